Context: an optimization exercise on an open-source flow, tuned for small area. The choices shown serve that exercise and are no tape-out recipe.
RTL that was checked went through simulation tests only; none was proved equivalent to the original.
Runs are listed by start time; runs that overlapped did not see each other's results, and the first one shown may already differ from the original design.
Some runs may be left out. An edit can pass the tests and still lose a function that they never use.
Only the layout flow was run in runs 3 to 9 and 11; the RTL was not checked for function there.
No activity file was given, so power comes from the tool's default toggle rates.

File: descr_rom.hex
// descriptor bytes, four per word, first byte in bits 31:24
12012003
EF020109
B404F100
00010102
00010000
09021900
010100C0
00090400
00000E01
00000724
01000100
00000000
04030904
0A035500
56004300
33000000
0A034300
41004D00
30000000
050F1600
02071002
00000000
0A100300
0E00010A
FF070000
00000000
00000000
00000000
00000000
00000000
00000000
00000000

File: run.sh
#!/bin/bash
# synth_recipe.tcl (not shown) runs the flow's synth.tcl, then flattens the netlist and writes it again
# the make line also repeats each setting of config.mk as NAME=value (left out here)
make -C /OpenROAD-flow-scripts/flow DESIGN_CONFIG=/design/flow/config.mk WORK_HOME=/design/flow/orfs CLKGATE_MAP_FILE= SYNTH_SCRIPT=/design/flow/synth_recipe.tcl finish
File: config.mk
export PLATFORM = sky130hd
export DESIGN_NAME = usb_ep0_ctrl
export DESIGN_NICKNAME = usb_ep0_ctrl
export VERILOG_FILES = /design/flow/design.v
export SDC_FILE = /design/flow/constraint.sdc
export NUM_CORES = 4
export LEC_CHECK = 0
export CAP_MARGIN = 20
export CORE_MARGIN = 2
export CORE_UTILIZATION = 40
export SLEW_MARGIN = 20
File: constraint.sdc
create_clock -name core_clock -period 10.0 [get_ports {clk}]
set_input_delay 2.0000 -clock core_clock [delete_from_list [all_inputs] [get_ports {clk}]]
set_output_delay 2.0000 -clock core_clock [all_outputs]
set_load 0.01 [all_outputs]
File: design.v
`timescale 1ns/100ps
`default_nettype none
package usb_ctrl_pkg;
	typedef logic [7:0] req_byte_t;
	typedef struct packed {
		req_byte_t   bm_request_type;
		req_byte_t   b_request;
		logic [15:0] w_value;
		logic [15:0] w_index;
		logic [15:0] w_length;
	} setup_pkt_t;
	typedef enum logic [1:0] {kind_standard, kind_class, kind_other} req_kind_t;
	typedef enum logic [2:0] {
		reply_none,
		reply_descr,
		reply_config,
		reply_status,
		reply_probe
	} reply_src_t;
	typedef struct packed {
		logic        start;
		reply_src_t  src;
		req_byte_t   descr_type;
		req_byte_t   descr_index;
		logic [15:0] w_length;
	} reply_req_t;
	typedef struct packed {
		req_byte_t config_value;
		logic      u1_enable;
		logic      u2_enable;
		logic      ltm_enable;
		logic      remote_wakeup;
	} dev_state_t;
	typedef struct packed {
		logic        strobe;
		logic [15:0] num;
		logic [15:0] alt;
	} intf_sel_t;
	localparam req_byte_t req_get_status        = 8'h00;
	localparam req_byte_t req_set_feature       = 8'h03;
	localparam req_byte_t req_get_descriptor    = 8'h06;
	localparam req_byte_t req_get_configuration = 8'h08;
	localparam req_byte_t req_set_configuration = 8'h09;
	localparam req_byte_t req_set_interface     = 8'h0B;
	localparam req_byte_t req_set_cur      = 8'h01;
	localparam req_byte_t req_get_cur      = 8'h81;
	localparam req_byte_t vs_probe_control = 8'h01;
	localparam req_byte_t recipient_device = 8'h00;
	localparam logic [15:0] feat_remote_wakeup = 16'd0;
	localparam logic [15:0] feat_u1_enable     = 16'd48;
	localparam logic [15:0] feat_u2_enable     = 16'd49;
	localparam logic [15:0] feat_ltm_enable    = 16'd50;
	localparam req_byte_t descr_device = 8'd1;
	localparam req_byte_t descr_config = 8'd2;
	localparam req_byte_t descr_string = 8'd3;
	localparam req_byte_t descr_bos    = 8'd15;
endpackage
`default_nettype wire
`timescale 1ns/100ps
`default_nettype none
package ep0_buf_pkg;
	typedef logic [31:0] buf_word_t;
	typedef logic [10:0] pkt_len_t;
	typedef logic [15:0] xfer_len_t;
	typedef logic [3:0]  word_idx_t;
	typedef struct packed {
		buf_word_t data;
		logic      wren;
		logic      commit;
		pkt_len_t  commit_len;
	} in_buf_t;
	typedef struct packed {
		buf_word_t data;
		pkt_len_t  len;
		logic      has_data;
	} out_buf_t;
endpackage
`default_nettype wire
`timescale 1ns/100ps
`default_nettype none
module descr_rom (
	input  wire [4:0]  addr,
	output wire [31:0] data
);
	logic [31:0] mem [32];
	initial begin
		$readmemh("descr_rom.hex", mem);
	end
	assign data = mem[addr];
endmodule
`default_nettype wire
`timescale 1ns/100ps
`default_nettype none
module usb_ep0_ctrl (
	input  wire        clk,
	input  wire        rst_n,
	input  wire        request_active,
	input  wire [7:0]  setup_bm_request_type,
	input  wire [7:0]  setup_b_request,
	input  wire [15:0] setup_w_value,
	input  wire [15:0] setup_w_index,
	input  wire [15:0] setup_w_length,
	input  wire        in_ready,
	output wire [31:0] in_data,
	output wire        in_wren,
	output wire        in_commit,
	output wire [10:0] in_commit_len,
	input  wire [31:0] out_data,
	input  wire [10:0] out_len,
	input  wire        out_has_data,
	output wire        out_rden,
	output wire        out_ack,
	output logic [7:0] current_config_value,
	output logic       intf_strobe,
	output logic [15:0] intf_num,
	output logic [15:0] intf_alt
);
	localparam logic [1:0] src_descr = 2'd0;
	localparam logic [1:0] src_config = 2'd1;
	localparam logic [1:0] src_status = 2'd2;
	localparam logic [1:0] src_probe = 2'd3;
	wire is_std = setup_bm_request_type[6:5] == 2'b00;
	wire is_class = setup_bm_request_type[6:5] == 2'b01;
	wire probe_ctl = setup_w_value[15:8] == 8'h01;
	wire [7:0] breq = setup_b_request;
	logic       u1_enable, u2_enable, ltm_enable, remote_wakeup;
	logic       probe_arm;
	logic       has_src;
	logic [1:0] src_c;
	logic [5:0] nat_len;
	logic [4:0] base_c;
	always_comb begin
		has_src = 1'b0;
		src_c = src_descr;
		nat_len = '0;
		base_c = '0;
		if (is_std && breq == 8'h06) begin
			has_src = 1'b1;
			src_c = src_descr;
			case (setup_w_value[15:8])
				8'd1: begin base_c = 5'd0; nat_len = 6'(16'd18); end
				8'd2: begin base_c = 5'd5; nat_len = 6'(16'd25); end
				8'd3: begin
					case (setup_w_value[7:0])
						8'd0: begin base_c = 5'd12; nat_len = 6'(16'd4); end
						8'd1: begin base_c = 5'd13; nat_len = 6'(16'd10); end
						8'd2: begin base_c = 5'd16; nat_len = 6'(16'd10); end
						default: ;
					endcase
				end
				8'd15: begin base_c = 5'd19; nat_len = 6'(16'd22); end
				default: ;
			endcase
		end else if (is_std && breq == 8'h08) begin
			has_src = 1'b1;
			src_c = src_config;
			nat_len = 6'd1;
		end else if (is_std && breq == 8'h00) begin
			has_src = 1'b1;
			src_c = src_status;
			nat_len = 6'd2;
		end else if (is_class && probe_ctl && breq == 8'h81) begin
			has_src = 1'b1;
			src_c = src_probe;
			nat_len = 6'(16'd34);
		end
	end
	wire [5:0] clamp_c = (setup_w_length < 16'(nat_len)) ? setup_w_length[5:0] : nat_len;
	wire       go_c = request_active && has_src && clamp_c != '0;
	always_ff @(posedge clk or negedge rst_n) begin
		if (!rst_n) begin
			current_config_value <= '0;
			u1_enable <= 1'b0;
			u2_enable <= 1'b0;
			ltm_enable <= 1'b0;
			remote_wakeup <= 1'b0;
			intf_strobe <= 1'b0;
			intf_num <= '0;
			intf_alt <= '0;
			probe_arm <= 1'b0;
		end else begin
			intf_strobe <= 1'b0;
			probe_arm <= 1'b0;
			if (request_active) begin
				if (is_std && breq == 8'h09)
					current_config_value <= setup_w_value[7:0];
				if (is_std && breq == 8'h0B) begin
					intf_strobe <= 1'b1;
					intf_num <= setup_w_index;
					intf_alt <= setup_w_value;
				end
				if (is_std && breq == 8'h03 && setup_w_index[7:0] == 8'h00) begin
					case (setup_w_value)
						16'd48: u1_enable <= 1'b1;
						16'd49: u2_enable <= 1'b1;
						16'd50: ltm_enable <= 1'b1;
						16'd0: remote_wakeup <= setup_w_index[9];
						default: ;
					endcase
				end
				probe_arm <= is_class && probe_ctl && breq == 8'h01;
			end
		end
	end
	typedef enum logic [1:0] {st_idle, st_fetch, st_write, st_commit} state_t;
	state_t     state;
	logic       pend;       
	logic [1:0] src_q;
	logic [4:0] base_q;
	logic [5:0] remain;     
	logic [3:0] ptr;        
	wire wr_fire = state == st_write && in_ready;
	wire pkt_last = ptr[1:0] == 2'd3 || {2'b00, ptr[1:0], 2'b00} + 6'd4 >= remain;
	wire reply_done = remain <= 6'd16;
	wire idle_nxt = (state == st_idle && !pend) || (state == st_commit && reply_done);
	wire accept = go_c && idle_nxt;
	always_ff @(posedge clk or negedge rst_n) begin
		if (!rst_n) begin
			state <= st_idle;
			pend <= 1'b0;
		end else begin
			pend <= accept;
			case (state)
				st_idle: if (pend) state <= st_fetch;
				st_fetch: state <= st_write;
				st_write: if (wr_fire && pkt_last) state <= st_commit;
				st_commit: state <= reply_done ? st_idle : st_fetch;
				default: state <= st_idle;
			endcase
		end
	end
	always_ff @(posedge clk) begin
		if (accept) begin
			src_q <= src_c;
			base_q <= base_c;
			remain <= clamp_c;
		end else if (state == st_commit) begin
			remain[5:4] <= remain[5:4] - 2'd1;
		end
		if (pend)
			ptr <= '0;
		else if (wr_fire)
			ptr <= ptr + 4'd1;
	end
	logic [31:0] rom_data;
	logic [31:0] probe_word;
	descr_rom u_rom (
		.addr (base_q + 5'(ptr)),
		.data (rom_data)
	);
	always_comb begin
		case (src_q)
			src_descr: in_data_c = rom_data;
			src_config: in_data_c = {current_config_value, 24'h0};
			src_status: in_data_c = {3'b000, ltm_enable, u2_enable, u1_enable, remote_wakeup,
				1'b1, 24'h0};
			default: in_data_c = probe_word;
		endcase
	end
	logic [31:0] in_data_c;
	assign in_data = in_data_c;
	assign in_wren = wr_fire;
	assign in_commit = state == st_commit;
	assign in_commit_len = {6'd0, (remain > 6'd16) ? 5'd16 : remain[4:0]};
	logic       busy;
	logic [8:0] rd_left;
	logic       word_valid;
	logic [3:0] word_idx;
	wire [10:0] len_p3 = out_len + 11'd3;
	assign out_rden = busy && rd_left != '0;
	assign out_ack = busy && rd_left == '0;
	always_ff @(posedge clk or negedge rst_n) begin
		if (!rst_n) begin
			busy <= 1'b0;
			rd_left <= '0;
			word_valid <= 1'b0;
			word_idx <= '0;
		end else begin
			word_valid <= out_rden;
			if (!busy) begin
				if (out_has_data) begin
					busy <= 1'b1;
					rd_left <= len_p3[10:2];
				end
			end else if (out_rden) begin
				rd_left <= rd_left - 9'd1;
			end else begin
				busy <= 1'b0;
			end
			if (!busy)
				word_idx <= '0;
			else if (word_valid)
				word_idx <= word_idx + 4'd1;
		end
	end
	logic       armed;
	logic       commit_q, commit_q2;
	logic [9:0][31:0] sr;
	logic [8:0][31:0] cur;
	always_ff @(posedge clk)
		sr <= {sr[8:0], out_data};
	always_ff @(posedge clk or negedge rst_n) begin
		if (!rst_n) begin
			armed <= 1'b0;
			commit_q <= 1'b0;
			commit_q2 <= 1'b0;
			cur <= {32'h0000_0000, 32'h7307_0000, 32'h0000_4059,
				32'h9900_D049, 32'h0000_00C6, 32'h0000_0000,
				32'h0000_0000, 32'h2A2C_0A00, 32'h0000_0101};
		end else begin
			commit_q <= 1'b0;
			commit_q2 <= commit_q;
			if (probe_arm) begin
				armed <= 1'b1;
			end else if (armed && word_valid && word_idx == 4'd8) begin
				armed <= 1'b0;
				commit_q <= 1'b1;
			end
			if (commit_q2)
				cur <= {sr[1], sr[2], sr[3], sr[4], sr[5], sr[6], sr[7], sr[8], sr[9]};
		end
	end
	assign probe_word = ptr[3] ? cur[8] : cur[ptr[2:0]];
endmodule
`default_nettype wire
==> flow_summary.toml, run 1 <==
[outcome]
outcome = "finished clean"

[clock_network]
hold_buffers = 0
root_buffer = "clkbuf_16"
post_cts.repair.setup_buffers = 0
tritoncts = "done"
cts-buffers-inserted = 73
clockBufferDepth = 3
clock_latency_ps = 610
post_cts_resize_count = 0
clock_sinks = 692
clkTransAtPathRegs_ps = 60
htree_num_levels = 3

[min_path]
hp-start = "sr[3]$_DFF_P_"
hp-class = "flop to flop"
min_path_cells = 0
whs_endpoint = "sr[35]$_DFF_P_"

[routing]
ant_nets = 0
finalWirelength_mm = 50.70
drc_errors = 0
drt_pass1_iterations = 7
drt-initial-drc-count = 772
vias_per_cell = 5.111
num_vias = 14087
wl_per_cell_um = 18.40

[logic_synthesis]
syn_area_um2 = 24770
ys_seq_elements = 692
yosysWarnings = 2
yosysUniqueCellTypes = 70
synth_ff_type = "dfxtp_1"
async_reset_ff_share_pct = 51.30
synth_edf_count = 13
ys_seq_area_share_pct = 63.82
syn_avg_cell_area_um2 = 14.48
synth_cells = 1711

[placed_design]
place_ws_ps = 3658
io_buffers = 187
post-dp-hpwl_mm = 32.63
numPlacedInstances = 2621
gp_congestion = 0.8610

[die]
core_area_um2 = 61480
rows = 91
die_area_um2 = 63930
die_w_um = 252.8
ios = 200
start_util_pct = 40.28
dieHeight_um = 252.8

[layout]
finish.utilization_pct = 48.62
nNetsFinal = 2051
final_common_cell = "mux2_2"
synthToLayoutAreaGrowth_pct = 20.70
antenna_cells = 0
final_cells = 2756
final_cell_mix = "334 x mux2_2, 320 x dfxtp_1, 317 x dfrtp_1, 186 x clkdlybuf4s50_1, 74 x clkbuf_16"
fillCellCount = 5338
layout-drive-gt1-share_pct = 30.37

[sta]
fmax_mhz = 145.2
rsz0062_at_grt = "no"
finalCritPeriodShare_pct = 68.86
clock-skew-final_ps = 20.70
slew_headroom_pct = 30.14
report.final.slew_viol_count = 0
hold_viol = 0
setup_slack_ps = 3114
fin_setup_tns_ps = 0
worstMarginPinSlew_ps = 1048
setup_viol = 0
min_period_ps = 6886
timing.hold.ws_ps = 324.4

[global_route]
grt_overflow = 0
grt_max_degree = 136
grt_pass1_vias = 15002
grt_use_total_pct = 16.16
antenna_found_initial = 0
grt_pass1_wl_mm = 81.60

[setup_path]
crit_fanout = 24
crit_required_ps = 8000
critPathTopFamily = "compound AO/OA/AOI/OAI gates"
worst_path_most_repeated_cell = "o21ai_0"
slowest_stage = "xor2_1"
arrival_ps = 4890
crit_type = "flop to output port"
startpoint_type = "flop"
crit_buf_inv = 1
rr_worst_depth = 9
path_cells = "ha_1, a21oi_1, xor2_1, nor2_1, o21ai_0, o21ai_0, a22o_1, clkdlybuf4s50_1"
timing.rr.start = "ptr[1]$_SDFFE_PP0P_"
slowest_delay_ps = 840
r2r_end = "state[0]$_DFFE_PN0P_"
ff2ff_setup_slack_ps = 7100
critPathCaptureType = "output port"

[job]
maxCapViolCount = 0

[pwr]
peakVddDrop_uv = 160.5
p_per_area_nw_per_um2 = 229.9
leakage_nw = 13.22
-- per-layer routing --
metal	wire length (um)	track usage, %	vias to the layer above	part of all wire [%]
met1	22480	21.43	7133	44
met2	23460	25.27	326	46
li1	-	-	6540	-
met5	0	0	-	0
met3	3666	4.975	88	7.2
met4	1091	5.309	0	2.2
-- final cells by class --
type	count	area, um^2	share of cell area (%)
timing repair buffer	202	2006	6.709
inverter	24	90.09	0.3013
sequential	692	15820	52.91
clock buffer	112	2195	7.341
multi-input combinational	913	8544	28.58
clock inverter	23	254.0	0.8496
tap	790	988.4	3.306
-- cell usage after synthesis (16+ instances only) --
cell      number  area (um^2)
mux2i_1       38        380.4
nor3_1        20        100.1
dfrtp_1      318         7958
nand2_1       60        225.2
nand3_1       21        105.1
dfstp_2       37        972.2
inv_1         24        90.09
ha_1          32        400.4
mux2_2       334         3761
o21ai_0       47        235.2
nor2_1        73        274.0
a21oi_1       47        235.2
mux4_2        65         1464
clkbuf_1      62        232.7
dfxtp_1      324         6486
xor2_1        16        140.1
-- registers in the layout, indices dropped and copies added, names as in the netlist, 2 cells and up --
signal	cells
word_idx	4
cur	288
intf_alt	16
sr	320
state	2
src_q	2
base_q	5
remain	6
ptr	4
intf_num	16
current_config_value	8
rd_left	9
-- where the power goes --
part           switching, W  internal, W
sequential         0.000151      0.00291
combinational      0.000665     0.000456
clock               0.00109      0.00160
-- worst max-delay path by stage --
| stage | start | end | cells past startpoint |
|---|---|---|---|
| 6_report | ptr[2]$_SDFFE_PP0P_ | in_data[17] | 8 |
| 5_1_grt | ptr[0]$_SDFFE_PP0P_ | in_data[25] | 9 |
| 4_1_cts | ptr[0]$_SDFFE_PP0P_ | in_data[25] | 9 |
| 3_5_place_dp | ptr[0]$_SDFFE_PP0P_ | in_data[25] | 9 |
| 3_3_place_gp | ptr[0]$_SDFFE_PP0P_ | in_data[25] | 9 |
| 2_1_floorplan | setup_w_value[5] | remain[5]$_DFFE_PP_ | 13 |
-- through the flow --
| stage | cell area [um^2] | total power (W) |
|---|---|---|
| finish | 29890 | 0.006874 |
| global route | 29890 | 0.007208 |
| CTS | 29890 | 0.006970 |
| detailed placement | 27440 | 0.004246 |
| global placement | 27440 | 0.004223 |
| floorplan | 24790 | 0.003838 |
-- logic make-up (layout without fill, tap and decap cells) --
family | count (synthesis) | count (layout) | share of synthesized area (%)
simple gates | 251 | 251 | 5.127
mux | 437 | 437 | 22.63
buf+inv | 111 | 361 | 1.839
compound gates | 162 | 162 | 4.026
flops | 692 | 692 | 63.82
xor+xnor | 24 | 24 | 0.8486
other cells | 1 | 6 | 0.01514
fa+ha+maj | 33 | 33 | 1.697
==> inputs of run 2 (changes only) <==
--- a/design.v
+++ b/design.v
@@ -263,16 +263,18 @@
 	assign in_commit = state == st_commit;
 	assign in_commit_len = {6'd0, (remain > 6'd16) ? 5'd16 : remain[4:0]};
 	logic       busy;
-	logic [8:0] rd_left;
+	logic [8:0] cnt;
+	logic       p;
 	logic       word_valid;
 	logic [3:0] word_idx;
-	wire [10:0] len_p3 = out_len + 11'd3;
-	assign out_rden = busy && rd_left != '0;
-	assign out_ack = busy && rd_left == '0;
+	wire len_wrap = out_len[10:2] == 9'h1FF && out_len[1:0] != 2'b00;
+	assign out_rden = busy && (cnt != '0 || p);
+	assign out_ack = busy && cnt == '0 && !p;
 	always_ff @(posedge clk or negedge rst_n) begin
 		if (!rst_n) begin
 			busy <= 1'b0;
-			rd_left <= '0;
+			cnt <= '0;
+			p <= 1'b0;
 			word_valid <= 1'b0;
 			word_idx <= '0;
 		end else begin
@@ -280,10 +282,14 @@
 			if (!busy) begin
 				if (out_has_data) begin
 					busy <= 1'b1;
-					rd_left <= len_p3[10:2];
+					cnt <= len_wrap ? 9'd0 : out_len[10:2];
+					p <= out_len[1:0] != 2'b00 && !len_wrap;
 				end
 			end else if (out_rden) begin
-				rd_left <= rd_left - 9'd1;
+				if (p)
+					p <= 1'b0;
+				else
+					cnt <= cnt - 9'd1;
 			end else begin
 				busy <= 1'b0;
 			end
@@ -295,8 +301,13 @@
 	end
 	logic       armed;
 	logic       commit_q, commit_q2;
+	logic       cur_valid;
 	logic [9:0][31:0] sr;
 	logic [8:0][31:0] cur;
+	logic [8:0][31:0] rst_blk;
+	assign rst_blk = {32'h0000_0000, 32'h7307_0000, 32'h0000_4059,
+		32'h9900_D049, 32'h0000_00C6, 32'h0000_0000,
+		32'h0000_0000, 32'h2A2C_0A00, 32'h0000_0101};
 	always_ff @(posedge clk)
 		sr <= {sr[8:0], out_data};
 	always_ff @(posedge clk or negedge rst_n) begin
@@ -304,9 +315,7 @@
 			armed <= 1'b0;
 			commit_q <= 1'b0;
 			commit_q2 <= 1'b0;
-			cur <= {32'h0000_0000, 32'h7307_0000, 32'h0000_4059,
-				32'h9900_D049, 32'h0000_00C6, 32'h0000_0000,
-				32'h0000_0000, 32'h2A2C_0A00, 32'h0000_0101};
+			cur_valid <= 1'b0;
 		end else begin
 			commit_q <= 1'b0;
 			commit_q2 <= commit_q;
@@ -317,9 +326,13 @@
 				commit_q <= 1'b1;
 			end
 			if (commit_q2)
-				cur <= {sr[1], sr[2], sr[3], sr[4], sr[5], sr[6], sr[7], sr[8], sr[9]};
+				cur_valid <= 1'b1;
 		end
 	end
-	assign probe_word = ptr[3] ? cur[8] : cur[ptr[2:0]];
+	always_ff @(posedge clk)
+		if (commit_q2)
+			cur <= {sr[1], sr[2], sr[3], sr[4], sr[5], sr[6], sr[7], sr[8], sr[9]};
+	assign probe_word = cur_valid ? (ptr[3] ? cur[8] : cur[ptr[2:0]]) :
+		(ptr[3] ? rst_blk[8] : rst_blk[ptr[2:0]]);
 endmodule
 `default_nettype wire
==> run 2 against run 1 <==
Against the previous run:
- largest cell class unchanged
- non-clock buffer count shrank 1
- sequential cell count grew 2
- worst setup slack gained 51 ps
- via count shrank 11%
- critical path type unchanged
- first-iteration DRC count grew 18%
- synthesized cell count shrank 15%
- cell area shrank 5.6%
- clock skew shrank 5.4 ps
- register-to-register slack lost 670 ps
==> flow_summary.toml, run 2 <==
[layout]
nNetsFinal = 1831
layout-drive-gt1-share_pct = 14.23
register_area_um2 = 17260
final_common_cell = "dfxtp_1"
largest_register_ffs = 320
final_cell_mix = "321 x dfxtp_1, 301 x edfxtp_1, 186 x clkdlybuf4s50_1, 119 x nand2_1, 73 x clkbuf_16"
fillCellCount = 4863
finish.utilization_pct = 49.22
multi_input_area_um2 = 5497
synthToLayoutAreaGrowth_pct = 22.26
top_register = "sr"
top_regs = "sr (320), cur (288)"
antenna_cells = 0

[pwr]
p_per_area_nw_per_um2 = 259.4
peakVddDrop_uv = 179.3
leakage_nw = 10.51

[sta]
worstMarginPinSlew_ps = 1039
report.final.slew_viol_count = 0
clock-skew-final_ps = 15.25
hold_viol = 0
fmax_mhz = 146.3
rsz0062_at_grt = "no"
setup_viol = 0
slew_headroom_pct = 30.74
timing.hold.ws_ps = 324.7
fin_setup_tns_ps = 0
finalCritPeriodShare_pct = 68.35
min_period_ps = 6835

[die]
ios = 200
die_area_um2 = 59670
dieHeight_um = 244.3
core_area_um2 = 57370
rows = 88
die_w_um = 244.3
start_util_pct = 40.25

[job]
maxCapViolCount = 0

[global_route]
grt_overflow = 0
grt_max_degree = 87
grt_pass1_vias = 12477
grt_pass1_wl_mm = 71.65
antenna_found_initial = 0
grt_use_total_pct = 15.60

[clock_network]
htree_num_levels = 3
tritoncts = "done"
post_cts_resize_count = 0
hold_buffers = 0
post_cts.repair.setup_buffers = 0
root_buffer = "clkbuf_16"
clock_latency_ps = 600
clock_sinks = 694
clockBufferDepth = 3
clkTransAtPathRegs_ps = 60
cts-buffers-inserted = 71

[setup_path]
crit_required_ps = 8000
startpoint_type = "flop"
critPathCaptureType = "output port"
crit_type = "flop to output port"
arrival_ps = 4840
crit_fanout = 36

[logic_synthesis]
ys_seq_area_share_pct = 74.71
yosysTopAreaCell = "edfxtp_1"
yosysWarnings = 2
ys_seq_elements = 694
yosysTopAreaCellShare_pct = 39.14
syn_area_um2 = 23090
synth_cells = 1458
synth_ff_type = "dfxtp_1"
async_reset_ff_share_pct = 9.942
yosysMostFrequentCell = "dfxtp_1"
yosysUniqueCellTypes = 76
yosys-top-cells-area = "edfxtp_1 39%, dfxtp_1 28%, dfrtp_1 7.5%"
yosys-top-cells-count = "324 x dfxtp_1, 301 x edfxtp_1, 119 x nand2_1"
syn_avg_cell_area_um2 = 15.84
synth_edf_count = 301

[routing]
drt-initial-drc-count = 910
wl_per_cell_um = 18.61
drc_errors = 0
ant_nets = 0
vias_per_cell = 4.996
drt_pass1_iterations = 5
finalWirelength_mm = 46.55
num_vias = 12496

[outcome]
outcome = "finished clean"

[placed_design]
io_buffers = 187
post-dp-hpwl_mm = 30.58
gp_congestion = 0.8827

[min_path]
hp-class = "flop to flop"
## run 2: cell count changes after synthesis, sizes merged, moves of 9 or more
cell / delta
mux2i: -15
clkbuf: -25
dfrtp: -249
nand2: +59
edfxtp: +288
xor2: -9
mux2: -297
nor2: -11
dfstp: -37
## run 2: kinds of logic after synthesis
family	share of synthesized area (%)
XOR/XNOR	0.4931
flip-flops	74.71
AO/OA/AOI/OAI	5.700
multiplexers	9.238
buffers and inverters	1.571
AND/OR/NAND/NOR	6.182
other	0.01624
adder cells (fa/ha/maj)	2.091
## run 2: area by class of cell
class	instances	area share, %
Sequential cell	694	61.14
Inverter	31	0.4121
Clock inverter	28	1.365
Multi-Input combinational cell	682	19.47
Tap cell	765	3.390
Clock buffer	100	7.219
Timing Repair Buffer	201	7.006
## run 2: through the flow
stage          instances  instance area, um^2  total power, W  setup WS [ps]
3_3_place_gp        2373                25810        0.004704           3298
3_5_place_dp        2373                25810        0.004719           3193
5_1_grt             2501                28230        0.007661           2862
4_1_cts             2501                28230        0.007427           3077
6_report            2501                28230        0.007323           3165
2_1_floorplan       1463                23110        0.004149           3116
## run 2: critical path, stage by stage, from the launching register on
cell and delay [ps]:
dfxtp_4 820, ha_1 310, fa_1 600, inv_1 320, ha_1 380, nand2_1 170, o21ai_1 350, nand2_1 140
a211oi_1 490, clkdlybuf4s50_1 630
## run 2: layer usage
layer / wire length (um) / part of all wire (%) / global-route usage, %
met2: 21090 / 45 / 23.97
met4: 1064 / 2.3 / 4.986
met1: 21610 / 46 / 22.11
met5: 0 / 0 / 0
met3: 2781 / 6.0 / 3.424
## run 2: where the power goes
part	internal [W]	switching [W]
Sequential	0.00308	0.000131
Combinational	0.000658	0.000771
Clock	0.00164	0.00105
## run 2: path summary, 6_finish.rpt
path                                      from              endpoint  slack [ps]  cells past startpoint
min reg2reg                     sr[22]$_DFF_P_        sr[54]$_DFF_P_         320                      0
max in group asynchronous                rst_n   commit_q2$_DFF_PN0_        7810                      1
max                        ptr[0]$_SDFFE_PP0P_           in_data[25]        3160                      9
min                             sr[22]$_DFF_P_        sr[54]$_DFF_P_         320                      0
min in group asynchronous                rst_n         p$_DFFE_PN0P_        1520                      1
max reg2reg                ptr[1]$_SDFFE_PP0P_  state[1]$_DFFE_PN0P_        6430                      9
==> inputs of run 3 (changes only) <==
--- a/design.v
+++ b/design.v
@@ -332,7 +332,13 @@
 	always_ff @(posedge clk)
 		if (commit_q2)
 			cur <= {sr[1], sr[2], sr[3], sr[4], sr[5], sr[6], sr[7], sr[8], sr[9]};
-	assign probe_word = cur_valid ? (ptr[3] ? cur[8] : cur[ptr[2:0]]) :
-		(ptr[3] ? rst_blk[8] : rst_blk[ptr[2:0]]);
+	always_comb begin
+		probe_word = '0;
+		for (int k = 0; k < 9; k++)
+			if (cur_valid && (k == 8 ? ptr[3] : (!ptr[3] && ptr[2:0] == 3'(k))))
+				probe_word = probe_word | cur[k];
+		if (!cur_valid)
+			probe_word = ptr[3] ? rst_blk[8] : rst_blk[ptr[2:0]];
+	end
 endmodule
 `default_nettype wire
--- a/config.mk
+++ b/config.mk
@@ -8,4 +8,7 @@
 export CAP_MARGIN = 20
 export CORE_MARGIN = 2
 export CORE_UTILIZATION = 40
+export CTS_BUF_LIST = sky130_fd_sc_hd__clkbuf_8
+export CTS_CLUSTER_DIAMETER = 50
+export CTS_CLUSTER_SIZE = 20
 export SLEW_MARGIN = 20
==> run 3 against run 2 <==
Against the previous run:
- largest cell class unchanged
- first-iteration DRC count is 30% higher
- non-clock buffer count up 3
- final cell count decreased by 2.4%
- combinational power down 42%
- clock power down 35%
- clock skew grew 23 ps
- largest power group unchanged
- synthesized cell count fell by 1.3%
- sequential cell count did not move
- register-to-register slack improved by 740 ps
- worst setup slack improved by 320 ps
- power down 22%
==> flow_summary.toml, run 3 <==
[pwr]
power.switching_w = 0.001580
peakVddDrop_uv = 98.41
clkPwrFrac_pct = 30.3
switching_share_pct = 27.53
p_seq_share_pct = 55.1
p_per_area_nw_per_um2 = 217.1
leakage_nw = 9.688
p_comb_share_pct = 14.6
p_int_w = 0.004159

[logic_synthesis]
async_reset_ff_share_pct = 9.942
synth_edf_count = 301
synth_cells = 1439
syn_avg_cell_area_um2 = 15.54
syn_area_um2 = 22360
yosys-top-cells-count = "324 x dfxtp_1, 301 x edfxtp_1, 71 x nand2_1"
yosysWarnings = 2
yosysMostFrequentCell = "dfxtp_1"
ys_seq_area_share_pct = 77.14
yosysTopAreaCell = "edfxtp_1"
yosysUniqueCellTypes = 75
ys_seq_elements = 694
yosysTopAreaCellShare_pct = 40.42
yosys-top-cells-area = "edfxtp_1 40%, dfxtp_1 29%, dfrtp_1 7.7%"
synth_ff_type = "dfxtp_1"

[layout]
layout-drive-gt1-share_pct = 10.93
largest_register_ffs = 320
final_area_um2 = 26430
antenna_cells = 0
synthToLayoutAreaGrowth_pct = 18.20
nNetsFinal = 1795
top_register = "sr"
final_cell_mix = "324 x dfxtp_1, 301 x edfxtp_1, 186 x clkdlybuf4s50_1, 71 x nand2_1, 68 x dfrtp_1"
top_regs = "sr (320), cur (288)"
final_common_cell = "dfxtp_1"

[sta]
worstMarginPinSlew_ps = 1064
fmax_mhz = 153.4
min_period_ps = 6517
finalCritPeriodShare_pct = 65.17
report.final.slew_viol_count = 0
fin_setup_tns_ps = 0
clock-skew-final_ps = 38.41
setup_viol = 0
hold_viol = 0
rsz0062_at_grt = "no"
slew_headroom_pct = 29.04

[die]
die_w_um = 240.4
die_area_um2 = 57810
start_util_pct = 40.51
core_area_um2 = 55200
ios = 200
dieHeight_um = 240.4
rows = 86

[min_path]
hp-class = "flop to flop"

[placed_design]
io_buffers = 187
post-dp-hpwl_mm = 31.58
placed_cell_area_um2 = 25080
gp_congestion = 0.8763

[routing]
drt_pass1_iterations = 7
num_vias = 12612
vias_per_cell = 5.169
drc_errors = 0
drt-initial-drc-count = 1180
finalWirelength_mm = 50.28
ant_nets = 0
wl_per_cell_um = 20.61

[job]
maxCapViolCount = 0

[global_route]
grt_pass1_wl_mm = 74.81
grt_use_total_pct = 17.16
antenna_found_initial = 2
grt_overflow = 0
grt_pass1_vias = 12550
grt_max_degree = 84

[setup_path]
crit_type = "flop to output port"
crit_required_ps = 8000
startpoint_type = "flop"
crit_fanout = 12
critPathCaptureType = "output port"
arrival_ps = 4520

[clock_network]
tritoncts = "done"
clkTransAtPathRegs_ps = 110
clock_sinks = 694
clockBufferDepth = 3
post_cts_resize_count = 0
clock_latency_ps = 690
hold_buffers = 0
root_buffer = "clkbuf_8"
post_cts.repair.setup_buffers = 0
cts-buffers-inserted = 56
htree_num_levels = 2

[outcome]
outcome = "finished clean"
-- run 3: critical path: stages, from the launching register on --
cell             delay [ps]
dfxtp_1                 490
ha_1                    290
a21o_1                  150
a21oi_1                 310
xor2_1                  840
mux4_2                  600
nor3_1                  150
a211oi_1                 80
or4_1                   420
clkdlybuf4s50_1         530
-- run 3: layout make-up --
type | count | area (um^2)
clock buffers | 60 | 825.8
clock inverters | 46 | 520.5
fillers | 4791 | 28770
inverters | 27 | 101.3
multi-input cells | 661 | 4797
flip-flops and latches | 694 | 17260
well taps | 748 | 935.9
repair buffers | 204 | 1997
-- run 3: cell families (layout without fill, tap and decap cells) --
logic type	Yosys count	in the layout	share of synthesized area, %
fa+ha+maj	39	39	2.216
flops	694	694	77.14
compound gates	289	289	9.629
mux	50	50	2.546
other cells	1	6	0.01677
simple gates	263	263	6.272
buf+inv	89	337	1.628
xor+xnor	14	14	0.5483
-- run 3: power by group through the flow --
stage	clock network [W]	registers (W)	logic [W]
after CTS	0.00180	0.00316	0.000832
final	0.00174	0.00316	0.000835
after floorplan	0	0.00320	0.000469
after global routing	0.00191	0.00318	0.000909
after global placement	0	0.00322	0.000817
after detailed placement	0	0.00323	0.000827
-- run 3: worst paths after layout --
kind,startpoint,end,slack (ps),cells after the start
min in group asynchronous,rst_n,intf_alt[14]$_DFFE_PN0P_,1430,1
max in group asynchronous,rst_n,commit_q2$_DFF_PN0_,7900,1
hold / removal,sr[0]$_DFF_P_,sr[32]$_DFF_P_,330,0
setup / recovery,ptr[1]$_SDFFE_PP0P_,in_data[24],3480,9
setup reg to reg,ptr[0]$_SDFFE_PP0P_,state[0]$_DFFE_PN0P_,7170,9
hold reg to reg,sr[0]$_DFF_P_,sr[32]$_DFF_P_,330,0
-- run 3: metal layers --
metal  up-vias  track usage [%]  share of wire, %
met5         -                0             0.024
met2       416            27.14                46
met4         2            5.063               2.5
met1      6252            23.71                45
met3        82            3.766               6.7
li1       5860                -                 -
-- run 3: metrics by stage --
stage | instances | power, W | setup slack (ps) | hold slack (ps) | utilization, %
after floorplan | 1444 | 0.003666 | 3116 | 309.6 | -
after global placement | 2334 | 0.004037 | 3145 | 310.9 | 45.43
after detailed placement | 2334 | 0.004054 | 3127 | 313.2 | 45.43
after CTS | 2440 | 0.005798 | 3454 | 333.2 | 47.87
after global routing | 2440 | 0.005999 | 3190 | 334.9 | 47.89
final | 2440 | 0.005739 | 3483 | 325.8 | 47.89
==> inputs of run 4 (changes only) <==
--- a/config.mk
+++ b/config.mk
@@ -8,7 +8,7 @@
 export CAP_MARGIN = 20
 export CORE_MARGIN = 2
 export CORE_UTILIZATION = 40
-export CTS_BUF_LIST = sky130_fd_sc_hd__clkbuf_8
-export CTS_CLUSTER_DIAMETER = 50
-export CTS_CLUSTER_SIZE = 20
+export CTS_BUF_LIST = sky130_fd_sc_hd__clkbuf_16
+export CTS_CLUSTER_DIAMETER = 60
+export CTS_CLUSTER_SIZE = 30
 export SLEW_MARGIN = 20
==> run 4 against run 3 <==
Against the previous run:
- utilization up 0.47 points
- power up 4.5%
- routed wire length down 0.61%
- count of clock-buffer cells in the layout down 15
- sequential power about the same
- worst setup slack better by 90 ps
- die area unchanged
- sequential share of layout area down 0.64 points
- global-route usage down 0.11 points
- critical path type unchanged
==> flow_summary.toml, run 4 <==
[outcome]
outcome = "finished clean"

[logic_synthesis]
ys_seq_area_share_pct = 77.14
yosys-top-cells-area = "edfxtp_1 40%, dfxtp_1 29%, dfrtp_1 7.7%"
syn_avg_cell_area_um2 = 15.54
ys_seq_elements = 694
yosysMostFrequentCell = "dfxtp_1"
yosysUniqueCellTypes = 75
yosysTopAreaCellShare_pct = 40.42
yosysWarnings = 2
synth_ff_type = "dfxtp_1"
async_reset_ff_share_pct = 9.942
yosys-top-cells-count = "324 x dfxtp_1, 301 x edfxtp_1, 71 x nand2_1"
syn_area_um2 = 22360
synth_cells = 1439
synth_edf_count = 301
yosysTopAreaCell = "edfxtp_1"

[sta]
clock-skew-final_ps = 26.80
finalCritPeriodShare_pct = 64.27
setup_viol = 0
fin_setup_tns_ps = 0
worstMarginPinSlew_ps = 1049
hold_viol = 0
fmax_mhz = 155.6
slew_headroom_pct = 30.09
rsz0062_at_grt = "no"
min_period_ps = 6427
report.final.slew_viol_count = 0

[die]
start_util_pct = 40.51
die_area_um2 = 57810
rows = 86
ios = 200
dieHeight_um = 240.4
core_area_um2 = 55200
die_w_um = 240.4

[setup_path]
slowest_stage = "nor3_1"
slowest_delay_ps = 740
path_cells = "ha_1, fa_1, a21o_1, a21oi_1, xnor2_1, buf_4, nor3_1, nand2_1, o22ai_1, clkdlybuf4s50_1"
rr_worst_depth = 9
critPathCaptureType = "output port"
crit_required_ps = 8000
crit_buf_inv = 2
ff2ff_setup_slack_ps = 7170
r2r_end = "state[0]$_DFFE_PN0P_"
crit_type = "flop to output port"
timing.rr.start = "ptr[0]$_SDFFE_PP0P_"
critPathTopFamily = "compound AO/OA/AOI/OAI gates"
arrival_ps = 4430
crit_fanout = 15
startpoint_type = "flop"

[min_path]
whs_endpoint = "sr[47]$_DFF_P_"
hp-class = "flop to flop"
min_path_cells = 0
hp-start = "sr[15]$_DFF_P_"

[placed_design]
io_buffers = 187
post-dp-hpwl_mm = 31.58
placed_cell_area_um2 = 25080
gp_congestion = 0.8763

[global_route]
grt_use_total_pct = 17.04
grt_overflow = 0
antenna_found_initial = 2
grt_pass1_vias = 12454
grt_max_degree = 84
grt_pass1_wl_mm = 74.22

[routing]
wl_per_cell_um = 20.72
finalWirelength_mm = 49.97
drt-initial-drc-count = 1288
ant_nets = 0
vias_per_cell = 5.179
drc_errors = 0
num_vias = 12492
drt_pass1_iterations = 5

[layout]
top_register = "sr"
nNetsFinal = 1781
antenna_cells = 0
largest_register_ffs = 320
final_area_um2 = 26690
layout-drive-gt1-share_pct = 9.675
synthToLayoutAreaGrowth_pct = 19.37
final_cell_mix = "324 x dfxtp_1, 301 x edfxtp_1, 186 x clkdlybuf4s50_1, 71 x nand2_1, 68 x dfrtp_1"
final_common_cell = "dfxtp_1"
top_regs = "sr (320), cur (288)"

[pwr]
peakVddDrop_uv = 110.5
leakage_nw = 9.768
p_per_area_nw_per_um2 = 224.7

[clock_network]
cts-buffers-inserted = 42
post_cts.repair.setup_buffers = 0
clock_latency_ps = 600
hold_buffers = 0
root_buffer = "clkbuf_16"
clockBufferDepth = 3
tritoncts = "done"
htree_num_levels = 2
post_cts_resize_count = 0
clkTransAtPathRegs_ps = 90
clock_sinks = 694

[job]
maxCapViolCount = 0
run 4: cell types whose count changed in the layout (fill, tap and decap cells not counted), moves of 3 or more:
cell | before | now
clkinv_8 | 8 | 3
clkbuf_16 | 0 | 45
clkbuf_8 | 60 | 0
clkinvlp_4 | 4 | 1
clkinv_2 | 5 | 1
clkinv_16 | 0 | 5
inv_1 | 35 | 30
run 4: power by group:
group	internal, W	leakage (nW)	switching (W)
Clock	0.000933	0.779	0.00107
Sequential	0.00307	6.38	0.0000902
Combinational	0.000376	2.61	0.000461
run 4: kinds of logic after synthesis:
group / Yosys count / synth area share, %
compound gates: 289 / 9.629
xor+xnor: 14 / 0.5483
fa+ha+maj: 39 / 2.216
buf+inv: 89 / 1.628
flops: 694 / 77.14
mux: 50 / 2.546
other cells: 1 / 0.01677
simple gates: 263 / 6.272
run 4: worst max path at each step:
stage | cells after the start | endpoint | slack, ps | from
final | 10 | in_data[5] | 3570 | ptr[0]$_SDFFE_PP0P_
after global routing | 8 | in_data[24] | 3310 | ptr[2]$_SDFFE_PP0P_
after CTS | 10 | in_data[13] | 3570 | ptr[0]$_SDFFE_PP0P_
after detailed placement | 12 | remain[4]$_DFFE_PP_ | 3130 | setup_w_value[5]
after global placement | 12 | remain[4]$_DFFE_PP_ | 3150 | setup_w_value[5]
after floorplan | 1 | cur_valid$_DFFE_PN0P_ | 3120 | commit_q2$_DFF_PN0_
run 4: final cells by class:
class	count	area, um^2
Multi-Input combinational cell	661	4797
Clock buffer	45	1126
Clock inverter	33	481.7
Inverter	27	101.3
Fill cell	4743	28510
Sequential cell	694	17260
Timing Repair Buffer	204	1997
Tap cell	748	935.9
run 4: routing by layer:
metal | vias to the layer above | part of all wire [%] | GRT usage, %
li1 | 5822 | - | -
met1 | 6184 | 45 | 23.44
met2 | 404 | 46 | 27.45
met3 | 80 | 6.4 | 3.180
met4 | 2 | 2.4 | 5.195
met5 | - | 0.024 | 0
run 4: worst register-to-register path, delay by kind of cell (launching register included):
kind | cells | cell delay (ps)
AO/OA/AOI/OAI | 5 | 1250
adder cells (fa/ha/maj) | 2 | 660
buffers and inverters | 1 | 140
flip-flops | 1 | 500
AND/OR/NAND/NOR | 1 | 150
run 4: per-stage QoR:
step	utilization [%]	setup WS [ps]	std cells	hold WS (ps)	power [W]
floorplan	-	3116	1444	309.6	0.003666
detailed placement	45.43	3127	2334	313.2	0.004054
finish	48.36	3573	2412	322.6	0.005999
CTS	48.35	3569	2412	322.1	0.006049
global placement	45.43	3145	2334	310.9	0.004037
global route	48.36	3306	2412	323.6	0.006244
==> inputs of run 5 (changes only) <==
==> flow/run.sh (new file) <==
#!/bin/bash
# The standard layout, with the port buffers made from the smallest
# buffer cell instead of the one buffer_ports picks by itself.
set -euo pipefail
export BUFFER_PORTS_ARGS="-buffer_cell sky130_fd_sc_hd__buf_1"
bash standard.sh > standard.log 2>&1
==> standard.sh (new file) <==
#!/bin/bash
# synth_recipe.tcl (not shown) runs the flow's synth.tcl, then flattens the netlist and writes it again
# the make line also repeats each setting of config.mk as NAME=value (left out here)
make -C /OpenROAD-flow-scripts/flow DESIGN_CONFIG=/design/flow/config.mk WORK_HOME=/design/flow/orfs CLKGATE_MAP_FILE= SYNTH_SCRIPT=/design/flow/synth_recipe.tcl "${@:-finish}"
removed: run.sh
==> run 5 against run 4 <==
Against the previous run:
- non-clock buffer count decreased by 3
- critical path depth unchanged
- routed wire length decreased by 2.8%
- area after synthesis unchanged
- fmax decreased by 1.2%
- via count decreased by 0.29%
- die area unchanged
- power decreased by 1.3%
- clock power about the same
- clock skew increased by 2.5 ps
- critical endpoint is now in_data[27]
- highest routed layer unchanged
==> flow_summary.toml, run 5 <==
[setup_path]
arrival_ps = 4510
critPathCaptureType = "output port"
crit_fanout = 17
crit_required_ps = 8000
startpoint_type = "flop"
ff2ff_setup_slack_ps = 6980
timing.rr.start = "remain[5]$_DFFE_PP_"
slowest_delay_ps = 890
rr_worst_depth = 8
crit_type = "flop to output port"
slowest_stage = "and3_1"
path_cells = "ha_1, ha_1, and3_1, buf_4, a22o_1, a221oi_1, a31oi_1, a31oi_1, o211ai_1, buf_1"
r2r_end = "remain[4]$_DFFE_PP_"
startpoint = "ptr[1]$_SDFFE_PP0P_"

[die]
ios = 200
die_area_um2 = 57810
start_util_pct = 40.51
core_area_um2 = 55200
die_w_um = 240.4
rows = 86
dieHeight_um = 240.4

[clock_network]
hold_buffers = 0
clkTransAtPathRegs_ps = 90
cts-buffers-inserted = 43
htree_num_levels = 2
root_buffer = "clkbuf_16"
clock_latency_ps = 600
tritoncts = "done"
clock_sinks = 694
post_cts_resize_count = 0
clockBufferDepth = 3
post_cts.repair.setup_buffers = 0

[sta]
clock-skew-final_ps = 29.30
fin_setup_tns_ps = 0
rsz0062_at_grt = "no"
setup_viol = 0
min_period_ps = 6506
finalCritPeriodShare_pct = 65.06
slew_headroom_pct = 27.93
setup_slack_ps = 3494
report.final.slew_viol_count = 0
fmax_mhz = 153.7
hold_viol = 0
worstMarginPinSlew_ps = 1079

[min_path]
hp-start = "sr[7]$_DFF_P_"
min_path_cells = 0
whs_endpoint = "sr[39]$_DFF_P_"
hp-class = "flop to flop"

[layout]
final_common_cell = "dfxtp_1"
fillCellCount = 4805
top_register = "sr"
largest_register_ffs = 320
layout-drive-gt1-share_pct = 9.802
final_cell_mix = "324 x dfxtp_1, 301 x edfxtp_1, 186 x buf_1, 71 x nand2_1, 68 x dfrtp_1"
finish.utilization_pct = 46.34
antenna_cells = 0
final_cells = 2411
nNetsFinal = 1779
synthToLayoutAreaGrowth_pct = 14.39
top_regs = "sr (320), cur (288)"

[global_route]
grt_max_degree = 164
grt_pass1_wl_mm = 72.65
grt_overflow = 0
antenna_found_initial = 2
grt_pass1_vias = 12236
grt_use_total_pct = 16.63

[pwr]
peakVddDrop_uv = 121.9
leakage_nw = 9.290
p_total_w = 0.005919
p_per_area_nw_per_um2 = 231.4

[placed_design]
io_buffers = 187
gp_congestion = 0.8794
post-dp-hpwl_mm = 30.95
numPlacedInstances = 2331
place_ws_ps = 3628

[routing]
num_vias = 12456
wl_per_cell_um = 20.15
vias_per_cell = 5.166
ant_nets = 0
drt-initial-drc-count = 1078
finalWirelength_mm = 48.58
drc_errors = 0
drt_pass1_iterations = 5

[logic_synthesis]
yosysTopAreaCellShare_pct = 40.42
synth_cells = 1439
yosys-top-cells-count = "324 x dfxtp_1, 301 x edfxtp_1, 71 x nand2_1"
yosysUniqueCellTypes = 75
yosysMostFrequentCell = "dfxtp_1"
async_reset_ff_share_pct = 9.942
yosysTopAreaCell = "edfxtp_1"
synth_ff_type = "dfxtp_1"
ys_seq_elements = 694
syn_area_um2 = 22360
synth_edf_count = 301
yosys-top-cells-area = "edfxtp_1 40%, dfxtp_1 29%, dfrtp_1 7.7%"
ys_seq_area_share_pct = 77.14
syn_avg_cell_area_um2 = 15.54
yosysWarnings = 2

[job]
maxCapViolCount = 0

[outcome]
outcome = "finished clean"
run 5: power by group:
group | switching (W) | leakage, nW | total [W] | internal (W)
clock network | 0.00111 | 0.791 | 0.00202 | 0.000916
logic | 0.000459 | 2.12 | 0.000733 | 0.000274
registers | 0.0000898 | 6.38 | 0.00316 | 0.00307
run 5: cell families (layout without fill, tap and decap cells):
kind of cell	Yosys count	count (layout)	synth area share [%]
other	1	6	0.01677
adder cells (fa/ha/maj)	39	39	2.216
AO/OA/AOI/OAI	289	289	9.629
AND/OR/NAND/NOR	263	263	6.272
XOR/XNOR	14	14	0.5483
multiplexers	50	50	2.546
flip-flops	694	694	77.14
buffers and inverters	89	308	1.628
run 5: cell type report:
| type | count | area [um^2] | share of cell area (%) |
|---|---|---|---|
| flip-flops and latches | 694 | 17260 | 67.45 |
| multi-input cells | 661 | 4787 | 18.71 |
| clock buffers | 44 | 1101 | 4.304 |
| well taps | 748 | 935.9 | 3.659 |
| repair buffers | 201 | 823.3 | 3.218 |
| clock inverters | 36 | 576.8 | 2.255 |
| inverters | 27 | 101.3 | 0.3962 |
run 5: routing by layer:
layer | track usage [%] | share of wire, % | up-vias
met5 | 0 | 0.025 | -
met1 | 22.96 | 45 | 6190
li1 | - | - | 5845
met4 | 5.044 | 2.0 | 2
met2 | 26.43 | 46 | 356
met3 | 3.444 | 6.4 | 63
run 5: worst max path at each step:
stage | end | slack [ps] | cells after the start
after floorplan | cur_valid$_DFFE_PN0P_ | 3120 | 1
after global placement | remain[4]$_DFFE_PP_ | 3670 | 12
after detailed placement | remain[5]$_DFFE_PP_ | 3630 | 12
after CTS | in_data[27] | 3430 | 10
after global routing | in_data[27] | 3320 | 10
final | in_data[27] | 3490 | 10
run 5: metrics by stage:
step                area [um^2]  hold WS [ps]
floorplan                 22380         309.6
global placement          23900         312.0
detailed placement        23900         312.1
CTS                       25580         328.0
global route              25580         328.1
finish                    25580         319.7
run 5: critical path, delay by kind of cell (launching register included):
kind	cells	cell delay (ps)
fa+ha+maj	2	850
flops	1	510
simple gates	1	890
buf+inv	2	720
compound gates	5	930
==> inputs of run 6 (changes only) <==
--- a/config.mk
+++ b/config.mk
@@ -8,7 +8,7 @@
 export CAP_MARGIN = 20
 export CORE_MARGIN = 2
 export CORE_UTILIZATION = 40
-export CTS_BUF_LIST = sky130_fd_sc_hd__clkbuf_16
-export CTS_CLUSTER_DIAMETER = 60
-export CTS_CLUSTER_SIZE = 30
+export CTS_BUF_LIST = sky130_fd_sc_hd__clkbuf_8
+export CTS_CLUSTER_DIAMETER = 50
+export CTS_CLUSTER_SIZE = 20
 export SLEW_MARGIN = 20
==> run 6 against run 5 <==
Against the previous run:
- die area stayed put
- global-route usage hardly changed
- non-clock buffer count is 1 higher
- register-to-register slack worse by 30 ps
- sequential cell count stayed put
- cell area is 1.2% lower
- combinational power hardly changed
- power is 4.7% lower
- utilization is 0.56 points lower
- fmax is 1.5% lower
- via count is 1.2% higher
- sequential share of layout area is 0.82 points higher
- largest power group unchanged
==> flow_summary.toml, run 6 <==
[outcome]
outcome = "finished clean"

[pwr]
switching_share_pct = 27.92
clkPwrFrac_pct = 30.9
p_per_area_nw_per_um2 = 223.2
peakVddDrop_uv = 96.68
p_total_w = 0.005640
leakage_nw = 9.183
p_seq_share_pct = 56.1
p_int_w = 0.004066
power.switching_w = 0.001574
p_comb_share_pct = 13.0

[layout]
antenna_cells = 0
synthToLayoutAreaGrowth_pct = 13.01
fillCellCount = 4845
nNetsFinal = 1793
final_area_um2 = 25270
multi_input_area_um2 = 4787
final_cell_mix = "324 x dfxtp_1, 301 x edfxtp_1, 186 x buf_1, 71 x nand2_1, 68 x dfrtp_1"
register_area_um2 = 17260
final_cells = 2438
layout-drive-gt1-share_pct = 11.12
top_regs = "sr (320), cur (288)"
final_common_cell = "dfxtp_1"
top_register = "sr"
largest_register_ffs = 320

[logic_synthesis]
yosysWarnings = 2
syn_area_um2 = 22360
yosys-top-cells-area = "edfxtp_1 40%, dfxtp_1 29%, dfrtp_1 7.7%"
synth_edf_count = 301
synth-compound-area-share_pct = 9.629
synth_fa_ha_area_share_pct = 2.216
ys_seq_elements = 694
ys_seq_area_share_pct = 77.14
yosysUniqueCellTypes = 75
synth-simple-area-share_pct = 6.272
synthMuxAreaShare_pct = 2.546
yosysTopAreaCellShare_pct = 40.42
async_reset_ff_share_pct = 9.942
synth_cells = 1439
synth-xor-area-share_pct = 0.5483
yosys-top-cells-count = "324 x dfxtp_1, 301 x edfxtp_1, 71 x nand2_1"
synth_ff_type = "dfxtp_1"
yosysMostFrequentCell = "dfxtp_1"
yosysTopAreaCell = "edfxtp_1"
syn_avg_cell_area_um2 = 15.54
synth_comb_area_leader = "compound AO/OA/AOI/OAI gates"

[routing]
drt-initial-drc-count = 1038
drc_errors = 0
ant_nets = 0
finalWirelength_mm = 48.77
num_vias = 12606
drt_pass1_iterations = 7
vias_per_cell = 5.171
wl_per_cell_um = 20.00

[job]
maxCapViolCount = 0

[placed_design]
place_ws_ps = 3628
gp_congestion = 0.8794
numPlacedInstances = 2331
post-dp-hpwl_mm = 30.95
io_buffers = 187
placed_cell_area_um2 = 23900

[setup_path]
critPathCaptureType = "output port"
crit_required_ps = 8000
startpoint_type = "flop"
startpoint = "ptr[1]$_SDFFE_PP0P_"
rr_worst_depth = 8
crit_fanout = 17
arrival_ps = 4610
ff2ff_setup_slack_ps = 6950
crit_type = "flop to output port"
crit_end = "in_data[27]"
r2r_end = "remain[4]$_DFFE_PP_"
timing.rr.start = "remain[5]$_DFFE_PP_"

[sta]
fin_setup_tns_ps = 0
slew_headroom_pct = 26.19
min_period_ps = 6607
hold_viol = 0
report.final.slew_viol_count = 0
worstMarginPinSlew_ps = 1105
setup_viol = 0
setup_slack_ps = 3393
finalCritPeriodShare_pct = 66.07
rsz0062_at_grt = "no"
clock-skew-final_ps = 33.06
fmax_mhz = 151.4

[clock_network]
hold_buffers = 0
root_buffer = "clkbuf_8"
cts-buffers-inserted = 56
clockBufferDepth = 3
post_cts.repair.setup_buffers = 0
clkTransAtPathRegs_ps = 100
post_cts_resize_count = 0
clock_sinks = 694
clock_latency_ps = 700
htree_num_levels = 2
tritoncts = "done"

[global_route]
grt_pass1_wl_mm = 72.80
met2_usage_pct = 26.42
use_met1_pct = 22.99
antenna_found_initial = 2
grt_use_total_pct = 16.66
grt_overflow = 0
busiest_layer = "met2"
use_met3_pct = 3.617
grt_max_degree = 164
grt_pass1_vias = 12382

[die]
start_util_pct = 40.51
rows = 86
core_area_um2 = 55200
die_area_um2 = 57810
ios = 200
dieHeight_um = 240.4
die_w_um = 240.4

[min_path]
hp-class = "flop to flop"
[run 6: worst min-delay path by stage]
stage | cells past startpoint | startpoint | endpoint
after CTS | 0 | sr[19]$_DFF_P_ | sr[51]$_DFF_P_
final | 0 | sr[19]$_DFF_P_ | sr[51]$_DFF_P_
after global routing | 0 | sr[19]$_DFF_P_ | sr[51]$_DFF_P_
after detailed placement | 0 | sr[0]$_DFF_P_ | sr[32]$_DFF_P_
after global placement | 0 | sr[17]$_DFF_P_ | sr[49]$_DFF_P_
after floorplan | 0 | sr[0]$_DFF_P_ | sr[32]$_DFF_P_
[run 6: cell families after synthesis]
| logic type | Yosys count |
|---|---|
| AND/OR/NAND/NOR | 263 |
| buffers and inverters | 89 |
| adder cells (fa/ha/maj) | 39 |
| other | 1 |
| XOR/XNOR | 14 |
| flip-flops | 694 |
| AO/OA/AOI/OAI | 289 |
| multiplexers | 50 |
[run 6: cell type report]
class	count	area share [%]
clock buffers	58	3.159
clock inverters	48	2.183
inverters	27	0.4010
multi-input cells	661	18.94
flip-flops and latches	694	68.28
well taps	748	3.703
repair buffers	202	3.337
[run 6: power groups by stage]
stage | combinational, W | clock [W] | sequential, W
after global placement | 0.000720 | 0 | 0.00322
after global routing | 0.000814 | 0.00190 | 0.00318
after floorplan | 0.000469 | 0 | 0.00320
after CTS | 0.000732 | 0.00181 | 0.00316
after detailed placement | 0.000728 | 0 | 0.00323
final | 0.000733 | 0.00175 | 0.00316
[run 6: stage by stage]
stage | hold slack, ps | util [%]
after global placement | 312.0 | 43.30
after detailed placement | 312.1 | 43.30
after CTS | 317.8 | 45.75
final | 318.7 | 45.78
after global routing | 324.4 | 45.78
after floorplan | 309.6 | -
[run 6: per-layer routing]
layer	vias up	part of all wire, %
met3	75	6.8
met4	2	2.0
li1	5879	-
met1	6253	45
met5	-	0.025
met2	397	46
[run 6: critical path, stage by stage, from the launching register on]
cell and delay [ps]:
dfxtp_1 500, ha_1 380, ha_1 500, and3_1 910
buf_4 450, a22o_1 190, a221oi_1 60, a31oi_1 410
a31oi_1 80, o211ai_1 170, buf_1 270
==> inputs of run 7 (changes only) <==
==> flow/run.sh (replaced) <==
#!/bin/bash
# The standard layout, with the port buffers made from the smallest
# buffer cell and a clock tree without dummy balancing loads.
set -euo pipefail
export BUFFER_PORTS_ARGS="-buffer_cell sky130_fd_sc_hd__buf_1"
export CTS_ARGS="-sink_clustering_enable -repair_clock_nets -dont_use_dummy_load -buf_list sky130_fd_sc_hd__clkbuf_8 -sink_clustering_size 20 -sink_clustering_max_diameter 50"
bash standard.sh > standard.log 2>&1
--- a/config.mk
+++ b/config.mk
@@ -8,7 +8,4 @@
 export CAP_MARGIN = 20
 export CORE_MARGIN = 2
 export CORE_UTILIZATION = 40
-export CTS_BUF_LIST = sky130_fd_sc_hd__clkbuf_8
-export CTS_CLUSTER_DIAMETER = 50
-export CTS_CLUSTER_SIZE = 20
 export SLEW_MARGIN = 20
==> run 7 against run 6 <==
Against the previous run:
- critical path type unchanged
- still clean on timing, DRC and antenna
- synthesized cell count unchanged
- combinational power about the same
- die area unchanged
==> flow_summary.toml, run 7 <==
[outcome]
outcome = "finished clean"

[routing]
drc_errors = 0
wl_per_cell_um = 20.39
vias_per_cell = 5.245
ant_nets = 0
finalWirelength_mm = 48.67
drt_pass1_iterations = 6
num_vias = 12519
drt-initial-drc-count = 1064

[setup_path]
ff2ff_setup_slack_ps = 6970
critPathCaptureType = "output port"
crit_required_ps = 8000
startpoint = "ptr[1]$_SDFFE_PP0P_"
crit_type = "flop to output port"
crit_fanout = 17
startpoint_type = "flop"
arrival_ps = 4520
timing.rr.start = "remain[5]$_DFFE_PP_"
path_cells = "ha_1, ha_1, and3_1, buf_4, a22o_1, a221oi_1, a31oi_1, a31oi_1, o211ai_1, buf_1"
slowest_stage = "and3_1"
slowest_delay_ps = 890

[layout]
synthToLayoutAreaGrowth_pct = 10.33
top_register = "sr"
antenna_cells = 0
top_regs = "sr (320), cur (288)"
final_area_um2 = 24670
layout-drive-gt1-share_pct = 8.603
fillCellCount = 4888
nNetsFinal = 1792
finish.utilization_pct = 44.70
largest_register_ffs = 320
final_common_cell = "dfxtp_1"
final_cell_mix = "324 x dfxtp_1, 301 x edfxtp_1, 186 x buf_1, 71 x nand2_1, 68 x dfrtp_1"

[die]
die_area_um2 = 57810
ios = 200
dieHeight_um = 240.4
rows = 86
die_w_um = 240.4
start_util_pct = 40.51
core_area_um2 = 55200

[sta]
fin_setup_tns_ps = 0
rsz0062_at_grt = "no"
slew_headroom_pct = 26.44
report.final.slew_viol_count = 0
setup_slack_ps = 3477
clock-skew-final_ps = 89.27
worstMarginPinSlew_ps = 1101
setup_viol = 0
fmax_mhz = 153.3
hold_viol = 0
finalCritPeriodShare_pct = 65.23
timing.hold.ws_ps = 280.2
min_period_ps = 6523

[pwr]
leakage_nw = 8.902
p_per_area_nw_per_um2 = 211.2
peakVddDrop_uv = 97.13

[clock_network]
post_cts.repair.setup_buffers = 0
root_buffer = "clkbuf_8"
htree_num_levels = 2
clock_sinks = 694
hold_buffers = 0
post_cts_resize_count = 0
clock_latency_ps = 690
tritoncts = "done"
cts-buffers-inserted = 56
clockBufferDepth = 3
clkTransAtPathRegs_ps = 90

[global_route]
grt_max_degree = 164
grt_pass1_vias = 12343
grt_pass1_wl_mm = 72.48
grt_overflow = 0
antenna_found_initial = 1
met2_usage_pct = 26.35
use_met3_pct = 3.617
busiest_layer = "met2"
use_met1_pct = 22.80
grt_use_total_pct = 16.59

[placed_design]
gp_congestion = 0.8794
place_ws_ps = 3628
io_buffers = 187
post-dp-hpwl_mm = 30.95
placed_cell_area_um2 = 23900

[min_path]
hp-class = "flop to flop"
hp-start = "sr[222]$_DFF_P_"

[logic_synthesis]
yosys-top-cells-count = "324 x dfxtp_1, 301 x edfxtp_1, 71 x nand2_1"
syn_area_um2 = 22360
yosysTopAreaCellShare_pct = 40.42
yosys-top-cells-area = "edfxtp_1 40%, dfxtp_1 29%, dfrtp_1 7.7%"
synth_edf_count = 301
synth_ff_type = "dfxtp_1"
async_reset_ff_share_pct = 9.942
ys_seq_elements = 694
synth_cells = 1439
yosysTopAreaCell = "edfxtp_1"
yosysWarnings = 2
yosysUniqueCellTypes = 75
ys_seq_area_share_pct = 77.14
syn_avg_cell_area_um2 = 15.54
yosysMostFrequentCell = "dfxtp_1"

[job]
maxCapViolCount = 0
run 7: cell counts after synthesis:
No cell type changed its count.
run 7: final cells by class:
| cell class | count | area (um^2) | share of cell area [%] |
|---|---|---|---|
| multi-input combinational | 661 | 4787 | 19.40 |
| clock buffer | 56 | 770.7 | 3.124 |
| inverter | 27 | 101.3 | 0.4107 |
| tap | 748 | 935.9 | 3.793 |
| timing repair buffer | 201 | 823.3 | 3.337 |
| sequential | 694 | 17260 | 69.93 |
run 7: cell families after synthesis:
logic type               Yosys count  share of synthesized area [%]
other                              1                        0.01677
adder cells (fa/ha/maj)           39                          2.216
flip-flops                       694                          77.14
multiplexers                      50                          2.546
XOR/XNOR                          14                         0.5483
AO/OA/AOI/OAI                    289                          9.629
buffers and inverters             89                          1.628
AND/OR/NAND/NOR                  263                          6.272
run 7: stage by stage:
stage          cells  total power, W
2_1_floorplan   1444        0.003666
3_3_place_gp    2331        0.003939
3_5_place_dp    2331        0.003953
4_1_cts         2387        0.005266
5_1_grt         2387        0.005452
6_report        2387        0.005211
run 7: routing by layer:
metal | part of all wire, % | wire length [um] | vias to the layer above
li1 | - | - | 5816
met1 | 45 | 21870 | 6227
met2 | 46 | 22350 | 405
met3 | 7.1 | 3433 | 71
met4 | 2.1 | 1005 | 0
met5 | 0 | 0 | -
run 7: final timing paths:
| path | end | cells after the start |
|---|---|---|
| worst min register to register | sr[254]$_DFF_P_ | 0 |
| min in group asynchronous | intf_num[7]$_DFFE_PN0P_ | 1 |
| worst max register to register | remain[4]$_DFFE_PP_ | 8 |
| worst min-delay path | sr[254]$_DFF_P_ | 0 |
| max in group asynchronous | commit_q2$_DFF_PN0_ | 1 |
| worst max-delay path | in_data[27] | 10 |
run 7: where the power goes:
group          total (W)  switching, W  leakage (nW)  internal, W
combinational   0.000735      0.000461          2.12     0.000275
sequential       0.00316     0.0000896          6.38      0.00307
clock            0.00131      0.000814         0.403     0.000498
total            0.00521       0.00136          8.90      0.00385
run 7: worst max-delay path, delay by kind of cell, from the launching register on:
kind            cells  cell delay, ps
compound gates      5             920
fa+ha+maj           2             860
buf+inv             2             720
flops               1             510
simple gates        1             890
==> inputs of run 8 (changes only) <==
==> flow/run.sh (replaced) <==
#!/bin/bash
# The standard layout, with the port buffers made from the smallest
# buffer cell and a clock tree without dummy balancing loads.
set -euo pipefail
export BUFFER_PORTS_ARGS="-buffer_cell sky130_fd_sc_hd__buf_1"
export CTS_ARGS="-sink_clustering_enable -repair_clock_nets -dont_use_dummy_load -buf_list sky130_fd_sc_hd__clkbuf_16 -sink_clustering_size 40 -sink_clustering_max_diameter 60"
bash standard.sh > standard.log 2>&1
--- a/config.mk
+++ b/config.mk
@@ -7,5 +7,6 @@
 export LEC_CHECK = 0
 export CAP_MARGIN = 20
 export CORE_MARGIN = 2
-export CORE_UTILIZATION = 40
+export CORE_UTILIZATION = 65
+export PLACE_DENSITY = 0.75
 export SLEW_MARGIN = 20
==> run 8 against run 7 <==
Against the previous run:
- still clean
- sequential share of layout area increased by 0.52 points
- fmax increased by 11%
- first-iteration DRC count decreased by 4.6%
- combinational power decreased by 2%
- power increased by 1.6%
- die area decreased by 38%
- count of clock-buffer cells in the layout decreased by 21
- largest cell class unchanged
==> flow_summary.toml, run 8 <==
[routing]
vias_per_cell = 6.059
drt_pass1_iterations = 7
wl_per_cell_um = 22.00
finalWirelength_mm = 45.62
num_vias = 12560
ant_nets = 0
drc_errors = 0
drt-initial-drc-count = 1015

[logic_synthesis]
synth-xor-area-share_pct = 0.5483
synth-simple-area-share_pct = 6.272
syn_avg_cell_area_um2 = 15.54
synth_comb_area_leader = "compound AO/OA/AOI/OAI gates"
yosysTopAreaCell = "edfxtp_1"
syn_area_um2 = 22360
synthMuxAreaShare_pct = 2.546
ys_seq_elements = 694
synth_edf_count = 301
yosys-top-cells-area = "edfxtp_1 40%, dfxtp_1 29%, dfrtp_1 7.7%"
yosysUniqueCellTypes = 75
yosysMostFrequentCell = "dfxtp_1"
synth-compound-area-share_pct = 9.629
synth_ff_type = "dfxtp_1"
synth_cells = 1439
yosys-top-cells-count = "324 x dfxtp_1, 301 x edfxtp_1, 71 x nand2_1"
yosysWarnings = 2
async_reset_ff_share_pct = 9.942
synth_fa_ha_area_share_pct = 2.216
ys_seq_area_share_pct = 77.14
yosysTopAreaCellShare_pct = 40.42

[clock_network]
htree_num_levels = 2
hold_buffers = 0
clkTransAtPathRegs_ps = 110
post_cts_resize_count = 0
clock_latency_ps = 550
tritoncts = "done"
clock_sinks = 694
post_cts.repair.setup_buffers = 0
root_buffer = "clkbuf_16"
clockBufferDepth = 3
cts-buffers-inserted = 35

[setup_path]
timing.rr.start = "ptr[0]$_SDFFE_PP0P_"
path_cells = "ha_1, ha_1, and3_1, buf_4, a22o_1, a221oi_1, a31oi_1, a31oi_1, o211ai_1, buf_1"
crit_type = "flop to output port"
r2r_end = "state[0]$_DFFE_PN0P_"
startpoint = "ptr[1]$_SDFFE_PP0P_"
critPathCaptureType = "output port"
startpoint_type = "flop"
slowest_stage = "a31oi_1"
crit_required_ps = 8000
arrival_ps = 3860
rr_worst_depth = 9
ff2ff_setup_slack_ps = 7160
crit_fanout = 30
slowest_delay_ps = 510

[sta]
worstMarginPinSlew_ps = 906.1
setup_viol = 0
min_period_ps = 5860
finalCritPeriodShare_pct = 58.60
report.final.slew_viol_count = 0
timing.hold.ws_ps = 296.6
slew_headroom_pct = 39.59
clock-skew-final_ps = 69.04
fmax_mhz = 170.6
fin_setup_tns_ps = 0
setup_slack_ps = 4140
rsz0062_at_grt = "no"
hold_viol = 0

[layout]
antenna_cells = 0
synthToLayoutAreaGrowth_pct = 9.523
nNetsFinal = 1778
top_regs = "sr (320), cur (288)"
final_cells = 2073
top_register = "sr"
final_cell_mix = "324 x dfxtp_1, 301 x edfxtp_1, 186 x buf_1, 71 x nand2_1, 68 x dfrtp_1"
final_common_cell = "dfxtp_1"
layout-drive-gt1-share_pct = 7.692
largest_register_ffs = 320

[pwr]
leakage_nw = 8.975
peakVddDrop_uv = 220.4
p_total_w = 0.005292
p_per_area_nw_per_um2 = 216.1

[die]
core_area_um2 = 33700
die_area_um2 = 35900
die_w_um = 189.5
rows = 67
dieHeight_um = 189.5
ios = 200
start_util_pct = 66.36

[placed_design]
numPlacedInstances = 2036
place_ws_ps = 3722
post-dp-hpwl_mm = 28.66
io_buffers = 187
gp_congestion = 0.9026

[min_path]
min_path_cells = 0
whs_endpoint = "sr[116]$_DFF_P_"
hp-class = "flop to flop"
hp-start = "sr[84]$_DFF_P_"

[global_route]
grt_pass1_wl_mm = 68.56
grt_overflow = 0
grt_pass1_vias = 12277
antenna_found_initial = 0
grt_use_total_pct = 25.12
grt_max_degree = 204

[job]
maxCapViolCount = 0

[outcome]
outcome = "finished clean"
run 8: cell counts after synthesis:
Identical to the previous run, type by type.
run 8: worst max path at each step:
stage | cells past startpoint | end | slack (ps)
after floorplan | 1 | cur_valid$_DFFE_PN0P_ | 3120
after global placement | 11 | remain[4]$_DFFE_PP_ | 3840
after detailed placement | 11 | remain[5]$_DFFE_PP_ | 3720
after CTS | 11 | remain[5]$_DFFE_PP_ | 4150
after global routing | 11 | remain[5]$_DFFE_PP_ | 3960
final | 10 | in_data[27] | 4140
run 8: cell families (layout without fill, tap and decap cells):
group | after synthesis | count (layout)
AO/OA/AOI/OAI | 289 | 289
other | 1 | 6
XOR/XNOR | 14 | 14
AND/OR/NAND/NOR | 263 | 263
adder cells (fa/ha/maj) | 39 | 39
multiplexers | 50 | 50
flip-flops | 694 | 694
buffers and inverters | 89 | 270
run 8: cell type report:
class	count	area, um^2
Clock buffer	35	875.8
Fill cell	2158	9208
Inverter	27	101.3
Multi-Input combinational cell	661	4786
Sequential cell	694	17260
Tap cell	448	560.5
Timing Repair Buffer	208	913.4
run 8: power by group:
group	switching (W)	internal (W)	leakage (nW)	total (W)
logic	0.000444	0.000275	2.16	0.000719
clock network	0.000779	0.000627	0.431	0.00141
registers	0.0000923	0.00307	6.38	0.00317
total	0.00132	0.00398	8.97	0.00529
run 8: routing by layer:
metal | vias to the layer above | GRT usage (%) | wire length (um)
met5 | - | 0 | 0
met4 | 0 | 8.945 | 1529
met3 | 90 | 4.245 | 3115
met2 | 482 | 42.34 | 22060
met1 | 6192 | 33.35 | 18910
li1 | 5796 | - | -
run 8: through the flow:
step           cell area [um^2]  utilization [%]
2_1_floorplan             22380                -
3_3_place_gp              23550            69.89
3_5_place_dp              23550            69.89
4_1_cts                   24430            72.49
5_1_grt                   24490            72.68
6_report                  24490            72.68
run 8: worst max-delay path: cells and delay by family (launching register included):
kind / cells / cell delay (ps)
compound gates: 5 / 1120
fa+ha+maj: 2 / 780
buf+inv: 2 / 720
flops: 1 / 500
simple gates: 1 / 210
==> inputs of run 9 (changes only) <==
==> flow/run.sh (replaced) <==
#!/bin/bash
# The standard layout, with the port buffers made from the smallest
# buffer cell and a clock tree without dummy balancing loads.
set -euo pipefail
export BUFFER_PORTS_ARGS="-buffer_cell sky130_fd_sc_hd__buf_1"
export CTS_ARGS="-sink_clustering_enable -repair_clock_nets -dont_use_dummy_load -buf_list sky130_fd_sc_hd__clkbuf_8 -sink_clustering_size 20 -sink_clustering_max_diameter 50"
bash standard.sh > standard.log 2>&1
==> run 9 against run 8 <==
Against the previous run:
- still clean
- via count down 0.21%
- die area unchanged
- area after synthesis unchanged
- critical path type unchanged
- highest routed layer unchanged
==> flow_summary.toml, run 9 <==
[outcome]
outcome = "finished clean"

[sta]
fin_setup_tns_ps = 0
rsz0062_at_grt = "no"
worstMarginPinSlew_ps = 1089
min_period_ps = 5913
finalCritPeriodShare_pct = 59.13
fmax_mhz = 169.1
slew_headroom_pct = 27.40
hold_viol = 0
report.final.slew_viol_count = 0
clock-skew-final_ps = 65.84
setup_viol = 0
setup_slack_ps = 4087

[routing]
drt-initial-drc-count = 963
drt_pass1_iterations = 5
drc_errors = 0
wl_per_cell_um = 21.61
ant_nets = 0
vias_per_cell = 6.014
finalWirelength_mm = 45.04
num_vias = 12534

[logic_synthesis]
yosysMostFrequentCell = "dfxtp_1"
async_reset_ff_share_pct = 9.942
yosysWarnings = 2
synth_cells = 1439
yosys-top-cells-area = "edfxtp_1 40%, dfxtp_1 29%, dfrtp_1 7.7%"
yosysTopAreaCellShare_pct = 40.42
yosysTopAreaCell = "edfxtp_1"
syn_area_um2 = 22360
synth_ff_type = "dfxtp_1"
synth_edf_count = 301
syn_avg_cell_area_um2 = 15.54
yosys-top-cells-count = "324 x dfxtp_1, 301 x edfxtp_1, 71 x nand2_1"
ys_seq_area_share_pct = 77.14
yosysUniqueCellTypes = 75
ys_seq_elements = 694

[die]
start_util_pct = 66.36
core_area_um2 = 33700
dieHeight_um = 189.5
die_w_um = 189.5
ios = 200
die_area_um2 = 35900
rows = 67

[layout]
top_regs = "sr (320), cur (288)"
final_area_um2 = 24220
synthToLayoutAreaGrowth_pct = 8.325
final_common_cell = "dfxtp_1"
nNetsFinal = 1788
final_cells = 2084
final_cell_mix = "324 x dfxtp_1, 301 x edfxtp_1, 186 x buf_1, 71 x nand2_1, 68 x dfrtp_1"
largest_register_ffs = 320
top_register = "sr"
layout-drive-gt1-share_pct = 8.257

[global_route]
grt_use_total_pct = 24.94
grt_pass1_vias = 12297
grt_pass1_wl_mm = 68.02
antenna_found_initial = 1
grt_max_degree = 204
grt_overflow = 0

[setup_path]
startpoint_type = "flop"
arrival_ps = 3910
critPathCaptureType = "output port"
crit_required_ps = 8000
crit_type = "flop to output port"
crit_fanout = 10

[pwr]
p_total_w = 0.005062
peakVddDrop_uv = 135.9
leakage_nw = 8.863
p_per_area_nw_per_um2 = 209.0

[min_path]
hp-class = "flop to flop"

[clock_network]
htree_num_levels = 2
tritoncts = "done"
clock_latency_ps = 610
clock_sinks = 694
root_buffer = "clkbuf_8"
post_cts_resize_count = 0
post_cts.repair.setup_buffers = 0
clockBufferDepth = 3
cts-buffers-inserted = 46
hold_buffers = 0
clkTransAtPathRegs_ps = 110

[job]
maxCapViolCount = 0

[placed_design]
io_buffers = 187
post-dp-hpwl_mm = 28.66
gp_congestion = 0.9026
placed_cell_area_um2 = 23550
place_ws_ps = 3722
numPlacedInstances = 2036
-- run 9: critical path, stage by stage (launching register included) --
cell	delay [ps]
dfxtp_1	400
ha_1	240
fa_1	780
inv_1	240
ha_1	350
mux4_2	500
nor3_1	160
a211oi_1	80
or4_1	400
buf_1	170
-- run 9: cell families (layout without fill, tap and decap cells) --
logic type | count (synthesis) | in the layout | synth area share, %
AOI/OAI and AO/OA | 289 | 289 | 9.629
xor gates and xnor gates | 14 | 14 | 0.5483
adders and majority gates | 39 | 39 | 2.216
buffers and inverters | 89 | 280 | 1.628
DFF | 694 | 694 | 77.14
muxes | 50 | 50 | 2.546
other | 1 | 7 | 0.01677
and+or+nand+nor | 263 | 263 | 6.272
-- run 9: through the flow --
stage	util, %	hold slack [ps]
6_report	71.88	321.7
5_1_grt	71.88	315.1
4_1_cts	71.77	316.4
3_5_place_dp	69.89	312.1
3_3_place_gp	69.89	310.2
2_1_floorplan	-	309.6
-- run 9: path summary, 6_finish.rpt --
check                      slack, ps                 from  cells after the start                        to
max reg2reg                     7130  ptr[0]$_SDFFE_PP0P_                      9      state[0]$_DFFE_PN0P_
min reg2reg                      320       sr[84]$_DFF_P_                      0           sr[116]$_DFF_P_
min                              320       sr[84]$_DFF_P_                      0           sr[116]$_DFF_P_
min in group asynchronous       1590                rst_n                      2  intf_alt[10]$_DFFE_PN0P_
max                             4090  ptr[0]$_SDFFE_PP0P_                      9               in_data[24]
max in group asynchronous       7730                rst_n                      2       commit_q2$_DFF_PN0_
-- run 9: power by group --
group / total (W) / switching (W) / leakage [nW] / internal [W]
registers: 0.00316 / 0.0000908 / 6.38 / 0.00307
clock network: 0.00118 / 0.000763 / 0.331 / 0.000414
logic: 0.000721 / 0.000446 / 2.15 / 0.000275
-- run 9: cell type report --
class	count	area [um^2]
Timing Repair Buffer	207	885.9
Sequential cell	694	17260
Multi-Input combinational cell	661	4786
Tap cell	448	560.5
Clock buffer	46	633.1
Fill cell	2197	9475
Antenna cell	1	2.502
Inverter	27	101.3
-- run 9: layer usage --
layer | up-vias | wire length [um] | track usage (%)
li1 | 5799 | - | -
met1 | 6144 | 18710 | 33.39
met2 | 484 | 21470 | 41.21
met3 | 107 | 3179 | 4.115
met4 | 0 | 1681 | 10.17
met5 | - | 0 | 0
==> inputs of run 10 (changes only) <==
--- a/design.v
+++ b/design.v
@@ -248,14 +248,16 @@
 		.addr (base_q + 5'(ptr)),
 		.data (rom_data)
 	);
+	wire sel_descr = src_q == src_descr;
+	wire sel_probe = src_q == src_probe;
 	always_comb begin
-		case (src_q)
-			src_descr: in_data_c = rom_data;
-			src_config: in_data_c = {current_config_value, 24'h0};
-			src_status: in_data_c = {3'b000, ltm_enable, u2_enable, u1_enable, remote_wakeup,
-				1'b1, 24'h0};
-			default: in_data_c = probe_word;
-		endcase
+		in_data_c = sel_descr ? rom_data : '0;
+		in_data_c = in_data_c | probe_word;
+		if (src_q == src_config)
+			in_data_c[31:24] = in_data_c[31:24] | current_config_value;
+		if (src_q == src_status)
+			in_data_c[31:24] = in_data_c[31:24] | {3'b000, ltm_enable, u2_enable, u1_enable,
+				remote_wakeup, 1'b1};
 	end
 	logic [31:0] in_data_c;
 	assign in_data = in_data_c;
@@ -335,9 +337,9 @@
 	always_comb begin
 		probe_word = '0;
 		for (int k = 0; k < 9; k++)
-			if (cur_valid && (k == 8 ? ptr[3] : (!ptr[3] && ptr[2:0] == 3'(k))))
+			if (sel_probe && cur_valid && (k == 8 ? ptr[3] : (!ptr[3] && ptr[2:0] == 3'(k))))
 				probe_word = probe_word | cur[k];
-		if (!cur_valid)
+		if (sel_probe && !cur_valid)
 			probe_word = ptr[3] ? rst_blk[8] : rst_blk[ptr[2:0]];
 	end
 endmodule
==> run 10 against run 9 <==
Against the previous run:
- still clean
- synthesized cell count is 3.3% higher
- first-iteration DRC count is 25% higher
- utilization is 0.35 points lower
- routed wire length is 0.84% lower
- area after synthesis is 0.45% lower
- sequential cell count stayed put
- sequential share of layout area is 0.53 points higher
- clock skew is 19 ps lower
- clock power hardly changed
- power is 0.49% lower
==> flow_summary.toml, run 10 <==
[placed_design]
io_buffers = 187
gp_congestion = 0.9334
post-dp-hpwl_mm = 28.64

[setup_path]
critPathTopFamily = "adder cells"
critPathCaptureType = "output port"
slowest_stage = "fa_1"
startpoint_type = "flop"
timing.rr.start = "ptr[0]$_SDFFE_PP0P_"
slowest_delay_ps = 550
crit_required_ps = 8000
arrival_ps = 3990
crit_fanout = 10
r2r_end = "state[0]$_DFFE_PN0P_"
rr_worst_depth = 9
crit_type = "flop to output port"
path_cells = "ha_1, fa_1, inv_1, ha_1, nand3_1, a21oi_1, a31oi_1, o2111ai_1, buf_1"
crit_buf_inv = 2
ff2ff_setup_slack_ps = 7320
worst_path_most_repeated_cell = "ha_1"

[sta]
worstMarginPinSlew_ps = 1155
setup_viol = 0
timing.hold.ws_ps = 303.6
min_period_ps = 5986
hold_viol = 0
report.final.slew_viol_count = 0
finalCritPeriodShare_pct = 59.86
clock-skew-final_ps = 47.24
rsz0062_at_grt = "no"
fmax_mhz = 167.1
slew_headroom_pct = 23.02
fin_setup_tns_ps = 0

[logic_synthesis]
synth_fa_ha_area_share_pct = 2.226
yosysTopAreaCellShare_pct = 40.60
yosysTopAreaCell = "edfxtp_1"
async_reset_ff_share_pct = 9.942
yosys-top-cells-count = "324 x dfxtp_1, 301 x edfxtp_1, 169 x nand2_1"
synth_ff_type = "dfxtp_1"
syn_area_um2 = 22260
synth_edf_count = 301
synthMuxAreaShare_pct = 0.9611
yosys-top-cells-area = "edfxtp_1 41%, dfxtp_1 29%, dfrtp_1 7.8%"
ys_seq_area_share_pct = 77.49
ys_seq_elements = 694
synth_cells = 1487
synth-compound-area-share_pct = 9.138
yosysWarnings = 2
syn_avg_cell_area_um2 = 14.97
yosysMostFrequentCell = "dfxtp_1"
synth-xor-area-share_pct = 0.4721
synth_comb_area_leader = "compound AO/OA/AOI/OAI gates"
yosysUniqueCellTypes = 73
synth-simple-area-share_pct = 7.902

[clock_network]
root_buffer = "clkbuf_8"
clkTransAtPathRegs_ps = 110
clock_sinks = 694
cts-buffers-inserted = 47
hold_buffers = 0
tritoncts = "done"
post_cts.repair.setup_buffers = 0
post_cts_resize_count = 0
clockBufferDepth = 3
clock_latency_ps = 590
htree_num_levels = 2

[routing]
drt-initial-drc-count = 1203
drc_errors = 0
wl_per_cell_um = 21.02
ant_nets = 0
num_vias = 12724
vias_per_cell = 5.988
finalWirelength_mm = 44.66
drt_pass1_iterations = 7

[layout]
antenna_cells = 0
largest_register_ffs = 320
layout-drive-gt1-share_pct = 5.367
final_common_cell = "dfxtp_1"
nNetsFinal = 1830
top_register = "sr"
top_regs = "sr (320), cur (288)"
fillCellCount = 2254
synthToLayoutAreaGrowth_pct = 8.014
final_cell_mix = "324 x dfxtp_1, 301 x edfxtp_1, 186 x buf_1, 169 x nand2_1, 68 x dfrtp_1"

[pwr]
p_per_area_nw_per_um2 = 209.5
leakage_nw = 9.089
p_total_w = 0.005038
peakVddDrop_uv = 123.9

[min_path]
hp-class = "flop to flop"
hp-start = "sr[274]$_DFF_P_"
whs_endpoint = "sr[306]$_DFF_P_"
min_path_cells = 0

[global_route]
grt_pass1_vias = 12420
grt_use_total_pct = 25.02
grt_max_degree = 210
grt_pass1_wl_mm = 68.60
grt_overflow = 0
antenna_found_initial = 1

[die]
dieHeight_um = 189.1
start_util_pct = 66.23
die_w_um = 189.1
die_area_um2 = 35750
ios = 200
core_area_um2 = 33620
rows = 67

[outcome]
outcome = "finished clean"

[job]
maxCapViolCount = 0
run 10: cell types whose count changed after synthesis, moves of 6 or more:
cell,change
nand2_1,+98
mux2_2,-36
nand4_1,+18
a31oi_1,-13
a21oi_1,-12
a22o_1,-10
a221oi_1,+9
nor2_1,+9
nand3_1,-7
nor3_1,-7
o21ai_0,-7
buf_2,+6
run 10: report_power, final:
part	leakage, nW	switching [W]	internal, W
sequential	6.38	0.0000828	0.00307
clock	0.338	0.000768	0.000423
combinational	2.37	0.000448	0.000247
total	9.09	0.00130	0.00374
run 10: how the worst max path moves through the flow:
| stage | slack, ps | cells past startpoint | start | to |
|---|---|---|---|---|
| 6_report | 4010 | 9 | ptr[0]$_SDFFE_PP0P_ | in_data[28] |
| 5_1_grt | 3840 | 9 | ptr[0]$_SDFFE_PP0P_ | in_data[28] |
| 4_1_cts | 4090 | 9 | ptr[0]$_SDFFE_PP0P_ | in_data[28] |
| 3_5_place_dp | 4320 | 10 | setup_b_request[6] | src_q[0]$_SDFFCE_PP0P_ |
| 3_3_place_gp | 4400 | 10 | setup_b_request[6] | src_q[1]$_SDFFCE_PP0P_ |
| 2_1_floorplan | 3120 | 1 | commit_q2$_DFF_PN0_ | cur_valid$_DFFE_PN0P_ |
run 10: stage by stage:
stage / cells / utilization [%] / cell area [um^2] / setup slack, ps
floorplan: 1492 / - / 22280 / 3116
global placement: 2078 / 69.61 / 23400 / 4402
detailed placement: 2078 / 69.61 / 23400 / 4316
CTS: 2125 / 71.53 / 24050 / 4088
global route: 2125 / 71.53 / 24050 / 3837
finish: 2125 / 71.53 / 24050 / 4014
run 10: logic make-up (layout without fill, tap and decap cells):
group | count (synthesis) | after routing
and+or+nand+nor | 359 | 359
other | 1 | 6
buffers and inverters | 96 | 281
muxes | 20 | 20
xor gates and xnor gates | 12 | 12
DFF | 694 | 694
adders and majority gates | 39 | 39
AOI/OAI and AO/OA | 266 | 266
run 10: per-layer routing:
layer | track usage (%) | vias to the layer above | wire length, um
met5 | 0 | - | 12
met4 | 6.010 | 2 | 758
met3 | 3.392 | 58 | 3039
met2 | 40.93 | 459 | 21340
met1 | 36.18 | 6319 | 19510
li1 | - | 5886 | -
run 10: cell type report:
type / count / area (um^2) / area share [%]
clock buffers: 47 / 646.9 / 2.690
repair buffers: 203 / 835.8 / 3.476
inverters: 31 / 116.4 / 0.4839
flip-flops and latches: 694 / 17260 / 71.76
multi-input cells: 702 / 4632 / 19.26
well taps: 448 / 560.5 / 2.331
==> inputs of run 11 (changes only) <==
--- a/design.v
+++ b/design.v
@@ -248,16 +248,14 @@
 		.addr (base_q + 5'(ptr)),
 		.data (rom_data)
 	);
-	wire sel_descr = src_q == src_descr;
-	wire sel_probe = src_q == src_probe;
 	always_comb begin
-		in_data_c = sel_descr ? rom_data : '0;
-		in_data_c = in_data_c | probe_word;
-		if (src_q == src_config)
-			in_data_c[31:24] = in_data_c[31:24] | current_config_value;
-		if (src_q == src_status)
-			in_data_c[31:24] = in_data_c[31:24] | {3'b000, ltm_enable, u2_enable, u1_enable,
-				remote_wakeup, 1'b1};
+		case (src_q)
+			src_descr: in_data_c = rom_data;
+			src_config: in_data_c = {current_config_value, 24'h0};
+			src_status: in_data_c = {3'b000, ltm_enable, u2_enable, u1_enable, remote_wakeup,
+				1'b1, 24'h0};
+			default: in_data_c = probe_word;
+		endcase
 	end
 	logic [31:0] in_data_c;
 	assign in_data = in_data_c;
@@ -337,9 +335,9 @@
 	always_comb begin
 		probe_word = '0;
 		for (int k = 0; k < 9; k++)
-			if (sel_probe && cur_valid && (k == 8 ? ptr[3] : (!ptr[3] && ptr[2:0] == 3'(k))))
+			if (cur_valid && (k == 8 ? ptr[3] : (!ptr[3] && ptr[2:0] == 3'(k))))
 				probe_word = probe_word | cur[k];
-		if (sel_probe && !cur_valid)
+		if (!cur_valid)
 			probe_word = ptr[3] ? rst_blk[8] : rst_blk[ptr[2:0]];
 	end
 endmodule
==> flow/run.sh (replaced) <==
#!/bin/bash
# The standard layout, with the port buffers made from the smallest
# buffer cell and a clock tree without dummy balancing loads.
set -euo pipefail
export BUFFER_PORTS_ARGS="-buffer_cell sky130_fd_sc_hd__buf_1"
export CTS_ARGS="-sink_clustering_enable -repair_clock_nets -dont_use_dummy_load -buf_list sky130_fd_sc_hd__clkbuf_4 -sink_clustering_size 12 -sink_clustering_max_diameter 40"
bash standard.sh > standard.log 2>&1
==> run 11 against run 10 <==
Against the previous run:
- sequential power is essentially flat
- combinational power grew 3.6%
- fmax shrank 1.2%
- count of clock-buffer cells in the layout grew 25
- non-clock buffer count grew 4
- register-to-register slack lost 170 ps
- routed wire length grew 1.5%
- first-iteration DRC count shrank 9.6%
- critical endpoint is now in_data[27]
- highest routed layer is now met4
==> flow_summary.toml, run 11 <==
[outcome]
outcome = "finished clean"

[placed_design]
post-dp-hpwl_mm = 28.66
gp_congestion = 0.9026
placed_cell_area_um2 = 23550
io_buffers = 187

[layout]
nNetsFinal = 1814
synthToLayoutAreaGrowth_pct = 7.911
layout-drive-gt1-share_pct = 9.693
final_common_cell = "dfxtp_1"
multi_input_area_um2 = 4786
final_area_um2 = 24130
top_regs = "sr (320), cur (288)"
largest_register_ffs = 320
register_area_um2 = 17260
fillCellCount = 2247
final_cell_mix = "324 x dfxtp_1, 301 x edfxtp_1, 186 x buf_1, 72 x clkbuf_4, 71 x nand2_1"
top_register = "sr"

[routing]
vias_per_cell = 6.018
num_vias = 12699
met3_wirelength_mm = 3.416
drt_pass1_iterations = 8
drt-initial-drc-count = 1088
wl_met2_mm = 21.51
drt-met1-wl_mm = 18.71
ant_nets = 0
finalWirelength_mm = 45.34
drc_errors = 0
top_layer_used = "met4"
wl_per_cell_um = 21.49

[setup_path]
path_depth = 10
arrival_ps = 4060
crit_buf_inv = 2
path_cells = "ha_1, ha_1, and3_1, buf_4, a22o_1, a221oi_1, a31oi_1, a31oi_1, o211ai_1, buf_1"
crit_required_ps = 8000
critPathTopFamily = "compound AO/OA/AOI/OAI gates"
slowest_stage = "a31oi_1"
slowest_delay_ps = 510
crit_type = "flop to output port"
critPathCaptureType = "output port"
startpoint_type = "flop"
crit_fanout = 30
rr_worst_depth = 9

[pwr]
p_int_w = 0.003683
power.switching_w = 0.001304
switching_share_pct = 26.14
clkPwrFrac_pct = 22.1
p_comb_share_pct = 14.4
p_per_area_nw_per_um2 = 206.6
leakage_nw = 8.863
p_seq_share_pct = 63.4
peakVddDrop_uv = 131.9

[sta]
clock-skew-final_ps = 59.91
fin_setup_tns_ps = 0
worstMarginPinSlew_ps = 1192
rsz0062_at_grt = "no"
finalCritPeriodShare_pct = 60.61
setup_viol = 0
min_period_ps = 6061
hold_viol = 0
report.final.slew_viol_count = 0
fmax_mhz = 165.0
slew_headroom_pct = 20.54

[clock_network]
clkTransAtPathRegs_ps = 110
post_cts.repair.setup_buffers = 0
tritoncts = "done"
htree_num_levels = 3
post_cts_resize_count = 0
clock_latency_ps = 720
clockBufferDepth = 3
root_buffer = "clkbuf_4"
hold_buffers = 0
cts-buffers-inserted = 72
clock_sinks = 694

[logic_synthesis]
syn_avg_cell_area_um2 = 15.54
yosysUniqueCellTypes = 75
yosysTopAreaCell = "edfxtp_1"
yosysWarnings = 2
yosys-top-cells-area = "edfxtp_1 40%, dfxtp_1 29%, dfrtp_1 7.7%"
ys_seq_area_share_pct = 77.14
synth_ff_type = "dfxtp_1"
synth_cells = 1439
yosysTopAreaCellShare_pct = 40.42
yosysMostFrequentCell = "dfxtp_1"
yosys-top-cells-count = "324 x dfxtp_1, 301 x edfxtp_1, 71 x nand2_1"
syn_area_um2 = 22360
ys_seq_elements = 694
synth_edf_count = 301
async_reset_ff_share_pct = 9.942

[die]
dieHeight_um = 189.5
rows = 67
core_area_um2 = 33700
die_area_um2 = 35900
ios = 200
start_util_pct = 66.36
die_w_um = 189.5

[job]
maxCapViolCount = 0

[global_route]
grt_max_degree = 204
grt_pass1_wl_mm = 68.60
grt_use_total_pct = 25.25
grt_overflow = 0
grt_pass1_vias = 12570
antenna_found_initial = 1

[min_path]
hp-class = "flop to flop"
min_path_cells = 0
[run 11: changes by cell type after synthesis, sizes merged, moves of 8 or more]
| cell | before | now |
|---|---|---|
| a221oi | 42 | 33 |
| a22o | 17 | 27 |
| nor2 | 51 | 42 |
| a31oi | 9 | 22 |
| a21oi | 31 | 42 |
| mux2 | 11 | 45 |
| nand2 | 169 | 71 |
| nand4 | 27 | 9 |
| nand3 | 23 | 31 |
| nor3 | 13 | 21 |
[run 11: worst paths after layout]
path / endpoint / slack [ps] / from
setup / recovery: in_data[27] / 3940 / ptr[1]$_SDFFE_PP0P_
hold / removal: sr[259]$_DFF_P_ / 300 / sr[227]$_DFF_P_
setup reg to reg: state[0]$_DFFE_PN0P_ / 7150 / ptr[0]$_SDFFE_PP0P_
hold reg to reg: sr[259]$_DFF_P_ / 300 / sr[227]$_DFF_P_
max in group asynchronous: commit_q2$_DFF_PN0_ / 7830 / rst_n
min in group asynchronous: state[1]$_DFFE_PN0P_ / 1440 / rst_n
[run 11: routing by layer]
metal	vias up	track usage [%]
met1	6177	33.45
met5	-	0
met3	108	4.560
li1	5886	-
met2	528	41.07
met4	0	11.84
[run 11: cell type report]
type / instances / share of cell area (%)
flip-flops and latches: 694 / 71.50
multi-input cells: 661 / 19.83
repair buffers: 207 / 3.671
well taps: 448 / 2.323
clock buffers: 72 / 2.240
inverters: 27 / 0.4200
diodes: 1 / 0.01037
[run 11: power groups by stage]
stage / combinational [W] / clock [W] / sequential (W)
after global routing: 0.000789 / 0.00125 / 0.00318
final: 0.000720 / 0.00110 / 0.00316
after global placement: 0.000694 / 0 / 0.00322
after CTS: 0.000715 / 0.00114 / 0.00316
after detailed placement: 0.000713 / 0 / 0.00323
after floorplan: 0.000469 / 0 / 0.00320
[run 11: cells by family after synthesis]
family                     count (synthesis)  share of synthesized area (%)
and+or+nand+nor                          263                          6.272
xor gates and xnor gates                  14                         0.5483
adders and majority gates                 39                          2.216
DFF                                      694                          77.14
buffers and inverters                     89                          1.628
AOI/OAI and AO/OA                        289                          9.629
other                                      1                        0.01677
muxes                                     50                          2.546
[run 11: metrics by stage]
step	instances	worst slack, ps	hold WS [ps]	total power [W]	util, %
final	2110	3939	301.0	0.004987	71.61
after floorplan	1444	3116	309.6	0.003666	-
after detailed placement	2036	3722	312.1	0.003938	69.89
after global placement	2036	3841	310.2	0.003911	69.89
after global routing	2110	3745	296.5	0.005218	71.61
after CTS	2108	3906	297.4	0.005022	71.50
==> inputs of run 12 (changes only) <==
--- a/design.v
+++ b/design.v
@@ -79,14 +79,41 @@
 `timescale 1ns/100ps
 `default_nettype none
 module descr_rom (
-	input  wire [4:0]  addr,
+	input  wire [5:0]  sel,
 	output wire [31:0] data
 );
-	logic [31:0] mem [32];
-	initial begin
-		$readmemh("descr_rom.hex", mem);
-	end
-	assign data = mem[addr];
+	assign data[31] = (sel[5] && sel[2] && sel[0]) || (!sel[5] && !sel[3] && sel[1] && !sel[0]) || (!sel[5] && !sel[3] && !sel[1] && sel[0]);
+	assign data[30] = (!sel[3] && !sel[1] && sel[0]) || (sel[4] && sel[0]) || (sel[5] && sel[2] && sel[0]);
+	assign data[29] = (!sel[3] && sel[1] && !sel[0]) || (sel[4] && sel[1]) || (sel[5] && sel[2] && sel[0]) || (!sel[5] && !sel[3] && !sel[1] && sel[0]);
+	assign data[28] = (!sel[3] && sel[1] && !sel[0]) || (sel[4] && sel[0]) || (sel[4] && sel[1]) || (sel[5] && sel[2] && sel[0]) || (!sel[5] && !sel[4] && !sel[3] && !sel[2] && !sel[0]);
+	assign data[27] = (sel[5] && sel[2]) || (!sel[5] && sel[3] && !sel[2] && !sel[1] && !sel[0]) || (sel[5] && sel[1] && sel[0]) || (sel[5] && !sel[3] && !sel[1] && !sel[0]) || (!sel[5] && !sel[3] && !sel[1] && sel[0]);
+	assign data[26] = (sel[5] && sel[2]) || (sel[4] && sel[0]) || (sel[4] && !sel[3]) || (sel[5] && sel[3] && !sel[1] && !sel[0]) || (!sel[5] && !sel[3] && sel[1] && !sel[0]) || (!sel[5] && !sel[3] && !sel[1] && sel[0]);
+	assign data[25] = (sel[4] && sel[3]) || (sel[5] && sel[3] && sel[0]) || (!sel[5] && !sel[4] && !sel[3] && !sel[2] && !sel[1]) || (sel[5] && sel[2]) || (sel[5] && !sel[3] && !sel[1] && !sel[0]);
+	assign data[24] = (!sel[5] && !sel[4] && !sel[1] && sel[0]) || (!sel[4] && sel[3] && !sel[2] && !sel[1] && !sel[0]) || (sel[4] && sel[1]) || (sel[2] && sel[0]) || (sel[5] && !sel[3] && sel[0]);
+	assign data[23] = 1'b0;
+	assign data[22] = 1'b0;
+	assign data[21] = 1'b0;
+	assign data[20] = (sel[5] && sel[1] && sel[0]);
+	assign data[19] = (sel[5] && sel[3] && !sel[2] && !sel[1] && !sel[0]) || (!sel[5] && !sel[4] && sel[3] && !sel[2] && sel[1] && !sel[0]);
+	assign data[18] = (sel[5] && sel[3] && !sel[2] && !sel[1]) || (sel[5] && sel[2] && sel[0]) || (!sel[5] && !sel[3] && sel[1] && !sel[0]);
+	assign data[17] = (sel[3] && !sel[2] && !sel[1] && !sel[0]) || (sel[5] && sel[3] && !sel[1] && sel[0]) || (sel[4] && !sel[3]) || (sel[5] && !sel[2] && !sel[1] && !sel[0]) || (!sel[5] && !sel[3] && !sel[1] && sel[0]);
+	assign data[16] = (!sel[3] && !sel[1] && !sel[0]) || (sel[5] && sel[3] && !sel[2] && !sel[1]) || (sel[5] && sel[2] && sel[0]) || (!sel[3] && sel[1] && sel[0]) || (sel[4] && !sel[1] && !sel[0]) || (!sel[4] && sel[3] && !sel[2] && !sel[1] && sel[0]) || (!sel[5] && !sel[4] && sel[3] && !sel[2] && sel[1] && !sel[0]);
+	assign data[15] = (!sel[5] && !sel[3] && sel[1] && !sel[0]);
+	assign data[14] = (sel[5] && !sel[3] && !sel[1]) || (sel[4] && sel[3] && !sel[1]) || (!sel[5] && !sel[3] && sel[1] && !sel[0]);
+	assign data[13] = (!sel[5] && !sel[4] && !sel[3] && !sel[2] && !sel[0]);
+	assign data[12] = (sel[3] && !sel[2] && !sel[1] && !sel[0]) || (sel[5] && sel[3] && !sel[2] && !sel[1]) || (!sel[5] && !sel[3] && sel[1] && !sel[0]);
+	assign data[11] = (sel[4] && !sel[3]) || (sel[5] && !sel[3] && sel[0]) || (!sel[5] && sel[3] && sel[1] && sel[0]) || (!sel[5] && !sel[4] && sel[3] && !sel[2] && !sel[1] && !sel[0]);
+	assign data[10] = (!sel[5] && !sel[4] && sel[3] && !sel[2] && sel[1]) || (sel[5] && !sel[3] && sel[0]) || (sel[4] && sel[3] && !sel[1] && !sel[0]) || (!sel[5] && sel[3] && sel[2] && !sel[1] && !sel[0]) || (sel[5] && sel[3] && !sel[2] && !sel[1] && !sel[0]);
+	assign data[9] = (sel[3] && sel[1] && sel[0]) || (sel[5] && !sel[2] && !sel[1] && !sel[0]) || (sel[4] && sel[0]) || (!sel[5] && sel[3] && sel[2] && !sel[1] && !sel[0]);
+	assign data[8] = (sel[4] && !sel[1]) || (!sel[3] && sel[0]) || (!sel[5] && sel[3] && sel[2] && !sel[1]) || (sel[5] && !sel[3] && !sel[1]) || (sel[5] && sel[2] && !sel[0]) || (sel[5] && sel[1] && sel[0]) || (!sel[5] && !sel[3] && sel[1]) || (!sel[5] && sel[3] && !sel[1] && !sel[0]);
+	assign data[7] = (!sel[5] && !sel[4] && sel[3] && !sel[2] && !sel[1] && sel[0]);
+	assign data[6] = (!sel[5] && !sel[4] && sel[3] && !sel[2] && !sel[1] && sel[0]);
+	assign data[5] = (!sel[5] && sel[3] && sel[2] && !sel[1] && !sel[0]);
+	assign data[4] = 1'b0;
+	assign data[3] = (sel[5] && sel[2] && !sel[0]) || (!sel[5] && !sel[3] && !sel[1] && sel[0]);
+	assign data[2] = (sel[4] && !sel[3]) || (!sel[5] && sel[3] && sel[2] && !sel[1] && !sel[0]);
+	assign data[1] = (!sel[3] && sel[1] && sel[0]) || (sel[5] && sel[2] && !sel[0]) || (sel[5] && sel[3] && !sel[2] && !sel[1] && sel[0]) || (!sel[5] && !sel[4] && !sel[3] && !sel[2] && !sel[1] && !sel[0]);
+	assign data[0] = (!sel[5] && !sel[4] && !sel[3] && !sel[2] && !sel[1]) || (!sel[5] && sel[3] && sel[1] && sel[0]);
 endmodule
 `default_nettype wire
 `timescale 1ns/100ps
@@ -128,7 +155,7 @@
 	logic       has_src;
 	logic [1:0] src_c;
 	logic [5:0] nat_len;
-	logic [4:0] base_c;
+	logic [2:0] base_c;
 	always_comb begin
 		has_src = 1'b0;
 		src_c = src_descr;
@@ -138,17 +165,17 @@
 			has_src = 1'b1;
 			src_c = src_descr;
 			case (setup_w_value[15:8])
-				8'd1: begin base_c = 5'd0; nat_len = 6'(16'd18); end
-				8'd2: begin base_c = 5'd5; nat_len = 6'(16'd25); end
+				8'd1: begin base_c = 3'd0; nat_len = 6'(16'd18); end
+				8'd2: begin base_c = 3'd1; nat_len = 6'(16'd25); end
 				8'd3: begin
 					case (setup_w_value[7:0])
-						8'd0: begin base_c = 5'd12; nat_len = 6'(16'd4); end
-						8'd1: begin base_c = 5'd13; nat_len = 6'(16'd10); end
-						8'd2: begin base_c = 5'd16; nat_len = 6'(16'd10); end
+						8'd0: begin base_c = 3'd2; nat_len = 6'(16'd4); end
+						8'd1: begin base_c = 3'd3; nat_len = 6'(16'd10); end
+						8'd2: begin base_c = 3'd4; nat_len = 6'(16'd10); end
 						default: ;
 					endcase
 				end
-				8'd15: begin base_c = 5'd19; nat_len = 6'(16'd22); end
+				8'd15: begin base_c = 3'd5; nat_len = 6'(16'd22); end
 				default: ;
 			endcase
 		end else if (is_std && breq == 8'h08) begin
@@ -206,7 +233,7 @@
 	state_t     state;
 	logic       pend;       
 	logic [1:0] src_q;
-	logic [4:0] base_q;
+	logic [2:0] base_q;
 	logic [5:0] remain;     
 	logic [3:0] ptr;        
 	wire wr_fire = state == st_write && in_ready;
@@ -245,17 +272,19 @@
 	logic [31:0] rom_data;
 	logic [31:0] probe_word;
 	descr_rom u_rom (
-		.addr (base_q + 5'(ptr)),
+		.sel ({base_q, ptr[2:0]}),
 		.data (rom_data)
 	);
+	wire sel_descr = src_q == src_descr;
+	wire sel_probe = src_q == src_probe;
 	always_comb begin
-		case (src_q)
-			src_descr: in_data_c = rom_data;
-			src_config: in_data_c = {current_config_value, 24'h0};
-			src_status: in_data_c = {3'b000, ltm_enable, u2_enable, u1_enable, remote_wakeup,
-				1'b1, 24'h0};
-			default: in_data_c = probe_word;
-		endcase
+		in_data_c = sel_descr ? rom_data : '0;
+		in_data_c = in_data_c | probe_word;
+		if (src_q == src_config)
+			in_data_c[31:24] = in_data_c[31:24] | current_config_value;
+		if (src_q == src_status)
+			in_data_c[31:24] = in_data_c[31:24] | {3'b000, ltm_enable, u2_enable, u1_enable,
+				remote_wakeup, 1'b1};
 	end
 	logic [31:0] in_data_c;
 	assign in_data = in_data_c;
@@ -271,33 +300,28 @@
 	assign out_rden = busy && (cnt != '0 || p);
 	assign out_ack = busy && cnt == '0 && !p;
 	always_ff @(posedge clk or negedge rst_n) begin
-		if (!rst_n) begin
+		if (!rst_n)
 			busy <= 1'b0;
-			cnt <= '0;
-			p <= 1'b0;
-			word_valid <= 1'b0;
-			word_idx <= '0;
-		end else begin
-			word_valid <= out_rden;
-			if (!busy) begin
-				if (out_has_data) begin
-					busy <= 1'b1;
-					cnt <= len_wrap ? 9'd0 : out_len[10:2];
-					p <= out_len[1:0] != 2'b00 && !len_wrap;
-				end
-			end else if (out_rden) begin
-				if (p)
-					p <= 1'b0;
-				else
-					cnt <= cnt - 9'd1;
-			end else begin
-				busy <= 1'b0;
-			end
-			if (!busy)
-				word_idx <= '0;
-			else if (word_valid)
-				word_idx <= word_idx + 4'd1;
+		else if (!busy)
+			busy <= out_has_data;
+		else if (!out_rden)
+			busy <= 1'b0;
+	end
+	always_ff @(posedge clk) begin
+		word_valid <= out_rden;
+		if (!busy) begin
+			cnt <= len_wrap ? 9'd0 : out_len[10:2];
+			p <= out_len[1:0] != 2'b00 && !len_wrap;
+		end else if (out_rden) begin
+			if (p)
+				p <= 1'b0;
+			else
+				cnt <= cnt - 9'd1;
 		end
+		if (!busy)
+			word_idx <= '0;
+		else if (word_valid)
+			word_idx <= word_idx + 4'd1;
 	end
 	logic       armed;
 	logic       commit_q, commit_q2;
@@ -335,9 +359,9 @@
 	always_comb begin
 		probe_word = '0;
 		for (int k = 0; k < 9; k++)
-			if (cur_valid && (k == 8 ? ptr[3] : (!ptr[3] && ptr[2:0] == 3'(k))))
+			if (sel_probe && cur_valid && (k == 8 ? ptr[3] : (!ptr[3] && ptr[2:0] == 3'(k))))
 				probe_word = probe_word | cur[k];
-		if (!cur_valid)
+		if (sel_probe && !cur_valid)
 			probe_word = ptr[3] ? rst_blk[8] : rst_blk[ptr[2:0]];
 	end
 endmodule
==> config.mk (replaced) <==
export PLATFORM = sky130hd
export DESIGN_NAME = usb_ep0_ctrl
export DESIGN_NICKNAME = usb_ep0_ctrl
export VERILOG_FILES = /design/flow/design.v
export SDC_FILE = /design/flow/constraint.sdc
export NUM_CORES = 4
export LEC_CHECK = 0
export CAP_MARGIN = 0
export CORE_MARGIN = 2
export CORE_UTILIZATION = 75
export PLACE_DENSITY = 0.85
export SLEW_MARGIN = 0
removed: descr_rom.hex
==> run 12 against run 11 <==
Against the previous run:
- first-iteration DRC count grew 69%
- worst hold slack worse by 36 ps
- worst setup slack lost 690 ps
- global-route usage increased by 3.7 points
- highest routed layer unchanged
- sequential cell count decreased by 2
- synthesized cell count up 1.4%
- critical endpoint is now in_data[13]
- sequential power increased by 2%
- final cell count shrank 2.7%
- sequential share of layout area increased by 2.0 points
- critical path depth fell by 2
==> flow_summary.toml, run 12 <==
[outcome]
outcome = "finished clean"

[setup_path]
crit_required_ps = 8000
path_cells = "clkinv_1, ha_1, and3_1, buf_4, a221o_1, a221oi_1, nand3_1, buf_1"
crit_buf_inv = 3
arrival_ps = 4750
crit_fanout = 34
crit_type = "flop to output port"
startpoint_type = "flop"
slowest_stage = "dfxtp_1"
critPathTopFamily = "buffers and inverters"
critPathCaptureType = "output port"
slowest_delay_ps = 1120

[clock_network]
post_cts_resize_count = 0
htree_num_levels = 3
clkTransAtPathRegs_ps = 110
clockBufferDepth = 3
clock_latency_ps = 700
post_cts.repair.setup_buffers = 0
hold_buffers = 0
tritoncts = "done"
clock_sinks = 692
cts-buffers-inserted = 71
root_buffer = "clkbuf_4"

[die]
ios = 200
dieHeight_um = 174.7
core_area_um2 = 28700
die_area_um2 = 30510
start_util_pct = 76.11
rows = 62
die_w_um = 174.7

[sta]
hold_viol = 0
worstMarginPinSlew_ps = 1302
slew_headroom_pct = 12.31
clock-skew-final_ps = 89.14
min_period_ps = 6747
rsz0062_at_grt = "no"
fmax_mhz = 148.2
report.final.slew_viol_count = 0
setup_viol = 0
finalCritPeriodShare_pct = 67.47
fin_setup_tns_ps = 0
timing.hold.ws_ps = 265.3

[logic_synthesis]
synth_ff_type = "dfxtp_1"
yosysWarnings = 1
yosysMostFrequentCell = "dfxtp_1"
syn_area_um2 = 21840
yosys-top-cells-area = "edfxtp_1 42%, dfxtp_1 30%, dfrtp_1 6.2%"
async_reset_ff_share_pct = 7.803
yosysUniqueCellTypes = 73
ys_seq_area_share_pct = 78.81
yosysTopAreaCell = "edfxtp_1"
yosys-top-cells-count = "329 x dfxtp_1, 309 x edfxtp_1, 168 x nand2_1"
synth_cells = 1459
yosysTopAreaCellShare_pct = 42.48
ys_seq_elements = 692
synth_edf_count = 309
syn_avg_cell_area_um2 = 14.97

[placed_design]
io_buffers = 187
post-dp-hpwl_mm = 28.09
gp_congestion = 0.9348
placed_cell_area_um2 = 22880

[routing]
finalWirelength_mm = 44.06
num_vias = 12914
drt_pass1_iterations = 17
drc_errors = 0
ant_nets = 0
vias_per_cell = 6.293
drt-initial-drc-count = 1840
wl_per_cell_um = 21.47

[global_route]
grt_overflow = 0
grt_max_degree = 201
grt_use_total_pct = 28.96
grt_pass1_wl_mm = 67.56
antenna_found_initial = 1
grt_pass1_vias = 12592

[pwr]
power.switching_w = 0.001240
p_int_w = 0.003625
p_per_area_nw_per_um2 = 207.7
leakage_nw = 8.709
switching_share_pct = 25.49
p_seq_share_pct = 65.9
p_total_w = 0.004864
clkPwrFrac_pct = 22.6
p_comb_share_pct = 11.5
peakVddDrop_uv = 147.0

[layout]
top_register = "sr"
nNetsFinal = 1805
finish.utilization_pct = 81.58
synthToLayoutAreaGrowth_pct = 7.194
final_area_um2 = 23420
top_regs = "sr (320), cur (288)"
layout-drive-gt1-share_pct = 7.259
largest_register_ffs = 320
final_common_cell = "dfxtp_1"
final_cell_mix = "329 x dfxtp_1, 309 x edfxtp_1, 186 x buf_1, 168 x nand2_1, 71 x clkbuf_4"
fillCellCount = 1573

[min_path]
hp-class = "flop to flop"

[job]
maxCapViolCount = 0
==> run 12: cell count changes in the layout (fill, tap and decap cells not counted), sizes merged, moves of 13 or more <==
cell / delta
nand2: +97
o21ai: +19
ha: -14
a222oi: +24
dfrtp: -15
a22oi: -22
a22o: -13
nor2: +14
a31oi: -18
mux2: -36
==> run 12: area by class of cell <==
class                   instances  area (um^2)  area share (%)
flip-flops and latches        692        17220           73.54
multi-input cells             677         4277           18.26
repair buffers                197        790.8           3.377
clock buffers                  71        533.0           2.276
well taps                     384        480.5           2.052
inverters                      30        112.6          0.4809
diodes                          1        2.502         0.01069
==> run 12: path summary, 6_finish.rpt <==
check | start | to | slack (ps) | depth (start not counted)
setup / recovery | ptr[0]$_SDFFE_PP0P_ | in_data[13] | 3250 | 8
hold / removal | sr[90]$_DFF_P_ | sr[122]$_DFF_P_ | 270 | 0
setup reg to reg | ptr[0]$_SDFFE_PP0P_ | state[0]$_DFFE_PN0P_ | 5690 | 9
hold reg to reg | sr[90]$_DFF_P_ | sr[122]$_DFF_P_ | 270 | 0
max in group asynchronous | rst_n | commit_q2$_DFF_PN0_ | 7950 | 2
min in group asynchronous | rst_n | intf_num[15]$_DFFE_PN0P_ | 1420 | 2
==> run 12: logic make-up after synthesis <==
logic type,Yosys count,synth area share (%)
and+or+nand+nor,377,8.426
buffers and inverters,95,1.753
xor gates and xnor gates,13,0.5212
DFF,692,78.81
adders and majority gates,24,1.375
muxes,12,0.6014
AOI/OAI and AO/OA,245,8.494
other,1,0.01717
==> run 12: metal layers <==
| layer | track usage (%) | part of all wire [%] |
|---|---|---|
| met1 | 39.37 | 38 |
| met2 | 46.85 | 48 |
| met3 | 5.309 | 9.7 |
| met4 | 12.43 | 4.0 |
| met5 | 0 | 0 |
==> run 12: power groups by stage <==
stage / clock network, W / logic [W] / registers, W
after detailed placement: 0 / 0.000547 / 0.00326
after global routing: 0.00122 / 0.000611 / 0.00322
after floorplan: 0 / 0.000385 / 0.00320
after global placement: 0 / 0.000526 / 0.00325
after CTS: 0.00112 / 0.000551 / 0.00320
final: 0.00110 / 0.000559 / 0.00321
==> run 12: stage by stage <==
stage,std cells,setup slack [ps]
final,2052,3253
after CTS,2051,3473
after global routing,2052,3164
after global placement,1980,4210
after floorplan,1464,3116
after detailed placement,1980,4162
==> inputs of run 13 (changes only) <==
==> flow/run.sh (replaced) <==
#!/bin/bash
# The standard layout, with the port buffers made from the smallest
# buffer cell and a clock tree without dummy balancing loads.
set -euo pipefail
export BUFFER_PORTS_ARGS="-buffer_cell sky130_fd_sc_hd__buf_1"
export CTS_ARGS="-sink_clustering_enable -repair_clock_nets -dont_use_dummy_load -buf_list sky130_fd_sc_hd__clkbuf_4 -sink_clustering_size 10 -sink_clustering_max_diameter 30"
bash standard.sh > standard.log 2>&1
--- a/config.mk
+++ b/config.mk
@@ -7,6 +7,6 @@
 export LEC_CHECK = 0
 export CAP_MARGIN = 0
 export CORE_MARGIN = 2
-export CORE_UTILIZATION = 75
-export PLACE_DENSITY = 0.85
+export CORE_UTILIZATION = 65
+export PLACE_DENSITY = 0.75
 export SLEW_MARGIN = 0
==> run 13 against run 12 <==
Against the previous run:
- cell area increased by 1.5%
- final cell count grew 5.0%
- non-clock buffer count grew 6
- synthesized cell count did not move
- global-route usage down 4.2 points
- register-to-register slack improved by 730 ps
==> flow_summary.toml, run 13 <==
[outcome]
outcome = "finished clean"

[clock_network]
clock_latency_ps = 790
clock_sinks = 692
htree_num_levels = 3
hold_buffers = 0
tritoncts = "done"
root_buffer = "clkbuf_4"
post_cts.repair.setup_buffers = 0
post_cts_resize_count = 0
clkTransAtPathRegs_ps = 100
clockBufferDepth = 3
cts-buffers-inserted = 104

[global_route]
grt_pass1_vias = 12417
grt_max_degree = 82
grt_overflow = 0
grt_use_total_pct = 24.77
antenna_found_initial = 1
grt_pass1_wl_mm = 66.60

[setup_path]
arrival_ps = 4240
ff2ff_setup_slack_ps = 6420
critPathTopFamily = "simple AND/OR/NAND/NOR gates"
crit_type = "flop to output port"
worst_path_most_repeated_cell = "and3_1"
path_cells = "nand3_1, nor2_1, and3_1, buf_4, a221oi_1, and3_1, o21ai_0, buf_1"
slowest_stage = "and3_1"
crit_buf_inv = 2
startpoint_type = "flop"
crit_required_ps = 8000
critPathCaptureType = "output port"
slowest_delay_ps = 890
crit_fanout = 18

[logic_synthesis]
yosysUniqueCellTypes = 73
yosys-top-cells-area = "edfxtp_1 42%, dfxtp_1 30%, dfrtp_1 6.2%"
yosysMostFrequentCell = "dfxtp_1"
ys_seq_elements = 692
yosysTopAreaCellShare_pct = 42.48
yosys-top-cells-count = "329 x dfxtp_1, 309 x edfxtp_1, 168 x nand2_1"
syn_avg_cell_area_um2 = 14.97
async_reset_ff_share_pct = 7.803
yosysWarnings = 1
synth_ff_type = "dfxtp_1"
ys_seq_area_share_pct = 78.81
synth_cells = 1459
synth_edf_count = 309
yosysTopAreaCell = "edfxtp_1"
syn_area_um2 = 21840

[die]
die_w_um = 187.3
dieHeight_um = 187.3
core_area_um2 = 33280
start_util_pct = 65.64
rows = 67
ios = 200
die_area_um2 = 35090

[layout]
nNetsFinal = 1844
final_cell_mix = "329 x dfxtp_1, 309 x edfxtp_1, 186 x buf_1, 168 x nand2_1, 104 x clkbuf_4"
layout-drive-gt1-share_pct = 9.144
top_regs = "sr (320), cur (288)"
top_register = "sr"
final_cells = 2155
largest_register_ffs = 320
finish.utilization_pct = 71.43
final_common_cell = "dfxtp_1"
synthToLayoutAreaGrowth_pct = 8.820

[sta]
clock-skew-final_ps = 76.09
rsz0062_at_grt = "no"
worstMarginPinSlew_ps = 1248
fin_setup_tns_ps = 0
setup_viol = 0
slew_headroom_pct = 15.94
hold_viol = 0
setup_slack_ps = 3757
timing.hold.ws_ps = 280.7
fmax_mhz = 160.2
finalCritPeriodShare_pct = 62.43
report.final.slew_viol_count = 0
min_period_ps = 6243

[routing]
drt_pass1_iterations = 9
vias_per_cell = 5.842
num_vias = 12590
wl_per_cell_um = 19.95
drc_errors = 0
ant_nets = 0
drt-initial-drc-count = 1426
finalWirelength_mm = 43.00

[pwr]
p_per_area_nw_per_um2 = 211.9
peakVddDrop_uv = 132.8
leakage_nw = 8.891

[placed_design]
gp_congestion = 0.8580
place_ws_ps = 4410
numPlacedInstances = 2050
io_buffers = 187
post-dp-hpwl_mm = 26.88

[min_path]
hp-class = "flop to flop"

[job]
maxCapViolCount = 0
==> run 13: cell counts after synthesis <==
Identical to the previous run, type by type.
==> run 13: cells by family (layout without fill, tap and decap cells) <==
| logic type | Yosys count | after routing | synth area share [%] |
|---|---|---|---|
| compound gates | 245 | 245 | 8.494 |
| xor+xnor | 13 | 13 | 0.5212 |
| fa+ha+maj | 24 | 24 | 1.375 |
| buf+inv | 95 | 337 | 1.753 |
| flops | 692 | 692 | 78.81 |
| mux | 12 | 12 | 0.6014 |
| other cells | 1 | 7 | 0.01717 |
| simple gates | 377 | 377 | 8.426 |
==> run 13: final timing paths <==
check                                        from                       to  cells past startpoint
hold reg to reg                    sr[11]$_DFF_P_           sr[43]$_DFF_P_                      0
min in group asynchronous                   rst_n  intf_num[0]$_DFFE_PN0P_                      2
max in group asynchronous                   rst_n      commit_q2$_DFF_PN0_                      2
hold / removal                     sr[11]$_DFF_P_           sr[43]$_DFF_P_                      0
setup reg to reg              ptr[1]$_SDFFE_PP0P_     state[0]$_DFFE_PN0P_                      9
setup / recovery           src_q[1]$_SDFFCE_PP0P_              in_data[10]                      8
==> run 13: cell type report <==
type | instances | area (um^2)
Sequential cell | 692 | 17220
Multi-Input combinational cell | 677 | 4272
Antenna cell | 1 | 2.502
Clock buffer | 104 | 780.7
Timing Repair Buffer | 203 | 823.3
Tap cell | 448 | 560.5
Fill cell | 2208 | 9509
Inverter | 30 | 112.6
==> run 13: stage by stage <==
stage                     total power [W]  instance area (um^2)
after global placement           0.003786                 22990
after floorplan                  0.003583                 21860
after CTS                        0.005073                 23770
final                            0.005037                 23770
after detailed placement         0.003809                 22990
after global routing             0.005258                 23770
==> run 13: worst reg2reg max path, stage by stage, from the launching register on <==
cell and delay (ps):
dfxtp_1 910, inv_1 280, ha_1 500, ha_1 340
o21a_1 110, o21ai_0 70, a2111oi_0 570, nor2_1 160
a2111oi_0 410, a21oi_1 70
==> run 13: where the power goes <==
part           switching (W)  leakage (nW)  total (W)  internal, W
Combinational       0.000359          2.08   0.000573     0.000215
Clock               0.000809         0.478    0.00128     0.000474
Sequential         0.0000973          6.33    0.00318      0.00308
Total                0.00127          8.89    0.00504      0.00377
==> run 13: per-layer routing <==
layer	vias up	part of all wire [%]	global-route usage, %
met5	-	0	0
met4	0	2.5	9.493
met3	80	7.6	5.591
met2	516	47	39.31
met1	6077	43	33.91
li1	5917	-	-
==> inputs of run 14 (changes only) <==
--- a/design.v
+++ b/design.v
@@ -79,41 +79,14 @@
 `timescale 1ns/100ps
 `default_nettype none
 module descr_rom (
-	input  wire [5:0]  sel,
+	input  wire [4:0]  addr,
 	output wire [31:0] data
 );
-	assign data[31] = (sel[5] && sel[2] && sel[0]) || (!sel[5] && !sel[3] && sel[1] && !sel[0]) || (!sel[5] && !sel[3] && !sel[1] && sel[0]);
-	assign data[30] = (!sel[3] && !sel[1] && sel[0]) || (sel[4] && sel[0]) || (sel[5] && sel[2] && sel[0]);
-	assign data[29] = (!sel[3] && sel[1] && !sel[0]) || (sel[4] && sel[1]) || (sel[5] && sel[2] && sel[0]) || (!sel[5] && !sel[3] && !sel[1] && sel[0]);
-	assign data[28] = (!sel[3] && sel[1] && !sel[0]) || (sel[4] && sel[0]) || (sel[4] && sel[1]) || (sel[5] && sel[2] && sel[0]) || (!sel[5] && !sel[4] && !sel[3] && !sel[2] && !sel[0]);
-	assign data[27] = (sel[5] && sel[2]) || (!sel[5] && sel[3] && !sel[2] && !sel[1] && !sel[0]) || (sel[5] && sel[1] && sel[0]) || (sel[5] && !sel[3] && !sel[1] && !sel[0]) || (!sel[5] && !sel[3] && !sel[1] && sel[0]);
-	assign data[26] = (sel[5] && sel[2]) || (sel[4] && sel[0]) || (sel[4] && !sel[3]) || (sel[5] && sel[3] && !sel[1] && !sel[0]) || (!sel[5] && !sel[3] && sel[1] && !sel[0]) || (!sel[5] && !sel[3] && !sel[1] && sel[0]);
-	assign data[25] = (sel[4] && sel[3]) || (sel[5] && sel[3] && sel[0]) || (!sel[5] && !sel[4] && !sel[3] && !sel[2] && !sel[1]) || (sel[5] && sel[2]) || (sel[5] && !sel[3] && !sel[1] && !sel[0]);
-	assign data[24] = (!sel[5] && !sel[4] && !sel[1] && sel[0]) || (!sel[4] && sel[3] && !sel[2] && !sel[1] && !sel[0]) || (sel[4] && sel[1]) || (sel[2] && sel[0]) || (sel[5] && !sel[3] && sel[0]);
-	assign data[23] = 1'b0;
-	assign data[22] = 1'b0;
-	assign data[21] = 1'b0;
-	assign data[20] = (sel[5] && sel[1] && sel[0]);
-	assign data[19] = (sel[5] && sel[3] && !sel[2] && !sel[1] && !sel[0]) || (!sel[5] && !sel[4] && sel[3] && !sel[2] && sel[1] && !sel[0]);
-	assign data[18] = (sel[5] && sel[3] && !sel[2] && !sel[1]) || (sel[5] && sel[2] && sel[0]) || (!sel[5] && !sel[3] && sel[1] && !sel[0]);
-	assign data[17] = (sel[3] && !sel[2] && !sel[1] && !sel[0]) || (sel[5] && sel[3] && !sel[1] && sel[0]) || (sel[4] && !sel[3]) || (sel[5] && !sel[2] && !sel[1] && !sel[0]) || (!sel[5] && !sel[3] && !sel[1] && sel[0]);
-	assign data[16] = (!sel[3] && !sel[1] && !sel[0]) || (sel[5] && sel[3] && !sel[2] && !sel[1]) || (sel[5] && sel[2] && sel[0]) || (!sel[3] && sel[1] && sel[0]) || (sel[4] && !sel[1] && !sel[0]) || (!sel[4] && sel[3] && !sel[2] && !sel[1] && sel[0]) || (!sel[5] && !sel[4] && sel[3] && !sel[2] && sel[1] && !sel[0]);
-	assign data[15] = (!sel[5] && !sel[3] && sel[1] && !sel[0]);
-	assign data[14] = (sel[5] && !sel[3] && !sel[1]) || (sel[4] && sel[3] && !sel[1]) || (!sel[5] && !sel[3] && sel[1] && !sel[0]);
-	assign data[13] = (!sel[5] && !sel[4] && !sel[3] && !sel[2] && !sel[0]);
-	assign data[12] = (sel[3] && !sel[2] && !sel[1] && !sel[0]) || (sel[5] && sel[3] && !sel[2] && !sel[1]) || (!sel[5] && !sel[3] && sel[1] && !sel[0]);
-	assign data[11] = (sel[4] && !sel[3]) || (sel[5] && !sel[3] && sel[0]) || (!sel[5] && sel[3] && sel[1] && sel[0]) || (!sel[5] && !sel[4] && sel[3] && !sel[2] && !sel[1] && !sel[0]);
-	assign data[10] = (!sel[5] && !sel[4] && sel[3] && !sel[2] && sel[1]) || (sel[5] && !sel[3] && sel[0]) || (sel[4] && sel[3] && !sel[1] && !sel[0]) || (!sel[5] && sel[3] && sel[2] && !sel[1] && !sel[0]) || (sel[5] && sel[3] && !sel[2] && !sel[1] && !sel[0]);
-	assign data[9] = (sel[3] && sel[1] && sel[0]) || (sel[5] && !sel[2] && !sel[1] && !sel[0]) || (sel[4] && sel[0]) || (!sel[5] && sel[3] && sel[2] && !sel[1] && !sel[0]);
-	assign data[8] = (sel[4] && !sel[1]) || (!sel[3] && sel[0]) || (!sel[5] && sel[3] && sel[2] && !sel[1]) || (sel[5] && !sel[3] && !sel[1]) || (sel[5] && sel[2] && !sel[0]) || (sel[5] && sel[1] && sel[0]) || (!sel[5] && !sel[3] && sel[1]) || (!sel[5] && sel[3] && !sel[1] && !sel[0]);
-	assign data[7] = (!sel[5] && !sel[4] && sel[3] && !sel[2] && !sel[1] && sel[0]);
-	assign data[6] = (!sel[5] && !sel[4] && sel[3] && !sel[2] && !sel[1] && sel[0]);
-	assign data[5] = (!sel[5] && sel[3] && sel[2] && !sel[1] && !sel[0]);
-	assign data[4] = 1'b0;
-	assign data[3] = (sel[5] && sel[2] && !sel[0]) || (!sel[5] && !sel[3] && !sel[1] && sel[0]);
-	assign data[2] = (sel[4] && !sel[3]) || (!sel[5] && sel[3] && sel[2] && !sel[1] && !sel[0]);
-	assign data[1] = (!sel[3] && sel[1] && sel[0]) || (sel[5] && sel[2] && !sel[0]) || (sel[5] && sel[3] && !sel[2] && !sel[1] && sel[0]) || (!sel[5] && !sel[4] && !sel[3] && !sel[2] && !sel[1] && !sel[0]);
-	assign data[0] = (!sel[5] && !sel[4] && !sel[3] && !sel[2] && !sel[1]) || (!sel[5] && sel[3] && sel[1] && sel[0]);
+	logic [31:0] mem [32];
+	initial begin
+		$readmemh("descr_rom.hex", mem);
+	end
+	assign data = mem[addr];
 endmodule
 `default_nettype wire
 `timescale 1ns/100ps
@@ -155,7 +128,7 @@
 	logic       has_src;
 	logic [1:0] src_c;
 	logic [5:0] nat_len;
-	logic [2:0] base_c;
+	logic [4:0] base_c;
 	always_comb begin
 		has_src = 1'b0;
 		src_c = src_descr;
@@ -165,17 +138,17 @@
 			has_src = 1'b1;
 			src_c = src_descr;
 			case (setup_w_value[15:8])
-				8'd1: begin base_c = 3'd0; nat_len = 6'(16'd18); end
-				8'd2: begin base_c = 3'd1; nat_len = 6'(16'd25); end
+				8'd1: begin base_c = 5'd0; nat_len = 6'(16'd18); end
+				8'd2: begin base_c = 5'd5; nat_len = 6'(16'd25); end
 				8'd3: begin
 					case (setup_w_value[7:0])
-						8'd0: begin base_c = 3'd2; nat_len = 6'(16'd4); end
-						8'd1: begin base_c = 3'd3; nat_len = 6'(16'd10); end
-						8'd2: begin base_c = 3'd4; nat_len = 6'(16'd10); end
+						8'd0: begin base_c = 5'd12; nat_len = 6'(16'd4); end
+						8'd1: begin base_c = 5'd13; nat_len = 6'(16'd10); end
+						8'd2: begin base_c = 5'd16; nat_len = 6'(16'd10); end
 						default: ;
 					endcase
 				end
-				8'd15: begin base_c = 3'd5; nat_len = 6'(16'd22); end
+				8'd15: begin base_c = 5'd19; nat_len = 6'(16'd22); end
 				default: ;
 			endcase
 		end else if (is_std && breq == 8'h08) begin
@@ -233,7 +206,7 @@
 	state_t     state;
 	logic       pend;       
 	logic [1:0] src_q;
-	logic [2:0] base_q;
+	logic [4:0] base_q;
 	logic [5:0] remain;     
 	logic [3:0] ptr;        
 	wire wr_fire = state == st_write && in_ready;
@@ -272,7 +245,7 @@
 	logic [31:0] rom_data;
 	logic [31:0] probe_word;
 	descr_rom u_rom (
-		.sel ({base_q, ptr[2:0]}),
+		.addr (base_q + 5'(ptr)),
 		.data (rom_data)
 	);
 	wire sel_descr = src_q == src_descr;
==> descr_rom.hex (new file) <==
// descriptor bytes, four per word, first byte in bits 31:24
12012003
EF020109
B404F100
00010102
00010000
09021900
010100C0
00090400
00000E01
00000724
01000100
00000000
04030904
0A035500
56004300
33000000
0A034300
41004D00
30000000
050F1600
02071002
00000000
0A100300
0E00010A
FF070000
00000000
00000000
00000000
00000000
00000000
00000000
00000000

==> flow/run.sh (replaced) <==
#!/bin/bash
# The standard layout, with the port buffers made from the smallest
# buffer cell and a clock tree without dummy balancing loads.
set -euo pipefail
export BUFFER_PORTS_ARGS="-buffer_cell sky130_fd_sc_hd__buf_1"
export CTS_ARGS="-sink_clustering_enable -repair_clock_nets -dont_use_dummy_load -buf_list sky130_fd_sc_hd__clkbuf_8 -sink_clustering_size 20 -sink_clustering_max_diameter 50"
bash standard.sh > standard.log 2>&1
==> run 14 against run 13 <==
Against the previous run:
- worst hold slack gained 6.4 ps
- power grew 6.0%
- routed wire length grew 1.4%
- clock power shrank 8%
- sequential power is essentially flat
- largest power group unchanged
- sequential cell count grew 2
==> flow_summary.toml, run 14 <==
[sta]
setup_viol = 0
setup_slack_ps = 3955
min_period_ps = 6045
fmax_mhz = 165.4
finalCritPeriodShare_pct = 60.45
timing.hold.ws_ps = 287.1
rsz0062_at_grt = "no"
slew_headroom_pct = 19.16
report.final.slew_viol_count = 0
clock-skew-final_ps = 56.24
hold_viol = 0
worstMarginPinSlew_ps = 1213
fin_setup_tns_ps = 0

[logic_synthesis]
syn_avg_cell_area_um2 = 15.63
synth_ff_type = "dfxtp_1"
yosysTopAreaCell = "edfxtp_1"
yosysUniqueCellTypes = 75
ys_seq_area_share_pct = 77.84
ys_seq_elements = 694
yosysWarnings = 2
async_reset_ff_share_pct = 7.781
yosys-top-cells-count = "329 x dfxtp_1, 311 x edfxtp_1, 103 x nand2_1"
yosysTopAreaCellShare_pct = 42.07
yosysMostFrequentCell = "dfxtp_1"
syn_area_um2 = 22200
yosys-top-cells-area = "edfxtp_1 42%, dfxtp_1 30%, dfrtp_1 6.1%"
synth_cells = 1420
synth_edf_count = 311

[pwr]
p_seq_share_pct = 59.5
p_comb_share_pct = 18.5
power.switching_w = 0.001490
p_int_w = 0.003852
peakVddDrop_uv = 144.2
leakage_nw = 8.795
switching_share_pct = 27.89
clkPwrFrac_pct = 22.0
p_per_area_nw_per_um2 = 223.2

[die]
die_area_um2 = 35640
die_w_um = 188.8
ios = 200
dieHeight_um = 188.8
start_util_pct = 66.03
rows = 67
core_area_um2 = 33620

[routing]
ant_nets = 0
drc_errors = 0
drt-initial-drc-count = 1032
drt_pass1_iterations = 5
vias_per_cell = 5.952
num_vias = 12214
finalWirelength_mm = 43.63
wl_per_cell_um = 21.26

[setup_path]
crit_required_ps = 8000
ff2ff_setup_slack_ps = 7080
crit_type = "flop to output port"
slowest_stage = "and2_1"
critPathTopFamily = "simple AND/OR/NAND/NOR gates"
startpoint_type = "flop"
slowest_delay_ps = 740
crit_fanout = 17
path_cells = "ha_1, ha_1, and2_1, buf_4, a222oi_1, nand3_1, a221oi_1, nand3_1, a311o_1, buf_1"
arrival_ps = 4050
crit_buf_inv = 2
critPathCaptureType = "output port"

[layout]
top_register = "sr"
largest_register_ffs = 320
final_cell_mix = "329 x dfxtp_1, 311 x edfxtp_1, 186 x buf_1, 103 x nand2_1, 53 x dfrtp_1"
nNetsFinal = 1757
synthToLayoutAreaGrowth_pct = 7.830
layout-drive-gt1-share_pct = 7.606
fillCellCount = 2277
multi_input_area_um2 = 4553
register_area_um2 = 17280
top_regs = "sr (320), cur (288)"
final_common_cell = "dfxtp_1"
antenna_cells = 0

[placed_design]
place_ws_ps = 3634
gp_congestion = 0.8699
io_buffers = 187
post-dp-hpwl_mm = 27.48

[clock_network]
root_buffer = "clkbuf_8"
clock_sinks = 694
post_cts.repair.setup_buffers = 0
cts-buffers-inserted = 46
tritoncts = "done"
clock_latency_ps = 610
clkTransAtPathRegs_ps = 110
htree_num_levels = 2
clockBufferDepth = 3
post_cts_resize_count = 0
hold_buffers = 0

[global_route]
grt_pass1_vias = 12195
grt_max_degree = 206
antenna_found_initial = 0
grt_pass1_wl_mm = 67.03
grt_use_total_pct = 24.71
grt_overflow = 0

[outcome]
outcome = "finished clean"

[min_path]
hp-class = "flop to flop"

[job]
maxCapViolCount = 0
run 14: cell count changes after synthesis, moves of 6 or more:
cell,before,now
nor2_1,56,35
o21ai_0,46,29
mux2_2,9,41
nand3_1,38,24
a222oi_1,44,34
ha_1,24,38
nand2_1,168,103
a22oi_1,30,47
a221oi_1,30,36
run 14: path summary, 6_finish.rpt:
| path | cells past startpoint | endpoint | from |
|---|---|---|---|
| min reg2reg | 0 | sr[53]$_DFF_P_ | sr[21]$_DFF_P_ |
| max in group asynchronous | 2 | commit_q2$_DFF_PN0_ | rst_n |
| min | 0 | sr[53]$_DFF_P_ | sr[21]$_DFF_P_ |
| max | 10 | in_data[28] | ptr[0]$_SDFFE_PP0P_ |
| min in group asynchronous | 2 | intf_num[6]$_DFFE_PN0P_ | rst_n |
| max reg2reg | 8 | remain[4]$_DFFE_PP_ | remain[5]$_DFFE_PP_ |
run 14: cell families after synthesis:
family	synth area share (%)
flops	77.84
simple gates	6.415
compound gates	8.720
buf+inv	1.770
mux	2.260
fa+ha+maj	2.232
xor+xnor	0.7497
other cells	0.01689
run 14: cell type report:
cell class                 count  area share, %
timing repair buffer         199          3.367
clock buffer                  46          2.645
tap                          448          2.342
inverter                      27         0.4234
sequential                   694          72.20
multi-input combinational    638          19.02
run 14: through the flow:
stage | cells | power, W | util (%) | instance area [um^2]
floorplan | 1425 | 0.003861 | - | 22220
global placement | 2006 | 0.004185 | 69.32 | 23300
detailed placement | 2006 | 0.004211 | 69.32 | 23300
CTS | 2052 | 0.005360 | 71.20 | 23930
global route | 2052 | 0.005580 | 71.20 | 23930
finish | 2052 | 0.005341 | 71.20 | 23930
run 14: power groups by stage:
stage                     combinational, W  clock [W]  sequential (W)
after global routing               0.00109    0.00130         0.00319
after detailed placement          0.000971          0         0.00324
final                             0.000987    0.00118         0.00318
after CTS                         0.000975    0.00121         0.00318
after global placement            0.000953          0         0.00323
after floorplan                   0.000656          0         0.00320
run 14: routing by layer:
metal	up-vias	GRT usage (%)	part of all wire (%)	wire length (um)
met4	0	8.353	3.0	1295
met1	6016	33.97	42	18320
met5	-	0	0	0
met2	452	40.06	48	20820
li1	5659	-	-	-
met3	87	4.843	7.3	3184
==> inputs of run 15 (changes only) <==
==> design.v: back to that of run 12 <==
removed: descr_rom.hex
==> run 15 against run 14 <==
Against the previous run:
- critical path type unchanged
- sequential cell count fell by 2
- area after synthesis fell by 1.6%
- global-route usage fell by 0.54 points
- synthesized cell count rose by 2.7%
- register-to-register slack got worse by 590 ps
- largest power group unchanged
- worst setup slack got worse by 22 ps
- clock skew fell by 2.4 ps
- fmax fell by 0.36%
==> flow_summary.toml, run 15 <==
[outcome]
outcome = "finished clean"

[sta]
slew_headroom_pct = 16.29
clock-skew-final_ps = 53.81
report.final.slew_viol_count = 0
hold_viol = 0
setup_viol = 0
finalCritPeriodShare_pct = 60.67
min_period_ps = 6067
rsz0062_at_grt = "no"
worstMarginPinSlew_ps = 1242
fmax_mhz = 164.8
fin_setup_tns_ps = 0

[layout]
top_regs = "sr (320), cur (288)"
final_area_um2 = 23640
final_common_cell = "dfxtp_1"
finish.utilization_pct = 71.02
register_area_um2 = 17220
final_cells = 2097
final_cell_mix = "329 x dfxtp_1, 309 x edfxtp_1, 186 x buf_1, 168 x nand2_1, 54 x nor2_1"
multi_input_area_um2 = 4272
largest_register_ffs = 320
top_register = "sr"
synthToLayoutAreaGrowth_pct = 8.196
antenna_cells = 0
fillCellCount = 2197
layout-drive-gt1-share_pct = 6.004
nNetsFinal = 1787

[global_route]
grt_use_total_pct = 24.17
antenna_found_initial = 0
grt_pass1_vias = 11862
grt_max_degree = 82
grt_pass1_wl_mm = 65.27
grt_overflow = 0

[pwr]
leakage_nw = 8.750
p_total_w = 0.004931
peakVddDrop_uv = 187.5
p_per_area_nw_per_um2 = 208.6

[logic_synthesis]
syn_avg_cell_area_um2 = 14.97
yosysTopAreaCellShare_pct = 42.48
synth-simple-area-share_pct = 8.425
yosys-top-cells-area = "edfxtp_1 42%, dfxtp_1 30%, dfrtp_1 6.2%"
syn_area_um2 = 21840
ys_seq_area_share_pct = 78.81
yosysUniqueCellTypes = 73
async_reset_ff_share_pct = 7.803
ys_seq_elements = 692
synth_edf_count = 309
synth_cells = 1459
synthMuxAreaShare_pct = 0.6014
synth_fa_ha_area_share_pct = 1.375
synth-xor-area-share_pct = 0.5212
yosysMostFrequentCell = "dfxtp_1"
yosysWarnings = 1
synth_comb_area_leader = "compound AO/OA/AOI/OAI gates"
yosysTopAreaCell = "edfxtp_1"
yosys-top-cells-count = "329 x dfxtp_1, 309 x edfxtp_1, 168 x nand2_1"
synth-compound-area-share_pct = 8.494
synth_ff_type = "dfxtp_1"

[routing]
drt-initial-drc-count = 1369
wl_per_cell_um = 20.12
finalWirelength_mm = 42.20
vias_per_cell = 5.839
num_vias = 12244
ant_nets = 0
drc_errors = 0
drt_pass1_iterations = 6

[min_path]
hp-class = "flop to flop"

[clock_network]
post_cts_resize_count = 0
clock_sinks = 692
cts-buffers-inserted = 47
hold_buffers = 0
post_cts.repair.setup_buffers = 0
clock_latency_ps = 590
clockBufferDepth = 3
htree_num_levels = 2
tritoncts = "done"
clkTransAtPathRegs_ps = 110
root_buffer = "clkbuf_8"

[job]
maxCapViolCount = 0

[die]
rows = 67
dieHeight_um = 187.3
die_area_um2 = 35090
ios = 200
core_area_um2 = 33280
start_util_pct = 65.64
die_w_um = 187.3

[setup_path]
crit_type = "flop to output port"
arrival_ps = 4070
crit_required_ps = 8000
critPathCaptureType = "output port"
startpoint_type = "flop"
crit_fanout = 29

[placed_design]
gp_congestion = 0.8580
placed_cell_area_um2 = 22990
numPlacedInstances = 2050
io_buffers = 187
post-dp-hpwl_mm = 26.88
[run 15: changes by cell type after synthesis, sizes merged, moves of 4 or more]
cell,delta
ha,-14
mux2,-32
o21ai,+16
nand2,+65
a221oi,-6
nand3,+14
a22oi,-17
o311ai,-4
nor2,+21
a222oi,+10
o211ai,-5
[run 15: per-layer routing]
metal | part of all wire (%) | global-route usage [%] | vias up
li1 | - | - | 5744
met2 | 47 | 39.08 | 455
met1 | 43 | 34.11 | 5959
met3 | 7.4 | 4.371 | 86
met4 | 2.5 | 7.143 | 0
met5 | 0 | 0 | -
[run 15: through the flow]
stage	hold WS [ps]	setup slack [ps]
after floorplan	309.6	3116
after global placement	310.6	4463
after detailed placement	312.1	4410
after CTS	291.1	3939
after global routing	298.3	3786
final	284.2	3933
[run 15: layout make-up]
type	instances	area share [%]
multi-input combinational	677	18.07
inverter	30	0.4764
sequential	692	72.86
clock buffer	47	2.737
tap	448	2.372
timing repair buffer	203	3.483
[run 15: power breakdown]
part           internal [W]  switching [W]  total (W)  leakage [nW]
sequential          0.00308      0.0000974    0.00318          6.33
combinational      0.000214       0.000359   0.000573          2.08
clock              0.000423       0.000755    0.00118         0.338
[run 15: final timing paths]
| path | start | to | slack (ps) | cells past startpoint |
|---|---|---|---|---|
| setup reg to reg | ptr[1]$_SDFFE_PP0P_ | state[0]$_DFFE_PN0P_ | 6490 | 9 |
| hold / removal | sr[157]$_DFF_P_ | sr[189]$_DFF_P_ | 280 | 0 |
| min in group asynchronous | rst_n | state[0]$_DFFE_PN0P_ | 1560 | 2 |
| setup / recovery | ptr[1]$_SDFFE_PP0P_ | in_data[29] | 3930 | 8 |
| hold reg to reg | sr[157]$_DFF_P_ | sr[189]$_DFF_P_ | 280 | 0 |
| max in group asynchronous | rst_n | commit_q2$_DFF_PN0_ | 7900 | 2 |
[run 15: cell families (layout without fill, tap and decap cells)]
logic type | Yosys count | in the layout
multiplexers | 12 | 12
other | 1 | 6
buffers and inverters | 95 | 280
adder cells (fa/ha/maj) | 24 | 24
flip-flops | 692 | 692
AND/OR/NAND/NOR | 377 | 377
AO/OA/AOI/OAI | 245 | 245
XOR/XNOR | 13 | 13
[run 15: worst max-delay path: stages, from the launching register on]
cell and delay (ps):
dfxtp_1 930, inv_1 270, ha_1 370, nor2b_1 260
o21ai_0 720, nand2_1 120, a211oi_1 420, nand3_1 240
buf_1 180
==> inputs of run 16 (changes only) <==
==> flow/run.sh (replaced) <==
#!/bin/bash
# The standard layout, with the port buffers made from the smallest
# buffer cell and a clock tree without dummy balancing loads.
set -euo pipefail
export BUFFER_PORTS_ARGS="-buffer_cell sky130_fd_sc_hd__buf_1"
export CTS_ARGS="-sink_clustering_enable -repair_clock_nets -dont_use_dummy_load -buf_list sky130_fd_sc_hd__clkbuf_4 -sink_clustering_size 12 -sink_clustering_max_diameter 35"
bash standard.sh > standard.log 2>&1
--- a/config.mk
+++ b/config.mk
@@ -7,6 +7,6 @@
 export LEC_CHECK = 0
 export CAP_MARGIN = 0
 export CORE_MARGIN = 2
-export CORE_UTILIZATION = 65
-export PLACE_DENSITY = 0.75
+export CORE_UTILIZATION = 72
+export PLACE_DENSITY = 0.82
 export SLEW_MARGIN = 0
==> run 16 against run 15 <==
Against the previous run:
- first-iteration DRC count increased by 17%
- global-route usage increased by 3.8 points
- area after synthesis unchanged
- cell area decreased by 0.40%
- power decreased by 0.19%
- worst hold slack improved by 11 ps
- non-clock buffer count increased by 1
- largest power group unchanged
==> flow_summary.toml, run 16 <==
[setup_path]
crit_fanout = 34
critPathCaptureType = "output port"
crit_required_ps = 8000
arrival_ps = 4120
ff2ff_setup_slack_ps = 6400
startpoint_type = "flop"
crit_type = "flop to output port"

[routing]
vias_per_cell = 6.095
num_vias = 12654
finalWirelength_mm = 43.97
drt_pass1_iterations = 8
drc_errors = 0
ant_nets = 0
drt-initial-drc-count = 1595
wl_per_cell_um = 21.18

[layout]
top_register = "sr"
final_common_cell = "dfxtp_1"
finish.utilization_pct = 79.01
final_cell_mix = "329 x dfxtp_1, 309 x edfxtp_1, 186 x buf_1, 168 x nand2_1, 81 x clkbuf_4"
synthToLayoutAreaGrowth_pct = 7.767
layout-drive-gt1-share_pct = 8.017
nNetsFinal = 1822
largest_register_ffs = 320
fillCellCount = 1686
top_regs = "sr (320), cur (288)"

[logic_synthesis]
ys_seq_area_share_pct = 78.81
syn_avg_cell_area_um2 = 14.97
ys_seq_elements = 692
yosys-top-cells-area = "edfxtp_1 42%, dfxtp_1 30%, dfrtp_1 6.2%"
yosysMostFrequentCell = "dfxtp_1"
async_reset_ff_share_pct = 7.803
yosys-top-cells-count = "329 x dfxtp_1, 309 x edfxtp_1, 168 x nand2_1"
yosysTopAreaCellShare_pct = 42.48
yosysWarnings = 1
syn_area_um2 = 21840
synth_edf_count = 309
synth_ff_type = "dfxtp_1"
synth_cells = 1459
yosysUniqueCellTypes = 73
yosysTopAreaCell = "edfxtp_1"

[clock_network]
clock_sinks = 692
clockBufferDepth = 3
root_buffer = "clkbuf_4"
clkTransAtPathRegs_ps = 100
htree_num_levels = 3
post_cts.repair.setup_buffers = 0
cts-buffers-inserted = 81
post_cts_resize_count = 0
hold_buffers = 0
clock_latency_ps = 710
tritoncts = "done"

[sta]
hold_viol = 0
min_period_ps = 6121
clock-skew-final_ps = 138.8
fmax_mhz = 163.4
fin_setup_tns_ps = 0
setup_slack_ps = 3879
rsz0062_at_grt = "no"
slew_headroom_pct = 12.28
setup_viol = 0
finalCritPeriodShare_pct = 61.21
report.final.slew_viol_count = 0
worstMarginPinSlew_ps = 1302

[die]
die_w_um = 178.2
start_util_pct = 73.31
die_area_um2 = 31750
rows = 63
ios = 200
core_area_um2 = 29800
dieHeight_um = 178.2

[placed_design]
place_ws_ps = 4435
io_buffers = 187
gp_congestion = 0.9368
post-dp-hpwl_mm = 28.36

[pwr]
leakage_nw = 8.790
peakVddDrop_uv = 145.4
p_total_w = 0.004922
p_per_area_nw_per_um2 = 209.1

[global_route]
grt_overflow = 0
grt_use_total_pct = 27.93
grt_pass1_wl_mm = 66.96
antenna_found_initial = 2
grt_pass1_vias = 12650
grt_max_degree = 89

[outcome]
outcome = "finished clean"

[job]
maxCapViolCount = 0

[min_path]
hp-class = "flop to flop"
run 16: cell count changes in the layout (fill, tap and decap cells not counted), sizes merged:
cell	change
clkbuf	+34
buf	+1
diode	+2
run 16: stage by stage:
stage          std cells  instance area [um^2]  hold slack (ps)
2_1_floorplan       1464                 21860            309.6
3_3_place_gp        1993                 22930            309.7
3_5_place_dp        1993                 22930            312.1
4_1_cts             2074                 23540            297.4
5_1_grt             2076                 23540            295.4
6_report            2076                 23540            295.2
run 16: kinds of logic after synthesis:
kind of cell    count (synthesis)  synth area share [%]
buf+inv                        95                 1.753
simple gates                  377                 8.426
compound gates                245                 8.494
flops                         692                 78.81
fa+ha+maj                      24                 1.375
mux                            12                0.6014
xor+xnor                       13                0.5212
other cells                     1               0.01717
run 16: layout make-up:
type	count	area, um^2	share of cell area (%)
Multi-Input combinational cell	677	4277	18.17
Antenna cell	2	5.005	0.02126
Timing Repair Buffer	204	830.8	3.529
Clock buffer	81	608.1	2.583
Inverter	30	112.6	0.4783
Sequential cell	692	17220	73.15
Tap cell	390	488.0	2.073
run 16: per-layer routing:
layer  track usage, %  share of wire (%)
met1            36.34                 39
met2            46.51                 49
met3            6.458                8.8
met4            10.26                3.1
met5           0.4808                  0
run 16: critical path, stage by stage, from the launching register on:
cell and delay (ps):
dfxtp_1 320, buf_4 330, clkinv_1 440, ha_1 480, and3_1 550, buf_4 400, a221o_1 320, a221oi_1 270
nand4_1 220, buf_1 180
run 16: path summary, 6_finish.rpt:
path                                          start                    to  cells past startpoint
worst max-delay path            ptr[0]$_SDFFE_PP0P_            in_data[8]                      9
worst min-delay path                  sr[1]$_DFF_P_        sr[33]$_DFF_P_                      0
worst max register to register  ptr[0]$_SDFFE_PP0P_  state[0]$_DFFE_PN0P_                     10
worst min register to register        sr[1]$_DFF_P_        sr[33]$_DFF_P_                      0
max in group asynchronous                     rst_n   commit_q2$_DFF_PN0_                      2
min in group asynchronous                     rst_n  state[1]$_DFFE_PN0P_                      2
run 16: where the power goes:
group	total [W]	switching [W]	leakage (nW)	internal (W)
registers	0.00317	0.0000854	6.33	0.00308
logic	0.000599	0.000381	2.09	0.000218
clock network	0.00116	0.000782	0.373	0.000374
total	0.00492	0.00125	8.79	0.00367
==> inputs of run 17 (changes only) <==
==> flow/run.sh (replaced) <==
#!/bin/bash
# The standard layout, with the port buffers made from the smallest
# buffer cell and a clock tree without dummy balancing loads.
set -euo pipefail
export BUFFER_PORTS_ARGS="-buffer_cell sky130_fd_sc_hd__buf_1"
export CTS_ARGS="-sink_clustering_enable -repair_clock_nets -dont_use_dummy_load -buf_list sky130_fd_sc_hd__clkbuf_8 -sink_clustering_size 20 -sink_clustering_max_diameter 45"
bash standard.sh > standard.log 2>&1
==> run 17 against run 16 <==
Against the previous run:
- via count down 1.0%
- worst hold slack better by 10 ps
- area after synthesis stayed put
- synthesized cell count did not move
- still clean on timing, DRC and antenna
- clock power barely moved
==> flow_summary.toml, run 17 <==
[die]
rows = 63
die_w_um = 178.2
ios = 200
core_area_um2 = 29800
start_util_pct = 73.31
dieHeight_um = 178.2
die_area_um2 = 31750

[logic_synthesis]
yosys-top-cells-area = "edfxtp_1 42%, dfxtp_1 30%, dfrtp_1 6.2%"
ys_seq_elements = 692
ys_seq_area_share_pct = 78.81
synth_cells = 1459
yosysTopAreaCell = "edfxtp_1"
synth_edf_count = 309
yosysUniqueCellTypes = 73
yosysMostFrequentCell = "dfxtp_1"
syn_avg_cell_area_um2 = 14.97
synth_ff_type = "dfxtp_1"
yosysTopAreaCellShare_pct = 42.48
yosysWarnings = 1
syn_area_um2 = 21840
yosys-top-cells-count = "329 x dfxtp_1, 309 x edfxtp_1, 168 x nand2_1"
async_reset_ff_share_pct = 7.803

[layout]
layout-drive-gt1-share_pct = 6.121
largest_register_ffs = 320
final_common_cell = "dfxtp_1"
synthToLayoutAreaGrowth_pct = 7.921
antenna_cells = 0
nNetsFinal = 1788
top_regs = "sr (320), cur (288)"
final_cell_mix = "329 x dfxtp_1, 309 x edfxtp_1, 186 x buf_1, 168 x nand2_1, 54 x nor2_1"
top_register = "sr"
fillCellCount = 1667

[global_route]
grt_pass1_vias = 12327
antenna_found_initial = 0
grt_max_degree = 89
grt_overflow = 0
grt_pass1_wl_mm = 65.84
grt_use_total_pct = 27.36

[routing]
drt-initial-drc-count = 1628
finalWirelength_mm = 43.41
drc_errors = 0
wl_per_cell_um = 21.28
drt_pass1_iterations = 6
vias_per_cell = 6.139
ant_nets = 0
num_vias = 12523

[setup_path]
rr_worst_depth = 10
crit_type = "flop to output port"
crit_end = "in_data[8]"
path_cells = "buf_4, clkinv_1, ha_1, and3_1, buf_4, a221o_1, a221oi_1, nand4_1, buf_1"
arrival_ps = 4020
worst_path_most_repeated_cell = "buf_4"
slowest_delay_ps = 530
startpoint_type = "flop"
timing.rr.start = "ptr[0]$_SDFFE_PP0P_"
r2r_end = "state[0]$_DFFE_PN0P_"
crit_fanout = 34
startpoint = "ptr[0]$_SDFFE_PP0P_"
crit_required_ps = 8000
critPathCaptureType = "output port"
ff2ff_setup_slack_ps = 6430
slowest_stage = "and3_1"

[clock_network]
clock_latency_ps = 620
hold_buffers = 0
cts-buffers-inserted = 47
clkTransAtPathRegs_ps = 110
clock_sinks = 692
tritoncts = "done"
post_cts_resize_count = 0
root_buffer = "clkbuf_8"
clockBufferDepth = 3
post_cts.repair.setup_buffers = 0
htree_num_levels = 2

[sta]
hold_viol = 0
fin_setup_tns_ps = 0
setup_viol = 0
worstMarginPinSlew_ps = 1279
fmax_mhz = 166.0
setup_slack_ps = 3975
report.final.slew_viol_count = 0
clock-skew-final_ps = 78.27
finalCritPeriodShare_pct = 60.25
rsz0062_at_grt = "no"
min_period_ps = 6025
slew_headroom_pct = 13.82

[placed_design]
gp_congestion = 0.9368
io_buffers = 187
place_ws_ps = 4435
post-dp-hpwl_mm = 28.36

[pwr]
peakVddDrop_uv = 184.2
leakage_nw = 8.755
p_total_w = 0.004947
p_per_area_nw_per_um2 = 209.8

[job]
maxCapViolCount = 0

[outcome]
outcome = "finished clean"

[min_path]
hp-class = "flop to flop"
==> run 17: cell types whose count changed in the layout (fill, tap and decap cells not counted) <==
cell,previous run,this run
clkbuf_4,81,0
clkbuf_8,0,47
diode_2,2,0
==> run 17: layout make-up <==
| class | instances | area (um^2) | area share, % |
|---|---|---|---|
| Clock buffer | 47 | 646.9 | 2.744 |
| Inverter | 30 | 112.6 | 0.4777 |
| Multi-Input combinational cell | 677 | 4277 | 18.14 |
| Sequential cell | 692 | 17220 | 73.04 |
| Tap cell | 390 | 488.0 | 2.070 |
| Timing Repair Buffer | 204 | 830.8 | 3.524 |
==> run 17: worst max-delay path, delay by kind of cell (launching register included) <==
kind                     cells  cell delay (ps)
AO/OA/AOI/OAI                2              590
AND/OR/NAND/NOR              2              740
buffers and inverters        4             1340
flip-flops                   1              330
adder cells (fa/ha/maj)      1              470
==> run 17: per-layer routing <==
| layer | vias up | part of all wire (%) | global-route usage [%] |
|---|---|---|---|
| met1 | 6086 | 40 | 36.42 |
| li1 | 5740 | - | - |
| met3 | 111 | 8.4 | 5.094 |
| met4 | 0 | 3.1 | 9.383 |
| met5 | - | 0 | 0 |
| met2 | 586 | 49 | 46.01 |
==> run 17: through the flow <==
stage / hold slack, ps / area [um^2] / cells / utilization (%)
2_1_floorplan: 309.6 / 21860 / 1464 / -
3_3_place_gp: 309.7 / 22930 / 1993 / 76.95
3_5_place_dp: 312.1 / 22930 / 1993 / 76.95
4_1_cts: 314.7 / 23580 / 2040 / 79.12
5_1_grt: 317.9 / 23580 / 2040 / 79.12
6_report: 305.6 / 23580 / 2040 / 79.12
==> run 17: report_power, final <==
part           leakage, nW  internal, W  switching, W
Combinational         2.09     0.000218      0.000380
Sequential            6.33      0.00308     0.0000843
Clock                0.338     0.000423      0.000760
Total                 8.76      0.00372       0.00122
==> run 17: cell families after synthesis <==
family / count (synthesis) / share of synthesized area [%]
other: 1 / 0.01717
flip-flops: 692 / 78.81
XOR/XNOR: 13 / 0.5212
adder cells (fa/ha/maj): 24 / 1.375
AO/OA/AOI/OAI: 245 / 8.494
multiplexers: 12 / 0.6014
buffers and inverters: 95 / 1.753
AND/OR/NAND/NOR: 377 / 8.426
==> run 17: worst min path at each step <==
stage                    startpoint              end  slack, ps  cells past startpoint
floorplan             sr[0]$_DFF_P_   sr[32]$_DFF_P_        310                      0
global placement     sr[31]$_DFF_P_   sr[63]$_DFF_P_        310                      0
detailed placement   sr[22]$_DFF_P_   sr[54]$_DFF_P_        310                      0
CTS                 sr[183]$_DFF_P_  sr[215]$_DFF_P_        310                      0
global route        sr[114]$_DFF_P_  sr[146]$_DFF_P_        320                      0
finish              sr[183]$_DFF_P_  sr[215]$_DFF_P_        310                      0
==> inputs of run 18 (changes only) <==
==> flow/run.sh (replaced) <==
#!/bin/bash
# The standard layout, with the port buffers made from the smallest
# buffer cell and a clock tree without dummy balancing loads.
set -euo pipefail
export BUFFER_PORTS_ARGS="-buffer_cell sky130_fd_sc_hd__buf_1"
export CTS_ARGS="-sink_clustering_enable -repair_clock_nets -dont_use_dummy_load -buf_list sky130_fd_sc_hd__clkbuf_4 -sink_clustering_size 11 -sink_clustering_max_diameter 32"
bash standard.sh > standard.log 2>&1
--- a/config.mk
+++ b/config.mk
@@ -7,6 +7,6 @@
 export LEC_CHECK = 0
 export CAP_MARGIN = 0
 export CORE_MARGIN = 2
-export CORE_UTILIZATION = 72
-export PLACE_DENSITY = 0.82
+export CORE_UTILIZATION = 75
+export PLACE_DENSITY = 0.85
 export SLEW_MARGIN = 0
==> run 18 against run 17 <==
Against the previous run:
- first-iteration DRC count is 6.5% higher
- largest power group unchanged
- sequential cell count unchanged
- combinational power down 6.7%
- sequential share of layout area rose by 0.074 points
- final cell count rose by 1.5%
- count of clock-buffer cells in the layout grew 42
- global-route usage up 2.0 points
- utilization rose by 2.9 points
- cell area down 0.10%
- routed wire length grew 2.5%
- clock power is essentially flat
==> flow_summary.toml, run 18 <==
[layout]
nNetsFinal = 1823
final_cell_mix = "329 x dfxtp_1, 309 x edfxtp_1, 186 x buf_1, 168 x nand2_1, 89 x clkbuf_4"
layout-drive-gt1-share_pct = 8.249
largest_register_ffs = 320
final_area_um2 = 23550
synthToLayoutAreaGrowth_pct = 7.812
register_area_um2 = 17220
final_common_cell = "dfxtp_1"
fillCellCount = 1552
top_regs = "sr (320), cur (288)"
top_register = "sr"
multi_input_area_um2 = 4277

[routing]
num_vias = 12922
vias_per_cell = 6.243
drt-initial-drc-count = 1734
wl_per_cell_um = 21.49
finalWirelength_mm = 44.49
drc_errors = 0
ant_nets = 0
drt_pass1_iterations = 11

[clock_network]
clock_latency_ps = 750
clockBufferDepth = 3
clock_sinks = 692
htree_num_levels = 3
cts-buffers-inserted = 89
root_buffer = "clkbuf_4"
post_cts_resize_count = 0
hold_buffers = 0
post_cts.repair.setup_buffers = 0
tritoncts = "done"
clkTransAtPathRegs_ps = 110

[logic_synthesis]
yosysWarnings = 1
synth_cells = 1459
synth_edf_count = 309
yosys-top-cells-count = "329 x dfxtp_1, 309 x edfxtp_1, 168 x nand2_1"
ys_seq_area_share_pct = 78.81
syn_avg_cell_area_um2 = 14.97
ys_seq_elements = 692
synth_ff_type = "dfxtp_1"
yosysUniqueCellTypes = 73
async_reset_ff_share_pct = 7.803
yosysTopAreaCellShare_pct = 42.48
yosysMostFrequentCell = "dfxtp_1"
syn_area_um2 = 21840
yosys-top-cells-area = "edfxtp_1 42%, dfxtp_1 30%, dfrtp_1 6.2%"
yosysTopAreaCell = "edfxtp_1"

[outcome]
outcome = "finished clean"

[pwr]
p_comb_share_pct = 11.2
switching_share_pct = 25.51
clkPwrFrac_pct = 24.4
leakage_nw = 8.792
p_total_w = 0.004973
p_per_area_nw_per_um2 = 211.1
p_int_w = 0.003704
power.switching_w = 0.001268
peakVddDrop_uv = 175.6
p_seq_share_pct = 64.4

[global_route]
grt_max_degree = 201
antenna_found_initial = 1
grt_use_total_pct = 29.40
grt_overflow = 0
grt_pass1_vias = 12749
grt_pass1_wl_mm = 68.32

[setup_path]
startpoint_type = "flop"
slowest_stage = "dfxtp_1"
crit_fanout = 34
critPathCaptureType = "output port"
crit_required_ps = 8000
path_cells = "clkinv_1, ha_1, and3_1, buf_4, a221o_1, a221oi_1, nand3_1, buf_1"
slowest_delay_ps = 1090
arrival_ps = 4800
crit_type = "flop to output port"

[job]
maxCapViolCount = 0

[placed_design]
post-dp-hpwl_mm = 28.09
gp_congestion = 0.9348
io_buffers = 187
placed_cell_area_um2 = 22880

[die]
start_util_pct = 76.11
die_w_um = 174.7
ios = 200
core_area_um2 = 28700
rows = 62
dieHeight_um = 174.7
die_area_um2 = 30510

[sta]
fin_setup_tns_ps = 0
setup_viol = 0
rsz0062_at_grt = "no"
finalCritPeriodShare_pct = 68.02
slew_headroom_pct = 12.99
fmax_mhz = 147.0
report.final.slew_viol_count = 0
worstMarginPinSlew_ps = 1291
clock-skew-final_ps = 75.78
hold_viol = 0
timing.hold.ws_ps = 276.4
min_period_ps = 6802

[min_path]
hp-class = "flop to flop"
-- run 18: cell count changes in the layout (fill, tap and decap cells not counted), moves of 2 or more --
cell / previous run / this run
and2_2: 1 / 3
clkbuf_4: 0 / 89
clkbuf_8: 47 / 0
and3_2: 1 / 3
and3_1: 16 / 14
buf_4: 17 / 9
and2_1: 9 / 7
-- run 18: worst paths after layout --
path	cells after the start	slack, ps	to	startpoint
setup / recovery	8	3200	in_data[13]	ptr[0]$_SDFFE_PP0P_
hold / removal	0	280	sr[122]$_DFF_P_	sr[90]$_DFF_P_
setup reg to reg	9	5690	state[0]$_DFFE_PN0P_	ptr[0]$_SDFFE_PP0P_
hold reg to reg	0	280	sr[122]$_DFF_P_	sr[90]$_DFF_P_
max in group asynchronous	2	8050	busy$_DFF_PN0_	rst_n
min in group asynchronous	2	1400	intf_num[14]$_DFFE_PN0P_	rst_n
-- run 18: layer usage --
metal	routed length, um	share of wire (%)	GRT usage [%]
met4	1554	3.5	13.06
met2	21520	48	47.41
met3	3964	8.9	6.353
met5	0	0	0
met1	17450	39	39.19
-- run 18: critical path: cells and delay by family, from the launching register on --
family / cells / cell delay, ps
buffers and inverters: 3 / 1230
flip-flops: 1 / 1090
AND/OR/NAND/NOR: 2 / 610
AO/OA/AOI/OAI: 2 / 570
adder cells (fa/ha/maj): 1 / 550
-- run 18: layout make-up --
cell class	instances	area share, %
Multi-Input combinational cell	677	18.16
Inverter	30	0.4781
Clock buffer	89	2.837
Tap cell	384	2.040
Timing Repair Buffer	197	3.358
Sequential cell	692	73.12
Antenna cell	1	0.01063
-- run 18: power groups by stage --
stage | clock [W] | combinational, W | sequential [W]
3_5_place_dp | 0 | 0.000547 | 0.00326
4_1_cts | 0.00123 | 0.000551 | 0.00320
6_report | 0.00121 | 0.000557 | 0.00320
3_3_place_gp | 0 | 0.000526 | 0.00325
5_1_grt | 0.00134 | 0.000611 | 0.00322
2_1_floorplan | 0 | 0.000385 | 0.00320
-- run 18: cells by family (layout without fill, tap and decap cells) --
kind of cell             Yosys count  after routing  synth area share (%)
AO/OA/AOI/OAI                    245            245                 8.494
XOR/XNOR                          13             13                0.5212
adder cells (fa/ha/maj)           24             24                 1.375
buffers and inverters             95            316                 1.753
flip-flops                       692            692                 78.81
multiplexers                      12             12                0.6014
other                              1              7               0.01717
AND/OR/NAND/NOR                  377            377                 8.426
-- run 18: stage by stage --
step | std cells | util [%] | setup slack [ps]
after global routing | 2070 | 82.05 | 3036
after detailed placement | 1980 | 79.72 | 4162
after CTS | 2069 | 82.04 | 3345
after floorplan | 1464 | - | 3116
after global placement | 1980 | 79.72 | 4210
final | 2070 | 82.05 | 3199
==> inputs of run 19 (changes only) <==
==> flow/run.sh (replaced) <==
#!/bin/bash
# The standard layout, with the port buffers made from the smallest
# buffer cell and a clock tree without dummy balancing loads.
set -euo pipefail
export BUFFER_PORTS_ARGS="-buffer_cell sky130_fd_sc_hd__buf_1"
export CTS_ARGS="-sink_clustering_enable -repair_clock_nets -dont_use_dummy_load -buf_list sky130_fd_sc_hd__clkbuf_8 -sink_clustering_size 20 -sink_clustering_max_diameter 50"
bash standard.sh > standard.log 2>&1
--- a/config.mk
+++ b/config.mk
@@ -7,6 +7,8 @@
 export LEC_CHECK = 0
 export CAP_MARGIN = 0
 export CORE_MARGIN = 2
-export CORE_UTILIZATION = 75
-export PLACE_DENSITY = 0.85
+export CORE_UTILIZATION = 65
+export GPL_ROUTABILITY_DRIVEN = 0
+export GPL_TIMING_DRIVEN = 0
+export PLACE_DENSITY = 0.75
 export SLEW_MARGIN = 0
==> run 19 against run 18 <==
Against the previous run:
- the layout now fails its checks (max-capacitance violations, max-slew violations)
- cell area up 1.5%
- sequential power decreased by 1%
- routed wire length is 2.9% higher
- clock power decreased by 4%
- worst setup slack improved by 210 ps
- combinational power grew 9.2%
- synthesized cell count unchanged
- global-route usage fell by 3.3 points
- sequential share of layout area shrank 1.1 points
- largest cell class unchanged
==> flow_summary.toml, run 19 <==
[clock_network]
root_buffer = "clkbuf_8"
post_cts_resize_count = 0
clockBufferDepth = 3
clkTransAtPathRegs_ps = 110
clock_latency_ps = 610
tritoncts = "done"
hold_buffers = 0
htree_num_levels = 2
clock_sinks = 692
post_cts.repair.setup_buffers = 0
cts-buffers-inserted = 44

[logic_synthesis]
yosysUniqueCellTypes = 73
syn_area_um2 = 21840
synth_ff_type = "dfxtp_1"
synth_edf_count = 309
yosysTopAreaCell = "edfxtp_1"
synth_cells = 1459
ys_seq_elements = 692
yosys-top-cells-count = "329 x dfxtp_1, 309 x edfxtp_1, 168 x nand2_1"
yosysMostFrequentCell = "dfxtp_1"
yosysTopAreaCellShare_pct = 42.48
async_reset_ff_share_pct = 7.803
yosysWarnings = 1
ys_seq_area_share_pct = 78.81
syn_avg_cell_area_um2 = 14.97
yosys-top-cells-area = "edfxtp_1 42%, dfxtp_1 30%, dfrtp_1 6.2%"

[die]
rows = 67
start_util_pct = 65.64
ios = 200
dieHeight_um = 187.3
die_area_um2 = 35090
core_area_um2 = 33280
die_w_um = 187.3

[setup_path]
slowest_delay_ps = 500
crit_type = "flop to output port"
startpoint_type = "flop"
critPathCaptureType = "output port"
worst_path_most_repeated_cell = "clkbuf_1"
arrival_ps = 4590
crit_required_ps = 8000
slowest_stage = "clkbuf_1"
path_cells = "clkbuf_1, clkinv_1, ha_1, and3_1, clkbuf_1, clkbuf_1, clkbuf_1, a222oi_1, nand3_1, buf_1"
crit_fanout = 11

[min_path]
hp-class = "flop to flop"

[routing]
drt_pass1_iterations = 8
wl_per_cell_um = 21.30
finalWirelength_mm = 45.77
wl_met2_mm = 21.32
drt-initial-drc-count = 1637
drt-met1-wl_mm = 18.98
vias_per_cell = 5.879
drc_errors = 0
met3_wirelength_mm = 3.820
top_layer_used = "met4"
ant_nets = 0
num_vias = 12634

[pwr]
p_per_area_nw_per_um2 = 206.0
peakVddDrop_uv = 154.7
leakage_nw = 8.827

[placed_design]
io_buffers = 187
post-dp-hpwl_mm = 31.25
place_ws_ps = 4118

[layout]
largest_register_ffs = 320
finish.utilization_pct = 71.81
layout-drive-gt1-share_pct = 5.409
synthToLayoutAreaGrowth_pct = 9.405
top_register = "sr"
final_common_cell = "dfxtp_1"
antenna_cells = 0
top_regs = "sr (320), cur (288)"
nNetsFinal = 1839
final_cell_mix = "329 x dfxtp_1, 309 x edfxtp_1, 194 x buf_1, 168 x nand2_1, 56 x nor2_1"

[global_route]
grt_overflow = 0
antenna_found_initial = 0
grt_use_total_pct = 26.05
grt_pass1_wl_mm = 69.46
grt_pass1_vias = 12314
grt_max_degree = 71

[outcome]
check.faults = "max-capacitance violations, max-slew violations"
outcome = "failed layout checks"

[sta]
setup_slack_ps = 3413
slew_headroom_pct = -1.547
hold_viol = 0
setup_viol = 0
fmax_mhz = 151.8
rsz0062_at_grt = "no"
finalCritPeriodShare_pct = 65.87
report.final.slew_viol_count = 11
min_period_ps = 6587
fin_setup_tns_ps = 0
timing.hold.ws_ps = 315.4
clock-skew-final_ps = 36.37
worstMarginPinSlew_ps = 1511

[job]
maxCapViolCount = 1
==> run 19: cells by family after synthesis <==
family / synth area share (%)
AOI/OAI and AO/OA: 8.494
xor gates and xnor gates: 0.5212
adders and majority gates: 1.375
buffers and inverters: 1.753
DFF: 78.81
muxes: 0.6014
other: 0.01717
and+or+nand+nor: 8.426
==> run 19: worst max-delay path, delay by kind of cell (launching register included) <==
family | cells | cell delay [ps]
AOI/OAI and AO/OA | 1 | 340
DFF | 1 | 490
buffers and inverters | 6 | 2260
adders and majority gates | 1 | 480
and+or+nand+nor | 2 | 400
==> run 19: path summary, 6_finish.rpt <==
path | end | slack (ps) | depth (start not counted) | startpoint
max | in_data[28] | 3410 | 10 | ptr[0]$_SDFFE_PP0P_
min | sr[174]$_DFF_P_ | 320 | 0 | sr[142]$_DFF_P_
max reg2reg | state[0]$_DFFE_PN0P_ | 6220 | 10 | ptr[0]$_SDFFE_PP0P_
min reg2reg | sr[174]$_DFF_P_ | 320 | 0 | sr[142]$_DFF_P_
max in group asynchronous | intf_alt[15]$_DFFE_PN0P_ | 8110 | 2 | rst_n
min in group asynchronous | state[1]$_DFFE_PN0P_ | 1300 | 1 | rst_n
==> run 19: area by class of cell <==
cell class              count  area (um^2)
repair buffers            193        860.8
clock buffers              44        605.6
inverters                  30        112.6
multi-input cells         677         4269
plain buffers              65        270.3
well taps                 448        560.5
fillers                  2222         9382
flip-flops and latches    692        17220
==> run 19: metal layers <==
layer  vias to the layer above  global-route usage (%)
met5                         -                       0
met4                         0                   9.585
met3                       126                   4.540
met2                       581                   41.84
met1                      6074                   36.33
li1                       5853                       -
==> run 19: report_power, final <==
group | switching [W] | internal [W] | total, W
clock | 0.000758 | 0.000398 | 0.00116
sequential | 0.0000782 | 0.00308 | 0.00316
combinational | 0.000388 | 0.000220 | 0.000608
total | 0.00122 | 0.00370 | 0.00492
==> run 19: stage by stage <==
stage	total power (W)	instances	area, um^2
after floorplan	0.003583	1464	21860
after global placement	0.003800	2099	23130
after detailed placement	0.003823	2105	23290
after CTS	0.004942	2149	23900
after global routing	0.005121	2149	23900
final	0.004923	2149	23900

what the ideal ports hide:
No port has a modelled driver above. Below, the same layouts with a new extraction and two added sets of constraints.
Step 1, drivers: a clkbuf_16 drives clk and a buf_2 each remaining input, both assumed.
Step 2 times the ports against the registers' clock, not the clock port: input delays grow and output delays shrink by t, the midpoint of the rising clock arrivals with the driver on.
Slacks: ideal ports / drivers / drivers and shift; pairs: ideal ports / drivers.
run | shift t [ns] | setup slack, ns | clock arrival spread, ns | slew at the worst register clock pin (ns)
run 1 | 0.652 | 3.114 / 3.056 / 3.708 | 0.024 / 0.024 | 0.06 / 0.06
run 2 | 0.650 | 3.165 / 3.107 / 3.163 | 0.020 / 0.020 | 0.06 / 0.06
run 3 | 0.726 | 3.483 / 3.431 / 3.322 | 0.043 / 0.043 | 0.12 / 0.12
run 4 | 0.641 | 3.573 / 3.512 / 3.313 | 0.043 / 0.043 | 0.11 / 0.11
run 5 | 0.649 | 3.494 / 3.436 / 3.540 | 0.031 / 0.031 | 0.10 / 0.10
run 6 | 0.734 | 3.393 / 3.341 / 3.531 | 0.041 / 0.040 | 0.12 / 0.12
run 7 | 0.693 | 3.477 / 3.426 / 3.523 | 0.107 / 0.107 | 0.12 / 0.12
run 8 | 0.566 | 4.140 / 4.086 / 3.786 | 0.090 / 0.090 | 0.12 / 0.12
run 9 | 0.631 | 4.087 / 4.038 / 3.816 | 0.066 / 0.066 | 0.11 / 0.11
run 10 | 0.627 | 4.014 / 3.963 / 4.293 | 0.073 / 0.073 | 0.12 / 0.12
run 11 | 0.750 | 3.939 / 3.888 / 3.808 | 0.099 / 0.099 | 0.12 / 0.12
run 12 | 0.721 | 3.253 / 3.202 / 3.923 | 0.110 / 0.110 | 0.12 / 0.12
run 13 | 0.801 | 3.757 / 3.705 / 4.328 | 0.085 / 0.086 | 0.10 / 0.10
run 14 | 0.629 | 3.955 / 3.906 / 3.502 | 0.064 / 0.064 | 0.11 / 0.11
run 15 | 0.623 | 3.933 / 3.883 / 4.234 | 0.079 / 0.079 | 0.12 / 0.12
run 16 | 0.700 | 3.879 / 3.830 / 4.352 | 0.161 / 0.162 | 0.12 / 0.12
run 17 | 0.614 | 3.975 / 3.927 / 4.353 | 0.115 / 0.114 | 0.11 / 0.11
run 18 | 0.767 | 3.199 / 3.148 / 3.915 | 0.095 / 0.094 | 0.11 / 0.11
run 19 | 0.634 | 3.413 / 3.365 / 3.999 | 0.056 / 0.056 | 0.11 / 0.11
For run 14, which loses most, drivers alone change the setup slack by -0.049 ns; drivers and shift together by -0.453 ns.
